From an optimization exercise on the open Yosys and OpenROAD flow, aimed at small area, a short achievable clock period and few clock cycles; shortcuts taken in it are not production practice. Function was checked by simulation only, so behaviour that the tests miss may differ from the original. Runs are listed by start time; runs that overlapped did not see each other's results, and the first one shown may already differ from the original design. Not every run is shown, and edits may drop behaviour that the tests do not exercise. Power and IR drop assume default switching activity.

File: design.v
`default_nettype none
package ptw_pkg;
	localparam int unsigned PHYS_ADDR_BITS_DEF = 52;
	localparam logic [1:0] OP_LOOKUP = 2'd0;
	localparam logic [1:0] OP_SET    = 2'd1;
	localparam logic [1:0] OP_READ   = 2'd2;
	localparam logic [1:0] OP_SWAP   = 2'd3;
	localparam logic [1:0] KIND_READ  = 2'd0;
	localparam logic [1:0] KIND_CAS   = 2'd1;
	localparam logic [1:0] KIND_INVAL = 2'd2;
	localparam logic [1:0] KIND_DONE  = 2'd3;
	localparam logic [3:0] ST_XLATED    = 4'd0;
	localparam logic [3:0] ST_LEAF_2M   = 4'd1;
	localparam logic [3:0] ST_LEAF_1G   = 4'd2;
	localparam logic [3:0] ST_NOT_PRES  = 4'd3;
	localparam logic [3:0] ST_RANGE     = 4'd4;
	localparam logic [3:0] ST_BAD_BASE  = 4'd5;
	localparam logic [3:0] ST_SET       = 4'd6;
	localparam logic [3:0] ST_SWAP_FAIL = 4'd7;
	localparam logic [3:0] ST_BUSY      = 4'd8;
	localparam logic [1:0] PSZ_4K = 2'd0;
	localparam logic [1:0] PSZ_2M = 2'd1;
	localparam logic [1:0] PSZ_1G = 2'd2;
	localparam logic [1:0] CFG_TABLE_BASE = 2'd0;
	localparam logic [1:0] CFG_USER_START = 2'd1;
	localparam logic [1:0] CFG_USER_END   = 2'd2;
	localparam logic [63:0] ENTRY_CLEAR = 64'h8000_0000_0000_0007;
	localparam logic [63:0] ENTRY_PS    = 64'h0000_0000_0000_0080;
	localparam logic [63:0] PAGE_4K_OFS = 64'h0000_0000_0000_0FFF;
	localparam logic [63:0] PAGE_2M_OFS = 64'h0000_0000_001F_FFFF;
	localparam logic [8:0]  IDX_MASK    = 9'h1FF;
	typedef struct packed {
		logic [1:0]  op;
		logic [63:0] vaddr;
		logic [63:0] flags;
		logic [63:0] mdata;
	} item_t;
	typedef struct packed {
		logic [1:0]  kind;
		logic [63:0] target_addr;
		logic [63:0] write_data;
		logic [63:0] expected_data;
		logic [3:0]  status;
		logic [1:0]  fault_level;
		logic [1:0]  page_size;
		logic [51:0] paddr;
		logic [63:0] leaf_entry;
		logic        last;
	} result_t;
	typedef struct packed {
		logic [1:0] count;
		result_t    r0;
		result_t    r1;
	} core_res_t;
	typedef struct packed {
		logic [51:0] table_base;
		logic [63:0] user_start;
		logic [63:0] user_end;
	} cfg_t;
	function automatic logic [63:0] entry_addr(input logic [63:0] tbl,
			input logic [63:0] va, input logic [1:0] lvl, input logic [63:0] mask);
		logic [8:0] idx;
		case (lvl)
			2'd0: idx = va[47:39];
			2'd1: idx = va[38:30];
			2'd2: idx = va[29:21];
			default: idx = va[20:12];
		endcase
		entry_addr = (tbl & mask) | {52'd0, idx & IDX_MASK, 3'd0};
	endfunction
	function automatic result_t mk_res(input logic [1:0] kind,
			input logic [63:0] target, input logic [63:0] wdata,
			input logic [63:0] expd, input logic [3:0] status,
			input logic [1:0] lvl, input logic [1:0] psize,
			input logic [51:0] phys, input logic [63:0] leaf, input logic last);
		mk_res = {kind, target, wdata, expd, status, lvl, psize, phys, leaf, last};
	endfunction
endpackage
`default_nettype wire
`default_nettype none
module ptw_core #(
	parameter int unsigned PHYS_ADDR_BITS = ptw_pkg::PHYS_ADDR_BITS_DEF
) (
	input  wire logic              clk,
	input  wire logic              arst_n,
	input  wire ptw_pkg::item_t    item,
	input  wire logic              fire,
	input  wire ptw_pkg::cfg_t     cfg,
	output ptw_pkg::core_res_t     res
);
	localparam logic [63:0] AddrMask =
		((64'd1 << PHYS_ADDR_BITS) - 64'd1) & ~ptw_pkg::PAGE_4K_OFS;
	typedef enum logic [5:0] {
		PH_IDLE = 6'b000001,
		PH_RD0  = 6'b000010,
		PH_RD1  = 6'b000100,
		PH_RD2  = 6'b001000,
		PH_RD3  = 6'b010000,
		PH_SWAP = 6'b100000
	} phase_t;
	phase_t      phase_q, phase_n;
	logic [63:0] vaddr_q, vaddr_n;
	logic [63:0] flags_q, flags_n;
	logic        is_set_q, is_set_n;
	logic [63:0] entry_q, entry_n;
	logic        large_q, large_n;
	logic [1:0]  lvl;
	logic        rd_wait;
	logic        ps;
	logic        present;
	logic [63:0] base_m;
	logic [63:0] pa;
	logic [63:0] cas_data;
	logic [63:0] page;
	logic [1:0]  psz_sw;
	logic [1:0]  lvl_sw;
	phase_t      phase_nx;
	always_comb begin
		case (phase_q)
			PH_RD0: begin
				lvl = 2'd0;
				phase_nx = PH_RD1;
			end
			PH_RD1: begin
				lvl = 2'd1;
				phase_nx = PH_RD2;
			end
			PH_RD2: begin
				lvl = 2'd2;
				phase_nx = PH_RD3;
			end
			PH_RD3: begin
				lvl = 2'd3;
				phase_nx = PH_IDLE;
			end
			default: begin
				lvl = 2'd0;
				phase_nx = PH_IDLE;
			end
		endcase
	end
	assign rd_wait   = (phase_q == PH_RD0) || (phase_q == PH_RD1) ||
	                   (phase_q == PH_RD2) || (phase_q == PH_RD3);
	assign ps        = item.mdata[7];
	assign present   = item.mdata[0];
	assign base_m    = {12'd0, cfg.table_base} & AddrMask;
	assign pa        = (item.mdata & AddrMask) | (vaddr_q & ptw_pkg::PAGE_4K_OFS);
	assign cas_data  = (item.mdata & ~ptw_pkg::ENTRY_CLEAR) | flags_q |
	                   ((lvl == 2'd2) ? ptw_pkg::ENTRY_PS : 64'd0);
	assign page      = large_q ? (vaddr_q & ~ptw_pkg::PAGE_2M_OFS)
	                           : (vaddr_q & ~ptw_pkg::PAGE_4K_OFS);
	assign psz_sw    = large_q ? ptw_pkg::PSZ_2M : ptw_pkg::PSZ_4K;
	assign lvl_sw    = large_q ? 2'd2 : 2'd3;
	always_comb begin
		res      = '0;
		phase_n  = phase_q;
		vaddr_n  = vaddr_q;
		flags_n  = flags_q;
		is_set_n = is_set_q;
		entry_n  = entry_q;
		large_n  = large_q;
		case (item.op)
			ptw_pkg::OP_LOOKUP, ptw_pkg::OP_SET: begin
				res.count = 2'd1;
				if (phase_q != PH_IDLE) begin
					res.r0 = ptw_pkg::mk_res(ptw_pkg::KIND_DONE, '0, '0, '0,
						ptw_pkg::ST_BUSY, 2'd0, ptw_pkg::PSZ_4K, '0, '0, 1'b1);
				end else if (item.op == ptw_pkg::OP_SET &&
						(item.vaddr < cfg.user_start || item.vaddr >= cfg.user_end)) begin
					res.r0 = ptw_pkg::mk_res(ptw_pkg::KIND_DONE, '0, '0, '0,
						ptw_pkg::ST_RANGE, 2'd0, ptw_pkg::PSZ_4K, '0, '0, 1'b1);
				end else if (item.op == ptw_pkg::OP_SET && base_m == 64'd0) begin
					res.r0 = ptw_pkg::mk_res(ptw_pkg::KIND_DONE, '0, '0, '0,
						ptw_pkg::ST_BAD_BASE, 2'd0, ptw_pkg::PSZ_4K, '0, '0, 1'b1);
				end else begin
					vaddr_n  = item.vaddr;
					flags_n  = item.flags;
					is_set_n = (item.op == ptw_pkg::OP_SET);
					entry_n  = {12'd0, cfg.table_base};
					large_n  = 1'b0;
					phase_n  = PH_RD0;
					res.r0 = ptw_pkg::mk_res(ptw_pkg::KIND_READ,
						ptw_pkg::entry_addr({12'd0, cfg.table_base}, item.vaddr, 2'd0,
						AddrMask), '0, '0, ptw_pkg::ST_XLATED, 2'd0, ptw_pkg::PSZ_4K,
						'0, '0, 1'b1);
				end
			end
			ptw_pkg::OP_READ: begin
				if (rd_wait) begin
					res.count = 2'd1;
					if (!present) begin
						phase_n = PH_IDLE;
						res.r0 = ptw_pkg::mk_res(ptw_pkg::KIND_DONE, '0, '0, '0,
							ptw_pkg::ST_NOT_PRES, lvl, ptw_pkg::PSZ_4K, '0, item.mdata, 1'b1);
					end else if (lvl == 2'd1 && ps) begin
						phase_n = PH_IDLE;
						res.r0 = ptw_pkg::mk_res(ptw_pkg::KIND_DONE, '0, '0, '0,
							ptw_pkg::ST_LEAF_1G, 2'd1, ptw_pkg::PSZ_1G, '0, item.mdata, 1'b1);
					end else if ((lvl == 2'd2 && ps) || lvl == 2'd3) begin
						if (!is_set_q) begin
							phase_n = PH_IDLE;
							if (lvl == 2'd2) begin
								res.r0 = ptw_pkg::mk_res(ptw_pkg::KIND_DONE, '0, '0, '0,
									ptw_pkg::ST_LEAF_2M, 2'd2, ptw_pkg::PSZ_2M, '0,
									item.mdata, 1'b1);
							end else begin
								res.r0 = ptw_pkg::mk_res(ptw_pkg::KIND_DONE, '0, '0, '0,
									ptw_pkg::ST_XLATED, 2'd3, ptw_pkg::PSZ_4K, pa[51:0],
									item.mdata, 1'b1);
							end
						end else begin
							large_n = (lvl == 2'd2);
							entry_n = item.mdata;
							phase_n = PH_SWAP;
							res.r0 = ptw_pkg::mk_res(ptw_pkg::KIND_CAS,
								ptw_pkg::entry_addr(entry_q, vaddr_q, lvl, AddrMask),
								cas_data, item.mdata, ptw_pkg::ST_XLATED, lvl,
								(lvl == 2'd2) ? ptw_pkg::PSZ_2M : ptw_pkg::PSZ_4K, '0,
								item.mdata, 1'b1);
						end
					end else begin
						entry_n = item.mdata;
						phase_n = phase_nx;
						res.r0 = ptw_pkg::mk_res(ptw_pkg::KIND_READ,
							ptw_pkg::entry_addr(item.mdata, vaddr_q, lvl + 2'd1, AddrMask),
							'0, '0, ptw_pkg::ST_XLATED, 2'd0, ptw_pkg::PSZ_4K, '0, '0, 1'b1);
					end
				end
			end
			ptw_pkg::OP_SWAP: begin
				if (phase_q == PH_SWAP) begin
					phase_n = PH_IDLE;
					if (item.mdata == entry_q) begin
						res.count = 2'd2;
						res.r0 = ptw_pkg::mk_res(ptw_pkg::KIND_INVAL, page, '0, '0,
							ptw_pkg::ST_XLATED, 2'd0, psz_sw, '0, '0, 1'b0);
						res.r1 = ptw_pkg::mk_res(ptw_pkg::KIND_DONE, '0, '0, '0,
							ptw_pkg::ST_SET, lvl_sw, psz_sw, '0, entry_q, 1'b1);
					end else begin
						res.count = 2'd1;
						res.r0 = ptw_pkg::mk_res(ptw_pkg::KIND_DONE, '0, '0, '0,
							ptw_pkg::ST_SWAP_FAIL, lvl_sw, psz_sw, '0, entry_q, 1'b1);
					end
				end
			end
			default: begin
				res.count = 2'd0;
			end
		endcase
	end
	always_ff @(posedge clk or negedge arst_n) begin
		if (!arst_n) begin
			phase_q  <= PH_IDLE;
			vaddr_q  <= '0;
			flags_q  <= '0;
			is_set_q <= 1'b0;
			entry_q  <= '0;
			large_q  <= 1'b0;
		end else if (fire) begin
			phase_q  <= phase_n;
			vaddr_q  <= vaddr_n;
			flags_q  <= flags_n;
			is_set_q <= is_set_n;
			entry_q  <= entry_n;
			large_q  <= large_n;
		end
	end
endmodule
`default_nettype wire
`default_nettype none
module ptw_out_queue (
	input  wire logic                clk,
	input  wire logic                arst_n,
	input  wire logic                push,
	input  wire ptw_pkg::core_res_t  res,
	input  wire logic                pop_ready,
	output logic                     head_valid,
	output ptw_pkg::result_t         head,
	output logic [1:0]               free
);
	ptw_pkg::result_t slot0_q, slot1_q;
	ptw_pkg::result_t slot0_n, slot1_n, slot0_ap;
	logic [1:0]       count_q;
	logic [1:0]       cnt_ap;
	logic [1:0]       n_push;
	logic             pop;
	assign head_valid = (count_q != 2'd0);
	assign head       = slot0_q;
	assign free       = 2'd2 - count_q;
	assign pop        = head_valid && pop_ready;
	assign n_push     = push ? res.count : 2'd0;
	always_comb begin
		cnt_ap   = count_q - {1'b0, pop};
		slot0_ap = pop ? slot1_q : slot0_q;
		slot0_n  = slot0_ap;
		slot1_n  = slot1_q;
		if (n_push != 2'd0 && cnt_ap == 2'd0) begin
			slot0_n = res.r0;
		end
		if (n_push == 2'd2) begin
			slot1_n = res.r1;
		end else if (n_push == 2'd1 && cnt_ap == 2'd1) begin
			slot1_n = res.r0;
		end
	end
	always_ff @(posedge clk or negedge arst_n) begin
		if (!arst_n) begin
			count_q <= 2'd0;
		end else begin
			count_q <= cnt_ap + n_push;
		end
	end
	always_ff @(posedge clk) begin
		slot0_q <= slot0_n;
		slot1_q <= slot1_n;
	end
endmodule
`default_nettype wire
`default_nettype none
module page_table_walker_with_permission_update_top #(
	parameter int unsigned PHYS_ADDR_BITS = ptw_pkg::PHYS_ADDR_BITS_DEF
) (
	input  wire logic         clk,
	input  wire logic         arst_n,
	input  wire logic         s_axis_tvalid,
	output logic              s_axis_tready,
	input  wire logic [191:0] s_axis_tdata,
	input  wire logic [1:0]   s_axis_tuser,
	output logic              m_axis_tvalid,
	input  wire logic         m_axis_tready,
	output logic [319:0]      m_axis_tdata,
	output logic [1:0]        m_axis_tuser,
	output logic              m_axis_tlast,
	input  wire logic         cfg_valid,
	output logic              cfg_ready,
	input  wire logic [1:0]   cfg_index,
	input  wire logic [63:0]  cfg_data
);
	ptw_pkg::cfg_t      cfg_q;
	ptw_pkg::item_t     item_s1;
	logic               valid_s1;
	logic               adv;
	logic [1:0]         free;
	ptw_pkg::core_res_t res;
	ptw_pkg::result_t   head;
	assign cfg_ready = 1'b1;
	always_ff @(posedge clk or negedge arst_n) begin
		if (!arst_n) begin
			cfg_q <= '0;
		end else if (cfg_valid && cfg_ready) begin
			case (cfg_index)
				ptw_pkg::CFG_TABLE_BASE: cfg_q.table_base <= cfg_data[51:0];
				ptw_pkg::CFG_USER_START: cfg_q.user_start <= cfg_data;
				ptw_pkg::CFG_USER_END:   cfg_q.user_end   <= cfg_data;
				default: ;
			endcase
		end
	end
	assign adv           = valid_s1 && (res.count <= free);
	assign s_axis_tready = !valid_s1 || adv;
	always_ff @(posedge clk or negedge arst_n) begin
		if (!arst_n) begin
			valid_s1 <= 1'b0;
		end else if (s_axis_tvalid && s_axis_tready) begin
			valid_s1 <= 1'b1;
		end else if (adv) begin
			valid_s1 <= 1'b0;
		end
	end
	always_ff @(posedge clk) begin
		if (s_axis_tvalid && s_axis_tready) begin
			item_s1.op    <= s_axis_tuser;
			item_s1.vaddr <= s_axis_tdata[63:0];
			item_s1.flags <= s_axis_tdata[127:64];
			item_s1.mdata <= s_axis_tdata[191:128];
		end
	end
	ptw_core #(
		.PHYS_ADDR_BITS(PHYS_ADDR_BITS)
	) u_core (
		.clk   (clk),
		.arst_n(arst_n),
		.item  (item_s1),
		.fire  (adv),
		.cfg   (cfg_q),
		.res   (res)
	);
	ptw_out_queue u_queue (
		.clk       (clk),
		.arst_n    (arst_n),
		.push      (adv),
		.res       (res),
		.pop_ready (m_axis_tready),
		.head_valid(m_axis_tvalid),
		.head      (head),
		.free      (free)
	);
	assign m_axis_tuser = head.kind;
	assign m_axis_tlast = head.last;
	assign m_axis_tdata = {4'd0, head.leaf_entry, head.paddr, head.page_size,
	                       head.fault_level, head.status, head.expected_data,
	                       head.write_data, head.target_addr};
endmodule
`default_nettype wire
File: config.mk
export PLATFORM = sky130hd
export DESIGN_NAME = page_table_walker_with_permission_update_top
export DESIGN_NICKNAME = page_table_walker_with_permission_update_top
export VERILOG_FILES = /design/flow/design.v
export SDC_FILE = /design/flow/constraint.sdc
export NUM_CORES = 4
export LEC_CHECK = 0
export CAP_MARGIN = 20
export CORE_MARGIN = 2
export CORE_UTILIZATION = 40
export SLEW_MARGIN = 20
File: run.sh
#!/bin/bash
# synth_recipe.tcl (not shown) runs the flow's synth.tcl, then flattens the netlist and writes it again
# the make line also repeats each setting of config.mk as NAME=value (left out here)
make -C /OpenROAD-flow-scripts/flow DESIGN_CONFIG=/design/flow/config.mk WORK_HOME=/design/flow/orfs CLKGATE_MAP_FILE= SYNTH_SCRIPT=/design/flow/synth_recipe.tcl finish
File: constraint.sdc
create_clock -name core_clock -period 6.5 [get_ports {clk}]
set_input_delay 1.3000 -clock core_clock [delete_from_list [all_inputs] [get_ports {clk}]]
set_output_delay 1.3000 -clock core_clock [all_outputs]
set_load 0.01 [all_outputs]
==> summary.txt, run 1 <==
Clock tree
  • CTS sink cnt: approximately 1,200
  • Clk latency of the worst-skew pair: about 0.80 ns
  • Clock transition at path regs: roughly 0.060 ns
  • Max clock buf depth: 3
  • CTS Buf Count: roughly 140
  • CTS tree: done
  • H-Tree Depth: 4
  • Root buffer cell: clkbuf_16

Worst setup path
  • Setup crit end kind: primary output
  • Slowest stage delay, CP: roughly 0.62 ns
  • Cell repeated most along the worst path: nand2_1
  • Data required, critical path: 5.20 ns
  • CP max FO: 8
  • Critical path data arrival time: 5.00 ns
  • Worst-path cell chain: xor2_1 > nor4_4 > nand4_1 > nor4_2 > nand2_1 > inv_2 > ha_4 > nor2b_1 > o21ai_1 > inv_1 > nand2_1 > clkdlybuf4s50_1
  • Critical path launch point type: flop
  • WP buf/inv: 3
  • Setup CP Type: reg2out
  • Crit-path slowest cell: edfxtp_1
  • Crit path max-delay family: simple AND/OR/NAND/NOR gates

Yosys
  • EDFF count, synth: around 830
  • Seq/Total Area, Yosys: between 60% and 70%
  • Most frequent cells after synthesis: 826 x edfxtp_1, 404 x mux2_2, 382 x dfrtp_1
  • Area share of the largest cell type after synthesis: between 40 and 50%
  • Share of flip-flops with an asynchronous set or reset: about a third
  • Most numerous cell in the Yosys netlist: edfxtp_1
  • Leading area contributor after synthesis: edfxtp_1
  • Top FF cell, synth: edfxtp_1
  • Cell variety after synth: 71
  • Synthesized flop and latch total: 1,209
  • Synth warnings: 3
  • Area of the mapped netlist: 0.05231 mm^2
  • Synthesized instance count: 3,768
  • Synth top area cells: edfxtp_1 47%, dfrtp_1 18%, mux2_2 8.7%, ha_1 3.2%, mux2_1 3.0%
  • Average size of a mapped cell: around 14 um^2

Route
  • ANT nets after route: 0
  • DRC: 0
  • Post-Route WL: 167,500 um
  • Vias per cell: around 5.4
  • Routed vias: 33,600
  • Initial DRT Pass Iterations: 6
  • Per-cell routed wire length: 26.99 um
  • First DRT Iteration DRCs: 3,330

Place
  • Dpl hpwl: approximately 110,000 um
  • Placement Setup Slack: 0.5963 ns
  • Port Buf Inserts: around 580
  • Final Wtd Congestion: about 0.86

Global routing
  • Grt total ovfl: 0
  • First-pass GRT wire length: about 240,000 um
  • Tot GR Track Use: 24.85%
  • Largest net degree at the start of global routing: 107
  • Number of global-route vias before repair: between 30,000 and 40,000
  • Antenna violations before repair: 19

Power
  • VDD IR max: about 0.00025 V
  • Pwr dens: roughly 450 mW/mm^2
  • Final Power: 29,190 uW
  • Leak pwr: roughly 0.025 uW

Layout
  • Final Util: 49.98%
  • Share of cells above drive strength 1: roughly 17%
  • Fin nets: about 4,700
  • Fill cell count: 11,270
  • Area Growth Syn to Fin: 23.87%

STA
  • Highest Clock Rate: roughly 160 MHz
  • Final Skew: ~0.042 ns
  • Measured slew at the worst slew-check pin: between 1 and 1.5 ns
  • Worst setup margin: a little under 0.2 ns
  • RSZ-0062 raised after global routing: no
  • Minimum clock period: between 6 and 7 ns
  • Finish-stage setup viols: 0
  • Hold Fails Final Rpt: 0
  • Slew margin rel.: between 30% and 40%
  • Max-slew violation count: 0
  • WHS: ~0.45 ns
  • Setup TNS: 0 ns
  • Ratio of final minimum period to clock period: around 97%

Run
  • MaxCap Viol Count: 0

Floorplan
  • Die height: 365.6 um
  • Row count: between 100 and 150
  • Initial core utilization: around two fifths
  • Die area: ~0.13 mm^2
  • Core box area: ~0.13 mm^2
  • IO Count: 591
  • Die W: between 300 and 400 um

Hold path
  • Hold crit path type: reg2reg

Run status
  • Outcome: timing/DRC/antenna clean
==> power breakdown <==
part / switching [uW] / internal (uW)
logic: 4810 / 3730
clock network: 3240 / 4470
registers: 1720 / 11200
==> worst reg2reg max path: cells and delay by family, from the launching register on <==
family                   cells  cell delay [ns]
AND/OR/NAND/NOR              8             2.76
flip-flops                   1             0.62
adder cells (fa/ha/maj)      1             0.20
XOR/XNOR                     1             0.28
AO/OA/AOI/OAI                2             0.53
buffers and inverters        2             0.62
==> worst paths after layout <==
path / startpoint / to / slack (ns) / depth (start not counted)
setup reg to reg: item_s1[37] / u_queue.slot0_q[129] / 1.15 / 14
setup / recovery: item_s1[37] / s_axis_tready / 0.20 / 12
hold / removal: item_s1[70] / u_core.flags_q[6] / 0.45 / 1
min in group asynchronous: arst_n / cfg_q[72] / 0.53 / 1
max in group asynchronous: arst_n / u_core.flags_q[43] / 4.65 / 2
hold reg to reg: item_s1[70] / u_core.flags_q[6] / 0.45 / 1
==> cells by family after synthesis <==
logic type	count (synthesis)	share of synthesized area, %
flip-flops	1209	65.74
AND/OR/NAND/NOR	938	8.096
multiplexers	558	11.98
AO/OA/AOI/OAI	469	6.558
buffers and inverters	394	3.329
adder cells (fa/ha/maj)	132	3.157
XOR/XNOR	66	1.131
other	2	0.01436
==> repair_timing <==
| action | in CTS | in global routing |
|---|---|---|
| resized for setup | 2 | 2 |
| pin swaps | 0 | 0 |
| setup buffers | 0 | 0 |
| hold buffers | 0 | 0 |
| gates cloned | 0 | 0 |
| endpoints found under the setup margin | 1 | 1 |
==> metal layers <==
metal / GRT usage (%) / vias to the layer above / wire length [um]
met2: 40.75 / 1204 / 81150
met5: 0 / - / 72
met4: 8.061 / 12 / 4863
met1: 31.93 / 17150 / 67480
met3: 6.732 / 231 / 13970
li1: - / 15000 / -
==> state kept, by name (all words and copies together), names as in the netlist <==
signal and flops:
valid_s1 1, u_core.large_q 1, item_s1 194, u_core.is_set_q 1
u_queue.count_q 2, u_core.flags_q 64, u_queue.slot0_q 316, cfg_q 180
u_core.vaddr_q 64, u_queue.slot1_q 316, u_core.phase_q 6, u_core.entry_q 64
==> per-stage QoR <==
step           area (um^2)  instances
2_1_floorplan        52410       3774
3_3_place_gp         60270       5941
3_5_place_dp         60270       5941
5_1_grt              64800       6206
6_report             64800       6207
4_1_cts              64760       6197
==> area by class of cell <==
type | instances | area, um^2 | share of cell area [%]
Sequential cell | 1209 | 34390 | 53.07
Multi-Input combinational cell | 2171 | 16350 | 25.23
Timing Repair Buffer | 663 | 6802 | 10.50
Clock buffer | 211 | 4033 | 6.223
Tap cell | 1742 | 2180 | 3.364
Inverter | 156 | 588.1 | 0.9075
Clock inverter | 45 | 436.7 | 0.6739
Antenna cell | 10 | 25.02 | 0.03862
==> cells in the final DEF, fill, tap and decap left out, drive strengths merged, types with 12 or more instances in the layout <==
| cell | instances |
|---|---|
| a31oi | 23 |
| and2 | 125 |
| buf | 82 |
| nand3 | 34 |
| ha | 132 |
| clkdlybuf4s50 | 581 |
| a22o | 53 |
| o2bb2ai | 37 |
| edfxtp | 826 |
| dfrtp | 382 |
| a21oi | 84 |
| xor2 | 64 |
| inv | 164 |
| clkinv | 33 |
| o211ai | 12 |
| o21ai | 74 |
| clkbuf | 211 |
| a31o | 39 |
| nand4 | 43 |
| a21o | 18 |
| nor4 | 31 |
| nand2 | 333 |
| nor3 | 15 |
| and3 | 15 |
| mux2i | 15 |
| mux2 | 543 |
| nor2 | 312 |
| a221oi | 65 |
| a222oi | 28 |
Testbench counts, summed over its fixed seeds: cycles 26,285.
==> run 2: changes to the inputs <==
==> design.v (replaced) <==
`default_nettype none
package ptw_pkg;
	localparam int unsigned PHYS_ADDR_BITS_DEF = 52;
	localparam logic [1:0] OP_LOOKUP = 2'd0;
	localparam logic [1:0] OP_SET    = 2'd1;
	localparam logic [1:0] OP_READ   = 2'd2;
	localparam logic [1:0] OP_SWAP   = 2'd3;
	localparam logic [1:0] KIND_READ  = 2'd0;
	localparam logic [1:0] KIND_CAS   = 2'd1;
	localparam logic [1:0] KIND_INVAL = 2'd2;
	localparam logic [1:0] KIND_DONE  = 2'd3;
	localparam logic [3:0] ST_XLATED    = 4'd0;
	localparam logic [3:0] ST_LEAF_2M   = 4'd1;
	localparam logic [3:0] ST_LEAF_1G   = 4'd2;
	localparam logic [3:0] ST_NOT_PRES  = 4'd3;
	localparam logic [3:0] ST_RANGE     = 4'd4;
	localparam logic [3:0] ST_BAD_BASE  = 4'd5;
	localparam logic [3:0] ST_SET       = 4'd6;
	localparam logic [3:0] ST_SWAP_FAIL = 4'd7;
	localparam logic [3:0] ST_BUSY      = 4'd8;
	localparam logic [1:0] PSZ_4K = 2'd0;
	localparam logic [1:0] PSZ_2M = 2'd1;
	localparam logic [1:0] PSZ_1G = 2'd2;
	localparam logic [1:0] CFG_TABLE_BASE = 2'd0;
	localparam logic [1:0] CFG_USER_START = 2'd1;
	localparam logic [1:0] CFG_USER_END   = 2'd2;
	localparam logic [63:0] ENTRY_CLEAR = 64'h8000_0000_0000_0007;
	localparam logic [63:0] ENTRY_PS    = 64'h0000_0000_0000_0080;
	localparam logic [63:0] PAGE_4K_OFS = 64'h0000_0000_0000_0FFF;
	localparam logic [63:0] PAGE_2M_OFS = 64'h0000_0000_001F_FFFF;
	localparam logic [8:0]  IDX_MASK    = 9'h1FF;
	typedef struct packed {
		logic [1:0]  op;
		logic [63:0] vaddr;
		logic [63:0] flags;
		logic [63:0] mdata;
	} item_t;
	typedef struct packed {
		logic [1:0]  kind;
		logic [63:0] target_addr;
		logic [63:0] write_data;
		logic [63:0] expected_data;
		logic [3:0]  status;
		logic [1:0]  fault_level;
		logic [1:0]  page_size;
		logic [51:0] paddr;
		logic [63:0] leaf_entry;
		logic        last;
	} result_t;
	typedef struct packed {
		logic [1:0] count;
		result_t    r0;
		result_t    r1;
	} core_res_t;
	typedef struct packed {
		logic [51:0] table_base;
		logic [63:0] user_start;
		logic [63:0] user_end;
	} cfg_t;
	function automatic logic [63:0] entry_addr(input logic [63:0] tbl,
			input logic [63:0] va, input logic [1:0] lvl, input logic [63:0] mask);
		logic [8:0] idx;
		case (lvl)
			2'd0: idx = va[47:39];
			2'd1: idx = va[38:30];
			2'd2: idx = va[29:21];
			default: idx = va[20:12];
		endcase
		entry_addr = (tbl & mask) | {52'd0, idx & IDX_MASK, 3'd0};
	endfunction
	function automatic result_t mk_res(input logic [1:0] kind,
			input logic [63:0] target, input logic [63:0] wdata,
			input logic [63:0] expd, input logic [3:0] status,
			input logic [1:0] lvl, input logic [1:0] psize,
			input logic [51:0] phys, input logic [63:0] leaf, input logic last);
		mk_res = {kind, target, wdata, expd, status, lvl, psize, phys, leaf, last};
	endfunction
endpackage
`default_nettype wire
`default_nettype none
module page_table_walker_with_permission_update_top #(
	parameter int unsigned PHYS_ADDR_BITS = ptw_pkg::PHYS_ADDR_BITS_DEF
) (
	input  wire logic         clk,
	input  wire logic         arst_n,
	input  wire logic         s_axis_tvalid,
	output logic              s_axis_tready,
	input  wire logic [191:0] s_axis_tdata,
	input  wire logic [1:0]   s_axis_tuser,
	output logic              m_axis_tvalid,
	input  wire logic         m_axis_tready,
	output logic [319:0]      m_axis_tdata,
	output logic [1:0]        m_axis_tuser,
	output logic              m_axis_tlast,
	input  wire logic         cfg_valid,
	output logic              cfg_ready,
	input  wire logic [1:0]   cfg_index,
	input  wire logic [63:0]  cfg_data
);
	logic [51:12] base_q;
	logic [63:0]  ustart_q, uend_q;
	assign cfg_ready = 1'b1;
	always_ff @(posedge clk or negedge arst_n) begin
		if (!arst_n) begin
			base_q   <= '0;
			ustart_q <= '0;
			uend_q   <= '0;
		end else if (cfg_valid) begin
			case (cfg_index)
				ptw_pkg::CFG_TABLE_BASE: base_q   <= cfg_data[51:12];
				ptw_pkg::CFG_USER_START: ustart_q <= cfg_data;
				ptw_pkg::CFG_USER_END:   uend_q   <= cfg_data;
				default: ;
			endcase
		end
	end
	logic         rd_q, sw_q;
	logic [1:0]   lvl_q;
	logic         set_q, large_q;
	logic [63:0]  va_q, fl_q, ent_q;
	logic [51:12] tbl_q;
	logic         ov_q, pend_q;
	logic [1:0]   kind_q, rfl_q, psz_q;
	logic [3:0]   st_q;
	logic         last_q;
	logic         s_tbl_q, s_base_q, s_page_q, s_cas_q, s_leaf_q, s_pa_q;
	logic [1:0]   op;
	logic [63:0]  va, md;
	logic         idle, accept;
	assign op     = s_axis_tuser;
	assign va     = s_axis_tdata[63:0];
	assign md     = s_axis_tdata[191:128];
	assign idle   = !rd_q && !sw_q;
	assign s_axis_tready = (!ov_q || m_axis_tready) && !pend_q;
	assign accept        = s_axis_tvalid && s_axis_tready;
	logic         n_ov, n_pend, n_last;
	logic [1:0]   n_kind, n_fl, n_psz;
	logic [3:0]   n_st;
	logic         n_tbl, n_base, n_page, n_cas, n_leaf, n_pa;
	logic         n_rd, n_sw, n_set, n_large;
	logic [1:0]   n_lvl;
	logic         ld_tbl;
	logic         leaf_lvl;
	logic         out_range;
	assign leaf_lvl  = (lvl_q == 2'd3) || (lvl_q == 2'd2 && md[7]);
	assign out_range = (va < ustart_q) || (va >= uend_q);
	always_comb begin
		n_ov    = 1'b1;
		n_pend  = 1'b0;
		n_last  = 1'b1;
		n_kind  = ptw_pkg::KIND_DONE;
		n_st    = ptw_pkg::ST_XLATED;
		n_fl    = 2'd0;
		n_psz   = ptw_pkg::PSZ_4K;
		n_tbl   = 1'b0;
		n_base  = 1'b0;
		n_page  = 1'b0;
		n_cas   = 1'b0;
		n_leaf  = 1'b0;
		n_pa    = 1'b0;
		n_rd    = rd_q;
		n_sw    = sw_q;
		n_lvl   = lvl_q;
		n_set   = set_q;
		n_large = large_q;
		ld_tbl  = 1'b0;
		case (op)
			ptw_pkg::OP_LOOKUP, ptw_pkg::OP_SET: begin
				if (!idle) begin
					n_st = ptw_pkg::ST_BUSY;
				end else if (op[0] && out_range) begin
					n_st = ptw_pkg::ST_RANGE;
				end else if (op[0] && base_q == '0) begin
					n_st = ptw_pkg::ST_BAD_BASE;
				end else begin
					n_kind = ptw_pkg::KIND_READ;
					n_base = 1'b1;
					n_rd   = 1'b1;
					n_lvl  = 2'd0;
					n_set  = op[0];
				end
			end
			ptw_pkg::OP_READ: begin
				if (!rd_q) begin
					n_ov = 1'b0;
				end else if (!md[0]) begin
					n_rd   = 1'b0;
					n_st   = ptw_pkg::ST_NOT_PRES;
					n_fl   = lvl_q;
					n_leaf = 1'b1;
				end else if (lvl_q == 2'd1 && md[7]) begin
					n_rd   = 1'b0;
					n_st   = ptw_pkg::ST_LEAF_1G;
					n_fl   = 2'd1;
					n_psz  = ptw_pkg::PSZ_1G;
					n_leaf = 1'b1;
				end else if (leaf_lvl) begin
					n_rd   = 1'b0;
					n_leaf = 1'b1;
					n_fl   = lvl_q;
					n_psz  = lvl_q[0] ? ptw_pkg::PSZ_4K : ptw_pkg::PSZ_2M;
					if (set_q) begin
						n_kind  = ptw_pkg::KIND_CAS;
						n_tbl   = 1'b1;
						n_cas   = 1'b1;
						n_sw    = 1'b1;
						n_large = !lvl_q[0];
					end else if (lvl_q[0]) begin
						n_pa = 1'b1;
					end else begin
						n_st = ptw_pkg::ST_LEAF_2M;
					end
				end else begin
					n_kind = ptw_pkg::KIND_READ;
					n_tbl  = 1'b1;
					n_lvl  = lvl_q + 2'd1;
					ld_tbl = 1'b1;
				end
			end
			default: begin
				if (!sw_q) begin
					n_ov = 1'b0;
				end else begin
					n_sw  = 1'b0;
					n_psz = large_q ? ptw_pkg::PSZ_2M : ptw_pkg::PSZ_4K;
					if (md == ent_q) begin
						n_kind = ptw_pkg::KIND_INVAL;
						n_page = 1'b1;
						n_last = 1'b0;
						n_pend = 1'b1;
					end else begin
						n_st   = ptw_pkg::ST_SWAP_FAIL;
						n_fl   = large_q ? 2'd2 : 2'd3;
						n_leaf = 1'b1;
					end
				end
			end
		endcase
	end
	always_ff @(posedge clk or negedge arst_n) begin
		if (!arst_n) begin
			rd_q <= 1'b0;
			sw_q <= 1'b0;
		end else if (accept) begin
			rd_q <= n_rd;
			sw_q <= n_sw;
		end
	end
	always_ff @(posedge clk) begin
		if (accept) begin
			lvl_q   <= n_lvl;
			set_q   <= n_set;
			large_q <= n_large;
			if (idle) begin
				va_q <= va;
				fl_q <= s_axis_tdata[127:64];
			end
			if (!sw_q) ent_q <= md;
			if (ld_tbl) tbl_q <= md[51:12];
		end
	end
	always_ff @(posedge clk or negedge arst_n) begin
		if (!arst_n) begin
			ov_q   <= 1'b0;
			pend_q <= 1'b0;
		end else if (accept) begin
			ov_q   <= n_ov;
			pend_q <= n_pend;
		end else if (m_axis_tready) begin
			ov_q   <= pend_q;
			pend_q <= 1'b0;
		end
	end
	always_ff @(posedge clk) begin
		if (accept) begin
			kind_q   <= n_kind;
			st_q     <= n_st;
			rfl_q    <= n_fl;
			psz_q    <= n_psz;
			last_q   <= n_last;
			s_tbl_q  <= n_tbl;
			s_base_q <= n_base;
			s_page_q <= n_page;
			s_cas_q  <= n_cas;
			s_leaf_q <= n_leaf;
			s_pa_q   <= n_pa;
		end else if (pend_q && m_axis_tready) begin
			kind_q   <= ptw_pkg::KIND_DONE;
			st_q     <= ptw_pkg::ST_SET;
			rfl_q    <= large_q ? 2'd2 : 2'd3;
			last_q   <= 1'b1;
			s_page_q <= 1'b0;
			s_leaf_q <= 1'b1;
		end
	end
	logic [8:0]  idx;
	logic [63:0] target, wdata, expd, leaf;
	logic [51:0] paddr;
	always_comb begin
		case (lvl_q)
			2'd0:    idx = va_q[47:39];
			2'd1:    idx = va_q[38:30];
			2'd2:    idx = va_q[29:21];
			default: idx = va_q[20:12];
		endcase
	end
	always_comb begin
		target = '0;
		if (s_base_q) target[51:12] = target[51:12] | base_q;
		if (s_tbl_q)  target[51:12] = target[51:12] | tbl_q;
		if (s_base_q || s_tbl_q) target[11:3] = idx;
		if (s_page_q) begin
			target[63:21] = target[63:21] | va_q[63:21];
			target[20:12] = target[20:12] | (large_q ? 9'd0 : va_q[20:12]);
		end
	end
	assign wdata = s_cas_q ? ((ent_q & ~ptw_pkg::ENTRY_CLEAR) | fl_q | (large_q ? ptw_pkg::ENTRY_PS : 64'd0)) : 64'd0;
	assign expd  = s_cas_q ? ent_q : 64'd0;
	assign leaf  = s_leaf_q ? ent_q : 64'd0;
	assign paddr = s_pa_q ? {ent_q[51:12], va_q[11:0]} : 52'd0;
	assign m_axis_tvalid = ov_q;
	assign m_axis_tuser  = kind_q;
	assign m_axis_tlast  = last_q;
	assign m_axis_tdata  = {4'd0, leaf, paddr, psz_q, rfl_q, st_q, expd, wdata, target};
endmodule
`default_nettype wire
==> run 2 against run 1 <==
- largest power group unchanged
- sequential power decreased by 72%
- clock-buffer cell count decreased by 144
- total power decreased by 72%
- register-to-register slack improved by 2.1 ns
- non-clock buffer count decreased by 63
- still clean on timing, DRC and antenna
- highest routed layer unchanged
- largest cell class unchanged
==> summary.txt, run 2 <==
Run
  • MaxCap Viol Count: 0

Worst setup path
  • Worst-path cell chain: inv_1 > ha_1 > a222oi_1 > nor2_1 > a21oi_1 > nor2_1 > clkdlybuf4s50_1
  • Data required, critical path: 5.20 ns
  • Start point of the critical path: lvl_q[0]
  • Cell repeated most along the worst path: nor2_1
  • Critical path data arrival time: ~3.1 ns
  • Setup crit end kind: primary output
  • Crit Reg-Reg Startpoint: uend_q[35]
  • Critical path launch point type: flop
  • Crit path max-delay family: compound AO/OA/AOI/OAI gates
  • Crit-path slowest cell: a222oi_1
  • Slowest stage delay, CP: 0.70 ns
  • WP buf/inv: 2
  • CP max FO: 11
  • Setup CP Type: reg2out

Clock tree
  • CTS tree: done
  • H-Tree Depth: 2
  • CTS Buf Count: 48
  • Root buffer cell: clkbuf_16
  • Max clock buf depth: 3
  • Post-CTS setup buffer count: 0
  • CTS sink cnt: 425
  • Clk latency of the worst-skew pair: about 0.59 ns
  • Clock transition at path regs: roughly 0.060 ns
  • Hold-fix buffers at CTS: 0
  • Quantity of gates resized following cts: 0

Yosys
  • Synth warnings: 1
  • Synthesized flop and latch total: 425
  • Cell variety after synth: 61
  • Top FF cell, synth: edfxtp_1
  • Synthesized instance count: ~1,700
  • Share of flip-flops with an asynchronous set or reset: between 40% and 50%
  • Synth top area cells: edfxtp_1 36%, dfrtp_1 20%, mux2_2 9.0%, ha_1 7.8%, and2_1 5.9%
  • Area of the mapped netlist: 0.02113 mm^2
  • Leading area contributor after synthesis: edfxtp_1
  • Most numerous cell in the Yosys netlist: edfxtp_1
  • Average size of a mapped cell: about 12 um^2
  • Seq/Total Area, Yosys: between 50% and 60%
  • Area share of the largest cell type after synthesis: between 30 and 40%
  • Most frequent cells after synthesis: 253 x edfxtp_1, 199 x and2_1, 175 x inv_1
  • EDFF count, synth: around 250

STA
  • Ratio of final minimum period to clock period: a little under 70%
  • Finish-stage setup viols: 0
  • Measured slew at the worst slew-check pin: about 0.99 ns
  • Slew margin rel.: 33.85%
  • Setup TNS: 0 ns
  • Max-slew violation count: 0
  • Hold Fails Final Rpt: 0
  • Minimum clock period: approximately 4.4 ns
  • Final Skew: ~0.016 ns
  • Highest Clock Rate: between 200 and 250 MHz
  • RSZ-0062 raised after global routing: no

Power
  • Comb pwr share: a little under a quarter
  • Pwr dens: about 280 mW/mm^2
  • VDD IR max: between 0.00015 and 0.0002 V
  • Sequential Power Share: roughly 44%
  • Net Sw Frac: 29.28%
  • Share of power burned in the clock network: 32.3%
  • Leak pwr: around 0.012 uW
  • Switching power of the nets: about 2400 uW
  • Final Power: 8109 uW
  • Cell internal pwr: 5735 uW

Route
  • DRC: 0
  • Post-Route WL: 74,790 um
  • Vias per cell: between 5 and 6
  • First DRT Iteration DRCs: approximately 1,700
  • Per-cell routed wire length: 24.85 um
  • ANT nets after route: 0
  • Routed vias: about 16,000
  • Initial DRT Pass Iterations: 9

Floorplan
  • Die height: between 200 and 250 um
  • IO Count: ~590
  • Row count: 84
  • Core box area: 0.05245 mm^2
  • Die area: roughly 0.055 mm^2
  • Initial core utilization: between 40% and 50%
  • Die W: approximately 230 um

Place
  • Final Wtd Congestion: approximately 0.95
  • Dpl hpwl: 57,910 um
  • Port Buf Inserts: 582

Layout
  • Commonest non-fill, non-tap cell in the layout: clkdlybuf4s50_1
  • Final Util: roughly 56%
  • Share of cells above drive strength 1: between 10% and 20%
  • Most frequent cells in the layout: 581 x clkdlybuf4s50_1, 253 x edfxtp_1, 199 x and2_1
  • Fin nets: 2,672
  • Area Growth Syn to Fin: 38.26%

Hold path
  • Hold crit path type: reg2reg
  • Hold_sp: uend_q[54]

Run status
  • Outcome: timing/DRC/antenna clean

Global routing
  • Grt total ovfl: 0
  • First-pass GRT wire length: between 100,000 and 150,000 um
  • Tot GR Track Use: 26.44%
  • Largest net degree at the start of global routing: 75
  • Antenna violations before repair: 16
  • Number of global-route vias before repair: between 15,000 and 20,000
-- run 2: cell type report --
class	count	area, um^2
antenna	7	17.52
clock buffer	67	1344
clock inverter	23	155.1
fill	4457	23230
inverter	175	656.9
multi-input combinational	1025	8305
sequential	425	11900
tap	688	860.8
timing repair buffer	600	5974
-- run 2: logic make-up (layout without fill, tap and decap cells) --
kind of cell | count (synthesis) | in the layout | share of synthesized area [%]
other | 2 | 15 | 0.03554
flip-flops | 425 | 425 | 56.32
XOR/XNOR | 64 | 64 | 2.653
buffers and inverters | 254 | 865 | 4.678
AO/OA/AOI/OAI | 248 | 248 | 8.473
multiplexers | 168 | 168 | 8.953
adder cells (fa/ha/maj) | 132 | 132 | 7.816
AND/OR/NAND/NOR | 405 | 405 | 11.07
-- run 2: path summary, 6_finish.rpt --
check / endpoint / slack [ns] / depth (start not counted)
setup / recovery: m_axis_tdata[10] / 2.09 / 7
hold / removal: uend_q[54] / 0.50 / 1
setup reg to reg: lvl_q[1] / 3.25 / 10
hold reg to reg: uend_q[54] / 0.50 / 1
max in group asynchronous: ov_q / 4.57 / 2
min in group asynchronous: uend_q[53] / 0.73 / 1
-- run 2: worst reg2reg max path, delay by kind of cell, from the launching register on --
kind | cells | cell delay (ns)
buf+inv | 1 | 0.05
fa+ha+maj | 1 | 0.32
flops | 1 | 0.34
compound gates | 6 | 1.80
simple gates | 2 | 0.42
-- run 2: power by group through the flow --
stage	Sequential (uW)	Clock, uW	Combinational [uW]
2_1_floorplan	3500	0	1010
3_3_place_gp	3610	0	1870
3_5_place_dp	3620	0	1900
4_1_cts	3570	2670	1920
5_1_grt	3620	2780	2090
6_report	3580	2620	1910
-- run 2: through the flow --
stage | hold WS (ns) | instances | setup slack (ns) | area, um^2
2_1_floorplan | 0.4712 | 1704 | 1.033 | 21170
3_3_place_gp | 0.4807 | 2913 | 1.916 | 27690
3_5_place_dp | 0.4900 | 2913 | 1.878 | 27690
4_1_cts | 0.5045 | 3003 | 2.175 | 29190
5_1_grt | 0.5135 | 3006 | 1.906 | 29210
6_report | 0.5033 | 3010 | 2.093 | 29220
-- run 2: layer usage --
metal	GRT usage, %	vias to the layer above	routed length, um
met4	6.962	22	1699
li1	-	7263	-
met3	8.451	116	7566
met5	0	-	121
met1	36.49	7852	31780
met2	40.19	709	33630
Testbench counts for the RTL of run 2, summed over its fixed seeds: cycles 25,183.
==> run 3: changes to the inputs <==
--- a/design.v
+++ b/design.v
@@ -101,2 +101,3 @@
 	logic [63:0]  ustart_q, uend_q;
+	logic         wbase_q, wstart_q, wend_q;
 	assign cfg_ready = 1'b1;
@@ -104,7 +105,17 @@
 		if (!arst_n) begin
-			base_q   <= '0;
-			ustart_q <= '0;
-			uend_q   <= '0;
+			wbase_q  <= 1'b0;
+			wstart_q <= 1'b0;
+			wend_q   <= 1'b0;
 		end else if (cfg_valid) begin
 			case (cfg_index)
+				ptw_pkg::CFG_TABLE_BASE: wbase_q  <= 1'b1;
+				ptw_pkg::CFG_USER_START: wstart_q <= 1'b1;
+				ptw_pkg::CFG_USER_END:   wend_q   <= 1'b1;
+				default: ;
+			endcase
+		end
+	end
+	always_ff @(posedge clk) begin
+		if (cfg_valid) begin
+			case (cfg_index)
 				ptw_pkg::CFG_TABLE_BASE: base_q   <= cfg_data[51:12];
@@ -145,3 +156,3 @@
 	assign leaf_lvl  = (lvl_q == 2'd3) || (lvl_q == 2'd2 && md[7]);
-	assign out_range = (va < ustart_q) || (va >= uend_q);
+	assign out_range = (wstart_q && va < ustart_q) || !wend_q || (va >= uend_q);
 	always_comb begin
@@ -172,3 +183,3 @@
 					n_st = ptw_pkg::ST_RANGE;
-				end else if (op[0] && base_q == '0) begin
+				end else if (op[0] && (!wbase_q || base_q == '0)) begin
 					n_st = ptw_pkg::ST_BAD_BASE;
@@ -249,2 +260,5 @@
 	always_ff @(posedge clk) begin
+		if (idle) fl_q <= s_axis_tdata[127:64];
+	end
+	always_ff @(posedge clk) begin
 		if (accept) begin
@@ -253,6 +267,3 @@
 			large_q <= n_large;
-			if (idle) begin
-				va_q <= va;
-				fl_q <= s_axis_tdata[127:64];
-			end
+			if (idle) va_q <= va;
 			if (!sw_q) ent_q <= md;
@@ -308,3 +319,3 @@
 		target = '0;
-		if (s_base_q) target[51:12] = target[51:12] | base_q;
+		if (s_base_q && wbase_q) target[51:12] = target[51:12] | base_q;
 		if (s_tbl_q)  target[51:12] = target[51:12] | tbl_q;
==> run 3 against run 2 <==
- non-clock buffer count shrank 4
- clock skew is 0.0065 ns lower
- first-iteration DRC count shrank 30%
- critical path depth unchanged
- critical path type unchanged
- largest power group unchanged
==> summary.txt, run 3 <==
Yosys
  • Synth top area cells: edfxtp_1 63%, ha_1 8.2%, and2_1 6.2%, inv_1 3.3%, xor2_1 2.8%
  • Most frequent cells after synthesis: 421 x edfxtp_1, 199 x and2_1, 176 x inv_1
  • Cell variety after synth: 56
  • Synthesized flop and latch total: ~430
  • Synthesized instance count: about 1,500
  • Share of flip-flops with an asynchronous set or reset: under 10%
  • Seq/Total Area, Yosys: 63.69%
  • EDFF count, synth: 421
  • Top FF cell, synth: edfxtp_1
  • Area share of the largest cell type after synthesis: about 63%
  • Average size of a mapped cell: approximately 13 um^2
  • Area of the mapped netlist: just over 0.02 mm^2
  • Synth warnings: 1
  • Most numerous cell in the Yosys netlist: edfxtp_1
  • Leading area contributor after synthesis: edfxtp_1

Power
  • Leak pwr: ~0.011 uW
  • Final Power: between 7000 and 8000 uW
  • Pwr dens: 267.6 mW/mm^2
  • VDD IR max: between 0.00015 and 0.0002 V

Layout
  • Reg area: between 0.01 and 0.015 mm^2
  • Footprint of the multi-input gates: around 0.0064 mm^2
  • Final std cells w/o fill: around 2,800
  • Share of cells above drive strength 1: 4.238%
  • Commonest non-fill, non-tap cell in the layout: clkdlybuf4s50_1
  • Most frequent cells in the layout: 582 x clkdlybuf4s50_1, 421 x edfxtp_1, 198 x and2_1
  • Fill cell count: ~4,300
  • Fin nets: ~2,500
  • Cell area after layout: between 0.02 and 0.03 mm^2
  • Area Growth Syn to Fin: 39.64%

Clock tree
  • Root buffer cell: clkbuf_16
  • Max clock buf depth: 3
  • Quantity of gates resized following cts: 0
  • H-Tree Depth: 2
  • Clk latency of the worst-skew pair: 0.58 ns
  • Post-CTS setup buffer count: 0
  • Clock transition at path regs: about 0.06 ns
  • CTS Buf Count: 46
  • CTS tree: done
  • Hold-fix buffers at CTS: 0
  • CTS sink cnt: about 430

STA
  • Hold Fails Final Rpt: 0
  • RSZ-0062 raised after global routing: no
  • Worst setup margin: 2.252 ns
  • Ratio of final minimum period to clock period: 65.36%
  • Finish-stage setup viols: 0
  • Slew margin rel.: 33.07%
  • Setup TNS: 0 ns
  • Max-slew violation count: 0
  • Final Skew: between 0.009 and 0.01 ns
  • Minimum clock period: about 4.2 ns
  • Measured slew at the worst slew-check pin: around 1.0 ns
  • Highest Clock Rate: approximately 240 MHz

Route
  • Routed vias: between 10,000 and 15,000
  • Initial DRT Pass Iterations: 8
  • First DRT Iteration DRCs: about 1,200
  • Post-Route WL: about 71,000 um
  • ANT nets after route: 0
  • DRC: 0
  • Per-cell routed wire length: between 20 and 30 um
  • Vias per cell: between 5 and 6

Worst setup path
  • CP max FO: 11
  • Critical path launch point type: flop
  • Data required, critical path: 5.20 ns
  • Setup CP Type: reg2out
  • Setup crit end kind: primary output
  • Critical path data arrival time: 2.95 ns

Place
  • # placed instances: between 2,000 and 3,000
  • Dpl hpwl: between 50,000 and 60,000 um
  • Dpl cell area: between 0.02 and 0.03 mm^2
  • Final Wtd Congestion: just under 0.9
  • Port Buf Inserts: slightly below 600
  • Placement Setup Slack: about 2.0 ns

Global routing
  • First-pass GRT wire length: roughly 100,000 um
  • Largest net degree at the start of global routing: 97
  • Grt total ovfl: 0
  • Tot GR Track Use: 26.75%
  • Antenna violations before repair: 19
  • Number of global-route vias before repair: ~15,000

Run status
  • Outcome: timing/DRC/antenna clean

Floorplan
  • Die height: 228.3 um
  • Initial core utilization: between 40% and 50%
  • IO Count: between 500 and 600
  • Die area: roughly 0.052 mm^2
  • Row count: 82
  • Die W: between 200 and 250 um
  • Core box area: 0.04986 mm^2

Run
  • MaxCap Viol Count: 0

Hold path
  • Hold crit path type: reg2reg
[run 3: cell count changes after synthesis, sizes merged, moves of 4 or more]
cell	previous run	this run
nor3	16	10
nor2b	8	3
mux2	168	0
a21o	7	13
edfxtp	253	421
clkbuf	66	50
a211oi	3	7
dfrtp	172	7
[run 3: final timing paths]
kind	endpoint	slack (ns)	startpoint	cells after the start
max in group asynchronous	ov_q	4.99	arst_n	1
min in group asynchronous	wstart_q	1.11	arst_n	1
setup reg to reg	set_q	3.49	uend_q[27]	10
hold reg to reg	wend_q	0.49	wend_q	1
setup / recovery	m_axis_tdata[8]	2.25	lvl_q[0]	7
hold / removal	wend_q	0.49	wend_q	1
[run 3: metal layers]
| metal | track usage, % | wire length (um) | up-vias | share of wire (%) |
|---|---|---|---|---|
| met4 | 10.80 | 2373 | 8 | 3.3 |
| met2 | 46.06 | 35910 | 593 | 50 |
| met5 | 0 | 48 | - | 0.067 |
| li1 | - | - | 6757 | - |
| met3 | 7.310 | 5548 | 105 | 7.8 |
| met1 | 31.70 | 27360 | 7125 | 38 |
[run 3: cell type report]
class | count | area share (%)
timing repair buffer | 596 | 21.18
inverter | 177 | 2.364
multi-input combinational | 864 | 22.84
clock inverter | 19 | 0.4052
tap | 672 | 2.992
clock buffer | 63 | 4.506
sequential | 428 | 45.61
antenna | 12 | 0.1069
[run 3: logic make-up (layout without fill, tap and decap cells)]
kind of cell / Yosys count / in the layout / synth area share, %
buffers and inverters: 238 / 855 / 4.731
other: 2 / 20 / 0.03732
XOR/XNOR: 64 / 64 / 2.785
AND/OR/NAND/NOR: 405 / 405 / 11.47
adder cells (fa/ha/maj): 132 / 132 / 8.207
AO/OA/AOI/OAI: 255 / 255 / 9.077
flip-flops: 428 / 428 / 63.69
[run 3: power by group]
part | total [uW] | internal (uW) | switching [uW] | leakage, uW
combinational | 1440 | 677 | 765 | 0.00598
clock | 2460 | 1400 | 1070 | 0.000674
sequential | 3610 | 3430 | 189 | 0.00401
[run 3: through the flow]
| stage | hold slack, ns | util [%] |
|---|---|---|
| after CTS | 0.4905 | 56.27 |
| after detailed placement | 0.4637 | 53.50 |
| after global routing | 0.5061 | 56.35 |
| final | 0.4928 | 56.36 |
| after floorplan | 0.4398 | - |
| after global placement | 0.4613 | 53.50 |
[run 3: worst max-delay path, stage by stage (launching register included)]
cell and delay [ns]:
edfxtp_1 0.52, inv_1 0.22, ha_1 0.44, a222oi_1 0.18, nor2_1 0.12, a21oi_1 0.05
nor2_1 0.15, clkdlybuf4s50_1 0.69
Testbench counts for the RTL of run 3, summed over its fixed seeds: cycles 25,183.
==> run 4: changes to the inputs <==
--- a/design.v
+++ b/design.v
@@ -131,3 +131,3 @@
 	logic [63:0]  va_q, fl_q, ent_q;
-	logic [51:12] tbl_q;
+	logic [51:3]  tbl_q;
 	logic         ov_q, pend_q;
@@ -136,3 +136,3 @@
 	logic         last_q;
-	logic         s_tbl_q, s_base_q, s_page_q, s_cas_q, s_leaf_q, s_pa_q;
+	logic         s_tbl_q, s_page_q, s_pglo_q, s_cas_q, s_leaf_q, s_pa_q;
 	logic [1:0]   op;
@@ -149,3 +149,3 @@
 	logic [3:0]   n_st;
-	logic         n_tbl, n_base, n_page, n_cas, n_leaf, n_pa;
+	logic         n_tbl, n_page, n_cas, n_leaf, n_pa;
 	logic         n_rd, n_sw, n_set, n_large;
@@ -155,2 +155,10 @@
 	logic         out_range;
+	logic [8:0]   nidx;
+	always_comb begin
+		case (lvl_q)
+			2'd0:    nidx = va_q[38:30];
+			2'd1:    nidx = va_q[29:21];
+			default: nidx = va_q[20:12];
+		endcase
+	end
 	assign leaf_lvl  = (lvl_q == 2'd3) || (lvl_q == 2'd2 && md[7]);
@@ -166,3 +174,2 @@
 		n_tbl   = 1'b0;
-		n_base  = 1'b0;
 		n_page  = 1'b0;
@@ -187,3 +194,4 @@
 					n_kind = ptw_pkg::KIND_READ;
-					n_base = 1'b1;
+					n_tbl  = 1'b1;
+					ld_tbl = 1'b1;
 					n_rd   = 1'b1;
@@ -269,3 +277,3 @@
 			if (!sw_q) ent_q <= md;
-			if (ld_tbl) tbl_q <= md[51:12];
+			if (ld_tbl) tbl_q <= idle ? {wbase_q ? base_q : 40'd0, va[47:39]} : {md[51:12], nidx};
 		end
@@ -292,4 +300,4 @@
 			s_tbl_q  <= n_tbl;
-			s_base_q <= n_base;
 			s_page_q <= n_page;
+			s_pglo_q <= n_page && !large_q;
 			s_cas_q  <= n_cas;
@@ -303,2 +311,3 @@
 			s_page_q <= 1'b0;
+			s_pglo_q <= 1'b0;
 			s_leaf_q <= 1'b1;
@@ -306,3 +315,2 @@
 	end
-	logic [8:0]  idx;
 	logic [63:0] target, wdata, expd, leaf;
@@ -310,18 +318,6 @@
 	always_comb begin
-		case (lvl_q)
-			2'd0:    idx = va_q[47:39];
-			2'd1:    idx = va_q[38:30];
-			2'd2:    idx = va_q[29:21];
-			default: idx = va_q[20:12];
-		endcase
-	end
-	always_comb begin
 		target = '0;
-		if (s_base_q && wbase_q) target[51:12] = target[51:12] | base_q;
-		if (s_tbl_q)  target[51:12] = target[51:12] | tbl_q;
-		if (s_base_q || s_tbl_q) target[11:3] = idx;
-		if (s_page_q) begin
-			target[63:21] = target[63:21] | va_q[63:21];
-			target[20:12] = target[20:12] | (large_q ? 9'd0 : va_q[20:12]);
-		end
+		if (s_tbl_q) target[51:3] = tbl_q;
+		if (s_page_q) target[63:21] = target[63:21] | va_q[63:21];
+		if (s_pglo_q) target[20:12] = target[20:12] | va_q[20:12];
 	end
==> run 4 against run 3 <==
- hold slack got worse by 0.026 ns
- largest power group unchanged
- fmax decreased by 14%
- register-to-register slack got worse by 1.1 ns
- final cell count increased by 3.3%
- critical path depth increased by 4
- setup slack got worse by 0.72 ns
- non-clock buffer count increased by 2
- sequential cell count increased by 9
- still clean
- sequential share of layout area decreased by 0.14 points
- clock power increased by 7%
- core utilization decreased by 0.14 points
==> summary.txt, run 4 <==
Place
  • Port Buf Inserts: approximately 580
  • Dpl hpwl: roughly 57,000 um
  • Placement Setup Slack: about 0.97 ns
  • Dpl cell area: approximately 0.027 mm^2
  • Final Wtd Congestion: around 0.9
  • # placed instances: 2,827

Global routing
  • Antenna violations before repair: 14
  • Grt total ovfl: 0
  • Number of global-route vias before repair: 14,990
  • Largest net degree at the start of global routing: 65
  • Tot GR Track Use: roughly a quarter
  • First-pass GRT wire length: between 100,000 and 150,000 um

STA
  • Highest Clock Rate: between 200 and 250 MHz
  • RSZ-0062 raised after global routing: no
  • Ratio of final minimum period to clock period: ~76%
  • Worst setup margin: around 1.5 ns
  • Measured slew at the worst slew-check pin: around 1.0 ns
  • Final Skew: ~0.014 ns
  • Slew margin rel.: 33.01%
  • WHS: between 0.4 and 0.5 ns
  • Hold Fails Final Rpt: 0
  • Finish-stage setup viols: 0
  • Max-slew violation count: 0
  • Setup TNS: 0 ns
  • Minimum clock period: approximately 5.0 ns

Yosys
  • Average size of a mapped cell: approximately 13 um^2
  • Most frequent cells after synthesis: 430 x edfxtp_1, 207 x and2_1, 136 x inv_1
  • Main combinational cell family by area after synthesis: simple AND/OR/NAND/NOR gates
  • Seq/Total Area, Yosys: between 60% and 70%
  • Synthesized flop and latch total: approximately 440
  • Synth top area cells: edfxtp_1 62%, ha_1 8.0%, and2_1 6.3%, xor2_1 2.7%, inv_1 2.5%
  • Leading area contributor after synthesis: edfxtp_1
  • Top FF cell, synth: edfxtp_1
  • Most numerous cell in the Yosys netlist: edfxtp_1
  • Area of the mapped netlist: 0.02069 mm^2
  • EDFF count, synth: 430
  • Post-synthesis compound-gate area fraction: between 8 and 9%
  • Synthesized instance count: around 1,600
  • Xor and xnor area share after synthesis: under 10%
  • Cell variety after synth: 56
  • Simple-Gate Fraction of Synth Area: between 10% and 20%
  • Multiplexer share of the synthesized area: 0%
  • Adder-cell share of the synthesized area: under 10%
  • Synth warnings: 1
  • Share of flip-flops with an asynchronous set or reset: between 1.5 and 2%
  • Area share of the largest cell type after synthesis: a little over three fifths

Worst setup path
  • Setup crit end kind: flop
  • FF-to-FF path depth: 11
  • Setup CP Type: in2reg
  • Crit-path slowest cell: or4_4
  • R2r endpoint: tbl_q[24]
  • Crit path max-delay family: simple AND/OR/NAND/NOR gates
  • WP buf/inv: 2
  • Critical path launch point type: input port
  • Slowest stage delay, CP: 0.60 ns
  • Data required, critical path: approximately 6.7 ns
  • Critical path data arrival time: between 5 and 6 ns
  • CP max FO: between 40 and 50
  • Crit Reg-Reg Startpoint: ustart_q[58]
  • Worst-path cell chain: clkdlybuf4s50_1 > ha_1 > nand4_1 > or4_4 > or4_4 > nor2_4 > o41ai_1 > o2111ai_2 > nand4_1 > a21oi_4 > buf_4
  • FF-to-FF setup slack: between 2 and 2.5 ns

Route
  • Post-Route WL: between 70,000 and 80,000 um
  • Initial DRT Pass Iterations: 5
  • Vias per cell: approximately 5.2
  • Routed vias: about 15,000
  • Per-cell routed wire length: 24.88 um
  • DRC: 0
  • ANT nets after route: 0
  • First DRT Iteration DRCs: ~1,100

Hold path
  • Hold crit path type: reg2reg
  • Hold Path End: wend_q
  • WHS Path Cells: 1
  • Hold_sp: wend_q

Floorplan
  • Initial core utilization: about 40%
  • Die W: ~230 um
  • Die area: around 0.054 mm^2
  • IO Count: 591
  • Row count: slightly above 80
  • Die height: between 200 and 250 um
  • Core box area: 0.05120 mm^2

Power
  • Pwr dens: ~280 mW/mm^2
  • VDD IR max: roughly 0.00021 V
  • Leak pwr: 0.01097 uW

Layout
  • Most frequent cells in the layout: 582 x clkdlybuf4s50_1, 430 x edfxtp_1, 207 x and2_1
  • Commonest non-fill, non-tap cell in the layout: clkdlybuf4s50_1
  • Fill cell count: ~4,400
  • Share of cells above drive strength 1: 4.523%
  • Final std cells w/o fill: between 2,000 and 3,000
  • Area Growth Syn to Fin: 39.13%
  • Fin nets: approximately 2,600
  • Cell area after layout: approximately 0.029 mm^2

Run status
  • Outcome: timing/DRC/antenna clean

Clock tree
  • Max clock buf depth: 3
  • Post-CTS setup buffer count: 0
  • H-Tree Depth: 2
  • Hold-fix buffers at CTS: 0
  • Clock transition at path regs: 0.06 ns
  • CTS tree: done
  • CTS Buf Count: 48
  • Root buffer cell: clkbuf_16
  • Quantity of gates resized following cts: 0
  • Clk latency of the worst-skew pair: 0.60 ns
  • CTS sink cnt: between 400 and 500

Run
  • MaxCap Viol Count: 0
==> run 4: worst max-delay path by stage <==
stage                     cells past startpoint             start   endpoint
after floorplan                               9  s_axis_tdata[61]  tbl_q[10]
after global placement                       12   s_axis_tdata[0]  tbl_q[27]
after detailed placement                     11  s_axis_tdata[59]  tbl_q[24]
after CTS                                    11  s_axis_tdata[59]  tbl_q[16]
after global routing                         12   s_axis_tdata[0]  tbl_q[19]
final                                        11  s_axis_tdata[58]  tbl_q[24]
==> run 4: cell type report <==
cell class                 count  area, um^2  share of cell area [%]
inverter                     137       516.7                   1.795
clock inverter                24       198.9                  0.6912
antenna                       11       27.53                 0.09564
sequential                   437       13090                   45.47
timing repair buffer         598        5966                   20.73
clock buffer                  62        1275                   4.430
tap                          680       850.8                   2.956
multi-input combinational    975        6860                   23.83
==> run 4: routing by layer <==
| layer | track usage, % | routed length [um] | vias to the layer above |
|---|---|---|---|
| met1 | 31.89 | 28050 | 7381 |
| met2 | 47.21 | 37510 | 585 |
| met4 | 8.891 | 2132 | 0 |
| met3 | 6.016 | 5066 | 110 |
| li1 | - | - | 7012 |
| met5 | 0 | 0 | - |
==> run 4: metrics by stage <==
stage | total power [uW] | utilization, %
global placement | 5407 | 53.23
CTS | 8067 | 56.16
global route | 8323 | 56.21
floorplan | 4502 | -
finish | 7991 | 56.22
detailed placement | 5436 | 53.29
==> run 4: cells by family (layout without fill, tap and decap cells) <==
kind of cell,Yosys count,after routing
and+or+nand+nor,528,528
buffers and inverters,205,821
AOI/OAI and AO/OA,243,243
other,2,19
xor gates and xnor gates,64,64
adders and majority gates,132,132
DFF,437,437
==> run 4: worst register-to-register path: cells and delay by family, from the launching register on <==
family                     cells  cell delay [ns]
AOI/OAI and AO/OA              3             0.50
buffers and inverters          2             0.62
and+or+nand+nor                5             1.94
adders and majority gates      1             0.32
DFF                            1             0.32
==> run 4: where the power goes <==
group | switching (uW) | internal (uW) | total [uW]
Clock | 1130 | 1500 | 2630
Sequential | 166 | 3550 | 3720
Combinational | 928 | 719 | 1650
Total | 2220 | 5770 | 7990
Testbench counts for the RTL of run 4, summed over its fixed seeds: cycles 25,183.
==> run 5: changes to the inputs <==
==> flow/run.sh (new file) <==
#!/bin/bash
# The standard layout (standard.sh: standard synthesis, floorplan, power grid, placement,
# CTS, routing), with each port buffered by the smallest plain buffer (buf_1) instead of the
# buffer_ports default pick (a delay buffer, clkdlybuf4s50_1).
set -euo pipefail
export BUFFER_PORTS_ARGS="-buffer_cell sky130_fd_sc_hd__buf_1"
bash standard.sh finish > standard_flow.log 2>&1
==> standard.sh (new file) <==
#!/bin/bash
# synth_recipe.tcl (not shown) runs the flow's synth.tcl, then flattens the netlist and writes it again
# the make line also repeats each setting of config.mk as NAME=value (left out here)
make -C /OpenROAD-flow-scripts/flow DESIGN_CONFIG=/design/flow/config.mk WORK_HOME=/design/flow/orfs CLKGATE_MAP_FILE= SYNTH_SCRIPT=/design/flow/synth_recipe.tcl "${@:-finish}"
removed: run.sh
==> run 5 against run 4 <==
- cell area decreased by 12%
- clock-buffer cell count fell by 2
- clock skew up 0.014 ns
- clock power increased by 6%
- hold slack improved by 0.0046 ns
- global-route usage shrank 0.90 points
- synthesized cell count unchanged
- wire length down 2.3%
- largest power group unchanged
- area after synthesis did not move
==> summary.txt, run 5 <==
Power
  • Switching power of the nets: 2248 uW
  • Net Sw Frac: about 29%
  • Leak pwr: ~0.0095 uW
  • VDD IR max: around 0.00022 V
  • Share of power burned in the clock network: a little over a third
  • Comb pwr share: about 17%
  • Final Power: just under 8000 uW
  • Pwr dens: 309.6 mW/mm^2
  • Sequential Power Share: a little under half
  • Cell internal pwr: 5575 uW

Layout
  • Fin nets: 2,596
  • Area Growth Syn to Fin: 22.14%
  • Share of cells above drive strength 1: under 10%
  • Final std cells w/o fill: 2,931
  • Most frequent cells in the layout: 582 x buf_1, 430 x edfxtp_1, 207 x and2_1
  • Final Util: 49.35%
  • Commonest non-fill, non-tap cell in the layout: buf_1

Yosys
  • Top FF cell, synth: edfxtp_1
  • Most numerous cell in the Yosys netlist: edfxtp_1
  • Multiplexer share of the synthesized area: 0%
  • Cell variety after synth: between 50 and 60
  • Seq/Total Area, Yosys: 63.26%
  • Main combinational cell family by area after synthesis: simple AND/OR/NAND/NOR gates
  • Most frequent cells after synthesis: 430 x edfxtp_1, 207 x and2_1, 136 x inv_1
  • Average size of a mapped cell: ~13 um^2
  • Synthesized instance count: approximately 1,600
  • Area share of the largest cell type after synthesis: a little over three fifths
  • Xor and xnor area share after synthesis: between 2 and 3%
  • Synth warnings: 1
  • EDFF count, synth: 430
  • Post-synthesis compound-gate area fraction: around 8.3%
  • Leading area contributor after synthesis: edfxtp_1
  • Share of flip-flops with an asynchronous set or reset: 1.602%
  • Adder-cell share of the synthesized area: between 7 and 8%
  • Synth top area cells: edfxtp_1 62%, ha_1 8.0%, and2_1 6.3%, xor2_1 2.7%, inv_1 2.5%
  • Simple-Gate Fraction of Synth Area: about 14%
  • Synthesized flop and latch total: 437
  • Area of the mapped netlist: about 0.021 mm^2

Floorplan
  • Die height: between 200 and 250 um
  • IO Count: 591
  • Die area: approximately 0.054 mm^2
  • Initial core utilization: between 40% and 50%
  • Die W: ~230 um
  • Core box area: a little over 0.05 mm^2
  • Row count: 83

Worst setup path
  • Slowest stage delay, CP: ~0.59 ns
  • Critical path launch point type: input port
  • Setup crit end kind: flop
  • Crit-path slowest cell: or4_4
  • Worst-path cell chain: buf_1 > ha_1 > nand4_1 > or4_4 > or4_4 > nor2_4 > a31oi_1 > o2111ai_2 > nand4_1 > a21oi_4 > buf_4
  • Critical path data arrival time: between 4 and 5 ns
  • CP max FO: 49
  • Data required, critical path: around 6.7 ns
  • Setup CP Type: in2reg

Clock tree
  • Quantity of gates resized following cts: 0
  • CTS Buf Count: 50
  • CTS sink cnt: roughly 440
  • Post-CTS setup buffer count: 0
  • CTS tree: done
  • Root buffer cell: clkbuf_16
  • Clk latency of the worst-skew pair: approximately 0.6 ns
  • H-Tree Depth: 2
  • Max clock buf depth: 3
  • Hold-fix buffers at CTS: 0
  • Clock transition at path regs: roughly 0.06 ns

STA
  • Max-slew violation count: 0
  • RSZ-0062 raised after global routing: no
  • Hold Fails Final Rpt: 0
  • Setup TNS: 0 ns
  • Ratio of final minimum period to clock period: approximately two thirds
  • Highest Clock Rate: between 200 and 250 MHz
  • Final Skew: 0.02736 ns
  • Finish-stage setup viols: 0
  • Minimum clock period: between 4 and 5 ns
  • Measured slew at the worst slew-check pin: ~1 ns
  • Slew margin rel.: between 30% and 40%

Route
  • ANT nets after route: 0
  • Routed vias: between 15,000 and 20,000
  • First DRT Iteration DRCs: around 1,200
  • Per-cell routed wire length: ~24 um
  • Initial DRT Pass Iterations: 5
  • Vias per cell: 5.198
  • Post-Route WL: a little over 70,000 um
  • DRC: 0

Global routing
  • Largest net degree at the start of global routing: 89
  • Antenna violations before repair: 20
  • Tot GR Track Use: about a quarter
  • Number of global-route vias before repair: approximately 15,000
  • First-pass GRT wire length: slightly below 100,000 um
  • Grt total ovfl: 0

Hold path
  • Hold crit path type: reg2reg

Run
  • MaxCap Viol Count: 0

Place
  • Port Buf Inserts: around 580
  • Dpl hpwl: about 56,000 um
  • Final Wtd Congestion: 0.8797
  • # placed instances: between 2,000 and 3,000

Run status
  • Outcome: timing/DRC/antenna clean
run 5: logic make-up after synthesis:
kind of cell               count (synthesis)
other                                      2
adders and majority gates                132
DFF                                      437
buffers and inverters                    205
and+or+nand+nor                          528
xor gates and xnor gates                  64
AOI/OAI and AO/OA                        243
run 5: worst paths after layout:
kind,from,end,slack (ns),cells after the start
min in group asynchronous,arst_n,wend_q,0.73,1
min reg2reg,wstart_q,wstart_q,0.47,1
min,wstart_q,wstart_q,0.47,1
max in group asynchronous,arst_n,sw_q,5.29,1
max reg2reg,ustart_q[57],tbl_q[24],2.52,11
max,s_axis_tdata[58],tbl_q[24],2.04,11
run 5: area by class of cell:
cell class | count | area (um^2)
Fill cell | 4661 | 25930
Sequential cell | 437 | 13090
Multi-Input combinational cell | 975 | 6860
Timing Repair Buffer | 598 | 2305
Clock buffer | 60 | 1330
Tap cell | 680 | 850.8
Inverter | 137 | 516.7
Clock inverter | 30 | 281.5
Antenna cell | 14 | 35.03
run 5: through the flow:
stage	hold WS [ns]	cell area, um^2	worst slack, ns
after floorplan	0.4308	20710	0.2742
after global placement	0.4472	23620	1.524
after CTS	0.4679	25230	2.079
after detailed placement	0.4460	23620	1.447
after global routing	0.5030	25260	1.821
final	0.4715	25270	2.042
run 5: worst max-delay path: cells and delay by family:
family                   cells  cell delay, ns
AND/OR/NAND/NOR              5            1.86
buffers and inverters        2            0.68
AO/OA/AOI/OAI                3            0.47
adder cells (fa/ha/maj)      1            0.33
run 5: power groups by stage:
stage / clock (uW) / sequential, uW / combinational (uW)
after floorplan: 0 / 3710 / 788
after global placement: 0 / 3770 / 1320
after detailed placement: 0 / 3780 / 1340
after CTS: 2840 / 3720 / 1340
after global routing: 2940 / 3750 / 1470
final: 2780 / 3720 / 1330
run 5: per-layer routing:
metal / up-vias / global-route usage [%] / share of wire, %
met3: 126 / 5.869 / 7.3
met1: 7468 / 30.63 / 39
li1: 7012 / - / -
met4: 0 / 10.77 / 3.9
met2: 630 / 44.78 / 50
met5: - / 0 / 0
==> run 6: changes to the inputs <==
--- a/design.v
+++ b/design.v
@@ -164,3 +164,17 @@
 	assign leaf_lvl  = (lvl_q == 2'd3) || (lvl_q == 2'd2 && md[7]);
-	assign out_range = (wstart_q && va < ustart_q) || !wend_q || (va >= uend_q);
+	function automatic logic ult64(input logic [63:0] a, input logic [63:0] b);
+		logic [63:0] lt, eq;
+		lt = ~a & b;
+		eq = ~(a ^ b);
+		for (int k = 0; k < 6; k++) begin
+			for (int i = 0; i < 64; i++) begin
+				if (i % (2 << k) == 0) begin
+					lt[i] = lt[i + (1 << k)] | (eq[i + (1 << k)] & lt[i]);
+					eq[i] = eq[i + (1 << k)] & eq[i];
+				end
+			end
+		end
+		ult64 = lt[0];
+	endfunction
+	assign out_range = (wstart_q && ult64(va, ustart_q)) || !wend_q || !ult64(va, uend_q);
 	always_comb begin
@@ -195,3 +209,2 @@
 					n_tbl  = 1'b1;
-					ld_tbl = 1'b1;
 					n_rd   = 1'b1;
@@ -277,3 +290,3 @@
 			if (!sw_q) ent_q <= md;
-			if (ld_tbl) tbl_q <= idle ? {wbase_q ? base_q : 40'd0, va[47:39]} : {md[51:12], nidx};
+			if (idle || ld_tbl) tbl_q <= idle ? {wbase_q ? base_q : 40'd0, va[47:39]} : {md[51:12], nidx};
 		end
--- a/config.mk
+++ b/config.mk
@@ -10,2 +10,4 @@
 export CORE_UTILIZATION = 40
+export CTS_BUF_LIST = sky130_fd_sc_hd__clkbuf_4 sky130_fd_sc_hd__clkbuf_8
+export SETUP_SLACK_MARGIN = 3.4
 export SLEW_MARGIN = 20
==> run 6 against run 5 <==
- still clean
- register-to-register slack better by 1.0 ns
- critical path type unchanged
- largest cell class unchanged
- cell area increased by 6.3%
- global-route usage rose by 1.6 points
- clock skew is 0.0077 ns lower
- highest routed layer is now met5
- non-clock buffer count rose by 53
- critical path depth unchanged
- sequential share of layout area shrank 3.1 points
- first-iteration DRC count rose by 3.5%
- final cell count is 1.3% higher
- synthesized cell count fell by 3.9%
- clock power fell by 9.4%
- area after synthesis shrank 1.2%
==> summary.txt, run 6 <==
Run status
  • Outcome: timing/DRC/antenna clean

Route
  • Routed vias: approximately 16,000
  • ANT nets after route: 0
  • DRC: 0
  • Vias per cell: ~5.3
  • Per-cell routed wire length: 26.68 um
  • Post-Route WL: roughly 79,000 um
  • First DRT Iteration DRCs: roughly 1,200
  • Initial DRT Pass Iterations: 5

Power
  • Pwr dens: around 270 mW/mm^2
  • Cell internal pwr: 5167 uW
  • Sequential Power Share: 48.7%
  • Net Sw Frac: about 29%
  • Switching power of the nets: ~2100 uW
  • Share of power burned in the clock network: a little over a third
  • VDD IR max: 0.0001674 V
  • Comb pwr share: 16.5%
  • Leak pwr: about 0.01 uW

Yosys
  • Average size of a mapped cell: ~13 um^2
  • Synthesized instance count: 1,548
  • Main combinational cell family by area after synthesis: simple AND/OR/NAND/NOR gates
  • Simple-Gate Fraction of Synth Area: 13.53%
  • Most numerous cell in the Yosys netlist: edfxtp_1
  • Xor and xnor area share after synthesis: about 2.7%
  • Synthesized flop and latch total: 437
  • Multiplexer share of the synthesized area: less than 1%
  • Share of flip-flops with an asynchronous set or reset: between 1.5 and 2%
  • Synth top area cells: edfxtp_1 63%, ha_1 8.0%, and2_1 6.4%, xor2_1 2.7%, nand2_1 2.5%
  • Area of the mapped netlist: approximately 0.020 mm^2
  • Top FF cell, synth: edfxtp_1
  • Most frequent cells after synthesis: 430 x edfxtp_1, 209 x and2_1, 134 x nand2_1
  • Post-synthesis compound-gate area fraction: 8.897%
  • Seq/Total Area, Yosys: 64.05%
  • Area share of the largest cell type after synthesis: between 60 and 70%
  • Adder-cell share of the synthesized area: just under 8%
  • Synth warnings: 1
  • EDFF count, synth: 430
  • Cell variety after synth: 55
  • Leading area contributor after synthesis: edfxtp_1

Layout
  • Area Growth Syn to Fin: 31.39%
  • Fin nets: between 2,000 and 3,000
  • Fill cell count: between 4,000 and 5,000
  • Share of cells above drive strength 1: roughly 18%
  • Most frequent cells in the layout: 505 x buf_1, 430 x edfxtp_1, 201 x and2_1
  • Cell area after layout: 0.02685 mm^2
  • Commonest non-fill, non-tap cell in the layout: buf_1
  • Final std cells w/o fill: ~3,000

Clock tree
  • CTS Buf Count: 77
  • H-Tree Depth: 3
  • Root buffer cell: clkbuf_8
  • CTS sink cnt: ~440
  • Max clock buf depth: 3
  • Clock transition at path regs: about 0.060 ns
  • CTS tree: done
  • Hold-fix buffers at CTS: 0
  • Clk latency of the worst-skew pair: roughly 0.64 ns

Global routing
  • Number of global-route vias before repair: 15,240
  • First-pass GRT wire length: between 100,000 and 150,000 um
  • Tot GR Track Use: 27.38%
  • Largest net degree at the start of global routing: 76
  • Antenna violations before repair: 26
  • Grt total ovfl: 0

Run
  • MaxCap Viol Count: 0

Hold path
  • Hold crit path type: reg2reg
  • Hold Path End: wstart_q
  • WHS Path Cells: 1
  • Hold_sp: wstart_q

Floorplan
  • Row count: around 80
  • Die W: around 230 um
  • Die height: roughly 230 um
  • Core box area: just over 0.05 mm^2
  • Initial core utilization: between 40% and 50%
  • Die area: 0.05291 mm^2
  • IO Count: between 500 and 600

Worst setup path
  • Data required, critical path: between 6 and 7 ns
  • FF-to-FF path depth: 8
  • Critical path data arrival time: 3.59 ns
  • Critical path launch point type: input port
  • CP max FO: 3
  • R2r endpoint: tbl_q[30]
  • Crit Reg-Reg Startpoint: lvl_q[0]
  • FF-to-FF setup slack: 3.57 ns
  • Setup crit end kind: flop
  • Setup CP Type: in2reg

STA
  • Highest Clock Rate: between 300 and 400 MHz
  • Minimum clock period: 3.233 ns
  • WHS: 0.4723 ns
  • Finish-stage setup viols: 0
  • RSZ-0062 raised after global routing: yes
  • Hold Fails Final Rpt: 0
  • Slew margin rel.: a little over a third
  • Final Skew: a little under 0.02 ns
  • Max-slew violation count: 0
  • Measured slew at the worst slew-check pin: around 1 ns
  • Setup TNS: 0 ns
  • Ratio of final minimum period to clock period: 49.74%

Place
  • Dpl cell area: ~0.024 mm^2
  • Dpl hpwl: 57,670 um
  • # placed instances: between 2,000 and 3,000
  • Final Wtd Congestion: around 0.99
  • Port Buf Inserts: 582
-- run 6: worst max path at each step --
stage	start	endpoint	depth (start not counted)
6_report	s_axis_tdata[24]	kind_q[0]	11
5_1_grt	s_axis_tdata[51]	st_q[0]	12
4_1_cts	s_cas_q	m_axis_tdata[82]	4
3_5_place_dp	s_axis_tdata[169]	st_q[1]	8
3_3_place_gp	s_axis_tdata[51]	st_q[0]	10
2_1_floorplan	s_axis_tdata[58]	lvl_q[0]	9
-- run 6: final cells by class --
type | count | area, um^2 | share of cell area (%)
repair buffers | 651 | 3378 | 12.58
multi-input cells | 977 | 7677 | 28.60
diodes | 17 | 42.54 | 0.1584
clock inverters | 34 | 187.7 | 0.6990
well taps | 672 | 840.8 | 3.132
clock buffers | 106 | 1315 | 4.898
inverters | 74 | 319.1 | 1.188
flip-flops and latches | 437 | 13090 | 48.75
-- run 6: power groups by stage --
| stage | clock network, uW | logic, uW | registers (uW) |
|---|---|---|---|
| 2_1_floorplan | 0 | 592 | 3500 |
| 3_3_place_gp | 0 | 1010 | 3560 |
| 3_5_place_dp | 0 | 1030 | 3570 |
| 4_1_cts | 2580 | 1090 | 3510 |
| 5_1_grt | 2710 | 1280 | 3530 |
| 6_report | 2520 | 1190 | 3520 |
-- run 6: per-layer routing --
metal | vias up | routed length (um) | global-route usage, %
met5 | - | 69 | 0
met2 | 791 | 40050 | 47.12
met4 | 10 | 3602 | 11.98
met1 | 7816 | 30140 | 33.51
li1 | 7079 | - | -
met3 | 175 | 5316 | 5.208
-- run 6: cells by family after synthesis --
family,Yosys count
and+or+nand+nor,517
AOI/OAI and AO/OA,256
other,2
DFF,437
muxes,1
adders and majority gates,130
buffers and inverters,141
xor gates and xnor gates,64
-- run 6: through the flow --
stage          setup WS (ns)  total power (uW)  util (%)
2_1_floorplan          3.075              4096         -
3_3_place_gp           2.151              4576     46.89
3_5_place_dp           2.115              4594     46.89
4_1_cts                3.293              7170     51.24
5_1_grt                3.225              7520     53.39
6_report               3.267              7226     53.40
-- run 6: timing repair --
item,CTS,global route
setup buffers,16,17
gates cloned,2,19
endpoints found under the setup margin,321,181
pin swaps,36,38
resized for setup,126,143
-- run 6: worst max-delay path, stage by stage --
cell and delay (ns):
clkbuf_2 0.10, inv_1 0.06, ha_1 0.27, nand4_1 0.21, nor4_4 0.07, a221oi_2 0.35
a211oi_4 0.13, o41a_1 0.50, buf_4 0.18, a211oi_4 0.25, o221ai_1 0.16
Testbench counts for the RTL of run 6, summed over its fixed seeds: cycles 25,183.
==> run 7: changes to the inputs <==
--- a/design.v
+++ b/design.v
@@ -150,3 +150,3 @@
 	logic         n_tbl, n_page, n_cas, n_leaf, n_pa;
-	logic         n_rd, n_sw, n_set, n_large;
+	logic         n_rd, n_sw, n_large;
 	logic [1:0]   n_lvl;
@@ -165,5 +165,5 @@
 	function automatic logic ult64(input logic [63:0] a, input logic [63:0] b);
-		logic [63:0] lt, eq;
+		logic [63:0] lt, le;
 		lt = ~a & b;
-		eq = ~(a ^ b);
+		le = ~a | b;
 		for (int k = 0; k < 6; k++) begin
@@ -171,4 +171,4 @@
 				if (i % (2 << k) == 0) begin
-					lt[i] = lt[i + (1 << k)] | (eq[i + (1 << k)] & lt[i]);
-					eq[i] = eq[i + (1 << k)] & eq[i];
+					lt[i] = lt[i + (1 << k)] | (le[i + (1 << k)] & lt[i]);
+					le[i] = lt[i + (1 << k)] | (le[i + (1 << k)] & le[i]);
 				end
@@ -195,3 +195,2 @@
 		n_lvl   = lvl_q;
-		n_set   = set_q;
 		n_large = large_q;
@@ -210,4 +209,2 @@
 					n_rd   = 1'b1;
-					n_lvl  = 2'd0;
-					n_set  = op[0];
 				end
@@ -285,4 +282,8 @@
 		if (accept) begin
-			lvl_q   <= n_lvl;
-			set_q   <= n_set;
+			if (idle) begin
+				lvl_q <= 2'd0;
+				set_q <= op[0];
+			end else begin
+				lvl_q <= n_lvl;
+			end
 			large_q <= n_large;
--- a/config.mk
+++ b/config.mk
@@ -9,3 +9,3 @@
 export CORE_MARGIN = 2
-export CORE_UTILIZATION = 40
+export CORE_UTILIZATION = 60
 export CTS_BUF_LIST = sky130_fd_sc_hd__clkbuf_4 sky130_fd_sc_hd__clkbuf_8
==> run 7 against run 6 <==
- largest power group unchanged
- register-to-register slack got worse by 0.03 ns
- setup slack got worse by 0.014 ns
- core utilization rose by 22 points
- critical path depth did not move
- final cell count fell by 7.4%
- area after synthesis fell by 0.53%
- sequential cell count did not move
- die area fell by 33%
- largest cell class unchanged
- clock power fell by 8.7%
- synthesized cell count rose by 3.3%
- fmax fell by 0.44%
- clock skew rose by 0.0049 ns
==> summary.txt, run 7 <==
Run status
  • Outcome: timing/DRC/antenna clean

Yosys
  • Synthesized instance count: around 1,600
  • Seq/Total Area, Yosys: between 60% and 70%
  • Area share of the largest cell type after synthesis: approximately 64%
  • Top FF cell, synth: edfxtp_1
  • Area of the mapped netlist: slightly above 0.02 mm^2
  • Most frequent cells after synthesis: 430 x edfxtp_1, 208 x and2_1, 119 x nand2_1
  • Average size of a mapped cell: 12.71 um^2
  • EDFF count, synth: 430
  • Synth warnings: 1
  • Leading area contributor after synthesis: edfxtp_1
  • Synthesized flop and latch total: roughly 440
  • Share of flip-flops with an asynchronous set or reset: 1.602%
  • Synth top area cells: edfxtp_1 64%, and2_1 6.4%, maj3_1 3.1%, xnor2_1 2.8%, nand2_1 2.2%
  • Most numerous cell in the Yosys netlist: edfxtp_1
  • Cell variety after synth: 67

Clock tree
  • CTS tree: done
  • Hold-fix buffers at CTS: 0
  • CTS sink cnt: about 440
  • Clock transition at path regs: about 0.060 ns
  • Root buffer cell: clkbuf_8
  • Clk latency of the worst-skew pair: ~0.59 ns
  • CTS Buf Count: about 70
  • H-Tree Depth: 3
  • Max clock buf depth: 3

Place
  • Dpl cell area: roughly 0.023 mm^2
  • Placement Setup Slack: approximately 2.6 ns
  • Dpl hpwl: between 50,000 and 60,000 um
  • Port Buf Inserts: between 500 and 600
  • Final Wtd Congestion: between 1 and 1.5

Route
  • Per-cell routed wire length: about 25 um
  • Vias per cell: 5.803
  • Routed vias: roughly 16,000
  • DRC: 0
  • First DRT Iteration DRCs: approximately 1,400
  • Post-Route WL: approximately 69,000 um
  • Initial DRT Pass Iterations: 5
  • ANT nets after route: 0

Worst setup path
  • Critical path data arrival time: 3.59 ns
  • Critical path launch point type: input port
  • FF-to-FF setup slack: around 3.5 ns
  • FF-to-FF path depth: 11
  • Setup crit end kind: flop
  • Crit Reg-Reg Startpoint: ustart_q[12]
  • Data required, critical path: between 6 and 7 ns
  • Worst-path cell chain: buf_1 > inv_1 > maj3_1 > a211oi_2 > a2111oi_0 > a211o_1 > a21o_1 > o21ai_2 > nand2_2 > and4_1 > or2_1
  • Crit-path slowest cell: maj3_1
  • Slowest stage delay, CP: around 0.40 ns
  • Setup CP Type: in2reg
  • R2r endpoint: kind_q[1]
  • CP max FO: 4

STA
  • Ratio of final minimum period to clock period: approximately half
  • Highest Clock Rate: just over 300 MHz
  • Worst setup margin: between 3 and 4 ns
  • Hold Fails Final Rpt: 0
  • Measured slew at the worst slew-check pin: 0.9893 ns
  • Slew margin rel.: 34.04%
  • Max-slew violation count: 0
  • Setup TNS: 0 ns
  • Finish-stage setup viols: 0
  • Minimum clock period: ~3.2 ns
  • Final Skew: about 0.025 ns
  • RSZ-0062 raised after global routing: yes

Power
  • Final Power: 7816 uW
  • Pwr dens: a little over 300 mW/mm^2
  • VDD IR max: 0.0002109 V
  • Leak pwr: just under 0.009 uW

Floorplan
  • Die height: between 150 and 200 um
  • Row count: 67
  • Die W: approximately 190 um
  • Die area: approximately 0.035 mm^2
  • IO Count: roughly 590
  • Core box area: 0.03345 mm^2
  • Initial core utilization: around 61%

Layout
  • Fin nets: ~2,500
  • Area Growth Syn to Fin: 23.30%
  • Final Util: about three quarters
  • Cell area after layout: 0.02506 mm^2
  • Share of cells above drive strength 1: about 12%
  • Commonest non-fill, non-tap cell in the layout: buf_1
  • Most frequent cells in the layout: 545 x buf_1, 430 x edfxtp_1, 201 x and2_1

Hold path
  • Hold_sp: wend_q
  • Hold Path End: wend_q
  • Hold crit path type: reg2reg
  • WHS Path Cells: 1

Global routing
  • Met2 GRT Util: around 60%
  • GR met3 Demand/Resource: a little over a tenth
  • Antenna violations before repair: 21
  • Grt total ovfl: 0
  • First-pass GRT wire length: between 90,000 and 100,000 um
  • Number of global-route vias before repair: roughly 15,000
  • Met1 Use GR: between 40% and 50%
  • Busiest grt layer: met2
  • Tot GR Track Use: 38.19%
  • Largest net degree at the start of global routing: between 60 and 70

Run
  • MaxCap Viol Count: 0
run 7: cell count changes in the layout (fill, tap and decap cells not counted), moves of 36 or more:
cell	change
inv_1	+36
xor2_1	-64
xnor2_1	+64
maj3_1	+46
ha_1	-94
buf_1	+40
nor2b_1	+42
run 7: timing repair:
item                                    CTS  global route
pin swaps                                25            10
resized for setup                        66            74
endpoints found under the setup margin  262            91
setup buffers                            12             2
endpoints found under the hold margin     0             0
gates cloned                              4             2
run 7: cell families (layout without fill, tap and decap cells):
| logic type | Yosys count | in the layout | synth area share, % |
|---|---|---|---|
| xor+xnor | 64 | 64 | 2.758 |
| buf+inv | 148 | 821 | 2.881 |
| fa+ha+maj | 84 | 84 | 4.296 |
| simple gates | 582 | 582 | 15.63 |
| compound gates | 282 | 283 | 10.01 |
| other cells | 2 | 29 | 0.03695 |
| flops | 437 | 437 | 64.39 |
run 7: worst max path at each step:
stage                     start   endpoint  slack, ns  cells after the start
2_1_floorplan     s_axis_tvalid  tbl_q[10]       1.81                      5
3_3_place_gp    s_axis_tdata[4]  kind_q[0]       2.60                     11
3_5_place_dp    s_axis_tdata[5]  kind_q[0]       2.56                     11
4_1_cts         s_axis_tdata[4]  kind_q[0]       3.31                     11
5_1_grt        s_axis_tdata[12]  kind_q[0]       3.16                     11
6_report       s_axis_tdata[59]    s_tbl_q       3.25                     11
run 7: cell type report:
type                       instances  area (um^2)
multi-input combinational       1021         6969
inverter                          80        302.8
sequential                       437        13090
fill                            2379         8384
tap                              448        560.5
timing repair buffer             616         2750
clock buffer                      94         1181
antenna                           21        52.55
clock inverter                    31        160.2
run 7: metrics by stage:
stage	hold WS (ns)	std cells
after global routing	0.5629	2741
final	0.5359	2748
after floorplan	0.4769	1605
after global placement	0.5236	2582
after detailed placement	0.5252	2582
after CTS	0.5394	2723
run 7: per-layer routing:
metal	routed length (um)	part of all wire, %
met1	25600	37
met3	7449	11
met5	0	0
met4	3630	5.3
met2	32130	47
run 7: worst max-delay path, delay by kind of cell:
kind	cells	cell delay [ns]
compound gates	5	1.03
simple gates	3	0.60
fa+ha+maj	1	0.40
buf+inv	2	0.26
run 7: where the power goes:
group	internal, uW	switching [uW]	leakage (uW)
registers	3650	242	0.00411
logic	549	1080	0.00398
clock network	1220	1080	0.000715
total	5420	2400	0.00881
Testbench counts for the RTL of run 7, summed over its fixed seeds: cycles 25,183.
==> run 8: changes to the inputs <==
--- a/design.v
+++ b/design.v
@@ -127,3 +127,3 @@
 	end
-	logic         rd_q, sw_q;
+	logic         rd_q, sw_q, rng_q, rd;
 	logic [1:0]   lvl_q;
@@ -143,3 +143,4 @@
 	assign md     = s_axis_tdata[191:128];
-	assign idle   = !rd_q && !sw_q;
+	assign rd     = rd_q && !rng_q;
+	assign idle   = !rd && !sw_q;
 	assign s_axis_tready = (!ov_q || m_axis_tready) && !pend_q;
@@ -192,3 +193,3 @@
 		n_pa    = 1'b0;
-		n_rd    = rd_q;
+		n_rd    = rd;
 		n_sw    = sw_q;
@@ -201,4 +202,2 @@
 					n_st = ptw_pkg::ST_BUSY;
-				end else if (op[0] && out_range) begin
-					n_st = ptw_pkg::ST_RANGE;
 				end else if (op[0] && (!wbase_q || base_q == '0)) begin
@@ -212,3 +211,3 @@
 			ptw_pkg::OP_READ: begin
-				if (!rd_q) begin
+				if (!rd) begin
 					n_ov = 1'b0;
@@ -272,2 +271,3 @@
 			sw_q <= 1'b0;
+			rng_q <= 1'b0;
 		end else if (accept) begin
@@ -275,2 +275,3 @@
 			sw_q <= n_sw;
+			rng_q <= idle && op == ptw_pkg::OP_SET && out_range;
 		end
@@ -333,3 +334,3 @@
 		target = '0;
-		if (s_tbl_q) target[51:3] = tbl_q;
+		if (s_tbl_q && !rng_q) target[51:3] = tbl_q;
 		if (s_page_q) target[63:21] = target[63:21] | va_q[63:21];
@@ -342,5 +343,5 @@
 	assign m_axis_tvalid = ov_q;
-	assign m_axis_tuser  = kind_q;
+	assign m_axis_tuser  = kind_q | {2{rng_q}};
 	assign m_axis_tlast  = last_q;
-	assign m_axis_tdata  = {4'd0, leaf, paddr, psz_q, rfl_q, st_q, expd, wdata, target};
+	assign m_axis_tdata  = {4'd0, leaf, paddr, psz_q, rfl_q, rng_q ? ptw_pkg::ST_RANGE : st_q, expd, wdata, target};
 endmodule
--- a/config.mk
+++ b/config.mk
@@ -10,3 +10,5 @@
 export CORE_UTILIZATION = 60
-export CTS_BUF_LIST = sky130_fd_sc_hd__clkbuf_4 sky130_fd_sc_hd__clkbuf_8
+export CTS_BUF_LIST = sky130_fd_sc_hd__clkbuf_8
+export CTS_CLUSTER_DIAMETER = 50
+export CTS_CLUSTER_SIZE = 16
 export SETUP_SLACK_MARGIN = 3.4
==> run 8 against run 7 <==
- sequential cell count grew 1
- clock skew grew 0.026 ns
- clock power shrank 23%
- cell area grew 0.60%
- total power grew 1.4%
- final cell count shrank 1.3%
- die area grew 0.85%
- global-route usage grew 2.3 points
- setup slack lost 0.046 ns
- combinational power grew 35%
- fmax shrank 1.4%
- sequential share of layout area shrank 0.21 points
- highest routed layer is now met5
==> summary.txt, run 8 <==
Run status
  • Outcome: timing/DRC/antenna clean

Global routing
  • Largest net degree at the start of global routing: 80
  • Number of global-route vias before repair: approximately 15,000
  • Antenna violations before repair: 28
  • First-pass GRT wire length: between 100,000 and 150,000 um
  • Grt total ovfl: 0
  • Tot GR Track Use: 40.53%

Power
  • Final Power: around 8000 uW
  • Pwr dens: approximately 310 mW/mm^2
  • Leak pwr: 0.008962 uW
  • VDD IR max: approximately 0.00026 V

STA
  • Finish-stage setup viols: 0
  • Measured slew at the worst slew-check pin: approximately 0.98 ns
  • Ratio of final minimum period to clock period: roughly half
  • Minimum clock period: between 3 and 4 ns
  • Setup TNS: 0 ns
  • WHS: between 0.5 and 0.6 ns
  • Highest Clock Rate: 303.6 MHz
  • Hold Fails Final Rpt: 0
  • Final Skew: approximately 0.050 ns
  • Max-slew violation count: 0
  • RSZ-0062 raised after global routing: yes
  • Slew margin rel.: between 30% and 40%

Yosys
  • Synth top area cells: edfxtp_1 63%, and2_1 6.4%, maj3_1 2.8%, xor2_1 2.7%, nand2_1 2.3%
  • Area share of the largest cell type after synthesis: 62.98%
  • EDFF count, synth: between 400 and 500
  • Synth warnings: 1
  • Average size of a mapped cell: roughly 13 um^2
  • Most numerous cell in the Yosys netlist: edfxtp_1
  • Seq/Total Area, Yosys: 63.95%
  • Cell variety after synth: between 60 and 70
  • Synthesized instance count: ~1,600
  • Most frequent cells after synthesis: 430 x edfxtp_1, 209 x and2_1, 126 x nand2_1
  • Top FF cell, synth: edfxtp_1
  • Synthesized flop and latch total: around 440
  • Leading area contributor after synthesis: edfxtp_1
  • Area of the mapped netlist: just over 0.02 mm^2
  • Share of flip-flops with an asynchronous set or reset: 1.826%

Layout
  • Fill cell count: ~2,400
  • Final std cells w/o fill: about 2,700
  • Most frequent cells in the layout: 523 x buf_1, 430 x edfxtp_1, 198 x and2_1
  • Fin nets: around 2,500
  • Commonest non-fill, non-tap cell in the layout: buf_1
  • Share of cells above drive strength 1: 11.82%
  • Cell area after layout: about 0.025 mm^2
  • Area Growth Syn to Fin: 22.98%

Run
  • MaxCap Viol Count: 0

Route
  • Post-Route WL: between 70,000 and 80,000 um
  • Per-cell routed wire length: 27.42 um
  • DRC: 0
  • Initial DRT Pass Iterations: 6
  • ANT nets after route: 0
  • Routed vias: around 16,000
  • First DRT Iteration DRCs: roughly 2,300
  • Vias per cell: about 6

Place
  • Dpl hpwl: 54,530 um
  • Dpl cell area: roughly 0.023 mm^2
  • Port Buf Inserts: ~580
  • # placed instances: 2,588
  • Final Wtd Congestion: approximately 1

Worst setup path
  • Critical path launch point type: flop
  • Critical path data arrival time: 1.99 ns
  • CP max FO: 6
  • Setup CP Type: reg2out
  • Data required, critical path: roughly 5.2 ns
  • Setup crit end kind: primary output

Clock tree
  • Clock transition at path regs: 0.09 ns
  • Root buffer cell: clkbuf_8
  • Max clock buf depth: 3
  • CTS sink cnt: roughly 440
  • H-Tree Depth: 2
  • CTS tree: done
  • CTS Buf Count: 39
  • Clk latency of the worst-skew pair: approximately 0.61 ns

Floorplan
  • Row count: 67
  • Die height: 188.9 um
  • Die area: 0.03567 mm^2
  • IO Count: 591
  • Core box area: ~0.034 mm^2
  • Initial core utilization: around three fifths
  • Die W: 188.9 um

Hold path
  • Hold crit path type: reg2reg
-- run 8: cell type report --
type | instances | area, um^2 | share of cell area, %
flip-flops and latches | 438 | 13110 | 52.01
multi-input cells | 1028 | 7071 | 28.04
repair buffers | 628 | 3261 | 12.93
clock buffers | 43 | 591.8 | 2.347
well taps | 448 | 560.5 | 2.223
inverters | 78 | 297.8 | 1.181
clock inverters | 27 | 264.0 | 1.047
diodes | 22 | 55.05 | 0.2183
-- run 8: cell families (layout without fill, tap and decap cells) --
group                      Yosys count  after routing  share of synthesized area [%]
and+or+nand+nor                    588            589                          15.72
adders and majority gates           98             98                          5.059
other                                2             30                        0.03663
DFF                                438            438                          63.95
buffers and inverters              147            776                          2.844
AOI/OAI and AO/OA                  269            269                          9.654
xor gates and xnor gates            64             64                          2.734
-- run 8: worst paths after layout --
| kind | endpoint | start | depth (start not counted) | slack, ns |
|---|---|---|---|---|
| max in group asynchronous | rng_q | arst_n | 1 | 5.12 |
| max reg2reg | tbl_q[3] | rng_q | 8 | 3.53 |
| min reg2reg | wend_q | wend_q | 1 | 0.50 |
| max | m_axis_tdata[41] | s_tbl_q | 7 | 3.21 |
| min in group asynchronous | rd_q | arst_n | 1 | 0.79 |
| min | wend_q | wend_q | 1 | 0.50 |
-- run 8: power breakdown --
part	internal [uW]	switching, uW	total [uW]
sequential	3680	263	3940
clock	796	987	1780
combinational	820	1380	2200
-- run 8: worst max-delay path: stages, from the launching register on --
cell and delay (ns):
edfxtp_1 0.40, nor2b_4 0.17, buf_6 0.12, buf_6 0.12, buf_16 0.14, buf_12 0.12, a22o_4 0.23, buf_6 0.12
-- run 8: stage by stage --
stage	utilization, %	setup slack [ns]
after global placement	68.90	2.510
after CTS	74.19	3.202
after floorplan	-	3.321
after detailed placement	68.90	2.495
after global routing	74.91	3.197
final	75.01	3.207
-- run 8: routing by layer --
layer	track usage, %	vias up	routed length (um)	share of wire, %
li1	-	7081	-	-
met1	53.16	7949	26980	36
met2	63.28	1196	34260	46
met3	13.27	202	9875	13
met4	15.72	22	3094	4.2
met5	0	-	150	0.20
-- run 8: repair_timing --
action	in CTS	in global routing
endpoints found under the setup margin	284	159
hold buffers	0	0
resized for setup	143	59
hold endpoints to repair	0	0
pin swaps	13	13
gates cloned	11	2
setup buffers	19	0
Testbench counts for the RTL of run 8, summed over its fixed seeds: cycles 25,183.
==> run 9: changes to the inputs <==
--- a/design.v
+++ b/design.v
@@ -314,3 +314,3 @@
 			last_q   <= n_last;
-			s_tbl_q  <= n_tbl;
+			s_tbl_q  <= n_tbl && !(idle && op == ptw_pkg::OP_SET && out_range);
 			s_page_q <= n_page;
@@ -334,3 +334,3 @@
 		target = '0;
-		if (s_tbl_q && !rng_q) target[51:3] = tbl_q;
+		if (s_tbl_q) target[51:3] = tbl_q;
 		if (s_page_q) target[63:21] = target[63:21] | va_q[63:21];
==> run 9 against run 8 <==
- largest cell class unchanged
- clock skew is 0.014 ns lower
- area after synthesis is 0.18% lower
- still clean on timing, DRC and antenna
- critical path depth increased by 3
==> summary.txt, run 9 <==
Run status
  • Outcome: timing/DRC/antenna clean

Yosys
  • Average size of a mapped cell: between 10 and 15 um^2
  • Synth warnings: 1
  • Most frequent cells after synthesis: 430 x edfxtp_1, 209 x and2_1, 116 x nand2_1
  • Synthesized instance count: ~1,600
  • Seq/Total Area, Yosys: between 60% and 70%
  • Area of the mapped netlist: between 0.02 and 0.025 mm^2
  • Leading area contributor after synthesis: edfxtp_1
  • Share of flip-flops with an asynchronous set or reset: around 1.8%
  • EDFF count, synth: 430
  • Synth top area cells: edfxtp_1 63%, and2_1 6.4%, maj3_1 4.3%, xor2_1 2.7%, o21a_1 2.3%
  • Top FF cell, synth: edfxtp_1
  • Cell variety after synth: 62
  • Area share of the largest cell type after synthesis: around 63%
  • Most numerous cell in the Yosys netlist: edfxtp_1
  • Synthesized flop and latch total: 438

Layout
  • Share of cells above drive strength 1: 8.561%
  • Commonest non-fill, non-tap cell in the layout: buf_1
  • Most frequent cells in the layout: 558 x buf_1, 430 x edfxtp_1, 202 x and2_1
  • Cell area after layout: between 0.02 and 0.025 mm^2
  • Area Growth Syn to Fin: 20.66%
  • Fin nets: 2,472

Global routing
  • Grt total ovfl: 0
  • Largest net degree at the start of global routing: 67
  • Met2 GRT Util: between 60 and 70%
  • Met1 Use GR: 51.94%
  • First-pass GRT wire length: slightly above 100,000 um
  • Busiest grt layer: met2
  • Number of global-route vias before repair: around 15,000
  • Antenna violations before repair: 18
  • Tot GR Track Use: about two fifths
  • GR met3 Demand/Resource: ~8.7%

Place
  • Dpl hpwl: between 50,000 and 60,000 um
  • Dpl cell area: approximately 0.023 mm^2
  • Final Wtd Congestion: 0.9945
  • Port Buf Inserts: approximately 580

Route
  • First DRT Iteration DRCs: ~2,200
  • Post-Route WL: between 70,000 and 80,000 um
  • Initial DRT Pass Iterations: 5
  • Per-cell routed wire length: between 20 and 30 um
  • DRC: 0
  • Routed vias: about 16,000
  • Vias per cell: just over 6
  • ANT nets after route: 0

Clock tree
  • Root buffer cell: clkbuf_8
  • H-Tree Depth: 2
  • CTS tree: done
  • CTS Buf Count: 39
  • Clk latency of the worst-skew pair: ~0.6 ns
  • CTS sink cnt: about 440
  • Clock transition at path regs: 0.10 ns
  • Max clock buf depth: 3

Power
  • VDD IR max: roughly 0.00023 V
  • Pwr dens: 290.9 mW/mm^2
  • Leak pwr: a little under 0.009 uW

Floorplan
  • Die area: 0.03561 mm^2
  • Die W: roughly 190 um
  • Row count: 67
  • IO Count: a little under 600
  • Core box area: approximately 0.034 mm^2
  • Initial core utilization: between 60% and 70%
  • Die height: between 150 and 200 um

Worst setup path
  • Setup crit end kind: flop
  • Worst-path cell chain: buf_1 > nor2b_1 > maj3_2 > maj3_2 > maj3_2 > nor3_4 > o21ai_1 > nor4bb_1 > o311a_1 > nor3_1
  • Critical path data arrival time: 3.54 ns
  • Cell repeated most along the worst path: maj3_2
  • Crit-path slowest cell: maj3_2
  • FF-to-FF setup slack: 3.53 ns
  • WP buf/inv: 1
  • Slowest stage delay, CP: between 0.3 and 0.4 ns
  • Crit path max-delay family: adder cells
  • CP max FO: 5
  • Setup CP Type: in2reg
  • Data required, critical path: a little under 7 ns
  • Critical path launch point type: input port

STA
  • Highest Clock Rate: between 300 and 400 MHz
  • Measured slew at the worst slew-check pin: between 1 and 1.5 ns
  • Minimum clock period: around 3.2 ns
  • Max-slew violation count: 0
  • Ratio of final minimum period to clock period: 49.09%
  • Hold Fails Final Rpt: 0
  • Finish-stage setup viols: 0
  • Slew margin rel.: between 30% and 40%
  • RSZ-0062 raised after global routing: yes
  • Setup TNS: 0 ns
  • Final Skew: roughly 0.036 ns

Run
  • MaxCap Viol Count: 0

Hold path
  • Hold crit path type: reg2reg
==> run 9: cell types whose count changed in the layout (fill, tap and decap cells not counted), moves of 9 or more <==
cell,delta
a22o_4,-9
buf_1,+35
buf_6,-39
clkbuf_2,+9
maj3_1,+17
maj3_2,-14
nand2_1,-11
nand2b_1,+10
==> run 9: power by group <==
group / internal, uW / switching, uW
Combinational: 512 / 1040
Clock: 861 / 990
Sequential: 3580 / 199
==> run 9: final cells by class <==
class / count / area, um^2
antenna: 17 / 42.54
clock buffer: 42 / 578.1
clock inverter: 27 / 305.3
fill: 2435 / 8837
inverter: 79 / 311.5
multi-input combinational: 1026 / 7015
sequential: 438 / 13110
tap: 448 / 560.5
timing repair buffer: 619 / 2769
==> run 9: what timing repair did <==
action | CTS | global route
hold buffers | 0 | 0
pin swaps | 0 | 3
resized for setup | 36 | 46
hold endpoints to repair | 0 | 0
endpoints found under the setup margin | 242 | 127
setup buffers | 5 | 6
gates cloned | 3 | 7
==> run 9: cells by family (layout without fill, tap and decap cells) <==
| kind of cell | count (synthesis) | after routing | synth area share (%) |
|---|---|---|---|
| other cells | 2 | 25 | 0.03669 |
| xor+xnor | 64 | 64 | 2.739 |
| flops | 438 | 438 | 64.07 |
| fa+ha+maj | 101 | 101 | 5.043 |
| simple gates | 572 | 572 | 15.47 |
| compound gates | 281 | 281 | 9.879 |
| buf+inv | 143 | 767 | 2.769 |
==> run 9: layer usage <==
metal	vias to the layer above	routed length, um	part of all wire, %
li1	7056	-	-
met1	7972	27100	37
met2	1121	34930	48
met3	223	7699	11
met4	8	3520	4.8
met5	-	56	0.076
==> run 9: metrics by stage <==
step           instances  total power (uW)  util [%]  hold slack, ns  setup WS, ns
2_1_floorplan       1607              4617         -          0.4396         1.925
3_3_place_gp        2589              5237     69.22          0.4521         2.507
4_1_cts             2666              7098     72.61          0.4805         3.344
5_1_grt             2688              7395     73.59          0.5092         3.245
6_report            2696              7183     73.65          0.4856         3.309
3_5_place_dp        2589              5275     69.22          0.4569         2.463
==> run 9: final timing paths <==
path | cells past startpoint | start | endpoint
max | 10 | s_axis_tdata[56] | s_tbl_q
min | 1 | wend_q | wend_q
max reg2reg | 9 | rng_q | s_tbl_q
min reg2reg | 1 | wend_q | wend_q
max in group asynchronous | 1 | arst_n | ov_q
min in group asynchronous | 1 | arst_n | wend_q
Testbench counts for the RTL of run 9, summed over its fixed seeds: cycles 25,183.
==> run 10: changes to the inputs <==
--- a/config.mk
+++ b/config.mk
@@ -13,3 +13,3 @@
 export CTS_CLUSTER_SIZE = 16
-export SETUP_SLACK_MARGIN = 3.4
+export SETUP_SLACK_MARGIN = 3.5
 export SLEW_MARGIN = 20
==> run 10 against run 9 <==
- critical endpoint is now m_axis_tdata[41]
- wire length rose by 1.4%
- largest power group unchanged
- final cell count rose by 0.78%
- still clean
- clock power fell by 5%
==> summary.txt, run 10 <==
Layout
  • Fin nets: 2,483
  • Commonest non-fill, non-tap cell in the layout: buf_1
  • Fill cell count: 2,297
  • Area Growth Syn to Fin: 24.10%
  • Share of cells above drive strength 1: around an eighth
  • Most frequent cells in the layout: 502 x buf_1, 430 x edfxtp_1, 192 x and2_1

Worst setup path
  • Setup crit end kind: primary output
  • WP buf/inv: 3
  • Setup CP Type: reg2out
  • Crit path depth: 4
  • Critical path launch point type: flop
  • R2r endpoint: s_tbl_q
  • Start point of the critical path: s_page_q
  • Critical path data arrival time: ~1.8 ns
  • Slowest stage delay, CP: 0.38 ns
  • Critical Path Sink: m_axis_tdata[41]
  • CP max FO: 21
  • FF-to-FF path depth: 7
  • Crit path max-delay family: buffers and inverters
  • Worst-path cell chain: buf_4 > clkbuf_16 > a22o_4 > clkbuf_2
  • Crit-path slowest cell: edfxtp_1
  • Data required, critical path: ~5.2 ns
  • FF-to-FF setup slack: ~3.7 ns
  • Crit Reg-Reg Startpoint: base_q[42]

Yosys
  • Synthesized flop and latch total: approximately 440
  • Synthesized instance count: ~1,600
  • Synth top area cells: edfxtp_1 63%, and2_1 6.4%, maj3_1 4.3%, xor2_1 2.7%, o21a_1 2.3%
  • Seq/Total Area, Yosys: between 60% and 70%
  • Area share of the largest cell type after synthesis: between 60% and 70%
  • Cell variety after synth: just over 60
  • Leading area contributor after synthesis: edfxtp_1
  • Most numerous cell in the Yosys netlist: edfxtp_1
  • Area of the mapped netlist: between 0.02 and 0.025 mm^2
  • EDFF count, synth: between 400 and 500
  • Average size of a mapped cell: about 13 um^2
  • Most frequent cells after synthesis: 430 x edfxtp_1, 209 x and2_1, 116 x nand2_1
  • Share of flip-flops with an asynchronous set or reset: 1.826%
  • Synth warnings: 1
  • Top FF cell, synth: edfxtp_1

STA
  • Max-slew violation count: 0
  • Finish-stage setup viols: 0
  • Setup TNS: 0 ns
  • Slew margin rel.: a little under a third
  • RSZ-0062 raised after global routing: yes
  • Hold Fails Final Rpt: 0
  • Highest Clock Rate: ~320 MHz
  • Measured slew at the worst slew-check pin: around 1.0 ns
  • Ratio of final minimum period to clock period: between 40 and 50%
  • Minimum clock period: 3.103 ns
  • Worst setup margin: 3.397 ns
  • Final Skew: 0.01877 ns

Route
  • Initial DRT Pass Iterations: 8
  • Routed vias: ~17,000
  • Post-Route WL: between 70,000 and 80,000 um
  • Vias per cell: 6.095
  • First DRT Iteration DRCs: between 2,000 and 2,500
  • ANT nets after route: 0
  • Per-cell routed wire length: ~27 um
  • DRC: 0

Place
  • Port Buf Inserts: slightly below 600
  • Final Wtd Congestion: slightly above 1
  • Dpl hpwl: 53,950 um
  • Placement Setup Slack: roughly 2.6 ns

Global routing
  • Antenna violations before repair: 29
  • GR met3 Demand/Resource: between 7 and 8%
  • Number of global-route vias before repair: between 15,000 and 20,000
  • Tot GR Track Use: between 30% and 40%
  • Largest net degree at the start of global routing: 81
  • Met1 Use GR: 53.26%
  • Met2 GRT Util: between 60% and 70%
  • First-pass GRT wire length: 99,510 um
  • Grt total ovfl: 0
  • Busiest grt layer: met2

Floorplan
  • Core box area: ~0.034 mm^2
  • Die W: ~190 um
  • Row count: 67
  • Die area: roughly 0.036 mm^2
  • IO Count: between 500 and 600
  • Initial core utilization: between 60% and 70%
  • Die height: about 190 um

Power
  • VDD IR max: 0.0002409 V
  • Pwr dens: 284.4 mW/mm^2
  • Leak pwr: between 0.009 and 0.01 uW

Clock tree
  • Clk latency of the worst-skew pair: between 0.5 and 0.6 ns
  • Hold-fix buffers at CTS: 0
  • CTS tree: done
  • Clock transition at path regs: ~0.1 ns
  • H-Tree Depth: 2
  • CTS Buf Count: 39
  • Max clock buf depth: 3
  • CTS sink cnt: 438
  • Root buffer cell: clkbuf_8

Hold path
  • Hold crit path type: reg2reg

Run status
  • Outcome: timing/DRC/antenna clean

Run
  • MaxCap Viol Count: 0
==> run 10: layout make-up <==
type,count,area (um^2),share of cell area [%]
repair buffers,630,3218,12.67
clock inverters,28,272.8,1.074
inverters,79,316.6,1.246
clock buffers,41,564.3,2.222
multi-input cells,1026,7288,28.69
well taps,448,560.5,2.207
flip-flops and latches,438,13110,51.62
diodes,27,67.56,0.2660
==> run 10: how the worst min path moves through the flow <==
stage,start,cells past startpoint,end
6_report,wstart_q,1,wstart_q
5_1_grt,wend_q,1,wend_q
4_1_cts,wstart_q,1,wstart_q
3_5_place_dp,wstart_q,1,wstart_q
3_3_place_gp,wend_q,1,wend_q
2_1_floorplan,wend_q,1,wend_q
==> run 10: kinds of logic (layout without fill, tap and decap cells) <==
| group | count (synthesis) | after routing | share of synthesized area (%) |
|---|---|---|---|
| AOI/OAI and AO/OA | 281 | 281 | 9.879 |
| xor gates and xnor gates | 64 | 64 | 2.739 |
| adders and majority gates | 101 | 101 | 5.043 |
| buffers and inverters | 143 | 778 | 2.769 |
| DFF | 438 | 438 | 64.07 |
| other | 2 | 35 | 0.03669 |
| and+or+nand+nor | 572 | 572 | 15.47 |
==> run 10: per-layer routing <==
layer  vias to the layer above  share of wire (%)
met3                       191                 11
met1                      8033                 36
met5                         -              0.051
met2                      1258                 48
li1                       7073                  -
met4                         6                4.9
==> run 10: what timing repair did <==
item,CTS,global route
pin swaps,5,8
gates resized for setup,58,192
setup buffers,8,6
setup endpoints to repair,369,167
cloned,2,17
endpoints found under the hold margin,0,0
==> run 10: where the power goes <==
part	internal, uW	switching (uW)	leakage, uW
clock network	773	987	0.000443
registers	3580	209	0.00417
logic	609	1070	0.00459
total	4960	2260	0.00921
==> run 10: stage by stage <==
step                      total power, uW  cells  instance area, um^2  hold WS (ns)  util [%]
after CTS                            7003   2667                24360        0.4817     72.66
after global routing                 7439   2712                25390        0.5034     75.71
after floorplan                      4614   1607                20600        0.4396         -
after global placement               5229   2588                23200        0.4537     69.19
final                                7224   2717                25400        0.4840     75.75
after detailed placement             5264   2588                23200        0.4593     69.19
==> run 11: changes to the inputs <==
--- a/config.mk
+++ b/config.mk
@@ -15 +15,2 @@
 export SLEW_MARGIN = 20
+export TNS_END_PERCENT = 5
==> run 11 against run 10 <==
- still clean on timing, DRC and antenna
- setup slack got worse by 0.036 ns
- hold slack about the same
- critical path depth grew 6
- first-iteration DRC count shrank 4.2%
- highest routed layer unchanged
==> summary.txt, run 11 <==
Clock tree
  • Max clock buf depth: 3
  • CTS sink cnt: roughly 440
  • Clk latency of the worst-skew pair: 0.60 ns
  • Hold-fix buffers at CTS: 0
  • Clock transition at path regs: approximately 0.08 ns
  • H-Tree Depth: 2
  • CTS Buf Count: 39
  • CTS tree: done
  • Root buffer cell: clkbuf_8

Yosys
  • Average size of a mapped cell: roughly 13 um^2
  • Area of the mapped netlist: slightly above 0.02 mm^2
  • Most numerous cell in the Yosys netlist: edfxtp_1
  • Synth warnings: 1
  • Synthesized flop and latch total: ~440
  • Synth top area cells: edfxtp_1 63%, and2_1 6.4%, maj3_1 4.3%, xor2_1 2.7%, o21a_1 2.3%
  • Area share of the largest cell type after synthesis: between 60% and 70%
  • Seq/Total Area, Yosys: between 60 and 70%
  • EDFF count, synth: 430
  • Most frequent cells after synthesis: 430 x edfxtp_1, 209 x and2_1, 116 x nand2_1
  • Share of flip-flops with an asynchronous set or reset: about 1.8%
  • Leading area contributor after synthesis: edfxtp_1
  • Synthesized instance count: about 1,600
  • Top FF cell, synth: edfxtp_1
  • Cell variety after synth: between 60 and 70

Global routing
  • First-pass GRT wire length: between 90,000 and 100,000 um
  • Number of global-route vias before repair: around 15,000
  • Antenna violations before repair: 17
  • Met1 Use GR: between 50% and 60%
  • Met2 GRT Util: around 60%
  • Busiest grt layer: met2
  • GR met3 Demand/Resource: under 10%
  • Grt total ovfl: 0
  • Largest net degree at the start of global routing: 77
  • Tot GR Track Use: between 30% and 40%

Layout
  • Area Growth Syn to Fin: 20.14%
  • Fin nets: between 2,000 and 2,500
  • Share of cells above drive strength 1: 7.951%
  • Commonest non-fill, non-tap cell in the layout: buf_1
  • Fill cell count: between 2,000 and 2,500
  • Most frequent cells in the layout: 560 x buf_1, 430 x edfxtp_1, 206 x and2_1

Worst setup path
  • Crit-path slowest cell: o311a_1
  • Data required, critical path: ~7 ns
  • Worst-path cell chain: buf_8 > nor2b_4 > maj3_2 > maj3_2 > a221oi_4 > o41ai_4 > a211o_1 > nor4bb_4 > o311a_1 > o31a_1
  • FF-to-FF path depth: 6
  • Setup CP Type: in2reg
  • Critical path launch point type: input port
  • Critical path data arrival time: 3.60 ns
  • Slowest stage delay, CP: between 0.4 and 0.5 ns
  • Setup crit end kind: flop
  • Cell repeated most along the worst path: maj3_2
  • CP max FO: 5

Route
  • First DRT Iteration DRCs: ~2,000
  • Post-Route WL: roughly 70,000 um
  • Routed vias: around 16,000
  • Per-cell routed wire length: between 20 and 30 um
  • Initial DRT Pass Iterations: 5
  • DRC: 0
  • ANT nets after route: 0
  • Vias per cell: about 6.0

Power
  • VDD IR max: 0.0002389 V
  • Pwr dens: between 200 and 300 mW/mm^2
  • Leak pwr: 0.008721 uW

STA
  • RSZ-0062 raised after global routing: yes
  • Setup TNS: 0 ns
  • Measured slew at the worst slew-check pin: between 1 and 1.5 ns
  • Highest Clock Rate: 318.6 MHz
  • Slew margin rel.: 32.17%
  • Finish-stage setup viols: 0
  • Ratio of final minimum period to clock period: between 40% and 50%
  • Max-slew violation count: 0
  • Final Skew: ~0.043 ns
  • WHS: 0.4843 ns
  • Minimum clock period: 3.139 ns
  • Hold Fails Final Rpt: 0

Floorplan
  • Die area: approximately 0.036 mm^2
  • IO Count: 591
  • Core box area: between 0.03 and 0.04 mm^2
  • Die height: ~190 um
  • Row count: 67
  • Die W: about 190 um
  • Initial core utilization: roughly three fifths

Place
  • Dpl hpwl: 52,830 um
  • Final Wtd Congestion: 1.026
  • Port Buf Inserts: 582

Hold path
  • Hold crit path type: reg2reg
  • WHS Path Cells: 1

Run status
  • Outcome: timing/DRC/antenna clean

Run
  • MaxCap Viol Count: 0
==> run 11: cell counts after synthesis <==
No cell type changed its count.
==> run 11: through the flow <==
| stage | power, uW | worst slack [ns] | util, % | cell area [um^2] | cells |
|---|---|---|---|---|---|
| global placement | 5216 | 2.402 | 69.08 | 23160 | 2589 |
| global route | 7239 | 3.324 | 73.29 | 24580 | 2682 |
| CTS | 6912 | 3.348 | 71.78 | 24070 | 2663 |
| floorplan | 4615 | 1.925 | - | 20540 | 1607 |
| detailed placement | 5246 | 2.378 | 69.08 | 23160 | 2589 |
| finish | 7021 | 3.361 | 73.33 | 24590 | 2687 |
==> run 11: worst paths after layout <==
path,to,slack [ns],start
setup reg to reg,st_q[3],3.46,rng_q
min in group asynchronous,wbase_q,0.70,arst_n
max in group asynchronous,pend_q,5.35,arst_n
setup / recovery,rng_q,3.36,s_axis_tdata[4]
hold / removal,wstart_q,0.48,wstart_q
hold reg to reg,wstart_q,0.48,wstart_q
==> run 11: layout make-up <==
cell class	instances	area, um^2	area share [%]
Timing Repair Buffer	614	2688	10.93
Tap cell	448	560.5	2.280
Sequential cell	438	13110	53.33
Inverter	79	311.5	1.267
Multi-Input combinational cell	1026	7089	28.83
Clock buffer	39	536.8	2.183
Clock inverter	30	259.0	1.053
Antenna cell	13	32.53	0.1323
==> run 11: cells by family after synthesis <==
family / count (synthesis) / share of synthesized area (%)
flip-flops: 438 / 64.07
other: 2 / 0.03669
AND/OR/NAND/NOR: 572 / 15.47
XOR/XNOR: 64 / 2.739
adder cells (fa/ha/maj): 101 / 5.043
AO/OA/AOI/OAI: 281 / 9.879
buffers and inverters: 143 / 2.769
==> run 11: layer usage <==
layer  vias to the layer above  wire length, um
met5                         -               81
met4                        12             2858
met3                       166             7771
met2                      1087            33490
met1                      7876            25830
li1                       7030                -
==> run 11: repair_timing <==
action	4_1_cts	5_1_grt
cloned	0	6
pin swaps	3	19
resized for setup	20	83
endpoints found under the setup margin	297	304
setup buffers	5	5
==> run 11: critical path: cells and delay by family <==
kind            cells  cell delay (ns)
compound gates      5             1.40
simple gates        2             0.21
buf+inv             1             0.09
fa+ha+maj           2             0.60
==> run 11: where the power goes <==
| part | total, uW | internal, uW | switching [uW] |
|---|---|---|---|
| combinational | 1520 | 515 | 1010 |
| sequential | 3790 | 3580 | 211 |
| clock | 1710 | 714 | 993 |
| total | 7020 | 4810 | 2210 |
==> run 12: changes to the inputs <==
--- a/config.mk
+++ b/config.mk
@@ -13,3 +13,3 @@
 export CTS_CLUSTER_SIZE = 16
-export SETUP_SLACK_MARGIN = 3.5
+export SETUP_SLACK_MARGIN = 3.4
 export SLEW_MARGIN = 20
==> run 12 against run 11 <==
- still clean
- clock-buffer cell count did not move
- via count fell by 0.81%
- register-to-register slack barely moved
==> summary.txt, run 12 <==
STA
  • Minimum clock period: 3.138 ns
  • Finish-stage setup viols: 0
  • RSZ-0062 raised after global routing: yes
  • Measured slew at the worst slew-check pin: between 1 and 1.5 ns
  • Setup TNS: 0 ns
  • Slew margin rel.: 32.84%
  • Hold Fails Final Rpt: 0
  • Max-slew violation count: 0
  • Highest Clock Rate: 318.7 MHz
  • Final Skew: roughly 0.034 ns
  • Ratio of final minimum period to clock period: approximately half

Global routing
  • Number of global-route vias before repair: approximately 15,000
  • Largest net degree at the start of global routing: 77
  • Antenna violations before repair: 18
  • Grt total ovfl: 0
  • Tot GR Track Use: between 30% and 40%
  • First-pass GRT wire length: about 96,000 um

Floorplan
  • Core box area: between 0.03 and 0.04 mm^2
  • Die W: between 150 and 200 um
  • Initial core utilization: 61.04%
  • Row count: 67
  • Die area: 0.03561 mm^2
  • Die height: 188.7 um
  • IO Count: just under 600

Route
  • First DRT Iteration DRCs: 1,988
  • Per-cell routed wire length: 25.75 um
  • ANT nets after route: 0
  • Routed vias: approximately 16,000
  • Post-Route WL: around 69,000 um
  • Vias per cell: between 5 and 6
  • Initial DRT Pass Iterations: 5
  • DRC: 0

Power
  • VDD IR max: around 0.00024 V
  • Final Power: between 6000 and 7000 uW
  • Leak pwr: around 0.0086 uW
  • Pwr dens: roughly 290 mW/mm^2

Run status
  • Outcome: timing/DRC/antenna clean

Yosys
  • Synth top area cells: edfxtp_1 63%, and2_1 6.4%, maj3_1 4.3%, xor2_1 2.7%, o21a_1 2.3%
  • Share of flip-flops with an asynchronous set or reset: between 1.5 and 2%
  • Top FF cell, synth: edfxtp_1
  • Most frequent cells after synthesis: 430 x edfxtp_1, 209 x and2_1, 116 x nand2_1
  • Cell variety after synth: between 60 and 70
  • Average size of a mapped cell: ~13 um^2
  • Synth warnings: 1
  • Leading area contributor after synthesis: edfxtp_1
  • Most numerous cell in the Yosys netlist: edfxtp_1
  • Area of the mapped netlist: between 0.02 and 0.025 mm^2
  • Seq/Total Area, Yosys: around 64%
  • EDFF count, synth: between 400 and 500
  • Synthesized instance count: about 1,600
  • Synthesized flop and latch total: approximately 440
  • Area share of the largest cell type after synthesis: around 63%

Clock tree
  • CTS sink cnt: 438
  • H-Tree Depth: 2
  • Clk latency of the worst-skew pair: about 0.6 ns
  • Max clock buf depth: 3
  • CTS tree: done
  • Root buffer cell: clkbuf_8
  • Clock transition at path regs: roughly 0.08 ns
  • CTS Buf Count: 39

Worst setup path
  • Data required, critical path: 6.81 ns
  • FF-to-FF setup slack: roughly 3.5 ns
  • CP max FO: 5
  • Setup CP Type: in2reg
  • R2r endpoint: st_q[3]
  • FF-to-FF path depth: 6
  • Critical path data arrival time: approximately 3.5 ns
  • Setup crit end kind: flop
  • Crit Reg-Reg Startpoint: rng_q
  • Critical path launch point type: input port

Hold path
  • Hold Path End: wstart_q
  • Hold_sp: wstart_q
  • Hold crit path type: reg2reg
  • WHS Path Cells: 1

Place
  • Dpl hpwl: roughly 53,000 um
  • Final Wtd Congestion: roughly 1
  • Port Buf Inserts: 582

Layout
  • Most frequent cells in the layout: 570 x buf_1, 430 x edfxtp_1, 208 x and2_1
  • Commonest non-fill, non-tap cell in the layout: buf_1
  • Fin nets: 2,457
  • Area Growth Syn to Fin: 18.50%
  • Share of cells above drive strength 1: 6.408%
  • Final Util: just over 70%

Run
  • MaxCap Viol Count: 0
## run 12: per-layer routing
layer  global-route usage, %  up-vias  routed length [um]
met5                       0        -                  92
met3                   7.785      156                7350
met4                   13.82       14                2738
met1                   50.32     7810               25840
li1                        -     7016                   -
met2                   60.70     1044               32980
## run 12: kinds of logic (layout without fill, tap and decap cells)
group / after synthesis / in the layout / share of synthesized area, %
AO/OA/AOI/OAI: 281 / 281 / 9.879
other: 2 / 23 / 0.03669
adder cells (fa/ha/maj): 101 / 101 / 5.043
flip-flops: 438 / 438 / 64.07
buffers and inverters: 143 / 752 / 2.769
XOR/XNOR: 64 / 64 / 2.739
AND/OR/NAND/NOR: 572 / 572 / 15.47
## run 12: critical path, cell delays in order
cell	delay, ns
clkbuf_2	0.11
nand2b_4	0.14
maj3_1	0.36
maj3_2	0.32
maj3_1	0.35
o211ai_1	0.19
a211o_1	0.18
nor4bb_4	0.21
o311a_1	0.23
nor3_2	0.07
## run 12: timing repair
item,CTS,global route
cloned,0,1
resized for setup,14,39
setup buffers,5,0
pin swaps,0,10
setup endpoints to repair,220,68
hold buffers,0,0
## run 12: how the worst max path moves through the flow
| stage | startpoint | endpoint | cells after the start |
|---|---|---|---|
| after CTS | m_axis_tready | s_axis_tready | 4 |
| after global routing | s_axis_tdata[36] | s_tbl_q | 10 |
| after floorplan | m_axis_tready | tbl_q[10] | 5 |
| final | s_axis_tdata[12] | s_tbl_q | 10 |
| after global placement | s_axis_tdata[128] | rfl_q[0] | 8 |
| after detailed placement | s_axis_tdata[128] | rfl_q[0] | 8 |
## run 12: cell type report
type                    count  area [um^2]
diodes                     15        37.54
clock buffers              39        536.8
clock inverters            30        259.0
fillers                  2455         9278
inverters                  79        311.5
multi-input cells        1026         7009
flip-flops and latches    438        13110
well taps                 448        560.5
repair buffers            604         2427
## run 12: report_power, final
group          switching, uW  total, uW  internal, uW
Sequential               211       3790          3580
Combinational            985       1460           473
Clock                    988       1700           714
## run 12: metrics by stage
stage                     instances  cell area, um^2  hold slack, ns  setup WS, ns
after CTS                      2663            24060          0.4834         3.325
after global placement         2589            23160          0.4576         2.402
after global routing           2672            24240          0.4980         3.298
final                          2679            24250          0.4869         3.362
after detailed placement       2589            23160          0.4579         2.378
after floorplan                1607            20540          0.4396         1.925
==> run 13: changes to the inputs <==
--- a/config.mk
+++ b/config.mk
@@ -13,3 +13,3 @@
 export CTS_CLUSTER_SIZE = 16
-export SETUP_SLACK_MARGIN = 3.4
+export SETUP_SLACK_MARGIN = 3.6
 export SLEW_MARGIN = 20
==> run 13 against run 12 <==
- clock skew rose by 0.00092 ns
- critical path depth stayed put
- cell area is 0.99% higher
- core utilization up 0.71 points
- clock-buffer cell count unchanged
- first-iteration DRC count is 6.9% lower
- via count grew 0.22%
- critical path type unchanged
- largest cell class unchanged
- largest power group unchanged
==> summary.txt, run 13 <==
Place
  • Port Buf Inserts: around 580
  • Final Wtd Congestion: between 1 and 1.5
  • Dpl cell area: 0.02316 mm^2
  • Placement Setup Slack: 2.378 ns
  • Dpl hpwl: about 53,000 um
  • # placed instances: between 2,000 and 3,000

Worst setup path
  • Slowest stage delay, CP: a little over 0.4 ns
  • Crit path max-delay family: compound AO/OA/AOI/OAI gates
  • Worst-path cell chain: buf_4 > nor2b_1 > maj3_2 > maj3_2 > a221oi_4 > o41ai_4 > a211o_1 > nor4bb_4 > o311a_1 > o31a_1
  • WP buf/inv: 1
  • R2r endpoint: s_tbl_q
  • Setup crit end kind: flop
  • Data required, critical path: ~7 ns
  • Crit-path slowest cell: o311a_1
  • Critical path data arrival time: 3.55 ns
  • Crit Reg-Reg Startpoint: base_q[42]
  • CP max FO: 5
  • FF-to-FF setup slack: about 3.7 ns
  • Setup CP Type: in2reg
  • Start point of the critical path: s_axis_tdata[4]
  • FF-to-FF path depth: 7
  • Cell repeated most along the worst path: maj3_2
  • Critical path launch point type: input port

Clock tree
  • Root buffer cell: clkbuf_8
  • H-Tree Depth: 2
  • CTS tree: done
  • Clk latency of the worst-skew pair: slightly below 0.6 ns
  • CTS Buf Count: 39
  • Max clock buf depth: 3
  • Clock transition at path regs: 0.09 ns
  • CTS sink cnt: between 400 and 500

Yosys
  • Cell variety after synth: 62
  • Top FF cell, synth: edfxtp_1
  • EDFF count, synth: 430
  • Seq/Total Area, Yosys: approximately 64%
  • Area share of the largest cell type after synthesis: 63.09%
  • Most numerous cell in the Yosys netlist: edfxtp_1
  • Most frequent cells after synthesis: 430 x edfxtp_1, 209 x and2_1, 116 x nand2_1
  • Synth top area cells: edfxtp_1 63%, and2_1 6.4%, maj3_1 4.3%, xor2_1 2.7%, o21a_1 2.3%
  • Share of flip-flops with an asynchronous set or reset: between 1.5 and 2%
  • Synthesized flop and latch total: 438
  • Leading area contributor after synthesis: edfxtp_1
  • Area of the mapped netlist: ~0.020 mm^2
  • Average size of a mapped cell: 12.78 um^2
  • Synth warnings: 1
  • Synthesized instance count: between 1,500 and 2,000

Layout
  • Commonest non-fill, non-tap cell in the layout: buf_1
  • Most frequent cells in the layout: 560 x buf_1, 430 x edfxtp_1, 207 x and2_1
  • Cell area after layout: 0.02449 mm^2
  • Area Growth Syn to Fin: 19.67%
  • Final std cells w/o fill: roughly 2,700
  • Fin nets: 2,463
  • Share of cells above drive strength 1: between 8 and 9%

Run
  • MaxCap Viol Count: 0

Global routing
  • Number of global-route vias before repair: roughly 15,000
  • First-pass GRT wire length: about 97,000 um
  • Tot GR Track Use: between 30% and 40%
  • Antenna violations before repair: 20
  • Largest net degree at the start of global routing: 67
  • Grt total ovfl: 0

STA
  • Worst setup margin: 3.418 ns
  • Measured slew at the worst slew-check pin: slightly above 1 ns
  • Slew margin rel.: 32.60%
  • RSZ-0062 raised after global routing: yes
  • Setup TNS: 0 ns
  • Max-slew violation count: 0
  • Minimum clock period: 3.082 ns
  • Finish-stage setup viols: 0
  • Hold Fails Final Rpt: 0
  • Ratio of final minimum period to clock period: around 47%
  • Highest Clock Rate: roughly 320 MHz
  • Final Skew: between 0.03 and 0.04 ns

Route
  • Post-Route WL: approximately 69,000 um
  • Vias per cell: about 6
  • First DRT Iteration DRCs: 1,850
  • Initial DRT Pass Iterations: 5
  • ANT nets after route: 0
  • Routed vias: 16,080
  • Per-cell routed wire length: about 26 um
  • DRC: 0

Hold path
  • Hold Path End: wstart_q
  • Hold crit path type: reg2reg
  • WHS Path Cells: 1
  • Hold_sp: wstart_q

Power
  • Leak pwr: 0.008668 uW
  • Final Power: 6984 uW
  • VDD IR max: 0.0002372 V
  • Pwr dens: approximately 290 mW/mm^2

Run status
  • Outcome: timing/DRC/antenna clean

Floorplan
  • Core box area: 0.03353 mm^2
  • Row count: 67
  • Die area: around 0.036 mm^2
  • Die W: 188.7 um
  • Initial core utilization: about three fifths
  • Die height: ~190 um
  • IO Count: 591
## run 13: how the worst max path moves through the flow
stage               slack, ns  depth (start not counted)               end
global route             3.37                         10             rng_q
detailed placement       2.38                          8          rfl_q[0]
finish                   3.42                         10             rng_q
CTS                      3.49                          3  m_axis_tdata[16]
global placement         2.40                          8          rfl_q[0]
floorplan                1.92                          5         tbl_q[10]
## run 13: power breakdown
part | switching (uW) | internal [uW] | total, uW
Combinational | 994 | 496 | 1490
Clock | 988 | 714 | 1700
Sequential | 213 | 3580 | 3790
Total | 2190 | 4790 | 6980
## run 13: kinds of logic after synthesis
logic type      after synthesis  share of synthesized area [%]
fa+ha+maj                   101                          5.043
compound gates              281                          9.879
simple gates                572                          15.47
buf+inv                     143                          2.769
other cells                   2                        0.03669
flops                       438                          64.07
xor+xnor                     64                          2.739
## run 13: final cells by class
cell class / instances / area, um^2
Antenna cell: 15 / 37.54
Tap cell: 448 / 560.5
Fill cell: 2426 / 9039
Timing Repair Buffer: 610 / 2562
Inverter: 79 / 311.5
Sequential cell: 438 / 13110
Clock buffer: 39 / 536.8
Multi-Input combinational cell: 1026 / 7113
Clock inverter: 30 / 259.0
## run 13: repair_timing
item / in CTS / in global routing
setup buffers: 8 / 3
gates cloned: 1 / 0
endpoints found under the setup margin: 447 / 438
pin swaps: 14 / 23
gates resized for setup: 80 / 38
hold buffers: 0 / 0
## run 13: worst register-to-register path, cell delays in order, from the launching register on
cell	delay [ns]
edfxtp_1	0.42
nor4_1	0.62
nand4_1	0.21
o31ai_1	0.38
a21oi_1	0.15
nor2b_1	0.19
a31oi_1	0.47
nor3_2	0.09
## run 13: stage by stage
step                      utilization [%]  hold WS [ns]
after floorplan                         -        0.4396
after global placement              69.08        0.4576
after detailed placement            69.08        0.4579
after CTS                           72.51        0.4834
after global routing                73.00        0.4980
final                               73.04        0.4855
## run 13: routing by layer
layer / vias up / wire length, um / global-route usage [%]
li1: 7024 / - / -
met1: 7753 / 25410 / 49.74
met2: 1095 / 32400 / 60.46
met3: 190 / 7904 / 9.071
met4: 14 / 3499 / 15.50
met5: - / 91 / 0
==> run 14: changes to the inputs <==
--- a/config.mk
+++ b/config.mk
@@ -13,4 +13,4 @@
 export CTS_CLUSTER_SIZE = 16
-export SETUP_SLACK_MARGIN = 3.6
+export SETUP_SLACK_MARGIN = 3.5
 export SLEW_MARGIN = 20
-export TNS_END_PERCENT = 5
+export TNS_END_PERCENT = 1
==> run 14 against run 13 <==
- clock skew is 0.0021 ns higher
- critical path depth stayed put
- synthesized cell count stayed put
- setup slack worse by 0.062 ns
- die area stayed put
- clock power hardly changed
- fmax is 2.0% lower
- register-to-register slack worse by 0.23 ns
- total power is 0.24% lower
- wire length is 0.33% higher
- area after synthesis stayed put
- sequential power hardly changed
==> summary.txt, run 14 <==
Worst setup path
  • Setup crit end kind: flop
  • Crit Reg-Reg Startpoint: rng_q
  • Crit path depth: 10
  • Cell repeated most along the worst path: maj3_2
  • Crit path max-delay family: compound AO/OA/AOI/OAI gates
  • Worst-path cell chain: buf_8 > nor2b_4 > maj3_2 > maj3_2 > a221oi_4 > o41ai_4 > a211o_1 > nor4bb_4 > o311a_1 > o31a_1
  • Crit-path slowest cell: o311a_1
  • WP buf/inv: 1
  • Slowest stage delay, CP: a little over 0.4 ns
  • Critical path launch point type: input port
  • Data required, critical path: roughly 7.0 ns
  • Setup CP Type: in2reg
  • R2r endpoint: st_q[3]
  • Critical path data arrival time: between 3 and 4 ns
  • FF-to-FF path depth: 6
  • FF-to-FF setup slack: ~3.5 ns
  • CP max FO: 5

Layout
  • Cell area after layout: between 0.02 and 0.025 mm^2
  • Area Growth Syn to Fin: 19.15%
  • Commonest non-fill, non-tap cell in the layout: buf_1
  • Fin nets: 2,459
  • Fill cell count: 2,441
  • Most frequent cells in the layout: 563 x buf_1, 430 x edfxtp_1, 207 x and2_1
  • Share of cells above drive strength 1: about 7.3%

Place
  • Dpl hpwl: 52,830 um
  • Final Wtd Congestion: a little over 1
  • Dpl cell area: roughly 0.023 mm^2
  • Port Buf Inserts: between 500 and 600

Hold path
  • Hold_sp: wstart_q
  • Hold crit path type: reg2reg
  • WHS Path Cells: 1
  • Hold Path End: wstart_q

Clock tree
  • H-Tree Depth: 2
  • Root buffer cell: clkbuf_8
  • Clock transition at path regs: approximately 0.09 ns
  • Max clock buf depth: 3
  • CTS Buf Count: 39
  • CTS tree: done
  • Clk latency of the worst-skew pair: ~0.59 ns
  • CTS sink cnt: 438
  • Hold-fix buffers at CTS: 0

Yosys
  • Seq/Total Area, Yosys: between 60 and 70%
  • Area share of the largest cell type after synthesis: 63.09%
  • Synthesized flop and latch total: between 400 and 500
  • Top FF cell, synth: edfxtp_1
  • Average size of a mapped cell: between 10 and 15 um^2
  • Share of flip-flops with an asynchronous set or reset: around 1.8%
  • EDFF count, synth: 430
  • Synthesized instance count: around 1,600
  • Leading area contributor after synthesis: edfxtp_1
  • Cell variety after synth: slightly above 60
  • Most frequent cells after synthesis: 430 x edfxtp_1, 209 x and2_1, 116 x nand2_1
  • Synth warnings: 1
  • Synth top area cells: edfxtp_1 63%, and2_1 6.4%, maj3_1 4.3%, xor2_1 2.7%, o21a_1 2.3%
  • Area of the mapped netlist: ~0.020 mm^2
  • Most numerous cell in the Yosys netlist: edfxtp_1

Run status
  • Outcome: timing/DRC/antenna clean

Global routing
  • First-pass GRT wire length: 96,590 um
  • Number of global-route vias before repair: ~15,000
  • Antenna violations before repair: 18
  • Largest net degree at the start of global routing: between 70 and 80
  • Grt total ovfl: 0
  • Tot GR Track Use: 37.45%

Route
  • Routed vias: ~16,000
  • Vias per cell: around 6
  • Post-Route WL: just under 70,000 um
  • First DRT Iteration DRCs: just over 2,000
  • Initial DRT Pass Iterations: 5
  • Per-cell routed wire length: about 26 um
  • ANT nets after route: 0
  • DRC: 0

STA
  • Setup TNS: 0 ns
  • Slew margin rel.: between 30% and 40%
  • RSZ-0062 raised after global routing: yes
  • Finish-stage setup viols: 0
  • Hold Fails Final Rpt: 0
  • Final Skew: 0.03686 ns
  • Minimum clock period: 3.144 ns
  • Highest Clock Rate: 318.1 MHz
  • Ratio of final minimum period to clock period: 48.37%
  • Measured slew at the worst slew-check pin: just over 1 ns
  • Max-slew violation count: 0

Floorplan
  • Row count: 67
  • Die area: between 0.03 and 0.04 mm^2
  • Die W: between 150 and 200 um
  • Initial core utilization: about three fifths
  • IO Count: between 500 and 600
  • Die height: 188.7 um
  • Core box area: around 0.034 mm^2

Power
  • Pwr dens: approximately 290 mW/mm^2
  • Leak pwr: approximately 0.0086 uW
  • VDD IR max: around 0.00024 V

Run
  • MaxCap Viol Count: 0
-- run 14: cells by family after synthesis --
kind of cell,share of synthesized area (%)
adder cells (fa/ha/maj),5.043
XOR/XNOR,2.739
buffers and inverters,2.769
other,0.03669
AND/OR/NAND/NOR,15.47
flip-flops,64.07
AO/OA/AOI/OAI,9.879
-- run 14: layer usage --
| metal | track usage [%] | part of all wire [%] |
|---|---|---|
| met1 | 50.44 | 38 |
| met2 | 60.76 | 48 |
| met3 | 7.785 | 11 |
| met4 | 13.55 | 4.1 |
| met5 | 0 | 0.078 |
-- run 14: worst max-delay path by stage --
stage	startpoint	to	slack [ns]
floorplan	m_axis_tready	tbl_q[10]	1.92
CTS	s_axis_tdata[8]	s_tbl_q	3.35
finish	s_axis_tdata[4]	rng_q	3.36
global placement	s_axis_tdata[128]	rfl_q[0]	2.40
global route	s_axis_tdata[36]	s_tbl_q	3.32
detailed placement	s_axis_tdata[128]	rfl_q[0]	2.38
-- run 14: area by class of cell --
cell class / instances / area, um^2 / area share (%)
Tap cell: 448 / 560.5 / 2.299
Antenna cell: 17 / 42.54 / 0.1744
Sequential cell: 438 / 13110 / 53.77
Inverter: 79 / 311.5 / 1.278
Clock inverter: 30 / 259.0 / 1.062
Multi-Input combinational cell: 1026 / 7054 / 28.93
Timing Repair Buffer: 606 / 2509 / 10.29
Clock buffer: 39 / 536.8 / 2.201
-- run 14: worst register-to-register path: stages, from the launching register on --
cell and delay [ns]:
dfrtp_1 0.60, nand2b_1 0.24, nand2b_2 0.08, buf_4 0.30, inv_4 0.54, buf_4 0.81
nor3_1 0.17
-- run 14: stage by stage --
| stage | hold WS [ns] | total power, uW | utilization (%) | std cells | worst slack, ns |
|---|---|---|---|---|---|
| after CTS | 0.4834 | 6912 | 71.78 | 2663 | 3.348 |
| after global placement | 0.4576 | 5216 | 69.08 | 2589 | 2.402 |
| final | 0.4832 | 6967 | 72.72 | 2683 | 3.356 |
| after floorplan | 0.4396 | 4615 | - | 1607 | 1.925 |
| after detailed placement | 0.4579 | 5246 | 69.08 | 2589 | 2.378 |
| after global routing | 0.4980 | 7194 | 72.66 | 2674 | 3.324 |
-- run 14: what timing repair did --
| item | 4_1_cts | 5_1_grt |
|---|---|---|
| gates resized for setup | 20 | 62 |
| setup buffers | 5 | 1 |
| pin swaps | 3 | 17 |
| endpoints found under the setup margin | 297 | 304 |
| cloned | 0 | 2 |
-- run 14: power by group --
group | switching (uW) | internal, uW
Combinational | 990 | 483
Clock | 987 | 714
Sequential | 211 | 3580
==> run 15: changes to the inputs <==
--- a/config.mk
+++ b/config.mk
@@ -13,4 +13,4 @@
 export CTS_CLUSTER_SIZE = 16
-export SETUP_SLACK_MARGIN = 3.5
+export SETUP_SLACK_MARGIN = 3.8
 export SLEW_MARGIN = 20
-export TNS_END_PERCENT = 1
+export TNS_END_PERCENT = 5
==> run 15 against run 14 <==
- core utilization rose by 0.52 points
- cell area grew 0.72%
- sequential share of layout area shrank 0.38 points
- critical path depth is the same
- via count is 0.49% lower
- non-clock buffer count grew 7
- hold slack gained 0.0022 ns
- highest routed layer unchanged
- sequential cell count did not move
- setup slack better by 0.057 ns
==> summary.txt, run 15 <==
Clock tree
  • Max clock buf depth: 3
  • CTS Buf Count: 39
  • H-Tree Depth: 2
  • CTS tree: done
  • Clk latency of the worst-skew pair: 0.59 ns
  • Root buffer cell: clkbuf_8
  • CTS sink cnt: roughly 440
  • Clock transition at path regs: approximately 0.090 ns
  • Hold-fix buffers at CTS: 0

Power
  • Net Sw Frac: between 30% and 40%
  • Comb pwr share: between 20 and 25%
  • Sequential Power Share: between 50% and 60%
  • Pwr dens: roughly 280 mW/mm^2
  • Share of power burned in the clock network: between 20 and 25%
  • Switching power of the nets: about 2200 uW
  • Leak pwr: ~0.0087 uW
  • VDD IR max: 0.0002370 V
  • Cell internal pwr: roughly 4800 uW

Yosys
  • Top FF cell, synth: edfxtp_1
  • Area share of the largest cell type after synthesis: ~63%
  • Most frequent cells after synthesis: 430 x edfxtp_1, 209 x and2_1, 116 x nand2_1
  • Area of the mapped netlist: 0.02047 mm^2
  • Synthesized instance count: roughly 1,600
  • Most numerous cell in the Yosys netlist: edfxtp_1
  • Cell variety after synth: 62
  • Synth top area cells: edfxtp_1 63%, and2_1 6.4%, maj3_1 4.3%, xor2_1 2.7%, o21a_1 2.3%
  • EDFF count, synth: 430
  • Synth warnings: 1
  • Leading area contributor after synthesis: edfxtp_1
  • Seq/Total Area, Yosys: between 60 and 70%
  • Synthesized flop and latch total: roughly 440
  • Share of flip-flops with an asynchronous set or reset: 1.826%
  • Average size of a mapped cell: approximately 13 um^2

Worst setup path
  • Critical path launch point type: input port
  • Setup CP Type: in2reg
  • CP max FO: 5
  • Setup crit end kind: flop
  • Critical path data arrival time: between 3 and 4 ns
  • Data required, critical path: about 7.0 ns

Global routing
  • First-pass GRT wire length: 97,290 um
  • Number of global-route vias before repair: around 15,000
  • Grt total ovfl: 0
  • Tot GR Track Use: between 30 and 40%
  • Met1 Use GR: between 40% and 50%
  • GR met3 Demand/Resource: between 9 and 10%
  • Antenna violations before repair: 20
  • Met2 GRT Util: approximately three fifths
  • Largest net degree at the start of global routing: 67
  • Busiest grt layer: met2

Layout
  • Reg area: around 0.013 mm^2
  • Fin nets: ~2,500
  • Final Util: between 70 and 80%
  • Commonest non-fill, non-tap cell in the layout: buf_1
  • Share of cells above drive strength 1: 8.719%
  • Most frequent cells in the layout: 559 x buf_1, 430 x edfxtp_1, 207 x and2_1
  • Area Growth Syn to Fin: 20.00%
  • Final std cells w/o fill: ~2,700
  • Fill cell count: about 2,400
  • Footprint of the multi-input gates: approximately 0.007 mm^2

STA
  • Hold Fails Final Rpt: 0
  • Slew margin rel.: 31.69%
  • WHS: just under 0.5 ns
  • Finish-stage setup viols: 0
  • Setup TNS: 0 ns
  • Measured slew at the worst slew-check pin: roughly 1 ns
  • Final Skew: around 0.036 ns
  • Max-slew violation count: 0
  • Highest Clock Rate: 324.0 MHz
  • RSZ-0062 raised after global routing: yes
  • Worst setup margin: between 3 and 4 ns
  • Minimum clock period: 3.086 ns
  • Ratio of final minimum period to clock period: a little under half

Floorplan
  • Die area: about 0.036 mm^2
  • Die W: around 190 um
  • IO Count: between 500 and 600
  • Die height: approximately 190 um
  • Row count: 67
  • Initial core utilization: between 60 and 70%
  • Core box area: 0.03353 mm^2

Route
  • DRC: 0
  • First DRT Iteration DRCs: 1,899
  • ANT nets after route: 0
  • Routed vias: between 15,000 and 20,000
  • Initial DRT Pass Iterations: 6
  • Vias per cell: 5.961
  • Per-cell routed wire length: between 20 and 30 um
  • Post-Route WL: 69,650 um

Hold path
  • Hold crit path type: reg2reg

Place
  • Final Wtd Congestion: ~1.0
  • Dpl hpwl: about 53,000 um
  • Port Buf Inserts: a little under 600
  • # placed instances: ~2,600
  • Placement Setup Slack: roughly 2.4 ns

Run status
  • Outcome: timing/DRC/antenna clean

Run
  • MaxCap Viol Count: 0
==> run 15: final timing paths <==
kind                            end             from  slack, ns  cells past startpoint
min reg2reg                wstart_q         wstart_q       0.49                      1
min in group asynchronous   wbase_q           arst_n       0.71                      1
max in group asynchronous    pend_q           arst_n       5.34                      1
max                           rng_q  s_axis_tdata[4]       3.41                     10
min                        wstart_q         wstart_q       0.49                      1
max reg2reg                 s_tbl_q       base_q[42]       3.68                      7
==> run 15: cells by family (layout without fill, tap and decap cells) <==
kind of cell | count (synthesis) | count (layout) | synth area share, %
compound gates | 281 | 281 | 9.879
xor+xnor | 64 | 64 | 2.739
fa+ha+maj | 101 | 101 | 5.043
buf+inv | 143 | 761 | 2.769
flops | 438 | 438 | 64.07
other cells | 2 | 26 | 0.03669
simple gates | 572 | 572 | 15.47
==> run 15: stage by stage <==
| stage | instance area (um^2) | power [uW] |
|---|---|---|
| after global routing | 24540 | 7222 |
| final | 24560 | 6994 |
| after global placement | 23160 | 5216 |
| after CTS | 24320 | 6942 |
| after floorplan | 20540 | 4615 |
| after detailed placement | 23160 | 5246 |
==> run 15: area by class of cell <==
type | count | area share, %
well taps | 448 | 2.282
clock buffers | 39 | 2.185
inverters | 79 | 1.279
diodes | 18 | 0.1834
clock inverters | 30 | 1.055
repair buffers | 613 | 10.66
multi-input cells | 1026 | 28.97
flip-flops and latches | 438 | 53.39
==> run 15: power groups by stage <==
| stage | clock [uW] | sequential [uW] | combinational (uW) |
|---|---|---|---|
| floorplan | 0 | 3760 | 856 |
| global placement | 0 | 3830 | 1380 |
| detailed placement | 0 | 3840 | 1410 |
| CTS | 1710 | 3780 | 1450 |
| global route | 1810 | 3820 | 1600 |
| finish | 1700 | 3790 | 1500 |
==> run 15: what timing repair did <==
| action | CTS | global route |
|---|---|---|
| setup endpoints to repair | 547 | 548 |
| pin swaps | 14 | 23 |
| gates resized for setup | 80 | 45 |
| setup buffers | 8 | 5 |
| gates cloned | 1 | 1 |
==> run 15: per-layer routing <==
metal / vias to the layer above / wire, um
li1: 7032 / -
met1: 7759 / 26020
met2: 1052 / 32630
met3: 183 / 7365
met4: 14 / 3540
met5: - / 92
==> run 15: worst max-delay path, stage by stage <==
cell and delay [ns]:
buf_4 0.11, nor2b_1 0.05, maj3_2 0.30, maj3_2 0.31
a221oi_4 0.24, o41ai_4 0.11, a211o_1 0.31, nor4bb_4 0.16
o311a_1 0.41, o31a_1 0.25
==> run 16: changes to the inputs <==
--- a/config.mk
+++ b/config.mk
@@ -13,3 +13,3 @@
 export CTS_CLUSTER_SIZE = 16
-export SETUP_SLACK_MARGIN = 3.8
+export SETUP_SLACK_MARGIN = 3.7
 export SLEW_MARGIN = 20
==> run 16 against run 15 <==
- still clean on timing, DRC and antenna
- via count stayed put
- clock skew stayed put
- cell area stayed put
- combinational power hardly changed
- fmax stayed put
- total power stayed put
==> summary.txt, run 16 <==
STA
  • Finish-stage setup viols: 0
  • Measured slew at the worst slew-check pin: approximately 1.0 ns
  • RSZ-0062 raised after global routing: yes
  • Highest Clock Rate: around 320 MHz
  • Setup TNS: 0 ns
  • Final Skew: 0.03553 ns
  • Hold Fails Final Rpt: 0
  • WHS: about 0.49 ns
  • Slew margin rel.: a little under a third
  • Ratio of final minimum period to clock period: around 47%
  • Max-slew violation count: 0
  • Minimum clock period: approximately 3.1 ns

Worst setup path
  • Setup crit end kind: flop
  • Critical path data arrival time: 3.55 ns
  • R2r endpoint: s_tbl_q
  • Critical path launch point type: input port
  • Data required, critical path: 6.96 ns
  • Crit Reg-Reg Startpoint: base_q[42]
  • CP max FO: 5
  • FF-to-FF path depth: 7
  • FF-to-FF setup slack: 3.68 ns
  • Setup CP Type: in2reg

Power
  • Final Power: around 7000 uW
  • VDD IR max: approximately 0.00024 V
  • Leak pwr: 0.008700 uW
  • Pwr dens: ~280 mW/mm^2

Hold path
  • Hold crit path type: reg2reg
  • WHS Path Cells: 1
  • Hold_sp: wstart_q
  • Hold Path End: wstart_q

Route
  • Post-Route WL: just under 70,000 um
  • First DRT Iteration DRCs: 1,899
  • Initial DRT Pass Iterations: 6
  • DRC: 0
  • Vias per cell: ~6.0
  • Routed vias: between 15,000 and 20,000
  • Per-cell routed wire length: 25.88 um
  • Top layer used by detailed routing: met5
  • Wl on met1: about 26,000 um
  • DR WL met2: about 33,000 um
  • ANT nets after route: 0
  • Met3 wire length: between 7000 and 8000 um

Layout
  • Commonest non-fill, non-tap cell in the layout: buf_1
  • Final Util: between 70% and 80%
  • Area Growth Syn to Fin: 20.00%
  • Fill cell count: ~2,400
  • Share of cells above drive strength 1: approximately 8.7%
  • Fin nets: roughly 2,500
  • Most frequent cells in the layout: 559 x buf_1, 430 x edfxtp_1, 207 x and2_1

Place
  • Final Wtd Congestion: between 1 and 1.5
  • Port Buf Inserts: just under 600
  • Dpl hpwl: ~53,000 um

Yosys
  • Leading area contributor after synthesis: edfxtp_1
  • Simple-Gate Fraction of Synth Area: between 10% and 20%
  • Synthesized flop and latch total: between 400 and 500
  • Synthesized instance count: roughly 1,600
  • Area share of the largest cell type after synthesis: around 63%
  • Most frequent cells after synthesis: 430 x edfxtp_1, 209 x and2_1, 116 x nand2_1
  • Multiplexer share of the synthesized area: 0%
  • Share of flip-flops with an asynchronous set or reset: 1.826%
  • Average size of a mapped cell: approximately 13 um^2
  • Synth top area cells: edfxtp_1 63%, and2_1 6.4%, maj3_1 4.3%, xor2_1 2.7%, o21a_1 2.3%
  • Most numerous cell in the Yosys netlist: edfxtp_1
  • Top FF cell, synth: edfxtp_1
  • Xor and xnor area share after synthesis: 2.739%
  • EDFF count, synth: 430
  • Area of the mapped netlist: slightly above 0.02 mm^2
  • Cell variety after synth: 62
  • Seq/Total Area, Yosys: 64.07%
  • Main combinational cell family by area after synthesis: simple AND/OR/NAND/NOR gates
  • Synth warnings: 1
  • Adder-cell share of the synthesized area: slightly above 5%
  • Post-synthesis compound-gate area fraction: 9.879%

Run status
  • Outcome: timing/DRC/antenna clean

Clock tree
  • Root buffer cell: clkbuf_8
  • Hold-fix buffers at CTS: 0
  • Clk latency of the worst-skew pair: 0.59 ns
  • H-Tree Depth: 2
  • Max clock buf depth: 3
  • Clock transition at path regs: roughly 0.09 ns
  • CTS sink cnt: 438
  • CTS Buf Count: 39
  • CTS tree: done

Global routing
  • Tot GR Track Use: between 30% and 40%
  • Grt total ovfl: 0
  • First-pass GRT wire length: a little under 100,000 um
  • Largest net degree at the start of global routing: 67
  • Number of global-route vias before repair: 14,900
  • Antenna violations before repair: 20

Floorplan
  • Die height: 188.7 um
  • Core box area: 0.03353 mm^2
  • Initial core utilization: 61.04%
  • Row count: 67
  • Die W: around 190 um
  • IO Count: 591
  • Die area: about 0.036 mm^2

Run
  • MaxCap Viol Count: 0
## run 16: cell counts after synthesis
No cell type changed its count.
## run 16: critical path, cell delays in order
cell and delay (ns):
buf_4 0.11, nor2b_1 0.05, maj3_2 0.30, maj3_2 0.31, a221oi_4 0.24, o41ai_4 0.11, a211o_1 0.31, nor4bb_4 0.16
o311a_1 0.41, o31a_1 0.25
## run 16: layout make-up
class | instances | area, um^2 | share of cell area [%]
antenna | 18 | 45.04 | 0.1834
multi-input combinational | 1026 | 7114 | 28.97
inverter | 79 | 314.1 | 1.279
clock buffer | 39 | 536.8 | 2.185
tap | 448 | 560.5 | 2.282
sequential | 438 | 13110 | 53.39
clock inverter | 30 | 259.0 | 1.055
timing repair buffer | 613 | 2619 | 10.66
## run 16: kinds of logic (layout without fill, tap and decap cells)
| group | count (synthesis) | count (layout) |
|---|---|---|
| and+or+nand+nor | 572 | 572 |
| DFF | 438 | 438 |
| AOI/OAI and AO/OA | 281 | 281 |
| buffers and inverters | 143 | 761 |
| adders and majority gates | 101 | 101 |
| xor gates and xnor gates | 64 | 64 |
| other | 2 | 26 |
## run 16: power by group
| part | total, uW | switching (uW) | internal, uW |
|---|---|---|---|
| sequential | 3790 | 211 | 3580 |
| combinational | 1500 | 1000 | 502 |
| clock | 1700 | 985 | 714 |
| total | 6990 | 2200 | 4800 |
## run 16: routing by layer
layer,track usage [%],up-vias
met2,60.46,1052
met3,9.071,183
met5,0,-
met4,15.50,14
met1,49.74,7759
li1,-,7032
## run 16: timing repair
action | 4_1_cts | 5_1_grt
endpoints found under the hold margin | 0 | 0
cloned | 1 | 1
pin swaps | 14 | 23
setup buffers | 8 | 5
resized for setup | 80 | 45
setup endpoints to repair | 510 | 481
## run 16: worst max path at each step
stage                            startpoint          endpoint  slack (ns)  depth (start not counted)
after floorplan               m_axis_tready         tbl_q[10]        1.92                          5
after global placement    s_axis_tdata[128]          rfl_q[0]        2.40                          8
after detailed placement  s_axis_tdata[128]          rfl_q[0]        2.38                          8
after CTS                           s_tbl_q  m_axis_tdata[16]        3.49                          3
after global routing        s_axis_tdata[4]             rng_q        3.37                         10
final                       s_axis_tdata[4]             rng_q        3.41                         10
## run 16: per-stage QoR
| step | area [um^2] | std cells | setup slack, ns |
|---|---|---|---|
| after floorplan | 20540 | 1607 | 1.925 |
| after global placement | 23160 | 2589 | 2.402 |
| after detailed placement | 23160 | 2589 | 2.378 |
| after CTS | 24320 | 2667 | 3.489 |
| after global routing | 24540 | 2682 | 3.372 |
| final | 24560 | 2691 | 3.414 |
==> run 17: changes to the inputs <==
--- a/config.mk
+++ b/config.mk
@@ -13,4 +13,4 @@
 export CTS_CLUSTER_SIZE = 16
-export SETUP_SLACK_MARGIN = 3.7
+export SETUP_SLACK_MARGIN = 3.6
 export SLEW_MARGIN = 20
-export TNS_END_PERCENT = 5
+export TNS_END_PERCENT = 0
==> run 17 against run 16 <==
- still clean
- clock skew rose by 0.0015 ns
- area after synthesis stayed put
- first-iteration DRC count grew 0.11%
- clock power hardly changed
- sequential power about the same
- core utilization fell by 0.56 points
- hold slack got worse by 0.0045 ns
- setup slack worse by 0.0070 ns
- critical endpoint unchanged
- largest power group unchanged
- highest routed layer unchanged
==> summary.txt, run 17 <==
Run status
  • Outcome: timing/DRC/antenna clean

Yosys
  • Synthesized flop and latch total: ~440
  • Leading area contributor after synthesis: edfxtp_1
  • Average size of a mapped cell: 12.78 um^2
  • Area of the mapped netlist: about 0.020 mm^2
  • Top FF cell, synth: edfxtp_1
  • Share of flip-flops with an asynchronous set or reset: under 10%
  • Synthesized instance count: 1,601
  • Most frequent cells after synthesis: 430 x edfxtp_1, 209 x and2_1, 116 x nand2_1
  • Area share of the largest cell type after synthesis: around 63%
  • Synth warnings: 1
  • Synth top area cells: edfxtp_1 63%, and2_1 6.4%, maj3_1 4.3%, xor2_1 2.7%, o21a_1 2.3%
  • Cell variety after synth: between 60 and 70
  • EDFF count, synth: 430
  • Seq/Total Area, Yosys: 64.07%
  • Most numerous cell in the Yosys netlist: edfxtp_1

Clock tree
  • CTS sink cnt: 438
  • CTS Buf Count: 39
  • H-Tree Depth: 2
  • Hold-fix buffers at CTS: 0
  • Root buffer cell: clkbuf_8
  • CTS tree: done
  • Clk latency of the worst-skew pair: ~0.60 ns
  • Clock transition at path regs: 0.09 ns
  • Max clock buf depth: 3

Route
  • Post-Route WL: 69,020 um
  • First DRT Iteration DRCs: between 1,500 and 2,000
  • Initial DRT Pass Iterations: 6
  • Routed vias: about 16,000
  • DRC: 0
  • ANT nets after route: 0
  • Vias per cell: 5.987
  • Per-cell routed wire length: roughly 26 um

Floorplan
  • Initial core utilization: a little over 60%
  • Core box area: roughly 0.034 mm^2
  • Row count: 67
  • IO Count: a little under 600
  • Die W: 188.7 um
  • Die area: approximately 0.036 mm^2
  • Die height: 188.7 um

Power
  • Leak pwr: 0.008594 uW
  • VDD IR max: approximately 0.00024 V
  • Pwr dens: ~290 mW/mm^2

STA
  • Slew margin rel.: roughly 32%
  • Setup TNS: 0 ns
  • Highest Clock Rate: around 320 MHz
  • Finish-stage setup viols: 0
  • Hold Fails Final Rpt: 0
  • Worst setup margin: ~3.4 ns
  • Ratio of final minimum period to clock period: 47.59%
  • Minimum clock period: just over 3 ns
  • Final Skew: 0.03704 ns
  • RSZ-0062 raised after global routing: yes
  • Max-slew violation count: 0
  • Measured slew at the worst slew-check pin: ~1.0 ns

Layout
  • Area Growth Syn to Fin: 19.08%
  • Share of cells above drive strength 1: 7.526%
  • Commonest non-fill, non-tap cell in the layout: buf_1
  • Cell area after layout: around 0.024 mm^2
  • Most frequent cells in the layout: 563 x buf_1, 430 x edfxtp_1, 207 x and2_1
  • Fin nets: around 2,500
  • Fill cell count: roughly 2,400

Place
  • Placement Setup Slack: 2.378 ns
  • Final Wtd Congestion: 1.026
  • Port Buf Inserts: approximately 580
  • Dpl hpwl: 52,830 um
  • Dpl cell area: 0.02316 mm^2

Hold path
  • WHS Path Cells: 1
  • Hold crit path type: reg2reg

Global routing
  • Tot GR Track Use: 37.68%
  • Antenna violations before repair: 20
  • Largest net degree at the start of global routing: 67
  • First-pass GRT wire length: 97,240 um
  • Number of global-route vias before repair: about 15,000
  • Grt total ovfl: 0

Worst setup path
  • Critical path launch point type: input port
  • Data required, critical path: 6.97 ns
  • Critical path data arrival time: ~3.6 ns
  • FF-to-FF path depth: 6
  • Setup crit end kind: flop
  • Setup CP Type: in2reg
  • CP max FO: 5

Run
  • MaxCap Viol Count: 0
-- run 17: metrics by stage --
stage                     instances  utilization, %  power (uW)  hold WS, ns
after floorplan                1607               -        4615       0.4396
after global placement         2589           69.08        5216       0.4576
after detailed placement       2589           69.08        5246       0.4579
after CTS                      2667           72.51        6942       0.4834
after global routing           2676           72.63        7194       0.4980
final                          2683           72.68        6966       0.4809
-- run 17: critical path: stages --
cell	delay, ns
buf_4	0.11
nor2b_1	0.05
maj3_2	0.30
maj3_2	0.31
a221oi_4	0.23
o41ai_4	0.11
a211o_1	0.31
nor4bb_2	0.18
o311a_1	0.41
o31a_1	0.25
-- run 17: routing by layer --
metal	routed length (um)	vias up	share of wire (%)	track usage (%)
met2	32410	1058	47	60.48
met1	25710	7790	37	49.78
li1	-	7023	-	-
met3	7451	177	11	8.996
met4	3353	14	4.9	15.47
met5	92	-	0.13	0
-- run 17: worst paths after layout --
check / from / endpoint / slack [ns]
hold / removal: wstart_q / wstart_q / 0.48
hold reg to reg: wstart_q / wstart_q / 0.48
max in group asynchronous: arst_n / pend_q / 5.34
setup reg to reg: rng_q / st_q[3] / 3.45
setup / recovery: s_axis_tdata[4] / rng_q / 3.41
min in group asynchronous: arst_n / wend_q / 0.71
-- run 17: cell families after synthesis --
| family | Yosys count | synth area share, % |
|---|---|---|
| fa+ha+maj | 101 | 5.043 |
| compound gates | 281 | 9.879 |
| flops | 438 | 64.07 |
| buf+inv | 143 | 2.769 |
| simple gates | 572 | 15.47 |
| other cells | 2 | 0.03669 |
| xor+xnor | 64 | 2.739 |
-- run 17: timing repair --
action                     in CTS  in global routing
setup buffers                   8                  0
pin swaps                      14                  4
gates resized for setup        80                  7
cloned                          1                  0
setup endpoints to repair     447                438
-- run 17: cell type report --
cell class	count	area, um^2	share of cell area [%]
Antenna cell	16	40.04	0.1643
Tap cell	448	560.5	2.300
Multi-Input combinational cell	1026	7041	28.89
Timing Repair Buffer	607	2511	10.30
Sequential cell	438	13110	53.80
Clock buffer	39	536.8	2.202
Clock inverter	30	259.0	1.063
Inverter	79	311.5	1.278
-- run 17: power by group --
group	switching, uW	internal [uW]	leakage, uW	total [uW]
clock network	987	714	0.000440	1700
logic	988	486	0.00398	1470
registers	210	3580	0.00417	3790
==> run 18: changes to the inputs <==
--- a/config.mk
+++ b/config.mk
@@ -9,3 +9,3 @@
 export CORE_MARGIN = 2
-export CORE_UTILIZATION = 60
+export CORE_UTILIZATION = 55
 export CTS_BUF_LIST = sky130_fd_sc_hd__clkbuf_8
@@ -15,2 +15,2 @@
 export SLEW_MARGIN = 20
-export TNS_END_PERCENT = 0
+export TNS_END_PERCENT = 5
==> run 18 against run 17 <==
- wire length rose by 7.3%
- setup slack got worse by 0.029 ns
- clock-buffer cell count rose by 4
- final cell count rose by 1.7%
- fmax fell by 0.92%
- critical path depth fell by 5
- still clean
- area after synthesis did not move
==> summary.txt, run 18 <==
Yosys
  • Area of the mapped netlist: slightly above 0.02 mm^2
  • EDFF count, synth: 430
  • Most numerous cell in the Yosys netlist: edfxtp_1
  • Synthesized instance count: between 1,500 and 2,000
  • Seq/Total Area, Yosys: about 64%
  • Synthesized flop and latch total: approximately 440
  • Area share of the largest cell type after synthesis: roughly 63%
  • Synth warnings: 1
  • Synth top area cells: edfxtp_1 63%, and2_1 6.4%, maj3_1 4.3%, xor2_1 2.7%, o21a_1 2.3%
  • Leading area contributor after synthesis: edfxtp_1
  • Average size of a mapped cell: around 13 um^2
  • Share of flip-flops with an asynchronous set or reset: around 1.8%
  • Top FF cell, synth: edfxtp_1
  • Cell variety after synth: 62
  • Most frequent cells after synthesis: 430 x edfxtp_1, 209 x and2_1, 116 x nand2_1

Worst setup path
  • Critical path launch point type: flop
  • Critical Path Sink: m_axis_tdata[157]
  • R2r endpoint: tbl_q[9]
  • FF-to-FF path depth: 7
  • Start point of the critical path: s_cas_q
  • Critical path data arrival time: ~1.8 ns
  • Crit Reg-Reg Startpoint: rng_q
  • Setup crit end kind: primary output
  • FF-to-FF setup slack: between 3 and 4 ns
  • Data required, critical path: roughly 5.2 ns
  • CP max FO: 8
  • Setup CP Type: reg2out

Route
  • Routed vias: roughly 16,000
  • DRC: 0
  • Vias per cell: slightly below 6
  • ANT nets after route: 0
  • Post-Route WL: between 70,000 and 80,000 um
  • First DRT Iteration DRCs: between 1,500 and 2,000
  • Per-cell routed wire length: about 27 um
  • Initial DRT Pass Iterations: 6

Floorplan
  • IO Count: around 590
  • Row count: 70
  • Die area: between 0.03 and 0.04 mm^2
  • Die height: 196.9 um
  • Core box area: 0.03661 mm^2
  • Initial core utilization: a little under three fifths
  • Die W: 196.9 um

STA
  • Finish-stage setup viols: 0
  • Measured slew at the worst slew-check pin: just over 1 ns
  • Minimum clock period: 3.122 ns
  • Slew margin rel.: a little under a third
  • Max-slew violation count: 0
  • RSZ-0062 raised after global routing: yes
  • Final Skew: 0.02412 ns
  • Highest Clock Rate: 320.3 MHz
  • Setup TNS: 0 ns
  • Ratio of final minimum period to clock period: 48.03%
  • Hold Fails Final Rpt: 0

Clock tree
  • H-Tree Depth: 2
  • CTS sink cnt: 438
  • Max clock buf depth: 3
  • Hold-fix buffers at CTS: 0
  • Root buffer cell: clkbuf_8
  • Clock transition at path regs: 0.10 ns
  • CTS Buf Count: 41
  • CTS tree: done
  • Clk latency of the worst-skew pair: around 0.6 ns

Power
  • Pwr dens: 280.8 mW/mm^2
  • Leak pwr: around 0.009 uW
  • VDD IR max: between 0.0002 and 0.00025 V

Layout
  • Most frequent cells in the layout: 506 x buf_1, 430 x edfxtp_1, 190 x and2_1
  • Fill cell count: roughly 2,800
  • Final Util: between 60% and 70%
  • Share of cells above drive strength 1: 12.62%
  • Fin nets: 2,480
  • Commonest non-fill, non-tap cell in the layout: buf_1
  • Area Growth Syn to Fin: 23.01%

Global routing
  • Tot GR Track Use: a little over a third
  • Grt total ovfl: 0
  • Number of global-route vias before repair: 14,950
  • Antenna violations before repair: 14
  • First-pass GRT wire length: between 90,000 and 100,000 um
  • Largest net degree at the start of global routing: 67

Run status
  • Outcome: timing/DRC/antenna clean

Hold path
  • Hold crit path type: reg2reg

Run
  • MaxCap Viol Count: 0

Place
  • Dpl hpwl: around 53,000 um
  • Port Buf Inserts: 582
  • Final Wtd Congestion: 0.9626
## run 18: cell counts after synthesis
No cell type changed its count.
## run 18: cell type report
cell class / instances / area (um^2) / share of cell area [%]
Antenna cell: 18 / 45.04 / 0.1789
Clock buffer: 43 / 591.8 / 2.351
Clock inverter: 32 / 215.2 / 0.8548
Inverter: 79 / 314.1 / 1.247
Multi-Input combinational cell: 1026 / 7144 / 28.38
Sequential cell: 438 / 13110 / 52.08
Tap cell: 468 / 585.6 / 2.326
Timing Repair Buffer: 625 / 3168 / 12.58
## run 18: kinds of logic after synthesis
group | count (synthesis) | share of synthesized area, %
flip-flops | 438 | 64.07
buffers and inverters | 143 | 2.769
adder cells (fa/ha/maj) | 101 | 5.043
AND/OR/NAND/NOR | 572 | 15.47
other | 2 | 0.03669
AO/OA/AOI/OAI | 281 | 9.879
XOR/XNOR | 64 | 2.739
## run 18: worst min path at each step
stage / to / cells after the start / slack, ns / startpoint
floorplan: wend_q / 1 / 0.44 / wend_q
global placement: wend_q / 1 / 0.45 / wend_q
detailed placement: wend_q / 1 / 0.47 / wend_q
CTS: wstart_q / 1 / 0.49 / wstart_q
global route: wstart_q / 1 / 0.52 / wstart_q
finish: wstart_q / 1 / 0.49 / wstart_q
## run 18: per-layer routing
layer / up-vias / global-route usage, % / share of wire [%]
met1: 7914 / 47.56 / 37
met5: - / 0 / 0.015
met3: 183 / 5.835 / 9.3
li1: 7082 / - / -
met2: 1027 / 57.85 / 48
met4: 2 / 16.37 / 5.5
## run 18: worst max-delay path: stages (launching register included)
cell and delay (ns):
edfxtp_1 0.45, buf_6 0.17, buf_12 0.15, clkbuf_16 0.18, and2_4 0.16, buf_6 0.11
## run 18: power breakdown
part | internal [uW] | leakage, uW | total (uW) | switching [uW]
Clock | 658 | 0.000423 | 1690 | 1030
Combinational | 549 | 0.00450 | 1590 | 1040
Sequential | 3580 | 0.00417 | 3790 | 210
## run 18: per-stage QoR
step	worst slack (ns)	std cells	total power [uW]	hold slack, ns	area [um^2]
6_report	3.378	2729	7070	0.4935	25180
5_1_grt	3.348	2721	7301	0.5209	25160
4_1_cts	3.406	2694	6961	0.4897	24340
3_5_place_dp	2.392	2609	5270	0.4660	23190
3_3_place_gp	2.382	2609	5241	0.4523	23190
2_1_floorplan	1.925	1607	4615	0.4396	20540
## run 18: what timing repair did
action                                  in CTS  in global routing
cloned                                       5                 12
setup buffers                                5                  5
resized for setup                           53                187
pin swaps                                    2                 29
endpoints found under the setup margin     469                421

[afterwards: timing with drivers on the ports]
The flow's constraints put no driver on any port. The routed layouts listed below were extracted and timed again, unchanged, in two steps. Step 1 (the two cells are an assumption about what drives the block):
set clk [get_ports {clk}]
set_driving_cell -lib_cell sky130_fd_sc_hd__clkbuf_16 $clk
set_driving_cell -lib_cell sky130_fd_sc_hd__buf_2 [delete_from_list [all_inputs] $clk]
Step 2, shift: input delay + t, output delay - t, t = (earliest + latest rising clock arrival at the registers) / 2. This alone moves slack from input paths to output paths. Three values: no drivers, after step 1, after step 2; two values: the first two.
run	t, ns	setup slack, ns	pins driven straight from the clock port
run 1	0.854	0.196 / 0.117 / 0.971	1
run 2	0.649	2.093 / 2.027 / 1.776	1
run 3	0.629	2.252 / 2.197 / 2.026	1
run 4	0.649	1.533 / 1.572 / 0.924	1
run 5	0.642	2.042 / 2.080 / 1.438	1
run 6	0.689	3.267 / 3.259 / 2.570	1
run 7	0.628	3.252 / 3.250 / 2.622	1
run 8	0.628	3.207 / 3.161 / 2.889	1
run 9	0.643	3.309 / 3.320 / 2.694	1
run 10	0.625	3.397 / 3.347 / 2.753	1
run 11	0.633	3.361 / 3.338 / 2.724	1
run 12	0.627	3.362 / 3.323 / 2.742	1
run 13	0.627	3.418 / 3.411 / 2.813	1
run 14	0.627	3.356 / 3.329 / 2.725	1
run 15	0.625	3.414 / 3.404 / 2.809	1
run 16	0.625	3.414 / 3.404 / 2.809	1
run 17	0.630	3.407 / 3.395 / 2.798	1
run 18	0.646	3.378 / 3.325 / 2.795	1
After both steps every run listed still meets setup and hold. For run 6, which loses most, drivers alone change the setup slack by -0.008 ns; drivers and shift together by -0.697 ns.
